This design comes from an exercise in tuning for small area, a short achievable clock period and few clock cycles on the open sky130 flow, not from production work. Where RTL was checked, it was by simulation tests only, not by an equivalence proof against the original. The runs stand in the order in which they began. Some may have run side by side, so a run need not build on the results above it, and the first need not be the original design. Some runs may be left out. An edit can pass the tests and still lose a function that they never use. For runs 3 to 8 and 12 to 14, only the layout was checked, not whether the RTL still works. Power figures rest on the tool's default switching activity, not on a simulated workload.

File: flow/config.mk
export PLATFORM = sky130hd
export DESIGN_NAME = riscv_core
export DESIGN_NICKNAME = riscv_core
export VERILOG_FILES = /design/flow/design.v
export SDC_FILE = /design/flow/constraint.sdc
export NUM_CORES = 4
export LEC_CHECK = 0
export CAP_MARGIN = 20
export CORE_MARGIN = 2
export CORE_UTILIZATION = 40
export SLEW_MARGIN = 20
File: flow/constraint.sdc
create_clock -name core_clock -period 12.0 [get_ports {raw_clk}]
set_input_delay 2.4000 -clock core_clock [delete_from_list [all_inputs] [get_ports {raw_clk}]]
set_output_delay 2.4000 -clock core_clock [all_outputs]
set_load 0.01 [all_outputs]
File: flow/design.v
package riscv_pkg;
  localparam int addr_width = 16;
  localparam int xlen = 32;
  localparam logic [addr_width-1:0] start_pc = 16'h4000;
  localparam logic [6:0] op_lui     = 7'b0110111;
  localparam logic [6:0] op_auipc   = 7'b0010111;
  localparam logic [6:0] op_jal     = 7'b1101111;
  localparam logic [6:0] op_jalr    = 7'b1100111;
  localparam logic [6:0] op_branch  = 7'b1100011;
  localparam logic [6:0] op_load    = 7'b0000011;
  localparam logic [6:0] op_store   = 7'b0100011;
  localparam logic [6:0] op_alu_imm = 7'b0010011;
  localparam logic [6:0] op_alu_reg = 7'b0110011;
  localparam logic [6:0] op_system  = 7'b1110011;
  typedef struct packed {
    logic [6:0] funct7;
    logic [4:0] rs2;
    logic [4:0] rs1;
    logic [2:0] funct3;
    logic [4:0] rd;
    logic [6:0] opcode;
  } r_fmt_t;
  typedef struct packed {
    logic [11:0] imm;
    logic [4:0]  rs1;
    logic [2:0]  funct3;
    logic [4:0]  rd;
    logic [6:0]  opcode;
  } i_fmt_t;
  typedef struct packed {
    logic [6:0] imm_11_5;
    logic [4:0] rs2;
    logic [4:0] rs1;
    logic [2:0] funct3;
    logic [4:0] imm_4_0;
    logic [6:0] opcode;
  } s_fmt_t;
  typedef struct packed {
    logic       imm_12;
    logic [5:0] imm_10_5;
    logic [4:0] rs2;
    logic [4:0] rs1;
    logic [2:0] funct3;
    logic [3:0] imm_4_1;
    logic       imm_11;
    logic [6:0] opcode;
  } b_fmt_t;
  typedef struct packed {
    logic [19:0] imm_31_12;
    logic [4:0]  rd;
    logic [6:0]  opcode;
  } u_fmt_t;
  typedef struct packed {
    logic       imm_20;
    logic [9:0] imm_10_1;
    logic       imm_11;
    logic [7:0] imm_19_12;
    logic [4:0] rd;
    logic [6:0] opcode;
  } j_fmt_t;
  typedef union packed {
    r_fmt_t r;
    i_fmt_t i;
    s_fmt_t s;
    b_fmt_t b;
    u_fmt_t u;
    j_fmt_t j;
  } instr_u;
  typedef struct packed {
    logic [addr_width-1:0] addr;
    logic [xlen-1:0]       wdata;
    logic [3:0]            byte_en;
    logic                  enable;
    logic                  write;
  } mem_req_t;
  typedef struct packed {
    logic       branch_mode;
    logic [2:0] funct3;
    logic       alt;
  } alu_ctrl_t;
endpackage
`timescale 1ns/1ps
module alu
(
  input  riscv_pkg::alu_ctrl_t alu_ctrl,
  input  logic [31:0]          operand_a,
  input  logic [31:0]          operand_b,
  output logic [31:0]          result,
  output logic                 branch_taken
);
  logic [4:0] shamt;
  logic       lt_signed;
  logic       lt_unsigned;
  assign shamt = operand_b[4:0];
  assign lt_signed = $signed(operand_a) < $signed(operand_b);
  assign lt_unsigned = operand_a < operand_b;
  always_comb
  begin
    case (alu_ctrl.funct3)
      3'b000: result = alu_ctrl.alt ? operand_a - operand_b : operand_a + operand_b;
      3'b001: result = operand_a << shamt;
      3'b010: result = {31'd0, lt_signed};
      3'b011: result = {31'd0, lt_unsigned};
      3'b100: result = operand_a ^ operand_b;
      3'b101: result = alu_ctrl.alt ? $unsigned($signed(operand_a) >>> shamt)
                                    : operand_a >> shamt;
      3'b110: result = operand_a | operand_b;
      default: result = operand_a & operand_b;
    endcase
  end
  always_comb
  begin
    branch_taken = 1'b0;
    if (alu_ctrl.branch_mode)
      case (alu_ctrl.funct3)
        3'b000: branch_taken = (operand_a == operand_b);
        3'b001: branch_taken = (operand_a != operand_b);
        3'b100: branch_taken = lt_signed;
        3'b101: branch_taken = !lt_signed;
        3'b110: branch_taken = lt_unsigned;
        3'b111: branch_taken = !lt_unsigned;
        default: branch_taken = 1'b0;
      endcase
  end
endmodule
`timescale 1ns/1ps
module register_file
(
  input  logic        raw_clk,
  input  logic [4:0]  rs1_addr,
  input  logic [4:0]  rs2_addr,
  output logic [31:0] rs1_data,
  output logic [31:0] rs2_data,
  input  logic        rd_we,
  input  logic [4:0]  rd_addr,
  input  logic [31:0] rd_wdata
);
  logic [31:0] regs [1:31];
  assign rs1_data = (rs1_addr == 5'd0) ? 32'h0000_0000 : regs[rs1_addr];
  assign rs2_data = (rs2_addr == 5'd0) ? 32'h0000_0000 : regs[rs2_addr];
  always_ff @(posedge raw_clk)
  begin
    if (rd_we && rd_addr != 5'd0)
      regs[rd_addr] <= rd_wdata;
  end
endmodule
`timescale 1ns/1ps
module load_store_unit
(
  input  logic [2:0]  funct3,
  input  logic [1:0]  ea_low,
  input  logic [31:0] store_data,
  input  logic [31:0] rdata,
  output logic [31:0] wdata,
  output logic [3:0]  byte_en,
  output logic [31:0] load_value
);
  logic [7:0]  load_byte;
  logic [15:0] load_half;
  logic        unsigned_load;
  assign unsigned_load = funct3[2];
  always_comb
  begin
    case (funct3[1:0])
      2'b00:
      begin
        wdata = {4{store_data[7:0]}};
        byte_en = 4'b0001 << ea_low;
      end
      2'b01:
      begin
        wdata = {2{store_data[15:0]}};
        byte_en = ea_low[1] ? 4'b1100 : 4'b0011;
      end
      default:
      begin
        wdata = store_data;
        byte_en = 4'b1111;
      end
    endcase
  end
  assign load_byte = rdata[8*ea_low +: 8];
  assign load_half = ea_low[1] ? rdata[31:16] : rdata[15:0];
  always_comb
  begin
    case (funct3[1:0])
      2'b00: load_value = {{24{load_byte[7] & ~unsigned_load}}, load_byte};
      2'b01: load_value = {{16{load_half[15] & ~unsigned_load}}, load_half};
      default: load_value = rdata;
    endcase
  end
endmodule
`timescale 1ns/1ps
module core_control
(
  input  logic                 raw_clk,
  input  logic                 button_reset,
  input  logic                 button_halt,
  input  logic [31:0]          mem_rdata,
  output riscv_pkg::mem_req_t  mem_req,
  input  logic [31:0]          store_wdata,
  input  logic [3:0]           store_byte_en,
  input  logic [31:0]          load_value,
  output logic [2:0]           ls_funct3,
  output logic [1:0]           ea_low,
  output logic [4:0]           rs1_addr,
  output logic [4:0]           rs2_addr,
  input  logic [31:0]          rs1_data,
  input  logic [31:0]          rs2_data,
  output logic                 rd_we,
  output logic [4:0]           rd_addr,
  output logic [31:0]          rd_wdata,
  output riscv_pkg::alu_ctrl_t alu_ctrl,
  output logic [31:0]          operand_a,
  output logic [31:0]          operand_b,
  input  logic [31:0]          alu_result,
  input  logic                 branch_taken,
  output logic                 halted,
  output logic                 error
);
  typedef enum logic [3:0] {
    s_start, s_fetch, s_capture, s_decode, s_operand, s_writeback,
    s_branch, s_load, s_store, s_store_done, s_halted, s_error
  } state_t;
  state_t            state;
  riscv_pkg::instr_u instr;
  logic [15:0]       pc;
  logic [15:0]       pc_current;
  logic [15:0]       ea;
  logic [31:0]       result;
  logic [6:0]  opcode;
  logic [31:0] i_imm;
  logic [31:0] s_imm;
  logic [31:0] b_imm;
  logic [31:0] u_imm;
  logic [31:0] j_imm;
  logic [15:0] branch_target;
  logic [15:0] jal_target;
  assign opcode = instr.r.opcode;
  assign i_imm = {{20{instr.i.imm[11]}}, instr.i.imm};
  assign s_imm = {{20{instr.s.imm_11_5[6]}}, instr.s.imm_11_5, instr.s.imm_4_0};
  assign b_imm = {{19{instr.b.imm_12}}, instr.b.imm_12, instr.b.imm_11,
                  instr.b.imm_10_5, instr.b.imm_4_1, 1'b0};
  assign u_imm = {instr.u.imm_31_12, 12'h000};
  assign j_imm = {{11{instr.j.imm_20}}, instr.j.imm_20, instr.j.imm_19_12,
                  instr.j.imm_11, instr.j.imm_10_1, 1'b0};
  assign branch_target = pc_current + b_imm[15:0];
  assign jal_target    = pc_current + j_imm[15:0];
  assign rs1_addr  = instr.i.rs1;
  assign rs2_addr  = instr.s.rs2;
  assign rd_addr   = instr.r.rd;
  assign ls_funct3 = instr.i.funct3;
  assign ea_low    = ea[1:0];
  assign halted = (state == s_halted);
  assign error  = (state == s_error);
  always_comb
  begin
    alu_ctrl.branch_mode = (opcode == riscv_pkg::op_branch);
    alu_ctrl.funct3 = 3'b000;
    alu_ctrl.alt = 1'b0;
    operand_a = rs1_data;
    operand_b = i_imm;
    case (opcode)
      riscv_pkg::op_alu_reg:
      begin
        alu_ctrl.funct3 = instr.r.funct3;
        alu_ctrl.alt = instr.r.funct7[5];
        operand_b = rs2_data;
      end
      riscv_pkg::op_alu_imm:
      begin
        alu_ctrl.funct3 = instr.i.funct3;
        alu_ctrl.alt = (instr.i.funct3 == 3'b101) && instr.r.funct7[5];
      end
      riscv_pkg::op_branch:
      begin
        alu_ctrl.funct3 = instr.b.funct3;
        operand_b = rs2_data;
      end
      riscv_pkg::op_auipc:
      begin
        operand_a = {16'h0000, pc_current};
        operand_b = u_imm;
      end
      riscv_pkg::op_store:
        operand_b = s_imm;
      default:
        operand_b = i_imm;
    endcase
  end
  always_comb
  begin
    mem_req = '0;
    case (state)
      s_fetch:
      begin
        mem_req.enable = 1'b1;
        mem_req.addr = pc;
      end
      s_decode:
        if (opcode == riscv_pkg::op_load)
        begin
          mem_req.enable = 1'b1;
          mem_req.addr = {alu_result[15:2], 2'b00};
        end
      s_store:
      begin
        mem_req.enable = 1'b1;
        mem_req.write = 1'b1;
        mem_req.addr = {ea[15:2], 2'b00};
        mem_req.wdata = store_wdata;
        mem_req.byte_en = store_byte_en;
      end
      default:
        mem_req = '0;
    endcase
  end
  always_comb
  begin
    rd_we = 1'b0;
    rd_wdata = result;
    case (state)
      s_decode:
        case (opcode)
          riscv_pkg::op_lui:
          begin
            rd_we = 1'b1;
            rd_wdata = u_imm;
          end
          riscv_pkg::op_auipc:
          begin
            rd_we = 1'b1;
            rd_wdata = alu_result;
          end
          riscv_pkg::op_jal, riscv_pkg::op_jalr:
          begin
            rd_we = 1'b1;
            rd_wdata = {16'h0000, pc};
          end
          default:
            rd_we = 1'b0;
        endcase
      s_writeback:
        rd_we = 1'b1;
      s_load:
      begin
        rd_we = 1'b1;
        rd_wdata = load_value;
      end
      default:
        rd_we = 1'b0;
    endcase
  end
  always_ff @(posedge raw_clk)
  begin
    if (!button_reset)
    begin
      state <= s_start;
      pc <= riscv_pkg::start_pc;
    end
    else if (!button_halt && state != s_error)
      state <= s_halted;
    else
      case (state)
        s_start:
          state <= s_fetch;
        s_fetch:
        begin
          pc_current <= pc;
          pc <= pc + 16'd4;
          state <= s_capture;
        end
        s_capture:
        begin
          instr <= mem_rdata;
          state <= s_decode;
        end
        s_decode:
          case (opcode)
            riscv_pkg::op_lui, riscv_pkg::op_auipc:
              state <= s_fetch;
            riscv_pkg::op_jal:
            begin
              pc <= jal_target;
              state <= s_fetch;
            end
            riscv_pkg::op_jalr:
            begin
              pc <= {alu_result[15:2], 2'b00};
              state <= s_fetch;
            end
            riscv_pkg::op_alu_imm:
            begin
              result <= alu_result;
              state <= s_writeback;
            end
            riscv_pkg::op_alu_reg:
              state <= s_operand;
            riscv_pkg::op_branch:
              state <= s_branch;
            riscv_pkg::op_load:
            begin
              ea <= alu_result[15:0];
              state <= s_load;
            end
            riscv_pkg::op_store:
            begin
              ea <= alu_result[15:0];
              state <= s_store;
            end
            riscv_pkg::op_system:
              state <= s_halted;
            default:
              state <= s_error;
          endcase
        s_operand:
        begin
          result <= alu_result;
          state <= s_writeback;
        end
        s_branch:
        begin
          if (branch_taken)
            pc <= branch_target;
          state <= s_fetch;
        end
        s_writeback, s_load, s_store_done:
          state <= s_fetch;
        s_store:
          state <= s_store_done;
        s_halted:
          state <= s_halted;
        default:
          state <= s_error;
      endcase
  end
endmodule
`timescale 1ns/1ps
module riscv_core
(
  input  logic                raw_clk,
  input  logic                button_reset,
  input  logic                button_halt,
  output logic [15:0]         mem_addr,
  output logic [31:0]         mem_wdata,
  output logic [3:0]          mem_byte_en,
  output logic                mem_enable,
  output logic                mem_write,
  input  logic [31:0]         mem_rdata,
  output logic                halted,
  output logic                error
);
  riscv_pkg::mem_req_t mem_req;
  logic [31:0] store_wdata;
  logic [3:0]  store_byte_en;
  logic [31:0] load_value;
  logic [2:0]  ls_funct3;
  logic [1:0]  ea_low;
  logic [4:0]  rs1_addr;
  logic [4:0]  rs2_addr;
  logic [31:0] rs1_data;
  logic [31:0] rs2_data;
  logic        rd_we;
  logic [4:0]  rd_addr;
  logic [31:0] rd_wdata;
  riscv_pkg::alu_ctrl_t alu_ctrl;
  logic [31:0] operand_a;
  logic [31:0] operand_b;
  logic [31:0] alu_result;
  logic        branch_taken;
  core_control i_control
  (
    .raw_clk       (raw_clk),
    .button_reset  (button_reset),
    .button_halt   (button_halt),
    .mem_rdata     (mem_rdata),
    .mem_req       (mem_req),
    .store_wdata   (store_wdata),
    .store_byte_en (store_byte_en),
    .load_value    (load_value),
    .ls_funct3     (ls_funct3),
    .ea_low        (ea_low),
    .rs1_addr      (rs1_addr),
    .rs2_addr      (rs2_addr),
    .rs1_data      (rs1_data),
    .rs2_data      (rs2_data),
    .rd_we         (rd_we),
    .rd_addr       (rd_addr),
    .rd_wdata      (rd_wdata),
    .alu_ctrl      (alu_ctrl),
    .operand_a     (operand_a),
    .operand_b     (operand_b),
    .alu_result    (alu_result),
    .branch_taken  (branch_taken),
    .halted        (halted),
    .error         (error)
  );
  assign mem_addr    = mem_req.addr;
  assign mem_wdata   = mem_req.wdata;
  assign mem_byte_en = mem_req.byte_en;
  assign mem_enable  = mem_req.enable;
  assign mem_write   = mem_req.write;
  register_file i_register_file
  (
    .raw_clk  (raw_clk),
    .rs1_addr (rs1_addr),
    .rs2_addr (rs2_addr),
    .rs1_data (rs1_data),
    .rs2_data (rs2_data),
    .rd_we    (rd_we),
    .rd_addr  (rd_addr),
    .rd_wdata (rd_wdata)
  );
  alu i_alu
  (
    .alu_ctrl     (alu_ctrl),
    .operand_a    (operand_a),
    .operand_b    (operand_b),
    .result       (alu_result),
    .branch_taken (branch_taken)
  );
  load_store_unit i_load_store_unit
  (
    .funct3     (ls_funct3),
    .ea_low     (ea_low),
    .store_data (rs2_data),
    .rdata      (mem_rdata),
    .wdata      (store_wdata),
    .byte_en    (store_byte_en),
    .load_value (load_value)
  );
endmodule
File: flow/run.sh
#!/bin/bash
# synth_recipe.tcl (not shown) runs the flow's synth.tcl, then flattens the netlist and writes it again
# the make line also repeats each setting of config.mk as NAME=value (left out here)
make -C /OpenROAD-flow-scripts/flow DESIGN_CONFIG=/design/flow/config.mk WORK_HOME=/design/flow/orfs CLKGATE_MAP_FILE= SYNTH_SCRIPT=/design/flow/synth_recipe.tcl finish
==> results of run 1 <==
## cells by family after synthesis
group,Yosys count,synth area share (%)
flops,1118,52.17
simple gates,952,7.085
buf+inv,469,3.595
xor+xnor,55,0.7554
fa+ha+maj,126,2.519
mux,772,22.48
compound gates,1064,11.39
## critical path, stage by stage (launching register included)
cell and delay, ns:
dfxtp_4 0.64, buf_4 0.62, mux2i_1 0.17, a211o_1 0.32, a31o_1 0.29, nor4_4 0.27
buf_4 0.33, nor2_4 0.06, buf_4 0.28, inv_2 0.43, ha_1 0.31, fa_1 0.21
a21oi_1 0.09, o21bai_1 0.40, a21o_1 0.26, a41oi_1 0.13, buf_4 0.19, o21ai_0 0.32
o21ai_0 0.19, a22o_1 0.26, a211oi_1 0.28, nand4_1 0.13, o211a_1 0.30, a222oi_1 0.35
inv_1 0.09, clkdlybuf4s50_1 0.49
## metal layers
metal / vias up / wire, um
li1: 18506 / -
met1: 23839 / 99080
met2: 2983 / 113600
met3: 528 / 24500
met4: 8 / 14030
met5: - / 251
## flip-flops by register name, summed over array words and instances (netlist names), named ones only
signal / cells
i_control.result: 32
i_control.ea: 16
i_register_file.regs: 992
i_control.instr: 32
i_control.pc: 16
i_control.state: 4
i_control.pc_current: 16
## power by group through the flow
stage	Sequential [mW]	Clock, mW	Combinational, mW
2_1_floorplan	4.33	0	0.733
3_3_place_gp	4.37	0	1.15
3_5_place_dp	4.37	0	1.15
4_1_cts	4.28	3.72	1.16
5_1_grt	4.28	3.87	1.23
6_report	4.28	3.68	1.19
## cell type report
class | count | area share [%]
Sequential cell | 1118 | 46.91
Multi-Input combinational cell | 2969 | 40.38
Clock buffer | 133 | 4.119
Tap cell | 2072 | 3.652
Timing Repair Buffer | 252 | 3.049
Clock inverter | 81 | 1.260
Inverter | 117 | 0.6222
Antenna cell | 2 | 0.007050
## cell usage after synthesis (20+ instances only)
master / n
edfxtp_1: 1088
mux4_2: 512
nor2_1: 355
a21oi_1: 295
mux2i_1: 223
nand2_1: 206
o21ai_0: 159
clkbuf_1: 157
ha_1: 122
inv_1: 111
nand3_1: 98
buf_2: 72
nor3_1: 65
a211oi_1: 61
a21o_1: 53
o22ai_1: 53
buf_1: 52
o211ai_1: 51
buf_4: 41
xnor2_1: 37
a221o_1: 36
nor2b_1: 36
o21ai_1: 34
a22oi_1: 33
dfxtp_1: 30
o21bai_1: 28
and3_1: 27
a221oi_1: 25
mux2_2: 25
a31oi_1: 22
nand2b_1: 22
buf_6: 20
## metrics by stage
stage          utilization (%)  hold WS (ns)
3_3_place_gp             42.36        0.5637
3_5_place_dp             42.38        0.5648
4_1_cts                  44.79        0.5802
5_1_grt                  44.82        0.5868
2_1_floorplan                -        0.4444
6_report                 44.82        0.5783
## final timing paths
kind / to
setup reg to reg: i_register_file.regs[5][28]
setup / recovery: mem_addr[14]
hold reg to reg: i_control.pc_current[1]
hold / removal: i_control.pc_current[1]
==> summary.txt, run 1 <==
GP Congestion=1.041; placed cells=6,526; Clock Power Share=40.2%; TritonCTS clock tree=built; Seq/Total Area, Yosys=52.17%; Synth Instances=4,556; Hold Violations, Final=0; Final Power=9.154 mW; asr flop ratio synth=0%; Syn Std Cell Area=0.06377 mm^2; root buf cell=clkbuf_16; RSZ-0062 raised after global routing=false; fin. max-slew vios=0; Synth warnings=4; worst min-delay path class=reg -> reg; Comb pwr share=13.0%; cell taking the most area after synthesis=edfxtp_1; I/O Pins=91; Peak Freq=94.06 MHz; vias per inst=6.801; H-tree depth=3; internal power=6.750 mW; Worst Max-Slew Pin Slew=1.204 ns; share of layout cells above drive strength 1=22.55%; TritonCTS Buffers=114; hold_sp=i_control.pc[1]; M2 GR Usage=47.29%; Final Cycle Share=88.59%; min Tclk post-route=10.63 ns; vias in the first global route=43,925; chip width=403.3 um; leading cell type in the layout, fill and taps excluded=edfxtp_1; first-pass GRT wire length=350,400 um; Vias=45,864; DIE AREA=0.1626 mm^2; GRT Resource Usage Total=30.54%; fin cells=6,744; Sw Share=26.26%; Clock Path Buffers=3; R2R Setup Slk=2.80 ns; Die H=403.3 um; Register Area=0.03330 mm^2; FILL cells=13,972; Slew headroom=17.44%; P&R area growth vs syn=11.32%; final non-filler cell area=0.07099 mm^2; wire per inst=37.29 um; leak pwr=23.68 nW; switching pwr=2.404 mW; IO Port Bufs=90; Post-synth EDFFs=1,088; # DRC=0; largest net degree at the start of global routing=102; Max-Cap Viols=0; Hold Crit Depth=0; met1 usage=42.26%; critical-path maximum fanout=36; Clock Pin Slew Worst Setup and Hold Paths=0.07 ns; setup ws final=1.369 ns; clock sink total=1,118; Synth area leaders=edfxtp_1, mux4_2, mux2i_1; row count=146; Top FF cell, synth=edfxtp_1; Routed Antenna Nets=0; Startpoint Class=flop; Hold-fix buffers, CTS=0; CP Capture Type=output port; Final nets=4,733; Crit path arrival time=8.23 ns; Power Dens Cells=129.0 mW/mm^2; area share of the largest cell type after synthesis=51.23%; CP Class=reg -> out; Initial Utilization=40.26%; Setup WS pre-CTS=2.357 ns; syn_nets=4,717; global route total overflow=0; CP required=9.60 ns; setup bufs post-CTS=0; Core Area=0.1584 mm^2; dpl hpwl=165,300 um; Placement Cell Area=0.06712 mm^2; Final Setup Violations=0; initial DRC count=7,350; mean post-synth cell area=14.00 um^2; synthesis-stage register bit count=1,118; clk_skew=0.07561 ns; routed wire length=251,500 um; area of the multi-input gates=0.02866 mm^2; GR peak layer=met2; status=no timing/DRC/antenna violations; met3 Use GR=4.914%; initial antenna violation count=8; Reg2Reg Depth=19; clock latency (worst-skew pair)=0.78 ns; DRT Pass-1 Iters=7; sequential share of power=46.8%; total negative slack=0 ns; Worst IR Drop VDD=129.1 uV; commonest non-fill, non-tap cells in the layout=edfxtp_1, mux4_2, nor2_1; post-synth cell types=107; # resized after CTS=0
Testbench counts, summed over its fixed seeds: cycles 404,864.
==> inputs of run 2 (changes only) <==
==> flow/design.v (replaced) <==
package riscv_pkg;
  localparam int addr_width = 16;
  localparam int xlen = 32;
  localparam logic [addr_width-1:0] start_pc = 16'h4000;
  localparam logic [6:0] op_lui     = 7'b0110111;
  localparam logic [6:0] op_auipc   = 7'b0010111;
  localparam logic [6:0] op_jal     = 7'b1101111;
  localparam logic [6:0] op_jalr    = 7'b1100111;
  localparam logic [6:0] op_branch  = 7'b1100011;
  localparam logic [6:0] op_load    = 7'b0000011;
  localparam logic [6:0] op_store   = 7'b0100011;
  localparam logic [6:0] op_alu_imm = 7'b0010011;
  localparam logic [6:0] op_alu_reg = 7'b0110011;
  localparam logic [6:0] op_system  = 7'b1110011;
endpackage
`timescale 1ns/1ps
module alu
(
  input  logic [2:0]  funct3,
  input  logic        sub,           
  input  logic        arith,         
  input  logic [31:0] operand_a,
  input  logic [31:0] operand_b,
  output logic [31:0] result,
  output logic [31:0] sum,
  output logic        branch_taken
);
  logic [32:0] wide;
  logic        lt_signed;
  logic        lt_unsigned;
  logic        eq;
  logic [4:0]  shamt;
  logic        left;
  logic [31:0] sh_in;
  logic [32:0] sh_wide;
  logic [31:0] sh_out;
  logic [31:0] sh_res;
  assign wide = {1'b0, operand_a} + {1'b0, sub ? ~operand_b : operand_b} + {32'd0, sub};
  assign sum = wide[31:0];
  assign lt_unsigned = ~wide[32];
  assign lt_signed = (operand_a[31] ^ operand_b[31]) ? operand_a[31] : wide[31];
  assign eq = (operand_a == operand_b);
  assign shamt = operand_b[4:0];
  assign left = (funct3 == 3'b001);
  always_comb
    for (int i = 0; i < 32; i++)
      sh_in[i] = left ? operand_a[31 - i] : operand_a[i];
  assign sh_wide = $signed({arith & operand_a[31], sh_in}) >>> shamt;
  always_comb
    for (int i = 0; i < 32; i++)
      sh_out[i] = left ? sh_wide[31 - i] : sh_wide[i];
  assign sh_res = sh_out;
  always_comb
  begin
    case (funct3)
      3'b000: result = sum;
      3'b001: result = sh_res;
      3'b010: result = {31'd0, lt_signed};
      3'b011: result = {31'd0, lt_unsigned};
      3'b100: result = operand_a ^ operand_b;
      3'b101: result = sh_res;
      3'b110: result = operand_a | operand_b;
      default: result = operand_a & operand_b;
    endcase
  end
  always_comb
  begin
    logic cond;
    cond = funct3[2] ? (funct3[1] ? lt_unsigned : lt_signed) : eq;
    branch_taken = cond ^ funct3[0];
  end
endmodule
`timescale 1ns/1ps
module register_file
(
  input  logic        raw_clk,
  input  logic [4:0]  rs1_addr,
  input  logic [4:0]  rs2_addr,
  output logic [31:0] rs1_data,
  output logic [31:0] rs2_data,
  input  logic        rd_we,
  input  logic [4:0]  rd_addr,
  input  logic [31:0] rd_wdata
);
  logic [31:0] regs [1:31];
  assign rs1_data = (rs1_addr == 5'd0) ? 32'h0000_0000 : regs[rs1_addr];
  assign rs2_data = (rs2_addr == 5'd0) ? 32'h0000_0000 : regs[rs2_addr];
  always_ff @(posedge raw_clk)
  begin
    if (rd_we && rd_addr != 5'd0)
      regs[rd_addr] <= rd_wdata;
  end
endmodule
`timescale 1ns/1ps
module load_store_unit
(
  input  logic [2:0]  st_funct3,
  input  logic [1:0]  st_ea_low,
  input  logic [31:0] store_data,
  output logic [31:0] wdata,
  output logic [3:0]  byte_en,
  input  logic [2:0]  ld_funct3,
  input  logic [1:0]  ld_ea_low,
  input  logic [31:0] rdata,
  output logic [31:0] load_value
);
  logic [7:0]  load_byte;
  logic [15:0] load_half;
  logic        unsigned_load;
  always_comb
  begin
    case (st_funct3[1:0])
      2'b00:
      begin
        wdata = {4{store_data[7:0]}};
        byte_en = 4'b0001 << st_ea_low;
      end
      2'b01:
      begin
        wdata = {2{store_data[15:0]}};
        byte_en = st_ea_low[1] ? 4'b1100 : 4'b0011;
      end
      default:
      begin
        wdata = store_data;
        byte_en = 4'b1111;
      end
    endcase
  end
  assign unsigned_load = ld_funct3[2];
  assign load_byte = rdata[8*ld_ea_low +: 8];
  assign load_half = ld_ea_low[1] ? rdata[31:16] : rdata[15:0];
  always_comb
  begin
    case (ld_funct3[1:0])
      2'b00: load_value = {{24{load_byte[7] & ~unsigned_load}}, load_byte};
      2'b01: load_value = {{16{load_half[15] & ~unsigned_load}}, load_half};
      default: load_value = rdata;
    endcase
  end
endmodule
`timescale 1ns/1ps
module core_control
(
  input  logic                 raw_clk,
  input  logic                 button_reset,
  input  logic                 button_halt,
  input  logic [31:0]          mem_rdata,
  output logic [15:0]          mem_addr,
  output logic [31:0]          mem_wdata,
  output logic [3:0]           mem_byte_en,
  output logic                 mem_enable,
  output logic                 mem_write,
  output logic [2:0]           st_funct3,
  output logic [1:0]           st_ea_low,
  input  logic [31:0]          store_wdata,
  input  logic [3:0]           store_byte_en,
  output logic [2:0]           ld_funct3,
  output logic [1:0]           ld_ea_low,
  input  logic [31:0]          load_value,
  output logic [4:0]           rs1_addr,
  output logic [4:0]           rs2_addr,
  input  logic [31:0]          rs1_data,
  input  logic [31:0]          rs2_data,
  output logic                 rd_we,
  output logic [4:0]           rd_addr,
  output logic [31:0]          rd_wdata,
  output logic [2:0]           alu_funct3,
  output logic                 alu_sub,
  output logic                 alu_arith,
  output logic [31:0]          operand_a,
  output logic [31:0]          operand_b,
  input  logic [31:0]          alu_result,
  input  logic [31:0]          alu_sum,
  input  logic                 branch_taken,
  output logic                 halted,
  output logic                 error
);
  logic [15:0] req_addr;
  logic        req_en;
  logic        req_we;
  logic [31:0] req_wdata;
  logic [3:0]  req_be;
  logic        req_fetch;       
  logic        req_load;
  logic [4:0]  req_rd;
  logic [2:0]  req_f3;
  logic [15:0] resp_addr;
  logic        resp_fetch;
  logic        resp_load;
  logic [4:0]  resp_rd;
  logic [2:0]  resp_f3;
  logic [15:0] fpc;             
  logic [31:0] ir;
  logic [15:0] ir_pc;
  logic        ir_valid;
  logic        stopped;
  assign mem_addr    = req_addr;
  assign mem_enable  = req_en;
  assign mem_write   = req_we;
  assign mem_wdata   = req_wdata;
  assign mem_byte_en = req_be;
  logic [6:0]  opcode;
  logic [2:0]  funct3;
  logic [4:0]  rd;
  logic        is_lui, is_auipc, is_jal, is_jalr, is_branch;
  logic        is_load, is_store, is_alui, is_alur, is_system, is_unknown;
  logic [31:0] i_imm, s_imm, b_imm, u_imm, j_imm;
  assign opcode = ir[6:0];
  assign funct3 = ir[14:12];
  assign rd     = ir[11:7];
  assign is_lui    = (opcode == riscv_pkg::op_lui);
  assign is_auipc  = (opcode == riscv_pkg::op_auipc);
  assign is_jal    = (opcode == riscv_pkg::op_jal);
  assign is_jalr   = (opcode == riscv_pkg::op_jalr);
  assign is_branch = (opcode == riscv_pkg::op_branch);
  assign is_load   = (opcode == riscv_pkg::op_load);
  assign is_store  = (opcode == riscv_pkg::op_store);
  assign is_alui   = (opcode == riscv_pkg::op_alu_imm);
  assign is_alur   = (opcode == riscv_pkg::op_alu_reg);
  assign is_system = (opcode == riscv_pkg::op_system);
  assign is_unknown = !(is_lui || is_auipc || is_jal || is_jalr || is_branch || is_load ||
                        is_store || is_alui || is_alur || is_system);
  assign i_imm = {{20{ir[31]}}, ir[31:20]};
  assign s_imm = {{20{ir[31]}}, ir[31:25], ir[11:7]};
  assign b_imm = {{19{ir[31]}}, ir[31], ir[7], ir[30:25], ir[11:8], 1'b0};
  assign u_imm = {ir[31:12], 12'h000};
  assign j_imm = {{11{ir[31]}}, ir[31], ir[19:12], ir[20], ir[30:21], 1'b0};
  assign rs1_addr = ir[19:15];
  assign rs2_addr = ir[24:20];
  logic uses_rs1;
  logic uses_rs2;
  logic writes_rd;
  assign uses_rs1  = !(is_lui || is_auipc || is_jal);
  assign uses_rs2  = is_branch || is_store || is_alur;
  assign writes_rd = is_lui || is_auipc || is_jal || is_jalr || is_load || is_alui || is_alur;
  logic hazard;
  logic ld_wb;
  logic ex;
  logic redirect;
  logic memop;
  logic drop;
  logic halt_btn;
  logic stop_now;
  assign hazard = req_load && (req_rd != 5'd0) &&
                  ((uses_rs1 && rs1_addr == req_rd) || (uses_rs2 && rs2_addr == req_rd) ||
                   (writes_rd && rd == req_rd));
  assign ld_wb  = resp_load;
  assign ex     = ir_valid && !hazard && !ld_wb && !stopped;
  assign redirect = ex && (is_jal || is_jalr || (is_branch && branch_taken));
  assign memop    = ex && (is_load || is_store);
  assign drop     = resp_fetch && ir_valid && !ex;
  assign halt_btn = !button_halt && !error;
  assign stop_now = halt_btn || (ex && (is_system || is_unknown)) || stopped;
  assign alu_funct3 = funct3;
  assign alu_sub    = is_branch || ((is_alur || is_alui) && funct3[2:1] == 2'b01) ||
                      (is_alur && funct3 == 3'b000 && ir[30]);
  assign alu_arith  = ir[30];
  assign operand_a  = rs1_data;
  assign operand_b  = (is_alur || is_branch) ? rs2_data : is_store ? s_imm : i_imm;
  logic [15:0] pc_target;
  logic [15:0] jump_target;
  logic [15:0] link;
  logic [31:0] aux_value;
  assign pc_target   = ir_pc + (is_jal ? j_imm[15:0] : b_imm[15:0]);
  assign jump_target = is_jalr ? {alu_sum[15:2], 2'b00} : pc_target;
  assign link        = ir_pc + 16'd4;
  assign aux_value   = is_lui   ? u_imm :
                       is_auipc ? ({16'h0000, ir_pc} + u_imm) :
                                  {16'h0000, link};
  assign rd_we    = ld_wb || (ex && writes_rd);
  assign rd_addr  = ld_wb ? resp_rd : rd;
  assign rd_wdata = ld_wb ? load_value : ((is_alur || is_alui) ? alu_result : aux_value);
  assign ld_funct3 = resp_f3;
  assign ld_ea_low = resp_addr[1:0];
  assign st_funct3 = funct3;
  assign st_ea_low = alu_sum[1:0];
  assign halted = stopped && !error;
  always_ff @(posedge raw_clk)
  begin
    req_wdata <= store_wdata;
    req_be    <= store_byte_en;
    req_rd    <= rd;
    req_f3    <= funct3;
    resp_addr <= req_addr;
    resp_rd   <= req_rd;
    resp_f3   <= req_f3;
    if (!ir_valid || ex)
    begin
      ir    <= mem_rdata;
      ir_pc <= resp_addr;
    end
    if (!button_reset)
    begin
      req_addr   <= riscv_pkg::start_pc;
      req_en     <= 1'b1;
      req_we     <= 1'b0;
      req_fetch  <= 1'b1;
      req_load   <= 1'b0;
      fpc        <= riscv_pkg::start_pc + 16'd4;
      resp_fetch <= 1'b0;
      resp_load  <= 1'b0;
      ir_valid   <= 1'b0;
      stopped    <= 1'b0;
      error      <= 1'b0;
    end
    else
    begin
      resp_fetch <= req_fetch && !redirect && !drop;
      resp_load  <= req_load;
      if (!ir_valid || ex)
        ir_valid <= resp_fetch && !redirect;
      if (stop_now)
      begin
        req_en    <= 1'b0;
        req_we    <= 1'b0;
        req_fetch <= 1'b0;
        req_load  <= 1'b0;
        stopped   <= 1'b1;
        if (!halt_btn && !stopped && ex && is_unknown)
          error <= 1'b1;
      end
      else if (memop)
      begin
        req_addr  <= alu_sum[15:0];
        req_en    <= 1'b1;
        req_we    <= is_store;
        req_fetch <= 1'b0;
        req_load  <= is_load;
      end
      else
      begin
        req_en    <= 1'b1;
        req_we    <= 1'b0;
        req_fetch <= 1'b1;
        req_load  <= 1'b0;
        if (redirect)
        begin
          req_addr <= jump_target;
          fpc      <= jump_target + 16'd4;
        end
        else if (drop)
        begin
          req_addr <= resp_addr;
          fpc      <= resp_addr + 16'd4;
        end
        else
        begin
          req_addr <= fpc;
          fpc      <= fpc + 16'd4;
        end
      end
    end
  end
endmodule
`timescale 1ns/1ps
module riscv_core
(
  input  logic                raw_clk,
  input  logic                button_reset,
  input  logic                button_halt,
  output logic [15:0]         mem_addr,
  output logic [31:0]         mem_wdata,
  output logic [3:0]          mem_byte_en,
  output logic                mem_enable,
  output logic                mem_write,
  input  logic [31:0]         mem_rdata,
  output logic                halted,
  output logic                error
);
  logic [2:0]  st_funct3;
  logic [1:0]  st_ea_low;
  logic [31:0] store_wdata;
  logic [3:0]  store_byte_en;
  logic [2:0]  ld_funct3;
  logic [1:0]  ld_ea_low;
  logic [31:0] load_value;
  logic [4:0]  rs1_addr;
  logic [4:0]  rs2_addr;
  logic [31:0] rs1_data;
  logic [31:0] rs2_data;
  logic        rd_we;
  logic [4:0]  rd_addr;
  logic [31:0] rd_wdata;
  logic [2:0]  alu_funct3;
  logic        alu_sub;
  logic        alu_arith;
  logic [31:0] operand_a;
  logic [31:0] operand_b;
  logic [31:0] alu_result;
  logic [31:0] alu_sum;
  logic        branch_taken;
  core_control i_control
  (
    .raw_clk       (raw_clk),
    .button_reset  (button_reset),
    .button_halt   (button_halt),
    .mem_rdata     (mem_rdata),
    .mem_addr      (mem_addr),
    .mem_wdata     (mem_wdata),
    .mem_byte_en   (mem_byte_en),
    .mem_enable    (mem_enable),
    .mem_write     (mem_write),
    .st_funct3     (st_funct3),
    .st_ea_low     (st_ea_low),
    .store_wdata   (store_wdata),
    .store_byte_en (store_byte_en),
    .ld_funct3     (ld_funct3),
    .ld_ea_low     (ld_ea_low),
    .load_value    (load_value),
    .rs1_addr      (rs1_addr),
    .rs2_addr      (rs2_addr),
    .rs1_data      (rs1_data),
    .rs2_data      (rs2_data),
    .rd_we         (rd_we),
    .rd_addr       (rd_addr),
    .rd_wdata      (rd_wdata),
    .alu_funct3    (alu_funct3),
    .alu_sub       (alu_sub),
    .alu_arith     (alu_arith),
    .operand_a     (operand_a),
    .operand_b     (operand_b),
    .alu_result    (alu_result),
    .alu_sum       (alu_sum),
    .branch_taken  (branch_taken),
    .halted        (halted),
    .error         (error)
  );
  register_file i_register_file
  (
    .raw_clk  (raw_clk),
    .rs1_addr (rs1_addr),
    .rs2_addr (rs2_addr),
    .rs1_data (rs1_data),
    .rs2_data (rs2_data),
    .rd_we    (rd_we),
    .rd_addr  (rd_addr),
    .rd_wdata (rd_wdata)
  );
  alu i_alu
  (
    .funct3       (alu_funct3),
    .sub          (alu_sub),
    .arith        (alu_arith),
    .operand_a    (operand_a),
    .operand_b    (operand_b),
    .result       (alu_result),
    .sum          (alu_sum),
    .branch_taken (branch_taken)
  );
  load_store_unit i_load_store_unit
  (
    .st_funct3  (st_funct3),
    .st_ea_low  (st_ea_low),
    .store_data (rs2_data),
    .wdata      (store_wdata),
    .byte_en    (store_byte_en),
    .ld_funct3  (ld_funct3),
    .ld_ea_low  (ld_ea_low),
    .rdata      (mem_rdata),
    .load_value (load_value)
  );
endmodule
==> run 2 against run 1 <==
Compared with the run above:
- critical path depth increased by 1
- die area decreased by 2.4%
- count of clock-buffer cells in the layout increased by 14
- synthesized area decreased by 2.4%
- first-iteration DRC count decreased by 19%
- clock power increased by 2%
- critical endpoint is now i_control.fpc[14]
- highest routed layer is now met4
- sequential share of layout area increased by 1.1 points
- final cell count decreased by 3.5%
- routed wire length decreased by 9.0%
==> summary.txt, run 2 <==
cell taking the most area after synthesis=edfxtp_1; Slew headroom=22.98%; Setup WS pre-CTS=2.865 ns; Core Util, Final=45.45%; H-tree depth=3; final non-filler cell area=0.07009 mm^2; Final Setup Violations=0; mean post-synth cell area=14.45 um^2; RSZ-0062 raised after global routing=false; IO Port Bufs=90; Syn Std Cell Area=0.06222 mm^2; synthesis-stage register bit count=1,159; routed wire length=228,800 um; Placement Cell Area=0.06609 mm^2; max reg flops=992; GR peak layer=met2; Core Area=0.1542 mm^2; share of layout cells above drive strength 1=23.37%; Hold-fix buffers, CTS=0; most used cell, CP=buf_4; Synth area leaders=edfxtp_1, mux4_2, dfxtp_1; DIE AREA=0.1587 mm^2; Hold Violations, Final=0; fin cells=6,507; cell family with most CP delay=compound AO/OA/AOI/OAI gates; chip width=398.4 um; syn_nets=4,460; CP required=12.64 ns; total negative slack=0 ns; I/O Pins=91; Vias=42,376; met1 usage=39.13%; Critical-path top delay cell=a21o_1; Largest regs=i_register_file.regs (992), i_control.ir (32), i_control.req_wdata (32); # DRC=0; root buf cell=clkbuf_16; met3 Use GR=4.784%; global route total overflow=0; WP depth=26; commonest non-fill, non-tap cells in the layout=edfxtp_1, mux4_2, nand2_1; Hold Crit Depth=0; synth cell count leaders=edfxtp_1, mux4_2, nand2_1; worst min-delay path class=reg -> reg; clock latency (worst-skew pair)=0.78 ns; asr flop ratio synth=0%; GP Congestion=1.035; Final Cycle Share=78.21%; row count=144; TritonCTS clock tree=built; wire per inst=35.16 um; Power Dens Cells=148.6 mW/mm^2; Routed Antenna Nets=0; FILL cells=13,529; largest net degree at the start of global routing=138; Peak Freq=106.5 MHz; Top FF cell, synth=edfxtp_1; Final Power=10.42 mW; setup bufs post-CTS=0; Final nets=4,504; placed cells=6,273; clk_skew=0.06085 ns; register name with the most flops=i_register_file.regs; Die H=398.4 um; leak pwr=23.72 nW; Initial Utilization=40.34%; Crit path arrival time=10.03 ns; Clock Pin Slew Worst Setup and Hold Paths=0.06 ns; GRT Resource Usage Total=28.58%; P&R area growth vs syn=12.65%; Post-synth EDFFs=1,040; initial antenna violation count=6; fin. max-slew vios=0; TritonCTS Buffers=118; Synth warnings=4; status=no timing/DRC/antenna violations; # resized after CTS=0; Worst Max-Slew Pin Slew=1.153 ns; initial DRC count=5,981; Reg2Reg Depth=26; Max-Cap Viols=0; DRT Pass-1 Iters=8; Synth Instances=4,307; post-synth cell types=90; dpl hpwl=144,600 um; hold slack=0.3289 ns; Clock Path Buffers=3; vias in the first global route=41,185; M2 GR Usage=44.75%; setup ws final=2.615 ns; Worst IR Drop VDD=121.5 uV; max incr delay on CP=0.94 ns; CP Class=reg -> reg; CP Capture Type=flop; Startpoint Class=flop; area share of the largest cell type after synthesis=50.19%; first-pass GRT wire length=318,600 um; min Tclk post-route=9.385 ns; vias per inst=6.512; leading cell type in the layout, fill and taps excluded=edfxtp_1; cell with the most instances after synthesis=edfxtp_1; critical-path maximum fanout=51; crit path buf inv count=4; Seq/Total Area, Yosys=54.02%; clock sink total=1,159
[run 2: cell count changes after synthesis, moves of 28 or more]
cell	change
nor2_1	-65
buf_4	-38
mux4_2	+57
nand3_1	-60
edfxtp_1	-48
clkbuf_1	+39
a211oi_1	-29
nand2_1	+110
buf_2	-28
xor2_1	+45
o22ai_1	-36
dfxtp_1	+89
o21ai_1	-32
a221o_1	-32
[run 2: final cells by class]
| cell class | count | area, um^2 | area share (%) |
|---|---|---|---|
| clock inverters | 77 | 783.3 | 1.117 |
| diodes | 8 | 20.02 | 0.02856 |
| clock buffers | 147 | 3154 | 4.500 |
| well taps | 2044 | 2557 | 3.649 |
| inverters | 114 | 432.9 | 0.6177 |
| flip-flops and latches | 1159 | 33640 | 48.00 |
| multi-input cells | 2725 | 27430 | 39.13 |
| repair buffers | 233 | 2073 | 2.958 |
[run 2: final timing paths]
path,from,end,slack (ns)
hold reg to reg,i_control.req_f3[1],i_control.resp_f3[1],0.33
hold / removal,i_control.req_f3[1],i_control.resp_f3[1],0.33
setup reg to reg,flop,i_control.fpc[14],2.61
setup / recovery,flop,i_control.fpc[14],2.61
[run 2: metal layers]
layer,up-vias,part of all wire (%)
met2,2426,46
met4,0,5.0
met3,471,9.2
met5,-,0
li1,17358,-
met1,22121,39
[run 2: power by group]
part           leakage, nW  switching, mW  total (mW)  internal, mW
combinational         11.3           1.33        2.11         0.779
clock                 1.93           1.62        3.75          2.13
sequential            10.5         0.0899        4.56          4.47
total                 23.7           3.04        10.4          7.38
[run 2: kinds of logic (layout without fill, tap and decap cells)]
family | Yosys count | in the layout | synth area share (%)
flops | 1159 | 1159 | 54.02
xor+xnor | 126 | 126 | 1.774
mux | 818 | 818 | 24.70
simple gates | 836 | 836 | 5.914
fa+ha+maj | 118 | 118 | 2.409
other cells | 0 | 8 | 0
compound gates | 827 | 827 | 8.422
buf+inv | 423 | 571 | 2.755
Testbench counts for the RTL of run 2, summed over its fixed seeds: cycles 134,829.
==> inputs of run 3 (changes only) <==
--- a/flow/design.v
+++ b/flow/design.v
@@ -24,4 +24,3 @@
   output logic [31:0] result,
-  output logic [31:0] sum,
-  output logic        branch_taken
+  output logic [31:0] sum
 );
@@ -30,3 +29,2 @@
   logic        lt_unsigned;
-  logic        eq;
   logic [4:0]  shamt;
@@ -41,3 +39,2 @@
   assign lt_signed = (operand_a[31] ^ operand_b[31]) ? operand_a[31] : wide[31];
-  assign eq = (operand_a == operand_b);
   assign shamt = operand_b[4:0];
@@ -65,8 +62,2 @@
   end
-  always_comb
-  begin
-    logic cond;
-    cond = funct3[2] ? (funct3[1] ? lt_unsigned : lt_signed) : eq;
-    branch_taken = cond ^ funct3[0];
-  end
 endmodule
@@ -174,3 +165,2 @@
   input  logic [31:0]          alu_sum,
-  input  logic                 branch_taken,
   output logic                 halted,
@@ -192,3 +182,4 @@
   logic [2:0]  resp_f3;
-  logic [15:0] fpc;             
+  logic [15:0] last_fetch;      
+  logic [15:0] seq_addr;
   logic [31:0] ir;
@@ -197,2 +188,3 @@
   logic        stopped;
+  assign seq_addr    = last_fetch + 16'd4;
   assign mem_addr    = req_addr;
@@ -254,2 +246,10 @@
   assign stop_now = halt_btn || (ex && (is_system || is_unknown)) || stopped;
+  logic branch_taken;
+  logic cmp_eq;
+  logic cmp_ltu;
+  logic cmp_lt;
+  assign cmp_eq  = (rs1_data == rs2_data);
+  assign cmp_ltu = (rs1_data < rs2_data);
+  assign cmp_lt  = (rs1_data[31] ^ rs2_data[31]) ? rs1_data[31] : cmp_ltu;
+  assign branch_taken = (funct3[2] ? (funct3[1] ? cmp_ltu : cmp_lt) : cmp_eq) ^ funct3[0];
   assign alu_funct3 = funct3;
@@ -299,3 +299,3 @@
       req_load   <= 1'b0;
-      fpc        <= riscv_pkg::start_pc + 16'd4;
+      last_fetch <= riscv_pkg::start_pc;
       resp_fetch <= 1'b0;
@@ -338,4 +338,4 @@
         begin
-          req_addr <= jump_target;
-          fpc      <= jump_target + 16'd4;
+          req_addr   <= jump_target;
+          last_fetch <= jump_target;
         end
@@ -343,4 +343,4 @@
         begin
-          req_addr <= resp_addr;
-          fpc      <= resp_addr + 16'd4;
+          req_addr   <= resp_addr;
+          last_fetch <= resp_addr;
         end
@@ -348,4 +348,4 @@
         begin
-          req_addr <= fpc;
-          fpc      <= fpc + 16'd4;
+          req_addr   <= seq_addr;
+          last_fetch <= seq_addr;
         end
@@ -391,3 +391,2 @@
   logic [31:0] alu_sum;
-  logic        branch_taken;
   core_control i_control
@@ -424,3 +423,2 @@
     .alu_sum       (alu_sum),
-    .branch_taken  (branch_taken),
     .halted        (halted),
@@ -447,4 +445,3 @@
     .result       (alu_result),
-    .sum          (alu_sum),
-    .branch_taken (branch_taken)
+    .sum          (alu_sum)
   );
--- a/flow/config.mk
+++ b/flow/config.mk
@@ -7,2 +7,3 @@
 export LEC_CHECK = 0
+export ABC_CLOCK_PERIOD_IN_PS = 6000
 export CAP_MARGIN = 20
@@ -10,2 +11,3 @@
 export CORE_UTILIZATION = 40
+export SETUP_SLACK_MARGIN = 4
 export SLEW_MARGIN = 20
==> run 3 against run 2 <==
Compared with the run above:
- flip-flop and latch count unchanged
- still clean
- critical path depth down 7
- sequential power is essentially flat
- largest power group unchanged
- clock power is 3% lower
- highest routed layer is now met5
==> summary.txt, run 3 <==
Crit path arrival time=8.20 ns; Synth warnings=4; Synth area leaders=edfxtp_1, mux4_2, mux2i_1; vias in the first global route=43,039; Routed Antenna Nets=0; Peak Freq=129.5 MHz; Final Power=11.28 mW; P&R area growth vs syn=11.37%; register name with the most flops=i_register_file.regs; first-pass GRT wire length=332,300 um; syn_nets=4,799; largest net degree at the start of global routing=117; DIE AREA=0.1630 mm^2; Initial Utilization=40.31%; clk_skew=0.05734 ns; Clock Path Buffers=3; max reg flops=992; Hold Crit Depth=0; crit path buf inv count=3; initial DRC count=5,725; Vias=44,894; min Tclk post-route=7.721 ns; clock sink total=1,159; post-synth cell types=107; hold slack=0.3299 ns; Max-Cap Viols=0; status=no timing/DRC/antenna violations; WP depth=19; Seq/Total Area, Yosys=52.59%; Placement Cell Area=0.06703 mm^2; worst min-delay path class=reg -> reg; Post-synth EDFFs=1,040; dpl hpwl=151,700 um; vias per inst=6.569; Final Setup Violations=0; I/O Pins=91; GRT Resource Usage Total=28.77%; CP Class=reg -> reg; Startpoint Class=flop; Syn Std Cell Area=0.06392 mm^2; Slew headroom=13.16%; max incr delay on CP=0.73 ns; global route total overflow=0; leading cell type in the layout, fill and taps excluded=edfxtp_1; Synth Instances=4,615; share of layout cells above drive strength 1=20.02%; RSZ-0062 raised after global routing=false; Worst IR Drop VDD=125.6 uV; commonest non-fill, non-tap cells in the layout=edfxtp_1, mux4_2, a21oi_1; mean post-synth cell area=13.85 um^2; root buf cell=clkbuf_16; CP cell instances=buf_8, mux4_2, mux4_2, mux2i_1, nor2_1, inv_1, o21ai_0, xnor2_1, ha_1, or3_1, o32ai_1, a2111oi_1, a211oi_1, o31ai_2, a311o_1, xor2_1, a221oi_4, a221oi_4, buf_12; synth cell count leaders=edfxtp_1, mux4_2, nor2_1; row count=146; Top FF cell, synth=edfxtp_1; FILL cells=14,020; chip width=403.7 um; fin cells=6,834; asr flop ratio synth=0%; Final Cycle Share=64.35%; # DRC=0; wire per inst=35.09 um; Worst Max-Slew Pin Slew=1.295 ns; synthesis-stage register bit count=1,159; total negative slack=0 ns; Core Area=0.1586 mm^2; critical-path maximum fanout=42; cell with the most instances after synthesis=edfxtp_1; Critical-path top delay cell=mux2i_1; placed cells=6,606; TritonCTS Buffers=117; Largest regs=i_register_file.regs (992), i_control.ir (32), i_control.req_wdata (32); final non-filler cell area=0.07118 mm^2; fin. max-slew vios=0; CP Capture Type=flop; Hold Violations, Final=0; routed wire length=239,800 um; clock latency (worst-skew pair)=0.77 ns; leak pwr=24.25 nW; Reg2Reg Depth=19; Clock Pin Slew Worst Setup and Hold Paths=0.07 ns; TritonCTS clock tree=built; area share of the largest cell type after synthesis=48.86%; initial antenna violation count=6; GP Congestion=1.036; Die H=403.7 um; cell family with most CP delay=compound AO/OA/AOI/OAI gates; Hold-fix buffers, CTS=0; CP required=12.47 ns; IO Port Bufs=90; cell taking the most area after synthesis=edfxtp_1; Final nets=4,847; H-tree depth=3; Power Dens Cells=158.5 mW/mm^2; DRT Pass-1 Iters=6; R2R Setup Slk=4.28 ns
## run 3: changes by cell type after synthesis, moves of 26 or more
cell	before	now
mux4_1	1	35
clkbuf_8	0	26
a21oi_1	310	280
ha_1	115	146
mux2i_1	216	269
mux4_2	569	417
buf_1	59	23
nand2_1	316	273
mux2_2	30	64
o22ai_1	17	95
clkbuf_1	196	141
nand3_1	38	65
buf_4	3	31
o21ai_0	153	209
## run 3: path summary, 6_finish.rpt
path / from / endpoint
worst max-delay path: flop / i_register_file.regs[16][28]
worst min-delay path: i_control.req_f3[0] / i_control.resp_f3[0]
worst max register to register: flop / i_register_file.regs[16][28]
worst min register to register: i_control.req_f3[0] / i_control.resp_f3[0]
## run 3: what timing repair did
action	in CTS	in global routing
pin swaps	2	0
setup buffers	3	2
setup endpoints to repair	189	280
gates resized for setup	17	20
cloned	2	1
## run 3: final cells by class
class                           count  area (um^2)  share of cell area (%)
Sequential cell                  1159        33640                   47.26
Clock inverter                     55        514.2                  0.7225
Inverter                          135        509.2                  0.7154
Tap cell                         2072         2592                   3.642
Timing Repair Buffer              255         2380                   3.343
Antenna cell                        1        2.502                0.003516
Multi-Input combinational cell   2995        28240                   39.67
Clock buffer                      162         3307                   4.646
## run 3: logic make-up (layout without fill, tap and decap cells)
family                   count (synthesis)  in the layout  synth area share, %
flip-flops                            1159           1159                52.59
AO/OA/AOI/OAI                         1048           1049                10.68
AND/OR/NAND/NOR                        883            883                6.331
multiplexers                           790            790                21.63
buffers and inverters                  462            607                4.115
adder cells (fa/ha/maj)                150            150                2.968
XOR/XNOR                               123            123                1.685
other                                    0              1                    0
## run 3: report_power, final
part	total [mW]	switching (mW)	internal (mW)
Sequential	4.59	0.0898	4.50
Clock	3.65	1.60	2.06
Combinational	3.04	1.96	1.08
## run 3: layer usage
layer | track usage, % | part of all wire [%] | vias to the layer above
met5 | 0 | 0.021 | -
met4 | 13.91 | 5.7 | 8
met3 | 7.129 | 11 | 560
met2 | 43.30 | 44 | 2708
met1 | 39.01 | 39 | 23103
li1 | - | - | 18515
## run 3: through the flow
stage / utilization, % / worst slack (ns)
2_1_floorplan: - / 4.511
3_3_place_gp: 42.27 / 3.388
3_5_place_dp: 42.27 / 3.306
4_1_cts: 44.79 / 4.002
5_1_grt: 44.89 / 4.080
6_report: 44.89 / 4.279
==> inputs of run 4 (changes only) <==
--- a/flow/config.mk
+++ b/flow/config.mk
@@ -7,3 +7,2 @@
 export LEC_CHECK = 0
-export ABC_CLOCK_PERIOD_IN_PS = 6000
 export CAP_MARGIN = 20
@@ -11,3 +10,2 @@
 export CORE_UTILIZATION = 40
-export SETUP_SLACK_MARGIN = 4
 export SLEW_MARGIN = 20
==> run 4 against run 3 <==
Compared with the run above:
- still clean
- count of clock-buffer cells in the layout is the same
- critical path depth shrank 1
- final cell count shrank 0.10%
- first-iteration DRC count shrank 3.9%
- via count is essentially flat
- combinational power is essentially flat
- synthesized cell count is the same
- largest cell class unchanged
- highest routed layer unchanged
==> summary.txt, run 4 <==
min Tclk post-route=8.843 ns; Startpoint Class=flop; Syn Std Cell Area=0.06392 mm^2; syn_nets=4,799; Critical-path top delay cell=nor2_1; largest net degree at the start of global routing=117; Worst IR Drop VDD=125.0 uV; CP required=12.62 ns; Top FF cell, synth=edfxtp_1; worst min-delay path class=reg -> reg; critical-path maximum fanout=38; largest family of logic cells by synthesized area=multiplexers; mean post-synth cell area=13.85 um^2; vias per inst=6.580; cell family with most CP delay=simple AND/OR/NAND/NOR gates; # DRC=0; Core Area=0.1586 mm^2; XOR/XNOR Fraction of Synth Area=1.685%; Synth Instances=4,615; Worst Max-Slew Pin Slew=1.306 ns; Initial Utilization=40.31%; Power Dens Cells=158.6 mW/mm^2; Peak Freq=113.1 MHz; clock latency (worst-skew pair)=0.77 ns; crit path buf inv count=3; IO Port Bufs=90; Hold Violations, Final=0; initial antenna violation count=6; TritonCTS Buffers=117; DIE AREA=0.1630 mm^2; GRT Resource Usage Total=28.63%; H-tree depth=3; I/O Pins=91; row count=146; hold_sp=i_control.req_f3[0]; clk_skew=0.06246 ns; commonest non-fill, non-tap cells in the layout=edfxtp_1, mux4_2, a21oi_1; Largest regs=i_register_file.regs (992), i_control.ir (32), i_control.req_wdata (32); mux share of post-synthesis cell area=21.63%; DRT Pass-1 Iters=6; Synth area leaders=edfxtp_1, mux4_2, mux2i_1; total negative slack=0 ns; Clock Path Buffers=3; leak pwr=24.14 nW; root buf cell=clkbuf_16; CP Capture Type=flop; leading cell type in the layout, fill and taps excluded=edfxtp_1; RSZ-0062 raised after global routing=false; # resized after CTS=0; dpl hpwl=151,700 um; synth cell count leaders=edfxtp_1, mux4_2, nor2_1; wire per inst=34.83 um; synthesis-stage register bit count=1,159; initial DRC count=5,499; Crit path arrival time=9.46 ns; Routed Antenna Nets=0; Slew headroom=12.41%; asr flop ratio synth=0%; Max-Cap Viols=0; register name with the most flops=i_register_file.regs; GP Congestion=1.036; Seq/Total Area, Yosys=52.59%; hold slack=0.3298 ns; CP Class=reg -> reg; cell with the most instances after synthesis=edfxtp_1; share of layout cells above drive strength 1=19.73%; max reg flops=992; P&R area growth vs syn=10.92%; adder-cell share of the synthesized area=2.968%; post-synth cell types=107; routed wire length=237,800 um; Vias=44,922; vias in the first global route=42,908; status=no timing/DRC/antenna violations; Simple-Gate Fraction of Synth Area=6.331%; fin. max-slew vios=0; Compound-Gate Fraction of Synth Area=10.68%; Final Setup Violations=0; global route total overflow=0; chip width=403.7 um; first-pass GRT wire length=330,900 um; Post-synth EDFFs=1,040; Final Cycle Share=73.69%; Die H=403.7 um; area share of the largest cell type after synthesis=48.86%; Hold-fix buffers, CTS=0; most used cell, CP=buf_4; TritonCTS clock tree=built; clock sink total=1,159; setup bufs post-CTS=0; Clock Pin Slew Worst Setup and Hold Paths=0.06 ns; Synth warnings=4; Final nets=4,839; cell taking the most area after synthesis=edfxtp_1; max incr delay on CP=0.96 ns; CP cell instances=buf_4, buf_4, buf_4, mux4_2, o22ai_1, nor2_1, nand2_1, nor2_1, ha_1, nand4_1, nor4_1, nand3_1, o41ai_1, o21ai_1, or4_4, o211ai_4, mux2_2, o21ai_0
==> run 4: cell count changes in the layout (fill, tap and decap cells not counted), moves of 3 or more <==
cell	previous run	this run
buf_4	140	152
buf_6	10	1
buf_8	5	0
buf_16	3	0
==> run 4: cell type report <==
cell class	instances	area [um^2]
fillers	14049	87670
flip-flops and latches	1159	33640
multi-input cells	2994	28180
clock buffers	162	3307
well taps	2072	2592
repair buffers	248	2153
clock inverters	55	514.2
inverters	135	509.2
diodes	2	5.005
==> run 4: metrics by stage <==
step | power [mW] | util [%] | cell area [um^2] | instances | setup slack (ns)
final | 11.25 | 44.71 | 70890 | 6827 | 3.157
after global routing | 11.60 | 44.71 | 70890 | 6825 | 2.804
after CTS | 11.22 | 44.68 | 70850 | 6823 | 3.215
after detailed placement | 7.586 | 42.27 | 67030 | 6606 | 3.306
after global placement | 7.590 | 42.27 | 67030 | 6606 | 3.388
after floorplan | 6.508 | - | 63920 | 4615 | 4.511
==> run 4: worst paths after layout <==
kind / slack (ns) / cells after the start / endpoint
worst min-delay path: 0.33 / 0 / i_control.resp_f3[0]
worst max-delay path: 3.16 / 18 / i_control.req_addr[2]
worst min register to register: 0.33 / 0 / i_control.resp_f3[0]
worst max register to register: 3.16 / 18 / i_control.req_addr[2]
==> run 4: report_power, final <==
part / leakage, nW / switching (mW) / internal, mW
logic: 12.0 / 1.94 / 1.06
clock network: 1.88 / 1.59 / 2.06
registers: 10.3 / 0.0937 / 4.50
==> run 4: kinds of logic after synthesis <==
logic type	count (synthesis)
adders and majority gates	150
and+or+nand+nor	883
muxes	790
DFF	1159
buffers and inverters	462
xor gates and xnor gates	123
AOI/OAI and AO/OA	1048
==> run 4: routing by layer <==
| metal | up-vias | wire length, um | track usage, % |
|---|---|---|---|
| met3 | 542 | 25620 | 7.106 |
| met4 | 4 | 13200 | 13.67 |
| met1 | 23125 | 93140 | 38.74 |
| li1 | 18513 | - | - |
| met5 | - | 25 | 0 |
| met2 | 2738 | 105800 | 43.27 |
==> inputs of run 5 (changes only) <==
--- a/flow/design.v
+++ b/flow/design.v
@@ -67,4 +67,4 @@
   input  logic        raw_clk,
-  input  logic [4:0]  rs1_addr,
-  input  logic [4:0]  rs2_addr,
+  input  logic [31:1] rs1_sel,
+  input  logic [31:1] rs2_sel,
   output logic [31:0] rs1_data,
@@ -76,4 +76,12 @@
   logic [31:0] regs [1:31];
-  assign rs1_data = (rs1_addr == 5'd0) ? 32'h0000_0000 : regs[rs1_addr];
-  assign rs2_data = (rs2_addr == 5'd0) ? 32'h0000_0000 : regs[rs2_addr];
+  always_comb
+  begin
+    rs1_data = 32'h0000_0000;
+    rs2_data = 32'h0000_0000;
+    for (int i = 1; i < 32; i++)
+    begin
+      rs1_data = rs1_data | ({32{rs1_sel[i]}} & regs[i]);
+      rs2_data = rs2_data | ({32{rs2_sel[i]}} & regs[i]);
+    end
+  end
   always_ff @(posedge raw_clk)
@@ -151,4 +159,4 @@
   input  logic [31:0]          load_value,
-  output logic [4:0]           rs1_addr,
-  output logic [4:0]           rs2_addr,
+  output logic [31:1]          rs1_sel,
+  output logic [31:1]          rs2_sel,
   input  logic [31:0]          rs1_data,
@@ -187,2 +195,4 @@
   logic        ir_valid;
+  logic [4:0]  rs1_addr;
+  logic [4:0]  rs2_addr;
   logic        stopped;
@@ -291,2 +301,7 @@
       ir_pc <= resp_addr;
+      for (int i = 1; i < 32; i++)
+      begin
+        rs1_sel[i] <= (mem_rdata[19:15] == 5'(i));
+        rs2_sel[i] <= (mem_rdata[24:20] == 5'(i));
+      end
     end
@@ -377,4 +392,4 @@
   logic [31:0] load_value;
-  logic [4:0]  rs1_addr;
-  logic [4:0]  rs2_addr;
+  logic [31:1] rs1_sel;
+  logic [31:1] rs2_sel;
   logic [31:0] rs1_data;
@@ -409,4 +424,4 @@
     .load_value    (load_value),
-    .rs1_addr      (rs1_addr),
-    .rs2_addr      (rs2_addr),
+    .rs1_sel       (rs1_sel),
+    .rs2_sel       (rs2_sel),
     .rs1_data      (rs1_data),
@@ -429,4 +444,4 @@
     .raw_clk  (raw_clk),
-    .rs1_addr (rs1_addr),
-    .rs2_addr (rs2_addr),
+    .rs1_sel  (rs1_sel),
+    .rs2_sel  (rs2_sel),
     .rs1_data (rs1_data),
--- a/flow/config.mk
+++ b/flow/config.mk
@@ -7,2 +7,3 @@
 export LEC_CHECK = 0
+export ABC_CLOCK_PERIOD_IN_PS = 4500
 export CAP_MARGIN = 20
@@ -10,2 +11,3 @@
 export CORE_UTILIZATION = 40
+export SETUP_SLACK_MARGIN = 5
 export SLEW_MARGIN = 20
==> run 5 against run 4 <==
Compared with the run above:
- still clean on timing, DRC and antenna
- utilization is 1.3 points higher
- routed wire length increased by 27%
- maximum frequency is 29% higher
- critical path depth down 5
- highest routed layer unchanged
==> summary.txt, run 5 <==
Clock Power Share=35.2%; Max-Cap Viols=0; initial DRC count=11,946; RSZ-0062 raised after global routing=false; Syn Std Cell Area=0.05862 mm^2; chip width=386.8 um; Slew headroom=17.99%; Largest regs=i_register_file.regs (992), i_control.ir (32), i_control.req_wdata (32); Synth area leaders=edfxtp_1, a22oi_1, dfxtp_1; Power Dens Cells=165.9 mW/mm^2; cell with the most instances after synthesis=edfxtp_1; dpl hpwl=177,000 um; wire per inst=43.61 um; Seq/Total Area, Yosys=60.18%; Placement Cell Area=0.06267 mm^2; hold slack=0.3295 ns; status=no timing/DRC/antenna violations; min Tclk post-route=6.872 ns; max incr delay on CP=1.06 ns; setup ws final=5.128 ns; Final Cycle Share=57.27%; CP Capture Type=flop; initial antenna violation count=16; global route total overflow=0; critical-path maximum fanout=31; H-tree depth=3; Final Power=11.12 mW; CP cell instances=buf_4, a22oi_1, nand3_1, nor2_1, a31oi_2, buf_4, clkinv_1, buf_4, nor2_1, nor2_1, a21oi_1, o221ai_1, a41oi_4; Peak Freq=145.5 MHz; IO Port Bufs=90; clock sink total=1,211; GP Congestion=1.046; R2R Setup Slk=5.13 ns; TritonCTS Buffers=119; P&R area growth vs syn=14.34%; area share of the largest cell type after synthesis=56.45%; asr flop ratio synth=0%; Clock Pin Slew Worst Setup and Hold Paths=0.06 ns; vias per inst=7.557; # DRC=0; leading cell type in the layout, fill and taps excluded=edfxtp_1; Final nets=5,068; Worst IR Drop VDD=144.0 uV; Top FF cell, synth=edfxtp_1; routed wire length=302,100 um; clock latency (worst-skew pair)=0.83 ns; Die H=386.8 um; vias in the first global route=48,168; final non-filler cell area=0.06702 mm^2; TritonCTS clock tree=built; DRT Pass-1 Iters=13; CP Class=reg -> reg; total negative slack=0 ns; clk_skew=0.09221 ns; DIE AREA=0.1496 mm^2; Critical-path top delay cell=a41oi_4; register name with the most flops=i_register_file.regs; syn_nets=4,960; Synth Instances=4,775; Hold Violations, Final=0; mean post-synth cell area=12.28 um^2; switching pwr=3.536 mW; Routed Antenna Nets=0; sequential share of power=43.2%; fin. max-slew vios=0; Worst Max-Slew Pin Slew=1.211 ns; cell taking the most area after synthesis=edfxtp_1; worst min-delay path class=reg -> reg; Startpoint Class=flop; synth cell count leaders=edfxtp_1, a22oi_1, nor2_1; Post-synth EDFFs=1,102; Comb pwr share=21.6%; Synth warnings=4; crit path buf inv count=4; Vias=52,356; commonest non-fill, non-tap cells in the layout=edfxtp_1, a22oi_1, nor2_1; share of layout cells above drive strength 1=10.81%; max reg flops=992; Setup WS pre-CTS=4.911 ns; Final Setup Violations=0; Sw Share=31.82%; cell family with most CP delay=compound AO/OA/AOI/OAI gates; Core Area=0.1456 mm^2; post-synth cell types=95; internal power=7.579 mW; CP required=12.45 ns; Initial Utilization=40.27%; synthesis-stage register bit count=1,211; Crit path arrival time=7.32 ns; first-pass GRT wire length=403,500 um; GRT Resource Usage Total=38.90%; I/O Pins=91; largest net degree at the start of global routing=59; leak pwr=22.98 nW; root buf cell=clkbuf_16; row count=140; Clock Path Buffers=3
==> run 5: metal layers <==
metal / share of wire [%] / vias up / GRT usage [%]
met5: 0.056 / - / 0.4785
met4: 9.8 / 12 / 27.47
met3: 17 / 1773 / 18.13
met2: 40 / 5845 / 54.58
met1: 33 / 25169 / 46.94
li1: - / 19557 / -
==> run 5: worst reg2reg max path, stage by stage, from the launching register on <==
cell,delay [ns]
edfxtp_1,0.88
buf_4,0.69
a22oi_1,0.21
nand3_1,0.12
nor2_1,0.15
a31oi_2,0.31
buf_4,0.39
clkinv_1,0.21
buf_4,0.27
nor2_1,0.73
nor2_1,0.16
a21oi_1,0.68
o221ai_1,0.65
a41oi_4,1.06
==> run 5: final timing paths <==
check / startpoint / to / cells past startpoint
worst min-delay path: i_control.req_f3[1] / i_control.resp_f3[1] / 0
worst min register to register: i_control.req_f3[1] / i_control.resp_f3[1] / 0
worst max register to register: i_control.rs2_sel[7] / i_register_file.regs[4][19] / 13
worst max-delay path: i_control.rs2_sel[7] / i_register_file.regs[4][19] / 13
==> run 5: metrics by stage <==
stage          util, %  instances
2_1_floorplan        -       4775
3_3_place_gp     43.04       6660
3_5_place_dp     43.06       6662
4_1_cts          45.85       6888
5_1_grt          46.00       6904
6_report         46.04       6928
==> run 5: timing repair <==
action / 4_1_cts / 5_1_grt
resized for setup: 3 / 6
setup buffers: 0 / 13
gates cloned: 1 / 0
hold buffers: 0 / 0
pin swaps: 0 / 2
endpoints found under the setup margin: 75 / 310
==> run 5: cell type report <==
| class | instances | area (um^2) |
|---|---|---|
| diodes | 24 | 60.06 |
| multi-input cells | 3120 | 22180 |
| flip-flops and latches | 1211 | 35280 |
| repair buffers | 305 | 2587 |
| well taps | 1917 | 2399 |
| fillers | 12968 | 78540 |
| inverters | 126 | 480.5 |
| clock inverters | 73 | 845.8 |
| clock buffers | 152 | 3196 |
==> run 5: cell families after synthesis <==
| family | after synthesis | share of synthesized area (%) |
|---|---|---|
| AO/OA/AOI/OAI | 1652 | 20.64 |
| XOR/XNOR | 129 | 1.927 |
| buffers and inverters | 445 | 2.965 |
| multiplexers | 124 | 2.211 |
| adder cells (fa/ha/maj) | 150 | 3.240 |
| AND/OR/NAND/NOR | 1064 | 8.839 |
| flip-flops | 1211 | 60.18 |
==> run 5: power groups by stage <==
stage          clock network, mW  registers [mW]  logic (mW)
3_3_place_gp                   0            4.89        2.18
4_1_cts                     3.91            4.80        2.19
6_report                    3.91            4.80        2.41
5_1_grt                     4.07            4.80        2.40
2_1_floorplan                  0            4.87        1.17
3_5_place_dp                   0            4.89        2.18
==> inputs of run 6 (changes only) <==
--- a/flow/config.mk
+++ b/flow/config.mk
@@ -7,3 +7,2 @@
 export LEC_CHECK = 0
-export ABC_CLOCK_PERIOD_IN_PS = 4500
 export CAP_MARGIN = 20
@@ -11,3 +10,2 @@
 export CORE_UTILIZATION = 40
-export SETUP_SLACK_MARGIN = 5
 export SLEW_MARGIN = 20
==> run 6 against run 5 <==
Compared with the run above:
- still clean on timing, DRC and antenna
- synthesized area unchanged
- flip-flop and latch count is the same
- register-to-register slack worse by 0.70 ns
- total power shrank 0.16%
- final cell count fell by 0.35%
- clock skew rose by 0.00062 ns
- synthesized cell count unchanged
- first-iteration DRC count fell by 1.1%
- global-route usage shrank 0.082 points
- die area unchanged
- non-clock buffer count fell by 12
- combinational power barely moved
- critical path type unchanged
==> summary.txt, run 6 <==
syn_nets=4,960; vias in the first global route=48,261; GP Congestion=1.046; worst min-delay path class=reg -> reg; commonest non-fill, non-tap cells in the layout=edfxtp_1, a22oi_1, nor2_1; Crit path arrival time=7.97 ns; Vias=52,191; mean post-synth cell area=12.28 um^2; global route total overflow=0; # resized after CTS=0; I/O Pins=91; clock sink total=1,211; wire per inst=43.58 um; cell with the most instances after synthesis=edfxtp_1; DIE AREA=0.1496 mm^2; Max-Cap Viols=0; Largest regs=i_register_file.regs (992), i_control.ir (32), i_control.req_wdata (32); RSZ-0062 raised after global routing=false; crit path capture=i_register_file.regs[6][28]; Hold Violations, Final=0; Reg2Reg Depth=21; total negative slack=0 ns; Clock Pin Slew Worst Setup and Hold Paths=0.06 ns; Critical-path top delay cell=a2111oi_0; Final nets=5,055; Synth Instances=4,775; Worst IR Drop VDD=141.2 uV; clk_skew=0.09283 ns; hold slack=0.3285 ns; first-pass GRT wire length=402,900 um; uppermost layer routed=met5; vias per inst=7.560; root buf cell=clkbuf_16; post-synth cell types=95; max reg flops=992; clock latency (worst-skew pair)=0.82 ns; cell taking the most area after synthesis=edfxtp_1; area share of the largest cell type after synthesis=56.45%; IO Port Bufs=90; leak pwr=22.90 nW; initial antenna violation count=17; Power Dens Cells=166.1 mW/mm^2; switching pwr=3.527 mW; CP required=12.39 ns; Initial Utilization=40.27%; Routed Antenna Nets=0; dpl hpwl=177,000 um; Post-synth EDFFs=1,102; worst setup path start=i_control.rs2_sel[27]; fin. max-slew vios=0; Die H=386.8 um; setup bufs post-CTS=0; Peak Freq=132.0 MHz; RR Endpoint=i_register_file.regs[6][28]; synth cell count leaders=edfxtp_1, a22oi_1, nor2_1; Core Util, Final=45.91%; WL met2=120,300 um; met1 WL=99,820 um; P&R area growth vs syn=14.00%; routed wire length=300,900 um; register name with the most flops=i_register_file.regs; FILL cells=12,974; R2R Setup Slk=4.42 ns; chip width=386.8 um; CP Capture Type=flop; metal3 WL=51,530 um; Synth warnings=4; leading cell type in the layout, fill and taps excluded=edfxtp_1; Clock Power Share=35.3%; row count=140; H-tree depth=3; min Tclk post-route=7.576 ns; Worst Max-Slew Pin Slew=1.246 ns; Comb pwr share=21.4%; Hold-fix buffers, CTS=0; critical-path maximum fanout=31; Final Power=11.10 mW; internal power=7.571 mW; Final Cycle Share=63.14%; max incr delay on CP=0.91 ns; Sw Share=31.78%; TritonCTS clock tree=built; CP Class=reg -> reg; status=no timing/DRC/antenna violations; # DRC=0; initial DRC count=11,817; DRT Pass-1 Iters=11; TritonCTS Buffers=119; share of layout cells above drive strength 1=10.47%; Syn Std Cell Area=0.05862 mm^2; Seq/Total Area, Yosys=60.18%; asr flop ratio synth=0%; synthesis-stage register bit count=1,211; Synth area leaders=edfxtp_1, a22oi_1, dfxtp_1; sequential share of power=43.3%; GRT Resource Usage Total=38.82%; Startpoint Class=flop; Clock Path Buffers=3; Final Setup Violations=0; Top FF cell, synth=edfxtp_1; largest net degree at the start of global routing=59; Slew headroom=16.05%; Core Area=0.1456 mm^2; worst r2r src=i_control.rs2_sel[27]; CP cell instances=buf_4, a22o_1, a221oi_1, nand3_1, or4_1, inv_1, a21oi_1, xor2_1, ha_1, nor2_1, a2111oi_0, o2111ai_1, nand3_1, a211oi_1, o21bai_1, a21o_1, a221oi_1, o21ba_2, xor2_1, nor2_1, o21a_1
## run 6: cell types whose count changed in the layout (fill, tap and decap cells not counted), sizes merged
cell / before / now
a211oi: 22 / 21
diode: 24 / 13
buf: 215 / 203
## run 6: metrics by stage
step,setup WS (ns),area [um^2],instances
6_report,4.424,66830,6904
5_1_grt,4.448,66790,6891
4_1_cts,4.818,66720,6887
3_5_place_dp,4.911,62670,6662
3_3_place_gp,4.946,62650,6660
2_1_floorplan,5.630,58620,4775
## run 6: layout make-up
cell class	instances	area, um^2	area share [%]
timing repair buffer	293	2467	3.692
inverter	126	480.5	0.7190
clock buffer	152	3196	4.782
tap	1917	2399	3.589
antenna	13	32.53	0.04868
sequential	1211	35280	52.79
clock inverter	73	845.8	1.266
multi-input combinational	3119	22130	33.12
## run 6: cell families (layout without fill, tap and decap cells)
kind of cell / Yosys count / after routing / synth area share (%)
AOI/OAI and AO/OA: 1652 / 1652 / 20.64
DFF: 1211 / 1211 / 60.18
and+or+nand+nor: 1064 / 1064 / 8.839
buffers and inverters: 445 / 644 / 2.965
adders and majority gates: 150 / 150 / 3.240
xor gates and xnor gates: 129 / 129 / 1.927
muxes: 124 / 124 / 2.211
other: 0 / 13 / 0
## run 6: power by group through the flow
stage | sequential (mW) | combinational [mW] | clock, mW
after detailed placement | 4.89 | 2.18 | 0
after global routing | 4.81 | 2.37 | 4.07
final | 4.81 | 2.38 | 3.91
after CTS | 4.80 | 2.19 | 3.91
after global placement | 4.89 | 2.18 | 0
after floorplan | 4.87 | 1.17 | 0
## run 6: metal layers
| layer | track usage [%] | vias to the layer above |
|---|---|---|
| met5 | 0.4785 | - |
| met4 | 27.32 | 18 |
| met3 | 18.33 | 1784 |
| met2 | 54.62 | 5791 |
| met1 | 46.58 | 25098 |
| li1 | - | 19500 |
## run 6: worst min-delay path by stage
stage	startpoint	endpoint	slack, ns	depth (start not counted)
2_1_floorplan	i_control.req_f3[0]	i_control.resp_f3[0]	0.31	0
3_3_place_gp	i_control.req_f3[2]	i_control.resp_f3[2]	0.31	0
3_5_place_dp	i_control.req_f3[1]	i_control.resp_f3[1]	0.31	0
4_1_cts	i_control.req_f3[1]	i_control.resp_f3[1]	0.33	0
5_1_grt	i_control.req_f3[1]	i_control.resp_f3[1]	0.34	0
6_report	i_control.req_f3[1]	i_control.resp_f3[1]	0.33	0
## run 6: critical path: cells and delay by family, from the launching register on
kind | cells | cell delay, ns
xor gates and xnor gates | 2 | 0.39
adders and majority gates | 1 | 0.43
buffers and inverters | 2 | 0.69
AOI/OAI and AO/OA | 11 | 3.59
and+or+nand+nor | 5 | 1.39
DFF | 1 | 0.69
==> inputs of run 7 (changes only) <==
--- a/flow/design.v
+++ b/flow/design.v
@@ -195,2 +195,3 @@
   logic        ir_valid;
+  logic        ir_pt;           
   logic [4:0]  rs1_addr;
@@ -251,5 +252,29 @@
   assign ex     = ir_valid && !hazard && !ld_wb && !stopped;
-  assign redirect = ex && (is_jal || is_jalr || (is_branch && branch_taken));
+  logic pt_taken;
+  logic pt_fall;
+  logic squash_rdata;
+  logic squash_inflight;
+  assign redirect = ex && !ir_pt && (is_jal || is_jalr || (is_branch && branch_taken));
+  assign pt_taken = ex && ir_pt && is_branch && branch_taken;
+  assign pt_fall  = ex && ir_pt && is_branch && !branch_taken;
   assign memop    = ex && (is_load || is_store);
   assign drop     = resp_fetch && ir_valid && !ex;
+  logic [31:0] d_word;
+  logic        d_take;
+  logic        d_is_jal;
+  logic        d_is_bb;
+  logic [15:0] d_offset;
+  logic [15:0] d_target;
+  logic        pred;
+  assign d_word   = mem_rdata;
+  assign d_take   = resp_fetch && (!ir_valid || ex) && !squash_rdata;
+  assign d_is_jal = (d_word[6:0] == riscv_pkg::op_jal);
+  assign d_is_bb  = (d_word[6:0] == riscv_pkg::op_branch) && d_word[31];
+  assign d_offset = d_is_jal ? {d_word[15:12], d_word[20], d_word[30:21], 1'b0}
+                             : {{4{d_word[31]}}, d_word[7], d_word[30:25], d_word[11:8], 1'b0};
+  assign d_target = resp_addr + d_offset;
+  assign pred     = d_take && !memop && !redirect && !pt_fall &&
+                    (d_is_jal || (d_is_bb && req_fetch));
+  assign squash_rdata    = redirect || pt_taken;
+  assign squash_inflight = redirect || pt_fall || drop || (pred && d_is_jal);
   assign halt_btn = !button_halt && !error;
@@ -301,2 +326,3 @@
       ir_pc <= resp_addr;
+      ir_pt <= pred;
       for (int i = 1; i < 32; i++)
@@ -323,6 +349,8 @@
     begin
-      resp_fetch <= req_fetch && !redirect && !drop;
+      resp_fetch <= req_fetch && !squash_inflight;
       resp_load  <= req_load;
       if (!ir_valid || ex)
-        ir_valid <= resp_fetch && !redirect;
+        ir_valid <= resp_fetch && !squash_rdata;
+      else if (drop)
+        ir_pt <= 1'b0;
       if (stop_now)
@@ -356,2 +384,12 @@
         end
+        else if (pt_fall)
+        begin
+          req_addr   <= link + 16'd4;
+          last_fetch <= link + 16'd4;
+        end
+        else if (pred)
+        begin
+          req_addr   <= d_target;
+          last_fetch <= d_target;
+        end
         else if (drop)
--- a/flow/config.mk
+++ b/flow/config.mk
@@ -10,2 +10,3 @@
 export CORE_UTILIZATION = 40
+export SETUP_SLACK_MARGIN = 5
 export SLEW_MARGIN = 20
==> run 7 against run 6 <==
Compared with the run above:
- clock skew shrank 0.014 ns
- sequential power is essentially flat
- hold slack is essentially flat
- critical endpoint is now i_register_file.regs[12][12]
==> summary.txt, run 7 <==
clock sink total=1,212; Seq/Total Area, Yosys=58.59%; Critical-path top delay cell=xnor2_1; worst min-delay path class=reg -> reg; first-pass GRT wire length=409,200 um; chip width=392.1 um; status=no timing/DRC/antenna violations; largest net degree at the start of global routing=64; Clock Path Buffers=3; syn_nets=5,224; Reg2Reg Depth=19; Top FF cell, synth=edfxtp_1; Power Dens Cells=162.3 mW/mm^2; routed wire length=307,300 um; Largest regs=i_register_file.regs (992), i_control.ir (32), i_control.req_wdata (32); dpl hpwl=185,800 um; DIE AREA=0.1537 mm^2; leading cell type in the layout, fill and taps excluded=edfxtp_1; root buf cell=clkbuf_16; max incr delay on CP=0.91 ns; worst min-delay path endpoint=i_control.resp_f3[1]; worst r2r src=i_control.rs2_sel[21]; # DRC=0; clk_skew=0.07858 ns; Hold Violations, Final=0; Worst Max-Slew Pin Slew=1.205 ns; wire per inst=42.44 um; Final Setup Violations=0; Syn Std Cell Area=0.06024 mm^2; clock latency (worst-skew pair)=0.84 ns; CP Class=reg -> reg; Core Area=0.1496 mm^2; Routed Antenna Nets=0; row count=142; synth cell count leaders=edfxtp_1, a22oi_1, nor2_1; initial antenna violation count=12; cell with the most instances after synthesis=edfxtp_1; synthesis-stage register bit count=1,212; Sw Share=32.57%; Hold-fix buffers, CTS=0; Slew headroom=19.02%; Startpoint Class=flop; switching pwr=3.632 mW; Hold Crit Depth=0; total negative slack=0 ns; vias in the first global route=50,318; max reg flops=992; Worst IR Drop VDD=167.2 uV; fin. max-slew vios=0; internal power=7.521 mW; Final Power=11.15 mW; asr flop ratio synth=0%; hold_sp=i_control.req_f3[1]; Synth warnings=4; register name with the most flops=i_register_file.regs; TritonCTS Buffers=132; Synth area leaders=edfxtp_1, a22oi_1, dfxtp_1; TritonCTS clock tree=built; DRT Pass-1 Iters=12; Max-Cap Viols=0; CP cell instances=buf_4, a22o_1, a221oi_1, nand3_1, or4_1, inv_1, a21oi_1, xor2_1, ha_1, a41oi_1, a31oi_1, buf_4, a21o_1, a21o_1, a31oi_1, xnor2_1, nand2_1, o211ai_1, o31a_2; post-synth cell types=91; P&R area growth vs syn=14.08%; GP Congestion=1.084; setup ws final=4.813 ns; Post-synth EDFFs=1,102; Comb pwr share=20.9%; cell taking the most area after synthesis=edfxtp_1; RSZ-0062 raised after global routing=false; min Tclk post-route=7.187 ns; Core Util, Final=45.93%; Die H=392.1 um; critical-path maximum fanout=31; H-tree depth=4; Synth Instances=5,023; Clock Power Share=35.9%; GRT Resource Usage Total=38.72%; initial DRC count=11,203; global route total overflow=0; Final nets=5,308; R2R Setup Slk=4.81 ns; vias per inst=7.516; I/O Pins=91; IO Port Bufs=90; RR Endpoint=i_register_file.regs[12][12]; share of layout cells above drive strength 1=9.916%; Peak Freq=139.1 MHz; Crit path arrival time=7.71 ns; Setup WS pre-CTS=4.146 ns; sequential share of power=43.2%; leak pwr=23.57 nW; hold slack=0.3282 ns; CP required=12.52 ns; CP Capture Type=flop; mean post-synth cell area=11.99 um^2; Clock Pin Slew Worst Setup and Hold Paths=0.06 ns; Vias=54,423; Final Cycle Share=59.89%; commonest non-fill, non-tap cells in the layout=edfxtp_1, a22oi_1, nor2_1; Initial Utilization=40.26%; area share of the largest cell type after synthesis=54.94%
-- run 7: how the worst max path moves through the flow --
| stage | from | endpoint | slack, ns | cells past startpoint |
|---|---|---|---|---|
| after floorplan | i_control.ir[2] | i_register_file.regs[10][26] | 5.94 | 23 |
| after global placement | i_control.rs2_sel[29] | i_register_file.regs[17][28] | 4.17 | 24 |
| after detailed placement | i_control.rs2_sel[29] | i_register_file.regs[17][28] | 4.15 | 24 |
| after CTS | i_control.rs2_sel[24] | i_register_file.regs[27][30] | 5.03 | 22 |
| after global routing | i_control.rs2_sel[21] | i_register_file.regs[6][0] | 5.00 | 20 |
| final | i_control.rs2_sel[21] | i_register_file.regs[12][12] | 4.81 | 19 |
-- run 7: cell type report --
cell class                 count  area, um^2
multi-input combinational   3330       23690
sequential                  1212       35300
timing repair buffer         290        2420
inverter                     141       531.8
tap                         2016        2522
clock inverter                75       772.0
fill                       13634       80880
antenna                       11       27.53
clock buffer                 166        3461
-- run 7: worst max-delay path: cells and delay by family, from the launching register on --
family                   cells  cell delay [ns]
AO/OA/AOI/OAI               10             2.40
XOR/XNOR                     2             1.12
adder cells (fa/ha/maj)      1             0.41
buffers and inverters        3             1.21
flip-flops                   1             0.75
AND/OR/NAND/NOR              3             0.97
-- run 7: layer usage --
layer / wire (um) / up-vias / GRT usage [%]
met1: 101800 / 26120 / 45.79
met4: 30430 / 6 / 28.47
li1: - / 20483 / -
met3: 52510 / 1873 / 18.06
met5: 80 / - / 0
met2: 122400 / 5941 / 54.82
-- run 7: power groups by stage --
stage / clock network, mW / registers, mW / logic (mW)
final: 4.00 / 4.82 / 2.33
after global routing: 4.17 / 4.82 / 2.33
after CTS: 4.00 / 4.81 / 2.14
after detailed placement: 0 / 4.90 / 2.12
after global placement: 0 / 4.90 / 2.12
after floorplan: 0 / 4.85 / 1.19
-- run 7: repair_timing --
action | CTS | global route
hold endpoints to repair | 0 | 0
setup buffers | 2 | 2
resized for setup | 5 | 8
gates cloned | 0 | 1
setup endpoints to repair | 186 | 236
pin swaps | 0 | 2
-- run 7: metrics by stage --
stage	cell area, um^2	cells
final	68720	7241
after global routing	68690	7230
after CTS	68570	7226
after detailed placement	64310	6983
after global placement	64270	6981
after floorplan	60240	5023
-- run 7: kinds of logic (layout without fill, tap and decap cells) --
group / count (synthesis) / after routing / synth area share (%)
AOI/OAI and AO/OA: 1741 / 1742 / 21.09
xor gates and xnor gates: 145 / 145 / 2.108
adders and majority gates: 166 / 166 / 3.498
buffers and inverters: 482 / 672 / 3.099
DFF: 1212 / 1212 / 58.59
muxes: 118 / 118 / 2.034
other: 0 / 11 / 0
and+or+nand+nor: 1159 / 1159 / 9.574
==> inputs of run 8 (changes only) <==
--- a/flow/design.v
+++ b/flow/design.v
@@ -69,2 +69,4 @@
   input  logic [31:1] rs2_sel,
+  input  logic        rs1_byp,
+  input  logic        rs2_byp,
   output logic [31:0] rs1_data,
@@ -78,4 +80,4 @@
   begin
-    rs1_data = 32'h0000_0000;
-    rs2_data = 32'h0000_0000;
+    rs1_data = {32{rs1_byp}} & rd_wdata;
+    rs2_data = {32{rs2_byp}} & rd_wdata;
     for (int i = 1; i < 32; i++)
@@ -161,2 +163,4 @@
   output logic [31:1]          rs2_sel,
+  output logic                 rs1_byp,
+  output logic                 rs2_byp,
   input  logic [31:0]          rs1_data,
@@ -305,5 +309,24 @@
                                   {16'h0000, link};
-  assign rd_we    = ld_wb || (ex && writes_rd);
-  assign rd_addr  = ld_wb ? resp_rd : rd;
-  assign rd_wdata = ld_wb ? load_value : ((is_alur || is_alui) ? alu_result : aux_value);
+  logic        w_we;
+  logic [4:0]  w_rd;
+  logic [31:0] w_data;
+  logic        wb_we;
+  logic [4:0]  wb_rd;
+  logic [31:0] wb_data;
+  assign w_we   = ld_wb || (ex && writes_rd);
+  assign w_rd   = ld_wb ? resp_rd : rd;
+  assign w_data = ld_wb ? load_value : ((is_alur || is_alui) ? alu_result : aux_value);
+  assign rd_we    = wb_we;
+  assign rd_addr  = wb_rd;
+  assign rd_wdata = wb_data;
+  logic       take;
+  logic [4:0] rs1_next;
+  logic [4:0] rs2_next;
+  logic       byp1_next;
+  logic       byp2_next;
+  assign take      = !ir_valid || ex;
+  assign rs1_next  = take ? mem_rdata[19:15] : rs1_addr;
+  assign rs2_next  = take ? mem_rdata[24:20] : rs2_addr;
+  assign byp1_next = w_we && (w_rd == rs1_next) && (rs1_next != 5'd0);
+  assign byp2_next = w_we && (w_rd == rs2_next) && (rs2_next != 5'd0);
   assign ld_funct3 = resp_f3;
@@ -327,8 +350,12 @@
       ir_pt <= pred;
-      for (int i = 1; i < 32; i++)
-      begin
-        rs1_sel[i] <= (mem_rdata[19:15] == 5'(i));
-        rs2_sel[i] <= (mem_rdata[24:20] == 5'(i));
-      end
     end
+    for (int i = 1; i < 32; i++)
+    begin
+      rs1_sel[i] <= (rs1_next == 5'(i)) && !byp1_next;
+      rs2_sel[i] <= (rs2_next == 5'(i)) && !byp2_next;
+    end
+    rs1_byp <= byp1_next;
+    rs2_byp <= byp2_next;
+    wb_rd   <= w_rd;
+    wb_data <= w_data;
     if (!button_reset)
@@ -344,2 +371,3 @@
       ir_valid   <= 1'b0;
+      wb_we      <= 1'b0;
       stopped    <= 1'b0;
@@ -351,2 +379,3 @@
       resp_load  <= req_load;
+      wb_we      <= w_we;
       if (!ir_valid || ex)
@@ -432,2 +461,4 @@
   logic [31:1] rs2_sel;
+  logic        rs1_byp;
+  logic        rs2_byp;
   logic [31:0] rs1_data;
@@ -464,2 +495,4 @@
     .rs2_sel       (rs2_sel),
+    .rs1_byp       (rs1_byp),
+    .rs2_byp       (rs2_byp),
     .rs1_data      (rs1_data),
@@ -484,2 +517,4 @@
     .rs2_sel  (rs2_sel),
+    .rs1_byp  (rs1_byp),
+    .rs2_byp  (rs2_byp),
     .rs1_data (rs1_data),
==> run 8 against run 7 <==
Compared with the run above:
- first-iteration DRC count up 8.7%
- routed wire length up 4.2%
- maximum frequency up 4.1%
- clock skew down 0.023 ns
- setup slack better by 0.28 ns
- total power up 6.5%
- utilization up 0.14 points
- register-to-register slack better by 0.28 ns
==> summary.txt, run 8 <==
status=no timing/DRC/antenna violations; XOR/XNOR Fraction of Synth Area=2.295%; initial DRC count=12,176; vias in the first global route=51,096; Final Power=11.87 mW; clk_skew=0.05582 ns; clock sink total=1,252; Clock Power Share=35.8%; fin cells=7,410; Comb pwr share=22.2%; wire per inst=43.22 um; Seq/Total Area, Yosys=58.10%; min Tclk post-route=6.904 ns; root buf cell=clkbuf_16; Top FF cell, synth=edfxtp_1; Worst Max-Slew Pin Slew=1.184 ns; routed wire length=320,200 um; mux share of post-synthesis cell area=2.463%; largest net degree at the start of global routing=72; internal power=8.018 mW; Slew headroom=18.81%; # DRC=0; Hold Violations, Final=0; cell with the most instances after synthesis=edfxtp_1; Synth warnings=4; Worst IR Drop VDD=144.7 uV; I/O Pins=91; leak pwr=24.03 nW; CP Class=reg -> reg; P&R area growth vs syn=14.49%; setup ws final=5.096 ns; share of layout cells above drive strength 1=11.99%; H-tree depth=4; Setup WS pre-CTS=4.446 ns; placed cells=7,148; Syn Std Cell Area=0.06106 mm^2; Clock Path Buffers=3; register name with the most flops=i_register_file.regs; Sw Share=32.48%; vias per inst=7.451; Peak Freq=144.8 MHz; Synth Instances=5,156; Core Area=0.1517 mm^2; CP Capture Type=flop; asr flop ratio synth=0%; IO Port Bufs=90; Final Setup Violations=0; synthesis-stage register bit count=1,252; critical-path maximum fanout=25; Hold-fix buffers, CTS=0; mean post-synth cell area=11.84 um^2; area of the multi-input gates=0.02426 mm^2; first-pass GRT wire length=431,700 um; worst min-delay path class=reg -> reg; Die H=394.7 um; syn_nets=5,358; row count=143; CP required=12.65 ns; post-synth cell types=106; global route total overflow=0; commonest non-fill, non-tap cells in the layout=edfxtp_1, a22oi_1, a21oi_1; area share of the largest cell type after synthesis=51.15%; fin. max-slew vios=0; total negative slack=0 ns; leading cell type in the layout, fill and taps excluded=edfxtp_1; Initial Utilization=40.24%; Post-synth EDFFs=1,040; DRT Pass-1 Iters=17; R2R Setup Slk=5.10 ns; dpl hpwl=194,300 um; switching pwr=3.856 mW; Vias=55,210; Power Dens Cells=169.9 mW/mm^2; chip width=394.7 um; TritonCTS Buffers=134; RSZ-0062 raised after global routing=false; max reg flops=992; Clock Pin Slew Worst Setup and Hold Paths=0.06 ns; cell taking the most area after synthesis=edfxtp_1; Synth area leaders=edfxtp_1, a22oi_1, dfxtp_1; Startpoint Class=flop; FILL cells=13,835; clock latency (worst-skew pair)=0.81 ns; GRT Resource Usage Total=39.90%; Max-Cap Viols=0; initial antenna violation count=13; Crit path arrival time=7.55 ns; Simple-Gate Fraction of Synth Area=9.689%; TritonCTS clock tree=built; Register Area=0.03556 mm^2; synth cell count leaders=edfxtp_1, a22oi_1, nor2_1; sequential share of power=42.0%; DIE AREA=0.1558 mm^2; Final nets=5,459; largest family of logic cells by synthesized area=compound AO/OA/AOI/OAI gates; Compound-Gate Fraction of Synth Area=20.95%; Final Cycle Share=57.53%; Routed Antenna Nets=0; GP Congestion=1.081; adder-cell share of the synthesized area=3.471%
run 8: cell count changes after synthesis, moves of 25 or more:
cell	before	now
a22oi_1	623	922
a22o_1	148	62
a221oi_1	161	67
edfxtp_1	1102	1040
nor4_1	17	48
nand2_1	217	247
nor3_1	75	50
nand3_1	186	125
dfxtp_1	110	212
nand4_1	134	221
a222oi_1	64	1
run 8: final timing paths:
path | from | endpoint | cells after the start
hold / removal | i_control.req_f3[1] | i_control.resp_f3[1] | 0
setup / recovery | i_control.rs2_sel[16] | i_control.req_addr[15] | 18
setup reg to reg | i_control.rs2_sel[16] | i_control.req_addr[15] | 18
hold reg to reg | i_control.req_f3[1] | i_control.resp_f3[1] | 0
run 8: cell type report:
type,count,area share [%]
Antenna cell,16,0.05728
Clock buffer,174,5.269
Clock inverter,69,1.156
Inverter,135,0.7303
Multi-Input combinational cell,3432,34.71
Sequential cell,1252,50.87
Tap cell,2030,3.633
Timing Repair Buffer,302,3.580
run 8: power groups by stage:
stage	sequential (mW)	clock [mW]	combinational (mW)
2_1_floorplan	5.02	0	1.29
3_3_place_gp	5.07	0	2.47
3_5_place_dp	5.07	0	2.45
4_1_cts	4.98	4.25	2.47
5_1_grt	4.99	4.42	2.71
6_report	4.99	4.25	2.63
run 8: critical path, stage by stage (launching register included):
cell,delay [ns]
dfxtp_2,0.43
buf_4,0.41
a22o_1,0.33
a221oi_1,0.31
nand3_1,0.17
nor4_1,0.97
ha_1,0.41
a21o_1,0.16
a21oi_1,0.13
mux2i_1,0.09
a2111oi_0,0.45
o221a_2,0.29
a211o_1,0.37
a21o_2,0.46
nand3_2,0.46
or2_1,0.59
o31ai_1,0.37
o31a_1,0.21
o21ai_1,0.07
run 8: kinds of logic (layout without fill, tap and decap cells):
kind of cell,Yosys count,count (layout)
AOI/OAI and AO/OA,1805,1805
DFF,1252,1252
and+or+nand+nor,1165,1165
buffers and inverters,472,680
adders and majority gates,167,167
xor gates and xnor gates,160,160
muxes,135,135
other,0,16
run 8: per-layer routing:
| layer | routed length (um) | global-route usage [%] | part of all wire [%] | vias up |
|---|---|---|---|---|
| met1 | 107800 | 47.89 | 34 | 26179 |
| met2 | 125800 | 55.36 | 39 | 6163 |
| li1 | - | - | - | 20863 |
| met4 | 32060 | 28.18 | 10 | 16 |
| met5 | 306 | 1.478 | 0.096 | - |
| met3 | 54280 | 19.53 | 17 | 1989 |
run 8: per-stage QoR:
step | hold WS, ns | area [um^2] | utilization (%)
2_1_floorplan | 0.3096 | 61060 | -
3_3_place_gp | 0.3103 | 65250 | 43.01
3_5_place_dp | 0.3121 | 65270 | 43.02
4_1_cts | 0.3242 | 69790 | 46.00
5_1_grt | 0.3383 | 69880 | 46.06
6_report | 0.3250 | 69900 | 46.07
run 8: what timing repair did:
action | in CTS | in global routing
pin swaps | 0 | 1
endpoints found under the setup margin | 25 | 32
resized for setup | 6 | 6
cloned | 0 | 0
setup buffers | 0 | 3
==> inputs of run 9 (changes only) <==
--- a/flow/design.v
+++ b/flow/design.v
@@ -246,3 +246,2 @@
   logic ex;
-  logic redirect;
   logic memop;
@@ -256,9 +255,2 @@
   assign ex     = ir_valid && !hazard && !ld_wb && !stopped;
-  logic pt_taken;
-  logic pt_fall;
-  logic squash_rdata;
-  logic squash_inflight;
-  assign redirect = ex && !ir_pt && (is_jal || is_jalr || (is_branch && branch_taken));
-  assign pt_taken = ex && ir_pt && is_branch && branch_taken;
-  assign pt_fall  = ex && ir_pt && is_branch && !branch_taken;
   assign memop    = ex && (is_load || is_store);
@@ -266,3 +258,2 @@
   logic [31:0] d_word;
-  logic        d_take;
   logic        d_is_jal;
@@ -271,5 +262,3 @@
   logic [15:0] d_target;
-  logic        pred;
   assign d_word   = mem_rdata;
-  assign d_take   = resp_fetch && (!ir_valid || ex) && !squash_rdata;
   assign d_is_jal = (d_word[6:0] == riscv_pkg::op_jal);
@@ -279,6 +268,36 @@
   assign d_target = resp_addr + d_offset;
-  assign pred     = d_take && !memop && !redirect && !pt_fall &&
-                    (d_is_jal || (d_is_bb && req_fetch));
-  assign squash_rdata    = redirect || pt_taken;
-  assign squash_inflight = redirect || pt_fall || drop || (pred && d_is_jal);
+  logic [15:0] c_fetch_addr   [2];
+  logic [15:0] c_req_addr     [2];
+  logic        c_resp_fetch   [2];
+  logic        c_ir_valid     [2];
+  logic        c_ir_pt        [2];
+  for (genvar k = 0; k < 2; k++)
+  begin : g_outcome
+    logic bt;
+    logic redir;
+    logic pt_taken;
+    logic pt_fall;
+    logic d_take;
+    logic pred;
+    logic squash_rdata;
+    logic squash_inflight;
+    assign bt       = (k == 1);
+    assign redir    = ex && !ir_pt && (is_jal || is_jalr || (is_branch && bt));
+    assign pt_taken = ex && ir_pt && is_branch && bt;
+    assign pt_fall  = ex && ir_pt && is_branch && !bt;
+    assign squash_rdata = redir || pt_taken;
+    assign d_take   = resp_fetch && (!ir_valid || ex) && !squash_rdata;
+    assign pred     = d_take && !memop && !redir && !pt_fall &&
+                      (d_is_jal || (d_is_bb && req_fetch));
+    assign squash_inflight = redir || pt_fall || drop || (pred && d_is_jal);
+    assign c_fetch_addr[k] = redir   ? jump_target :
+                             pt_fall ? link + 16'd4 :
+                             pred    ? d_target :
+                             drop    ? resp_addr :
+                                       seq_addr;
+    assign c_req_addr[k]   = memop ? alu_sum[15:0] : c_fetch_addr[k];
+    assign c_resp_fetch[k] = req_fetch && !squash_inflight;
+    assign c_ir_valid[k]   = (!ir_valid || ex) ? (resp_fetch && !squash_rdata) : ir_valid;
+    assign c_ir_pt[k]      = (!ir_valid || ex) ? pred : (ir_pt && !drop);
+  end
   assign halt_btn = !button_halt && !error;
@@ -349,3 +368,2 @@
       ir_pc <= resp_addr;
-      ir_pt <= pred;
     end
@@ -360,2 +378,3 @@
     wb_data <= w_data;
+    ir_pt <= branch_taken ? c_ir_pt[1] : c_ir_pt[0];
     if (!button_reset)
@@ -377,9 +396,6 @@
     begin
-      resp_fetch <= req_fetch && !squash_inflight;
+      resp_fetch <= branch_taken ? c_resp_fetch[1] : c_resp_fetch[0];
       resp_load  <= req_load;
       wb_we      <= w_we;
-      if (!ir_valid || ex)
-        ir_valid <= resp_fetch && !squash_rdata;
-      else if (drop)
-        ir_pt <= 1'b0;
+      ir_valid   <= branch_taken ? c_ir_valid[1] : c_ir_valid[0];
       if (stop_now)
@@ -394,10 +410,2 @@
       end
-      else if (memop)
-      begin
-        req_addr  <= alu_sum[15:0];
-        req_en    <= 1'b1;
-        req_we    <= is_store;
-        req_fetch <= 1'b0;
-        req_load  <= is_load;
-      end
       else
@@ -405,30 +413,8 @@
         req_en    <= 1'b1;
-        req_we    <= 1'b0;
-        req_fetch <= 1'b1;
-        req_load  <= 1'b0;
-        if (redirect)
-        begin
-          req_addr   <= jump_target;
-          last_fetch <= jump_target;
-        end
-        else if (pt_fall)
-        begin
-          req_addr   <= link + 16'd4;
-          last_fetch <= link + 16'd4;
-        end
-        else if (pred)
-        begin
-          req_addr   <= d_target;
-          last_fetch <= d_target;
-        end
-        else if (drop)
-        begin
-          req_addr   <= resp_addr;
-          last_fetch <= resp_addr;
-        end
-        else
-        begin
-          req_addr   <= seq_addr;
-          last_fetch <= seq_addr;
-        end
+        req_we    <= memop && is_store;
+        req_fetch <= !memop;
+        req_load  <= memop && is_load;
+        req_addr  <= branch_taken ? c_req_addr[1] : c_req_addr[0];
+        if (!memop)
+          last_fetch <= branch_taken ? c_fetch_addr[1] : c_fetch_addr[0];
       end
==> flow/flow/run.sh (new file) <==
#!/bin/bash
set -euo pipefail
export SETUP_SLACK_MARGIN=${MARGIN:-7}
bash standard.sh > standard_flow.log 2>&1
==> flow/standard.sh (new file) <==
#!/bin/bash
# synth_recipe.tcl (not shown) runs the flow's synth.tcl, then flattens the netlist and writes it again
# the make line also repeats each setting of config.mk as NAME=value (left out here)
make -C /OpenROAD-flow-scripts/flow DESIGN_CONFIG=/design/flow/config.mk WORK_HOME=/design/flow/orfs CLKGATE_MAP_FILE= SYNTH_SCRIPT=/design/flow/synth_recipe.tcl "${@:-finish}"
--- a/flow/config.mk
+++ b/flow/config.mk
@@ -10,3 +10,2 @@
 export CORE_UTILIZATION = 40
-export SETUP_SLACK_MARGIN = 5
 export SLEW_MARGIN = 20
removed: flow/run.sh
==> run 9 against run 8 <==
Compared with the run above:
- count of clock-buffer cells in the layout up 16
- clock skew shrank 0.0048 ns
- setup slack improved by 1.7 ns
- sequential power about the same
- utilization up 1.9 points
- final cell count up 2.9%
- routed wire length rose by 2.8%
- critical path depth increased by 4
- non-clock buffer count increased by 125
- combinational power grew about 10%
- total power rose by 2.5%
- critical endpoint is now i_control.last_fetch[14]
- largest power group unchanged
==> summary.txt, run 9 <==
CP Capture Type=flop; synth cell count leaders=edfxtp_1, a22oi_1, nor2_1; clock latency (worst-skew pair)=0.81 ns; post-synth cell types=94; Max-Cap Viols=0; area share of the largest cell type after synthesis=50.95%; synthesis-stage register bit count=1,252; fin cells=7,628; fin. max-slew vios=0; Critical-path top delay cell=o21ai_2; most used cell, CP=buf_4; Core Area=0.1521 mm^2; TritonCTS Buffers=135; clock sink total=1,252; vias per inst=7.445; Routed Antenna Nets=0; Final Cycle Share=43.20%; routed wire length=329,100 um; Crit path arrival time=5.88 ns; total negative slack=0 ns; Initial Utilization=40.30%; row count=143; leading cell type in the layout, fill and taps excluded=edfxtp_1; first-pass GRT wire length=436,900 um; Synth area leaders=edfxtp_1, a22oi_1, dfxtp_1; GRT Resource Usage Total=40.30%; IO Port Bufs=90; Reg2Reg Depth=22; Hold Crit Depth=0; Hold-fix buffers, CTS=0; leak pwr=25.24 nW; root buf cell=clkbuf_16; H-tree depth=4; max incr delay on CP=0.42 ns; Vias=56,794; initial antenna violation count=21; cell taking the most area after synthesis=edfxtp_1; Final nets=5,674; Seq/Total Area, Yosys=57.88%; Startpoint Class=flop; Worst Max-Slew Pin Slew=1.257 ns; I/O Pins=91; mean post-synth cell area=11.68 um^2; CP cell instances=buf_4, buf_4, a22oi_1, nand4_1, nor4_2, buf_4, inv_1, ha_1, a22o_1, nor3_1, o21ai_0, o2111ai_1, a21boi_1, o21ai_2, nand4_1, buf_4, a21o_1, a21oi_4, buf_12, nor2_1, a211o_1, o211ai_1; Slew headroom=16.17%; cell family with most CP delay=compound AO/OA/AOI/OAI gates; WP depth=22; critical-path maximum fanout=17; asr flop ratio synth=0%; Peak Freq=192.9 MHz; Synth Instances=5,249; share of layout cells above drive strength 1=16.16%; DRT Pass-1 Iters=14; global route total overflow=0; vias in the first global route=52,768; Die H=395.4 um; Core Util, Final=47.99%; P&R area growth vs syn=19.09%; initial DRC count=11,978; FILL cells=13,544; Syn Std Cell Area=0.06129 mm^2; placed cells=7,238; RSZ-0062 raised after global routing=true; max reg flops=992; syn_nets=5,451; cell with the most instances after synthesis=edfxtp_1; GP Congestion=1.003; Clock Path Buffers=3; Final Setup Violations=0; Power Dens Cells=166.7 mW/mm^2; commonest non-fill, non-tap cells in the layout=edfxtp_1, a22oi_1, nand2_1; min Tclk post-route=5.183 ns; crit path buf inv count=6; largest net degree at the start of global routing=65; dpl hpwl=192,500 um; wire per inst=43.15 um; TritonCTS clock tree=built; DIE AREA=0.1564 mm^2; worst min-delay path class=reg -> reg; register name with the most flops=i_register_file.regs; Worst IR Drop VDD=157.2 uV; Hold Violations, Final=0; chip width=395.4 um; Clock Pin Slew Worst Setup and Hold Paths=0.07 ns; CP required=12.69 ns; CP Class=reg -> reg; Post-synth EDFFs=1,040; status=no timing/DRC/antenna violations; Synth warnings=9; clk_skew=0.05098 ns; Top FF cell, synth=edfxtp_1; # DRC=0
[run 9: changes by cell type in the layout (fill, tap and decap cells not counted), sizes merged, moves of 12 or more]
cell,previous run,this run
a22oi,922,939
buf,212,330
clkbuf,174,199
mux2,33,16
nand2,248,268
nand3,127,163
nor2,303,281
nor3,54,39
o211ai,42,54
o21ai,176,213
o31ai,7,20
xnor2,72,96
xor2,88,58
[run 9: per-stage QoR]
step                      power, mW  setup WS (ns)  hold slack, ns  instance area (um^2)
after floorplan               6.316          6.492          0.3096                 61360
after detailed placement      7.518          5.313          0.3136                 65550
after global placement        7.523          5.255          0.3104                 65540
after global routing          12.41          6.829          0.3272                 72950
final                         12.17          6.817          0.3267                 72990
after CTS                     11.86          6.888          0.3258                 71640
[run 9: worst register-to-register path, delay by kind of cell (launching register included)]
kind / cells / cell delay (ns)
AOI/OAI and AO/OA: 10 / 2.04
buffers and inverters: 6 / 1.48
and+or+nand+nor: 5 / 0.87
adders and majority gates: 1 / 0.36
DFF: 1 / 0.31
[run 9: what timing repair did]
| item | CTS | global route |
|---|---|---|
| gates cloned | 6 | 8 |
| pin swaps | 26 | 52 |
| setup endpoints to repair | 128 | 92 |
| setup buffers | 60 | 53 |
| resized for setup | 269 | 174 |
[run 9: path summary, 6_finish.rpt]
path | startpoint | end | slack, ns
max reg2reg | i_control.rs1_sel[28] | i_control.last_fetch[14] | 6.82
max | i_control.rs1_sel[28] | i_control.last_fetch[14] | 6.82
min | i_control.req_f3[0] | i_control.resp_f3[0] | 0.33
min reg2reg | i_control.req_f3[0] | i_control.resp_f3[0] | 0.33
[run 9: report_power, final]
part | total [mW] | switching, mW | internal (mW)
logic | 2.90 | 1.95 | 0.944
clock network | 4.31 | 1.87 | 2.44
registers | 4.97 | 0.140 | 4.83
total | 12.2 | 3.96 | 8.21
[run 9: per-layer routing]
layer	global-route usage (%)	vias up	wire, um
met5	0.3695	-	556
met4	31.29	48	35240
met3	19.61	2069	54450
met2	55.99	6025	130400
met1	47.36	27155	108500
li1	-	21497	-
[run 9: area by class of cell]
class	count	area [um^2]	area share (%)
clock buffer	190	3916	5.366
antenna	15	37.54	0.05143
inverter	142	560.5	0.7680
timing repair inverter	1	5.005	0.006857
clock inverter	58	628.1	0.8606
tap	2030	2540	3.480
timing repair buffer	427	4357	5.969
multi-input combinational	3513	25300	34.66
sequential	1252	35650	48.84
[run 9: cell families after synthesis]
group | after synthesis | share of synthesized area (%)
flip-flops | 1252 | 57.88
buffers and inverters | 485 | 3.040
XOR/XNOR | 154 | 2.201
multiplexers | 110 | 1.911
adder cells (fa/ha/maj) | 167 | 3.458
AO/OA/AOI/OAI | 1875 | 21.62
AND/OR/NAND/NOR | 1206 | 9.895
Testbench counts for the RTL of run 9, summed over its fixed seeds: cycles 132,078.
==> inputs of run 10 (changes only) <==
--- a/flow/design.v
+++ b/flow/design.v
@@ -52,3 +52,2 @@
     case (funct3)
-      3'b000: result = sum;
       3'b001: result = sh_res;
@@ -58,2 +57,3 @@
       3'b101: result = sh_res;
+      3'b000: result = operand_a ^ operand_b;
       3'b110: result = operand_a | operand_b;
@@ -260,4 +260,4 @@
   logic        d_is_bb;
-  logic [15:0] d_offset;
-  logic [15:0] d_target;
+  logic [15:0] d_target_j;
+  logic [15:0] d_target_b;
   assign d_word   = mem_rdata;
@@ -265,7 +265,7 @@
   assign d_is_bb  = (d_word[6:0] == riscv_pkg::op_branch) && d_word[31];
-  assign d_offset = d_is_jal ? {d_word[15:12], d_word[20], d_word[30:21], 1'b0}
-                             : {{4{d_word[31]}}, d_word[7], d_word[30:25], d_word[11:8], 1'b0};
-  assign d_target = resp_addr + d_offset;
+  assign d_target_j = resp_addr + {d_word[15:12], d_word[20], d_word[30:21], 1'b0};
+  assign d_target_b = resp_addr + {{4{d_word[31]}}, d_word[7], d_word[30:25], d_word[11:8], 1'b0};
   logic [15:0] c_fetch_addr   [2];
-  logic [15:0] c_req_addr     [2];
+  logic        c_pred_j       [2];
+  logic        c_pred_b       [2];
   logic        c_resp_fetch   [2];
@@ -292,8 +292,8 @@
     assign squash_inflight = redir || pt_fall || drop || (pred && d_is_jal);
-    assign c_fetch_addr[k] = redir   ? jump_target :
+    assign c_fetch_addr[k] = redir   ? pc_target :
                              pt_fall ? link + 16'd4 :
-                             pred    ? d_target :
                              drop    ? resp_addr :
                                        seq_addr;
-    assign c_req_addr[k]   = memop ? alu_sum[15:0] : c_fetch_addr[k];
+    assign c_pred_j[k]     = pred && d_is_jal;
+    assign c_pred_b[k]     = pred && !d_is_jal;
     assign c_resp_fetch[k] = req_fetch && !squash_inflight;
@@ -302,2 +302,8 @@
   end
+  logic use_ea;
+  logic pred_j;
+  logic pred_b;
+  assign use_ea = memop || (ex && is_jalr);
+  assign pred_j = branch_taken ? c_pred_j[1] : c_pred_j[0];
+  assign pred_b = branch_taken ? c_pred_b[1] : c_pred_b[0];
   assign halt_btn = !button_halt && !error;
@@ -313,3 +319,3 @@
   assign alu_funct3 = funct3;
-  assign alu_sub    = is_branch || ((is_alur || is_alui) && funct3[2:1] == 2'b01) ||
+  assign alu_sub    = ((is_alur || is_alui) && funct3[2:1] == 2'b01) ||
                       (is_alur && funct3 == 3'b000 && ir[30]);
@@ -317,5 +323,8 @@
   assign operand_a  = rs1_data;
-  assign operand_b  = (is_alur || is_branch) ? rs2_data : is_store ? s_imm : i_imm;
+  assign operand_b  = is_alur ? rs2_data : i_imm;
+  logic [15:0] ea_sum;
+  logic [15:0] ea_addr;
+  assign ea_sum  = rs1_data[15:0] + (is_store ? s_imm[15:0] : i_imm[15:0]);
+  assign ea_addr = {ea_sum[15:2], ea_sum[1:0] & {2{!is_jalr}}};
   logic [15:0] pc_target;
-  logic [15:0] jump_target;
   logic [15:0] link;
@@ -323,3 +332,2 @@
   assign pc_target   = ir_pc + (is_jal ? j_imm[15:0] : b_imm[15:0]);
-  assign jump_target = is_jalr ? {alu_sum[15:2], 2'b00} : pc_target;
   assign link        = ir_pc + 16'd4;
@@ -336,3 +344,6 @@
   assign w_rd   = ld_wb ? resp_rd : rd;
-  assign w_data = ld_wb ? load_value : ((is_alur || is_alui) ? alu_result : aux_value);
+  logic        w_sum;
+  assign w_sum  = (is_alur || is_alui) && (funct3 == 3'b000);
+  assign w_data = ld_wb ? load_value :
+                  w_sum ? alu_sum : ((is_alur || is_alui) ? alu_result : aux_value);
   assign rd_we    = wb_we;
@@ -353,3 +364,3 @@
   assign st_funct3 = funct3;
-  assign st_ea_low = alu_sum[1:0];
+  assign st_ea_low = ea_sum[1:0];
   assign halted = stopped && !error;
@@ -416,4 +427,17 @@
         req_load  <= memop && is_load;
-        req_addr  <= branch_taken ? c_req_addr[1] : c_req_addr[0];
-        if (!memop)
+        if (pred_j)
+          req_addr <= d_target_j;
+        else if (pred_b)
+          req_addr <= d_target_b;
+        else if (use_ea)
+          req_addr <= ea_addr;
+        else
+          req_addr <= branch_taken ? c_fetch_addr[1] : c_fetch_addr[0];
+        if (pred_j)
+          last_fetch <= d_target_j;
+        else if (pred_b)
+          last_fetch <= d_target_b;
+        else if (ex && is_jalr)
+          last_fetch <= ea_addr;
+        else if (!memop)
           last_fetch <= branch_taken ? c_fetch_addr[1] : c_fetch_addr[0];
==> flow/flow/run.sh (replaced) <==
#!/bin/bash
set -euo pipefail
export SETUP_SLACK_MARGIN=${MARGIN:-6.8}
bash standard.sh > standard_flow.log 2>&1
==> run 10 against run 9 <==
Compared with the run above:
- utilization rose by 0.28 points
- global-route usage up 0.81 points
- register-to-register slack lost 0.09 ns
- total power shrank 2.1%
- cell area up 3.1%
- die area increased by 2.1%
- sequential share of layout area shrank 1.4 points
- via count up 1.7%
- synthesized cell count increased by 1.8%
- non-clock buffer count rose by 34
- setup slack worse by 0.088 ns
- critical endpoint is now i_control.req_addr[9]
==> summary.txt, run 10 <==
Final Cycle Share=43.93%; asr flop ratio synth=0%; placed cells=7,347; met1 WL=117,600 um; Clock Pin Slew Worst Setup and Hold Paths=0.06 ns; metal3 WL=52,990 um; leading cell type in the layout, fill and taps excluded=edfxtp_1; worst r2r src=i_control.rs1_sel[20]; Hold-fix buffers, CTS=0; cell taking the most area after synthesis=edfxtp_1; commonest non-fill, non-tap cells in the layout=edfxtp_1, a22oi_1, nand2_1; Final Setup Violations=0; DRT Pass-1 Iters=13; clock sink total=1,252; Routed Antenna Nets=0; switching pwr=3.812 mW; Hold Crit Depth=0; IO Port Bufs=90; GRT Resource Usage Total=41.11%; routed wire length=342,700 um; initial antenna violation count=12; wire per inst=44.00 um; DIE AREA=0.1596 mm^2; critical-path maximum fanout=32; min Tclk post-route=5.271 ns; TritonCTS Buffers=137; max incr delay on CP=0.60 ns; first-pass GRT wire length=450,200 um; synth cell count leaders=edfxtp_1, a22oi_1, nor2_1; worst min-delay path class=reg -> reg; global route total overflow=0; syn_nets=5,570; TritonCTS clock tree=built; Sw Share=31.99%; Synth Instances=5,343; leak pwr=26.05 nW; Max-Cap Viols=0; max reg flops=992; # DRC=0; uppermost layer routed=met5; Power Dens Cells=158.4 mW/mm^2; Critical-path top delay cell=or4_4; worst setup path start=i_control.rs1_sel[20]; CP Capture Type=flop; vias in the first global route=53,237; dpl hpwl=200,900 um; status=no timing/DRC/antenna violations; I/O Pins=91; Final Power=11.92 mW; P&R area growth vs syn=20.21%; Vias=57,748; share of layout cells above drive strength 1=17.33%; Syn Std Cell Area=0.06258 mm^2; cell with the most instances after synthesis=edfxtp_1; root buf cell=clkbuf_16; Slew headroom=20.80%; vias per inst=7.415; mean post-synth cell area=11.71 um^2; total negative slack=0 ns; Reg2Reg Depth=19; Clock Path Buffers=3; Post-synth EDFFs=1,040; Comb pwr share=22.5%; chip width=399.5 um; Startpoint Class=flop; synthesis-stage register bit count=1,252; CP Class=reg -> reg; Crit path arrival time=5.98 ns; Synth warnings=10; internal power=8.106 mW; Worst IR Drop VDD=164.0 uV; Worst Max-Slew Pin Slew=1.188 ns; post-synth cell types=107; Final nets=5,823; Hold Violations, Final=0; largest net degree at the start of global routing=57; row count=145; clk_skew=0.06860 ns; register name with the most flops=i_register_file.regs; Peak Freq=189.7 MHz; hold_sp=i_control.req_f3[1]; CP cell instances=buf_8, a22oi_1, nand4_1, nor4_4, buf_6, clkinvlp_4, ha_1, nand4_1, a21oi_1, o311a_4, or4_4, nand3_4, o41ai_4, buf_6, nor2b_4, buf_8, and3_1, or4_1, o31ai_2; Synth area leaders=edfxtp_1, a22oi_1, dfxtp_1; Top FF cell, synth=edfxtp_1; final non-filler cell area=0.07523 mm^2; area share of the largest cell type after synthesis=49.90%; initial DRC count=11,874; Core Area=0.1558 mm^2; Clock Power Share=36.1%; Die H=399.5 um; Seq/Total Area, Yosys=56.68%; Core Util, Final=48.27%; sequential share of power=41.4%; H-tree depth=4; CP required=12.71 ns; fin cells=7,788; Initial Utilization=40.16%; clock latency (worst-skew pair)=0.83 ns; GP Congestion=1.036; Placement Cell Area=0.06662 mm^2; WL met2=137,100 um; RSZ-0062 raised after global routing=true; fin. max-slew vios=0
## run 10: cell count changes after synthesis, moves of 23 or more
cell      previous run  this run
ha_1               163       186
o21ai_0            203       172
xor2_1              58        83
nand3_1            162       121
nor3_1              38        91
o211ai_1            53        30
mux2i_1             90       121
## run 10: worst max-delay path: cells and delay by family (launching register included)
kind | cells | cell delay [ns]
buffers and inverters | 5 | 0.89
AO/OA/AOI/OAI | 5 | 1.08
AND/OR/NAND/NOR | 8 | 2.29
flip-flops | 1 | 0.32
adder cells (fa/ha/maj) | 1 | 0.35
## run 10: layout make-up
class	instances	area, um^2
Antenna cell	22	55.05
Clock buffer	175	3702
Clock inverter	76	879.6
Fill cell	13661	80610
Inverter	142	586.8
Multi-Input combinational cell	3602	26570
Sequential cell	1252	35650
Tap cell	2058	2575
Timing Repair Buffer	461	5209
## run 10: per-stage QoR
| stage | hold slack, ns | worst slack (ns) |
|---|---|---|
| finish | 0.3279 | 6.729 |
| global route | 0.3311 | 6.720 |
| CTS | 0.3285 | 6.797 |
| detailed placement | 0.3151 | 4.822 |
| global placement | 0.3108 | 4.941 |
| floorplan | 0.3096 | 6.986 |
## run 10: per-layer routing
layer | GRT usage, % | vias to the layer above
met1 | 50.51 | 27915
li1 | - | 21979
met4 | 31.04 | 12
met2 | 58.19 | 5995
met5 | 0 | -
met3 | 15.79 | 1847
## run 10: worst paths after layout
| path | endpoint | slack [ns] |
|---|---|---|
| max | i_control.req_addr[9] | 6.73 |
| min | i_control.resp_f3[1] | 0.33 |
| max reg2reg | i_control.req_addr[9] | 6.73 |
| min reg2reg | i_control.resp_f3[1] | 0.33 |
## run 10: power by group through the flow
stage	combinational, mW	clock [mW]	sequential [mW]
after floorplan	1.20	0	5.02
after global placement	2.26	0	5.03
after detailed placement	2.26	0	5.03
after CTS	2.44	4.31	4.93
after global routing	2.75	4.47	4.94
final	2.68	4.31	4.93
## run 10: logic make-up after synthesis
family,after synthesis,share of synthesized area [%]
flops,1252,56.68
simple gates,1219,10.11
fa+ha+maj,194,3.943
compound gates,1857,21.12
xor+xnor,181,2.533
buf+inv,489,3.063
mux,151,2.551
## run 10: timing repair
item,CTS,global route
gates cloned,9,15
pin swaps,38,67
resized for setup,349,152
endpoints found under the setup margin,67,52
setup buffers,56,88
Testbench counts for the RTL of run 10, summed over its fixed seeds: cycles 132,078.
==> inputs of run 11 (changes only) <==
--- a/flow/config.mk
+++ b/flow/config.mk
@@ -10,2 +10,4 @@
 export CORE_UTILIZATION = 40
+export CTS_CLUSTER_DIAMETER = 100
+export CTS_CLUSTER_SIZE = 20
 export SLEW_MARGIN = 20
==> run 11 against run 10 <==
Compared with the run above:
- combinational power down 1%
- register-to-register slack worse by 0.08 ns
- clock skew down 0.020 ns
- hold slack worse by 0.0081 ns
- sequential power about the same
- count of clock-buffer cells in the layout down 54
- die area unchanged
- critical path type is now in -> reg
- largest power group unchanged
==> summary.txt, run 11 <==
status=no timing/DRC/antenna violations; clock latency (worst-skew pair)=0.75 ns; Routed Antenna Nets=0; final non-filler cell area=0.07252 mm^2; Final Setup Violations=0; Slew headroom=18.30%; Initial Utilization=40.16%; setup ws final=6.639 ns; max incr delay on CP=0.99 ns; H-tree depth=3; hold_sp=i_control.req_f3[0]; Hold Violations, Final=0; global route total overflow=0; Die H=399.5 um; Critical-path top delay cell=a2111oi_2; RSZ-0062 raised after global routing=true; worst min-delay path endpoint=i_control.resp_f3[0]; worst r2r src=i_control.rs2_sel[14]; total negative slack=0 ns; P&R area growth vs syn=15.87%; Worst IR Drop VDD=120.1 uV; leak pwr=24.78 nW; post-synth cell types=107; Final Cycle Share=44.67%; RR Endpoint=i_control.wb_data[30]; Peak Freq=186.5 MHz; Top FF cell, synth=edfxtp_1; Core Area=0.1558 mm^2; Hold-fix buffers, CTS=0; critical-path maximum fanout=16; Startpoint Class=input port; Post-synth EDFFs=1,040; worst min-delay path class=reg -> reg; clk_skew=0.04908 ns; max reg flops=992; Vias=56,784; # DRC=0; commonest non-fill, non-tap cells in the layout=edfxtp_1, a22oi_1, nand2_1; Power Dens Cells=143.5 mW/mm^2; TritonCTS Buffers=77; initial DRC count=11,763; R2R Setup Slk=6.65 ns; vias per inst=7.441; Setup WS pre-CTS=4.822 ns; synth cell count leaders=edfxtp_1, a22oi_1, nor2_1; largest net degree at the start of global routing=57; CP Capture Type=flop; wire per inst=44.31 um; Hold Crit Depth=0; share of layout cells above drive strength 1=15.15%; Crit path arrival time=5.88 ns; CP cell instances=clkdlybuf4s50_1, mux4_2, nand2b_1, a211o_1, nand2_1, a21oi_1, a2111oi_2; root buf cell=clkbuf_16; row count=145; fin. max-slew vios=0; Seq/Total Area, Yosys=56.68%; synthesis-stage register bit count=1,252; area share of the largest cell type after synthesis=49.90%; cell family with most CP delay=compound AO/OA/AOI/OAI gates; GRT Resource Usage Total=40.52%; Synth warnings=10; mean post-synth cell area=11.71 um^2; DIE AREA=0.1596 mm^2; cell with the most instances after synthesis=edfxtp_1; Clock Path Buffers=3; Max-Cap Viols=0; min Tclk post-route=5.361 ns; chip width=399.5 um; IO Port Bufs=90; clock sink total=1,252; GP Congestion=1.036; Synth Instances=5,343; Clock Pin Slew Worst Setup and Hold Paths=0.09 ns; Synth area leaders=edfxtp_1, a22oi_1, dfxtp_1; leading cell type in the layout, fill and taps excluded=edfxtp_1; CP Class=in -> reg; CP required=12.52 ns; hold slack=0.3198 ns; Syn Std Cell Area=0.06258 mm^2; Placement Cell Area=0.06662 mm^2; DRT Pass-1 Iters=10; initial antenna violation count=9; vias in the first global route=52,425; dpl hpwl=200,900 um; first-pass GRT wire length=445,200 um; syn_nets=5,570; Worst Max-Slew Pin Slew=1.225 ns; I/O Pins=91; cell taking the most area after synthesis=edfxtp_1; asr flop ratio synth=0%; Reg2Reg Depth=20; crit path buf inv count=1; Final nets=5,734; register name with the most flops=i_register_file.regs; TritonCTS clock tree=built; Final Power=10.41 mW; routed wire length=338,100 um
==> run 11: how the worst max path moves through the flow <==
| stage | start | end | slack [ns] | cells past startpoint |
|---|---|---|---|---|
| floorplan | mem_rdata[21] | i_control.last_fetch[15] | 6.99 | 15 |
| global placement | i_control.rs1_sel[30] | i_control.req_addr[15] | 4.94 | 18 |
| detailed placement | i_control.rs1_sel[3] | i_control.req_addr[15] | 4.82 | 17 |
| CTS | i_control.rs2_sel[23] | i_control.last_fetch[12] | 6.80 | 21 |
| global route | i_control.rs2_sel[14] | i_control.wb_data[30] | 6.68 | 20 |
| finish | mem_rdata[31] | i_control.wb_data[16] | 6.64 | 7 |
==> run 11: per-layer routing <==
| metal | vias to the layer above | wire length (um) | global-route usage (%) | part of all wire, % |
|---|---|---|---|---|
| li1 | 21708 | - | - | - |
| met1 | 27565 | 116500 | 50.40 | 34 |
| met2 | 5755 | 135800 | 57.61 | 40 |
| met3 | 1748 | 52330 | 14.69 | 15 |
| met4 | 8 | 33510 | 29.91 | 9.9 |
| met5 | - | 70 | 0.1816 | 0.021 |
==> run 11: through the flow <==
step	utilization, %	std cells
floorplan	-	5343
global placement	42.74	7347
detailed placement	42.75	7347
CTS	45.49	7543
global route	46.52	7623
finish	46.53	7631
==> run 11: layout make-up <==
class	count	area (um^2)
clock inverters	16	229.0
clock buffers	121	2123
flip-flops and latches	1252	35660
inverters	142	585.6
well taps	2058	2575
fillers	13854	83330
repair buffers	432	4751
diodes	8	20.02
multi-input cells	3602	26570
==> run 11: cells by family (layout without fill, tap and decap cells) <==
logic type      count (synthesis)  count (layout)  synth area share, %
compound gates               1857            1857                21.12
xor+xnor                      181             181                2.533
fa+ha+maj                     194             194                3.943
buf+inv                       489             711                3.063
flops                        1252            1252                56.68
mux                           151             151                2.551
other cells                     0               8                    0
simple gates                 1219            1219                10.11
==> run 11: what timing repair did <==
action	4_1_cts	5_1_grt
resized for setup	330	181
setup endpoints to repair	67	54
hold endpoints to repair	0	0
gates cloned	5	12
pin swaps	34	57
setup buffers	54	68
==> run 11: power by group <==
part | switching [mW] | internal (mW) | leakage (nW)
logic | 1.76 | 0.884 | 12.1
clock network | 1.58 | 1.26 | 1.12
registers | 0.116 | 4.81 | 11.5
total | 3.46 | 6.95 | 24.8
==> inputs of run 12 (changes only) <==
--- a/flow/design.v
+++ b/flow/design.v
@@ -199,3 +199,2 @@
   logic        ir_valid;
-  logic        ir_pt;           
   logic [4:0]  rs1_addr;
@@ -257,18 +256,5 @@
   assign drop     = resp_fetch && ir_valid && !ex;
-  logic [31:0] d_word;
-  logic        d_is_jal;
-  logic        d_is_bb;
-  logic [15:0] d_target_j;
-  logic [15:0] d_target_b;
-  assign d_word   = mem_rdata;
-  assign d_is_jal = (d_word[6:0] == riscv_pkg::op_jal);
-  assign d_is_bb  = (d_word[6:0] == riscv_pkg::op_branch) && d_word[31];
-  assign d_target_j = resp_addr + {d_word[15:12], d_word[20], d_word[30:21], 1'b0};
-  assign d_target_b = resp_addr + {{4{d_word[31]}}, d_word[7], d_word[30:25], d_word[11:8], 1'b0};
   logic [15:0] c_fetch_addr   [2];
-  logic        c_pred_j       [2];
-  logic        c_pred_b       [2];
   logic        c_resp_fetch   [2];
   logic        c_ir_valid     [2];
-  logic        c_ir_pt        [2];
   for (genvar k = 0; k < 2; k++)
@@ -277,33 +263,12 @@
     logic redir;
-    logic pt_taken;
-    logic pt_fall;
-    logic d_take;
-    logic pred;
-    logic squash_rdata;
-    logic squash_inflight;
-    assign bt       = (k == 1);
-    assign redir    = ex && !ir_pt && (is_jal || is_jalr || (is_branch && bt));
-    assign pt_taken = ex && ir_pt && is_branch && bt;
-    assign pt_fall  = ex && ir_pt && is_branch && !bt;
-    assign squash_rdata = redir || pt_taken;
-    assign d_take   = resp_fetch && (!ir_valid || ex) && !squash_rdata;
-    assign pred     = d_take && !memop && !redir && !pt_fall &&
-                      (d_is_jal || (d_is_bb && req_fetch));
-    assign squash_inflight = redir || pt_fall || drop || (pred && d_is_jal);
-    assign c_fetch_addr[k] = redir   ? pc_target :
-                             pt_fall ? link + 16'd4 :
-                             drop    ? resp_addr :
-                                       seq_addr;
-    assign c_pred_j[k]     = pred && d_is_jal;
-    assign c_pred_b[k]     = pred && !d_is_jal;
-    assign c_resp_fetch[k] = req_fetch && !squash_inflight;
-    assign c_ir_valid[k]   = (!ir_valid || ex) ? (resp_fetch && !squash_rdata) : ir_valid;
-    assign c_ir_pt[k]      = (!ir_valid || ex) ? pred : (ir_pt && !drop);
+    assign bt    = (k == 1);
+    assign redir = ex && (is_jal || is_jalr || (is_branch && bt));
+    assign c_fetch_addr[k] = redir ? pc_target :
+                             drop  ? resp_addr :
+                                     seq_addr;
+    assign c_resp_fetch[k] = req_fetch && !redir && !drop;
+    assign c_ir_valid[k]   = (!ir_valid || ex) ? (resp_fetch && !redir) : ir_valid;
   end
   logic use_ea;
-  logic pred_j;
-  logic pred_b;
   assign use_ea = memop || (ex && is_jalr);
-  assign pred_j = branch_taken ? c_pred_j[1] : c_pred_j[0];
-  assign pred_b = branch_taken ? c_pred_b[1] : c_pred_b[0];
   assign halt_btn = !button_halt && !error;
@@ -389,3 +354,2 @@
     wb_data <= w_data;
-    ir_pt <= branch_taken ? c_ir_pt[1] : c_ir_pt[0];
     if (!button_reset)
@@ -427,7 +391,3 @@
         req_load  <= memop && is_load;
-        if (pred_j)
-          req_addr <= d_target_j;
-        else if (pred_b)
-          req_addr <= d_target_b;
-        else if (use_ea)
+        if (use_ea)
           req_addr <= ea_addr;
@@ -435,7 +395,3 @@
           req_addr <= branch_taken ? c_fetch_addr[1] : c_fetch_addr[0];
-        if (pred_j)
-          last_fetch <= d_target_j;
-        else if (pred_b)
-          last_fetch <= d_target_b;
-        else if (ex && is_jalr)
+        if (ex && is_jalr)
           last_fetch <= ea_addr;
--- a/flow/config.mk
+++ b/flow/config.mk
@@ -10,4 +10,2 @@
 export CORE_UTILIZATION = 40
-export CTS_CLUSTER_DIAMETER = 100
-export CTS_CLUSTER_SIZE = 20
 export SLEW_MARGIN = 20
==> run 12 against run 11 <==
Compared with the run above:
- still clean
- register-to-register slack improved by 0.11 ns
- flip-flop and latch count decreased by 1
- sequential power shrank 1%
- total power increased by 8.0%
- count of clock-buffer cells in the layout up 59
- sequential share of layout area is 1.3 points higher
- hold slack gained 0.012 ns
- first-iteration DRC count shrank 4.9%
- critical path depth grew 14
- critical path type is now reg -> reg
- critical endpoint is now i_control.last_fetch[10]
- largest power group unchanged
==> summary.txt, run 12 <==
Hold-fix buffers, CTS=0; commonest non-fill, non-tap cells in the layout=edfxtp_1, a22oi_1, nand2_1; Top FF cell, synth=edfxtp_1; Critical-path top delay cell=nor4_4; routed wire length=312,100 um; max incr delay on CP=0.42 ns; FILL cells=13,164; cell with the most instances after synthesis=edfxtp_1; wire per inst=43.45 um; Final nets=5,333; Core Util, Final=47.57%; # DRC=0; Slew headroom=17.63%; initial DRC count=11,189; vias per inst=7.522; Synth area leaders=edfxtp_1, a22oi_1, dfxtp_1; vias in the first global route=50,170; syn_nets=5,159; row count=141; post-synth cell types=80; global route total overflow=0; fin. max-slew vios=0; Hold Violations, Final=0; total negative slack=0 ns; share of layout cells above drive strength 1=14.36%; GP Congestion=1.035; Initial Utilization=40.37%; Synth Instances=4,958; Synth warnings=7; setup ws final=6.755 ns; Power Dens Cells=159.4 mW/mm^2; max reg flops=992; Syn Std Cell Area=0.05983 mm^2; clk_skew=0.04078 ns; Clock Path Buffers=3; CP Capture Type=flop; status=no timing/DRC/antenna violations; clock latency (worst-skew pair)=0.79 ns; RSZ-0062 raised after global routing=true; CP Class=reg -> reg; cell taking the most area after synthesis=edfxtp_1; Setup WS pre-CTS=5.529 ns; Clock Pin Slew Worst Setup and Hold Paths=0.06 ns; Crit path arrival time=5.91 ns; DRT Pass-1 Iters=13; Seq/Total Area, Yosys=59.26%; Core Area=0.1482 mm^2; register name with the most flops=i_register_file.regs; Startpoint Class=flop; I/O Pins=91; Die H=390.7 um; root buf cell=clkbuf_16; first-pass GRT wire length=416,700 um; clock sink total=1,251; CP cell instances=buf_4, buf_12, a22oi_1, nand4_1, nor4_4, buf_6, clkinvlp_4, ha_1, a21o_1, a21oi_1, nor2b_1, o211ai_1, a21oi_2, a2111oi_4, o221ai_4, mux2i_2, o211a_4, buf_12, mux2i_4, nor2_1, o32ai_1; min Tclk post-route=5.245 ns; H-tree depth=4; IO Port Bufs=90; Final Power=11.24 mW; largest net degree at the start of global routing=62; TritonCTS Buffers=135; worst min-delay path class=reg -> reg; leading cell type in the layout, fill and taps excluded=edfxtp_1; GRT Resource Usage Total=39.62%; initial antenna violation count=11; critical-path maximum fanout=18; Worst Max-Slew Pin Slew=1.233 ns; Post-synth EDFFs=1,040; hold_sp=i_control.req_f3[0]; Routed Antenna Nets=0; dpl hpwl=186,900 um; mean post-synth cell area=12.07 um^2; Max-Cap Viols=0; Final Cycle Share=43.71%; Peak Freq=190.7 MHz; leak pwr=23.92 nW; area share of the largest cell type after synthesis=52.20%; P&R area growth vs syn=17.83%; Final Setup Violations=0; synth cell count leaders=edfxtp_1, a22oi_1, clkbuf_1; TritonCTS clock tree=built; chip width=390.7 um; synthesis-stage register bit count=1,251; Worst IR Drop VDD=149.4 uV; asr flop ratio synth=0%; worst r2r src=i_control.rs1_sel[26]; most used cell, CP=buf_12; CP required=12.66 ns; worst setup path start=i_control.rs1_sel[26]; Vias=54,029; DIE AREA=0.1527 mm^2
==> run 12: cell type report <==
| cell class | count | area (um^2) | area share, % |
|---|---|---|---|
| diodes | 8 | 20.02 | 0.02840 |
| clock inverters | 70 | 863.3 | 1.225 |
| inverters | 141 | 558.0 | 0.7916 |
| multi-input cells | 3232 | 23580 | 33.45 |
| flip-flops and latches | 1251 | 35600 | 50.50 |
| repair buffers | 371 | 3746 | 5.314 |
| well taps | 1930 | 2415 | 3.425 |
| clock buffers | 180 | 3712 | 5.266 |
==> run 12: kinds of logic (layout without fill, tap and decap cells) <==
logic type,count (synthesis),count (layout),synth area share (%)
compound gates,1703,1703,20.28
fa+ha+maj,166,166,3.522
simple gates,1047,1047,8.865
other cells,0,8,0
mux,168,168,2.905
xor+xnor,148,148,2.167
buf+inv,475,762,2.999
flops,1251,1251,59.26
==> run 12: power breakdown <==
group	internal, mW	switching [mW]	total, mW
Combinational	0.687	1.35	2.03
Clock	2.47	1.86	4.33
Sequential	4.77	0.103	4.87
Total	7.93	3.31	11.2
==> run 12: per-layer routing <==
| metal | global-route usage [%] | share of wire [%] |
|---|---|---|
| met5 | 1.148 | 0.21 |
| met4 | 25.78 | 9.5 |
| met3 | 19.12 | 18 |
| met2 | 56.01 | 40 |
| met1 | 47.74 | 33 |
==> run 12: stage by stage <==
step / hold WS [ns] / instance area, um^2 / std cells
after floorplan: 0.3096 / 59840 / 4958
after global placement: 0.3109 / 64100 / 6864
after detailed placement: 0.3121 / 64120 / 6865
after CTS: 0.3317 / 69370 / 7126
after global routing: 0.3324 / 70480 / 7175
final: 0.3320 / 70500 / 7183
==> run 12: worst max-delay path: cells and delay by family (launching register included) <==
family          cells  cell delay, ns
simple gates        4            0.72
fa+ha+maj           1            0.25
mux                 2            0.51
flops               1            0.31
compound gates      9            2.01
buf+inv             5            1.28
==> run 12: path summary, 6_finish.rpt <==
path / to / slack [ns] / cells after the start
setup / recovery: i_control.last_fetch[10] / 6.76 / 21
hold / removal: i_control.resp_f3[0] / 0.33 / 0
setup reg to reg: i_control.last_fetch[10] / 6.76 / 21
hold reg to reg: i_control.resp_f3[0] / 0.33 / 0
==> run 12: timing repair <==
item                                   in CTS  in global routing
endpoints found under the hold margin       0                  0
pin swaps                                  10                 28
setup endpoints to repair                  94                 78
gates cloned                                0                  4
gates resized for setup                   143                162
setup buffers                              11                 45
==> inputs of run 13 (changes only) <==
--- a/flow/design.v
+++ b/flow/design.v
@@ -35,3 +35,10 @@
   logic [31:0] sh_res;
-  assign wide = {1'b0, operand_a} + {1'b0, sub ? ~operand_b : operand_b} + {32'd0, sub};
+  prefix_adder #(.W(32)) i_adder
+  (
+    .a    (operand_a),
+    .b    (sub ? ~operand_b : operand_b),
+    .cin  (sub),
+    .sum  (wide[31:0]),
+    .cout (wide[32])
+  );
   assign sum = wide[31:0];
@@ -63,2 +70,36 @@
 endmodule
+module prefix_adder #(parameter int W = 32)
+(
+  input  logic [W-1:0] a,
+  input  logic [W-1:0] b,
+  input  logic         cin,
+  output logic [W-1:0] sum,
+  output logic         cout
+);
+  localparam int L = $clog2(W);
+  logic [W-1:0] g [L+1];
+  logic [W-1:0] p [L+1];
+  logic [W-1:0] x;
+  assign x = a ^ b;
+  always_comb
+  begin
+    g[0] = a & b;
+    p[0] = x;
+    g[0][0] = (a[0] & b[0]) | (x[0] & cin);
+    for (int l = 0; l < L; l++)
+      for (int i = 0; i < W; i++)
+        if ((i >> l) & 1)
+        begin
+          g[l+1][i] = g[l][i] | (p[l][i] & g[l][((i >> l) << l) - 1]);
+          p[l+1][i] = p[l][i] & p[l][((i >> l) << l) - 1];
+        end
+        else
+        begin
+          g[l+1][i] = g[l][i];
+          p[l+1][i] = p[l][i];
+        end
+  end
+  assign sum  = x ^ {g[L][W-2:0], cin};
+  assign cout = g[L][W-1];
+endmodule
 `timescale 1ns/1ps
@@ -280,3 +321,13 @@
   assign cmp_eq  = (rs1_data == rs2_data);
-  assign cmp_ltu = (rs1_data < rs2_data);
+  logic [31:0] cmp_diff;
+  logic        cmp_carry;
+  prefix_adder #(.W(32)) i_compare
+  (
+    .a    (rs1_data),
+    .b    (~rs2_data),
+    .cin  (1'b1),
+    .sum  (cmp_diff),
+    .cout (cmp_carry)
+  );
+  assign cmp_ltu = !cmp_carry;
   assign cmp_lt  = (rs1_data[31] ^ rs2_data[31]) ? rs1_data[31] : cmp_ltu;
@@ -291,3 +342,11 @@
   logic [15:0] ea_addr;
-  assign ea_sum  = rs1_data[15:0] + (is_store ? s_imm[15:0] : i_imm[15:0]);
+  logic        ea_carry;
+  prefix_adder #(.W(16)) i_ea_adder
+  (
+    .a    (rs1_data[15:0]),
+    .b    (is_store ? s_imm[15:0] : i_imm[15:0]),
+    .cin  (1'b0),
+    .sum  (ea_sum),
+    .cout (ea_carry)
+  );
   assign ea_addr = {ea_sum[15:2], ea_sum[1:0] & {2{!is_jalr}}};
==> flow/flow/run.sh (replaced) <==
#!/bin/bash
set -euo pipefail
export SETUP_SLACK_MARGIN=${MARGIN:-7.0}
bash standard.sh > standard_flow.log 2>&1
--- a/flow/config.mk
+++ b/flow/config.mk
@@ -10,2 +10,4 @@
 export CORE_UTILIZATION = 40
+export CTS_CLUSTER_DIAMETER = 100
+export CTS_CLUSTER_SIZE = 20
 export SLEW_MARGIN = 20
==> run 13 against run 12 <==
Compared with the run above:
- still clean on timing, DRC and antenna
- clock skew rose by 0.044 ns
- count of clock-buffer cells in the layout shrank 52
- hold slack worse by 0.0076 ns
- critical endpoint is now i_control.wb_data[7]
- largest power group unchanged
==> summary.txt, run 13 <==
Final Cycle Share=42.59%; Core Area=0.1482 mm^2; largest net degree at the start of global routing=62; commonest non-fill, non-tap cells in the layout=edfxtp_1, a22oi_1, nand4_1; CP Capture Type=flop; Hold-fix buffers, CTS=0; Synth warnings=13; synthesis-stage register bit count=1,251; Routed Antenna Nets=0; Post-synth EDFFs=1,040; Syn Std Cell Area=0.05989 mm^2; Synth Instances=4,875; # DRC=0; Worst Max-Slew Pin Slew=1.157 ns; cell taking the most area after synthesis=edfxtp_1; vias in the first global route=49,062; worst min-delay path endpoint=i_control.resp_f3[1]; first-pass GRT wire length=405,300 um; clock sink total=1,251; CP required=12.59 ns; Final nets=5,208; GP Congestion=1.058; leak pwr=23.04 nW; Final Power=9.528 mW; cell with the most instances after synthesis=edfxtp_1; TritonCTS clock tree=built; Power Dens Cells=140.1 mW/mm^2; initial DRC count=12,545; chip width=390.9 um; CP Class=reg -> reg; IO Port Bufs=90; area share of the largest cell type after synthesis=52.15%; Top FF cell, synth=edfxtp_1; DIE AREA=0.1528 mm^2; Hold Violations, Final=0; row count=141; DRT Pass-1 Iters=22; root buf cell=clkbuf_16; H-tree depth=3; syn_nets=5,081; P&R area growth vs syn=13.59%; synth cell count leaders=edfxtp_1, a22oi_1, clkbuf_1; worst min-delay path class=reg -> reg; vias per inst=7.572; Die H=390.9 um; Clock Path Buffers=3; max reg flops=992; hold_sp=i_control.req_f3[1]; worst r2r src=i_control.ir[14]; R2R Setup Slk=6.89 ns; Seq/Total Area, Yosys=59.20%; clock latency (worst-skew pair)=0.77 ns; register name with the most flops=i_register_file.regs; critical-path maximum fanout=27; TritonCTS Buffers=74; RR Endpoint=i_control.wb_data[7]; wire per inst=43.39 um; dpl hpwl=179,000 um; mean post-synth cell area=12.28 um^2; Vias=53,026; global route total overflow=0; min Tclk post-route=5.111 ns; total negative slack=0 ns; Clock Pin Slew Worst Setup and Hold Paths=0.09 ns; Startpoint Class=flop; Initial Utilization=40.41%; Worst IR Drop VDD=127.7 uV; Hold Crit Depth=0; share of layout cells above drive strength 1=13.33%; clk_skew=0.08443 ns; asr flop ratio synth=0%; RSZ-0062 raised after global routing=true; GRT Resource Usage Total=38.35%; routed wire length=303,900 um; initial antenna violation count=12; fin. max-slew vios=0; Synth area leaders=edfxtp_1, a22oi_1, dfxtp_1; Final Setup Violations=0; I/O Pins=91; leading cell type in the layout, fill and taps excluded=edfxtp_1; status=no timing/DRC/antenna violations; Max-Cap Viols=0; Crit path arrival time=5.70 ns; Slew headroom=22.88%; Peak Freq=195.7 MHz; Reg2Reg Depth=13; post-synth cell types=104
[run 13: per-layer routing]
metal | wire length, um | GRT usage [%] | vias up
met2 | 121300 | 54.26 | 5885
met5 | 228 | 0.09569 | -
met3 | 50790 | 17.02 | 2032
li1 | - | - | 19939
met1 | 99900 | 46.01 | 25150
met4 | 31670 | 28.04 | 20
[run 13: per-stage QoR]
step	utilization [%]	hold WS, ns	area, um^2	setup slack [ns]	instances
global placement	43.07	0.3122	63830	6.090	6768
finish	45.90	0.3244	68030	6.889	7003
floorplan	-	0.3096	59890	7.102	4875
global route	45.89	0.3303	68010	6.973	6997
detailed placement	43.07	0.3138	63830	6.051	6768
CTS	45.14	0.3308	66890	7.004	6930
[run 13: worst max-delay path: stages (launching register included)]
cell and delay [ns]:
edfxtp_1 0.36, buf_4 0.26, clkinv_2 0.42, nand2_1 0.39
nor2_4 0.46, buf_4 0.49, mux2i_1 0.31, mux2_2 0.25
o22ai_1 0.09, a221oi_2 0.50, a221oi_1 0.18, o21ai_1 0.47
a221oi_1 0.24, nor2_2 0.47
[run 13: repair_timing]
| item | CTS | global route |
|---|---|---|
| endpoints found under the setup margin | 126 | 119 |
| setup buffers | 22 | 58 |
| gates cloned | 2 | 5 |
| pin swaps | 8 | 19 |
| gates resized for setup | 152 | 147 |
[run 13: kinds of logic (layout without fill, tap and decap cells)]
group / Yosys count / count (layout) / share of synthesized area [%]
AOI/OAI and AO/OA: 1668 / 1668 / 20.09
xor gates and xnor gates: 140 / 140 / 2.048
adders and majority gates: 171 / 171 / 3.711
buffers and inverters: 453 / 642 / 3.101
DFF: 1251 / 1251 / 59.20
muxes: 149 / 149 / 2.664
other: 0 / 9 / 0
and+or+nand+nor: 1043 / 1043 / 9.182
[run 13: final cells by class]
type / instances / area (um^2)
fill: 13278 / 80170
sequential: 1251 / 35640
tap: 1930 / 2415
timing repair buffer: 377 / 3725
antenna: 9 / 22.52
clock inverter: 10 / 160.2
clock buffer: 128 / 2107
inverter: 127 / 488.0
multi-input combinational: 3171 / 23470
[run 13: worst max path at each step]
stage,startpoint,cells after the start,end,slack [ns]
detailed placement,i_control.rs2_sel[27],18,i_control.wb_data[0],6.05
CTS,i_control.rs2_byp,20,i_control.wb_data[27],7.00
global placement,i_control.rs2_sel[7],20,i_control.wb_data[23],6.09
floorplan,i_control.ir[3],19,i_control.wb_data[8],7.10
finish,i_control.ir[14],13,i_control.wb_data[7],6.89
global route,i_control.ir[5],13,i_control.rs2_sel[9],6.97
[run 13: power by group]
part	leakage, nW	switching (mW)	total [mW]	internal [mW]
logic	10.4	1.25	1.88	0.634
registers	11.5	0.116	4.89	4.77
clock network	1.08	1.53	2.76	1.23
total	23.0	2.89	9.53	6.63
==> inputs of run 14 (changes only) <==
==> flow/flow/run.sh (replaced) <==
#!/bin/bash
set -euo pipefail
export SETUP_SLACK_MARGIN=${MARGIN:-7.5}
bash standard.sh > standard_flow.log 2>&1
==> run 14 against run 13 <==
Compared with the run above:
- clock skew down 0.020 ns
- utilization up 3.3 points
- clock power up 4%
- combinational power up 18%
- register-to-register slack better by 0.41 ns
- global-route usage up 3.3 points
- setup slack better by 0.41 ns
- largest cell class unchanged
- maximum frequency up 8.7%
==> summary.txt, run 14 <==
mux share of post-synthesis cell area=2.664%; TritonCTS clock tree=built; Placement Cell Area=0.06391 mm^2; chip width=390.9 um; setup ws final=7.297 ns; IO Port Bufs=90; critical-path maximum fanout=15; DRT Pass-1 Iters=11; placed cells=6,778; area share of the largest cell type after synthesis=52.15%; clk_skew=0.06488 ns; syn_nets=5,081; Vias=55,933; GRT Resource Usage Total=41.69%; leak pwr=24.99 nW; Reg2Reg Depth=18; Worst Max-Slew Pin Slew=1.156 ns; initial antenna violation count=20; register name with the most flops=i_register_file.regs; Seq/Total Area, Yosys=59.20%; DIE AREA=0.1528 mm^2; Hold Crit Depth=0; FILL cells=12,900; CP Class=reg -> reg; Synth Instances=4,875; fin. max-slew vios=0; mean post-synth cell area=12.28 um^2; asr flop ratio synth=0%; XOR/XNOR Fraction of Synth Area=2.048%; largest family of logic cells by synthesized area=compound AO/OA/AOI/OAI gates; Setup WS pre-CTS=5.274 ns; cell taking the most area after synthesis=edfxtp_1; worst min-delay path class=reg -> reg; clock latency (worst-skew pair)=0.78 ns; Slew headroom=22.94%; Post-synth EDFFs=1,040; CP required=12.71 ns; CP Capture Type=flop; initial DRC count=11,583; Clock Power Share=28.7%; vias in the first global route=50,890; clock sink total=1,251; Hold-fix buffers, CTS=0; fin cells=7,261; area of the multi-input gates=0.02483 mm^2; Compound-Gate Fraction of Synth Area=20.09%; total negative slack=0 ns; I/O Pins=91; Core Area=0.1482 mm^2; TritonCTS Buffers=77; max reg flops=992; Routed Antenna Nets=0; internal power=6.836 mW; share of layout cells above drive strength 1=21.46%; row count=141; Final nets=5,457; Peak Freq=212.6 MHz; Final Setup Violations=0; status=no timing/DRC/antenna violations; GP Congestion=1.037; Register Area=0.03568 mm^2; Comb pwr share=22.2%; cell with the most instances after synthesis=edfxtp_1; # DRC=0; routed wire length=335,100 um; Power Dens Cells=136.6 mW/mm^2; final non-filler cell area=0.07286 mm^2; largest net degree at the start of global routing=46; Crit path arrival time=5.41 ns; min Tclk post-route=4.703 ns; Startpoint Class=flop; H-tree depth=3; vias per inst=7.703; dpl hpwl=187,300 um; sequential share of power=49.1%; root buf cell=clkbuf_16; Max-Cap Viols=0; commonest non-fill, non-tap cells in the layout=edfxtp_1, a22oi_1, buf_4; synthesis-stage register bit count=1,251; Clock Pin Slew Worst Setup and Hold Paths=0.09 ns; Top FF cell, synth=edfxtp_1; Hold Violations, Final=0; post-synth cell types=104; hold slack=0.3362 ns; Clock Path Buffers=3; Simple-Gate Fraction of Synth Area=9.182%; wire per inst=46.16 um; Synth area leaders=edfxtp_1, a22oi_1, dfxtp_1; first-pass GRT wire length=434,500 um; Die H=390.9 um; leading cell type in the layout, fill and taps excluded=edfxtp_1; switching pwr=3.116 mW; Initial Utilization=40.41%; Synth warnings=13; P&R area growth vs syn=21.66%; RSZ-0062 raised after global routing=true; synth cell count leaders=edfxtp_1, a22oi_1, clkbuf_1; adder-cell share of the synthesized area=3.711%; Final Cycle Share=39.19%; global route total overflow=0; Syn Std Cell Area=0.05989 mm^2; Worst IR Drop VDD=120.7 uV; Sw Share=31.31%
## run 14: cell counts after synthesis
No cell type changed its count.
## run 14: power by group through the flow
stage          combinational, mW  clock [mW]  sequential (mW)
2_1_floorplan              0.901           0             4.96
3_5_place_dp                1.69           0             5.00
6_report                    2.21        2.86             4.88
5_1_grt                     2.25        2.99             4.89
4_1_cts                     1.95        2.85             4.88
3_3_place_gp                1.69           0             5.00
## run 14: final cells by class
cell class	count	share of cell area, %
Clock inverter	15	0.3057
Inverter	127	0.7213
Sequential cell	1251	48.98
Tap cell	1930	3.314
Multi-Input combinational cell	3171	34.08
Timing Repair Buffer	623	9.593
Clock buffer	120	2.928
Antenna cell	24	0.08243
## run 14: kinds of logic after synthesis
group | after synthesis
buffers and inverters | 453
muxes | 149
DFF | 1251
xor gates and xnor gates | 140
adders and majority gates | 171
and+or+nand+nor | 1043
AOI/OAI and AO/OA | 1668
## run 14: final timing paths
check,from,to,slack (ns)
worst max-delay path,i_control.rs1_sel[10],i_control.wb_data[16],7.30
worst min register to register,i_control.req_f3[1],i_control.resp_f3[1],0.34
worst max register to register,i_control.rs1_sel[10],i_control.wb_data[16],7.30
worst min-delay path,i_control.req_f3[1],i_control.resp_f3[1],0.34
## run 14: timing repair
| action | 4_1_cts | 5_1_grt |
|---|---|---|
| hold endpoints to repair | 0 | 0 |
| gates resized for setup | 452 | 227 |
| endpoints found under the setup margin | 132 | 126 |
| setup buffers | 177 | 113 |
| gates cloned | 22 | 12 |
| pin swaps | 65 | 130 |
## run 14: layer usage
metal	GRT usage (%)	share of wire, %	vias up
met4	33.84	12	22
met1	48.44	33	26870
met3	19.01	16	2291
li1	-	-	20501
met5	0.7337	0.16	-
met2	58.83	39	6249
## run 14: critical path, cell delays in order (launching register included)
cell and delay, ns:
dfxtp_4 0.45, bufbuf_16 0.37, a22oi_1 0.18, nand4_1 0.14, nor4_2 0.40, buf_4 0.27, inv_1 0.26, ha_2 0.37
o21a_1 0.19, o211ai_1 0.27, a21boi_2 0.13, a21oi_4 0.21, fa_2 0.53, o22ai_4 0.23, nor2_4 0.08, a31oi_4 0.18
buf_12 0.15, a221oi_2 0.04, a21oi_1 0.20
## run 14: metrics by stage
stage               total power [mW]  util, %
floorplan                      5.862        -
global placement               6.693    43.12
detailed placement             6.693    43.12
CTS                            9.677    47.51
global route                   10.13    49.13
finish                         9.952    49.17
==> inputs of run 15 (changes only) <==
--- a/flow/design.v
+++ b/flow/design.v
@@ -35,3 +35,3 @@
   logic [31:0] sh_res;
-  prefix_adder #(.W(32)) i_adder
+  prefix_adder #(.W(32), .L(5)) i_adder
   (
@@ -70,3 +70,3 @@
 endmodule
-module prefix_adder #(parameter int W = 32)
+module prefix_adder #(parameter int W = 32, parameter int L = 5)    
 (
@@ -78,3 +78,2 @@
 );
-  localparam int L = $clog2(W);
   logic [W-1:0] g [L+1];
@@ -323,3 +322,3 @@
   logic        cmp_carry;
-  prefix_adder #(.W(32)) i_compare
+  prefix_adder #(.W(32), .L(5)) i_compare
   (
@@ -343,3 +342,3 @@
   logic        ea_carry;
-  prefix_adder #(.W(16)) i_ea_adder
+  prefix_adder #(.W(16), .L(4)) i_ea_adder
   (
==> flow/flow/run.sh (replaced) <==
#!/bin/bash
set -euo pipefail
export SETUP_SLACK_MARGIN=${MARGIN:-7.0}
bash standard.sh > standard_flow.log 2>&1
==> run 15 against run 14 <==
Compared with the run above:
- largest cell class unchanged
- hold slack got worse by 0.012 ns
- still clean
- die area unchanged
- count of clock-buffer cells in the layout is 8 higher
- total power down 4.3%
==> summary.txt, run 15 <==
largest net degree at the start of global routing=62; largest family of logic cells by synthesized area=compound AO/OA/AOI/OAI gates; register name with the most flops=i_register_file.regs; hold slack=0.3244 ns; Post-synth EDFFs=1,040; min Tclk post-route=5.111 ns; mux share of post-synthesis cell area=2.664%; Simple-Gate Fraction of Synth Area=9.182%; Synth area leaders=edfxtp_1, a22oi_1, dfxtp_1; I/O Pins=91; adder-cell share of the synthesized area=3.711%; Crit path arrival time=5.70 ns; Power Dens Cells=140.1 mW/mm^2; dpl hpwl=179,000 um; Slew headroom=22.88%; Final Power=9.528 mW; Max-Cap Viols=0; Vias=53,026; Final nets=5,208; clk_skew=0.08443 ns; Worst Max-Slew Pin Slew=1.157 ns; chip width=390.9 um; post-synth cell types=104; DRT Pass-1 Iters=22; Clock Pin Slew Worst Setup and Hold Paths=0.09 ns; TritonCTS clock tree=built; # DRC=0; CP required=12.59 ns; max reg flops=992; share of layout cells above drive strength 1=13.33%; Synth Instances=4,875; Hold-fix buffers, CTS=0; cell with the most instances after synthesis=edfxtp_1; Core Area=0.1482 mm^2; setup ws final=6.889 ns; initial antenna violation count=12; GRT Resource Usage Total=38.35%; commonest non-fill, non-tap cells in the layout=edfxtp_1, a22oi_1, nand4_1; first-pass GRT wire length=405,300 um; wire per inst=43.39 um; Startpoint Class=flop; Final Setup Violations=0; TritonCTS Buffers=74; total negative slack=0 ns; root buf cell=clkbuf_16; global route total overflow=0; initial DRC count=12,545; leak pwr=23.04 nW; area share of the largest cell type after synthesis=52.15%; Syn Std Cell Area=0.05989 mm^2; clock sink total=1,251; Placement Cell Area=0.06383 mm^2; Synth warnings=13; row count=141; critical-path maximum fanout=27; Hold Violations, Final=0; GP Congestion=1.058; Routed Antenna Nets=0; IO Port Bufs=90; worst min-delay path class=reg -> reg; clock latency (worst-skew pair)=0.77 ns; Initial Utilization=40.41%; Top FF cell, synth=edfxtp_1; Die H=390.9 um; Final Cycle Share=42.59%; DIE AREA=0.1528 mm^2; status=no timing/DRC/antenna violations; Clock Path Buffers=3; fin. max-slew vios=0; syn_nets=5,081; final non-filler cell area=0.06803 mm^2; mean post-synth cell area=12.28 um^2; RSZ-0062 raised after global routing=true; routed wire length=303,900 um; leading cell type in the layout, fill and taps excluded=edfxtp_1; asr flop ratio synth=0%; CP Capture Type=flop; cell taking the most area after synthesis=edfxtp_1; Peak Freq=195.7 MHz; H-tree depth=3; vias in the first global route=49,062; P&R area growth vs syn=13.59%; CP Class=reg -> reg; Seq/Total Area, Yosys=59.20%; vias per inst=7.572; synth cell count leaders=edfxtp_1, a22oi_1, clkbuf_1; XOR/XNOR Fraction of Synth Area=2.048%; Compound-Gate Fraction of Synth Area=20.09%; synthesis-stage register bit count=1,251; Setup WS pre-CTS=6.051 ns; Worst IR Drop VDD=127.7 uV; R2R Setup Slk=6.89 ns
## run 15: cell count changes in the layout (fill, tap and decap cells not counted), sizes merged
cell / previous run / this run
inv: 129 / 128
buf: 504 / 281
dlygate4sd2: 1 / 0
diode: 24 / 9
bufbuf: 17 / 1
clkbuf: 132 / 133
clkinvlp: 9 / 2
clkinv: 4 / 7
clkdlybuf4s50: 89 / 90
## run 15: where the power goes
group / switching (mW) / internal [mW]
registers: 0.116 / 4.77
logic: 1.25 / 0.634
clock network: 1.53 / 1.23
## run 15: routing by layer
layer  wire, um  track usage (%)
met3      50790            17.02
met5        228          0.09569
met2     121300            54.26
met1      99900            46.01
met4      31670            28.04
## run 15: final timing paths
path	startpoint	endpoint	cells after the start
max	i_control.ir[14]	i_control.wb_data[7]	13
max reg2reg	i_control.ir[14]	i_control.wb_data[7]	13
min	i_control.req_f3[1]	i_control.resp_f3[1]	0
min reg2reg	i_control.req_f3[1]	i_control.resp_f3[1]	0
## run 15: layout make-up
class | instances | area (um^2)
flip-flops and latches | 1251 | 35640
inverters | 127 | 488.0
diodes | 9 | 22.52
clock buffers | 128 | 2107
repair buffers | 377 | 3725
multi-input cells | 3171 | 23470
well taps | 1930 | 2415
clock inverters | 10 | 160.2
fillers | 13278 | 80170
## run 15: per-stage QoR
| step | instances | util, % |
|---|---|---|
| 4_1_cts | 6930 | 45.14 |
| 3_5_place_dp | 6768 | 43.07 |
| 6_report | 7003 | 45.90 |
| 5_1_grt | 6997 | 45.89 |
| 3_3_place_gp | 6768 | 43.07 |
| 2_1_floorplan | 4875 | - |
## run 15: repair_timing
action                     in CTS  in global routing
setup endpoints to repair     126                119
gates cloned                    2                  5
hold endpoints to repair        0                  0
gates resized for setup       152                147
setup buffers                  22                 58
pin swaps                       8                 19
## run 15: cell families after synthesis
logic type,count (synthesis)
buffers and inverters,453
flip-flops,1251
adder cells (fa/ha/maj),171
XOR/XNOR,140
AO/OA/AOI/OAI,1668
multiplexers,149
AND/OR/NAND/NOR,1043
## run 15: worst max-delay path: stages, from the launching register on
cell and delay [ns]:
edfxtp_1 0.36, buf_4 0.26, clkinv_2 0.42, nand2_1 0.39, nor2_4 0.46, buf_4 0.49
mux2i_1 0.31, mux2_2 0.25, o22ai_1 0.09, a221oi_2 0.50, a221oi_1 0.18, o21ai_1 0.47
a221oi_1 0.24, nor2_2 0.47
Testbench counts for the RTL of run 15, summed over its fixed seeds: cycles 134,829.
==> inputs of run 16 (changes only) <==
==> flow/flow/run.sh (replaced) <==
#!/bin/bash
set -euo pipefail
export SETUP_SLACK_MARGIN=${MARGIN:-7.5}
bash standard.sh > standard_flow.log 2>&1
==> run 16 against run 15 <==
Compared with the run above:
- die area did not move
- via count is 5.5% higher
- routed wire length grew 10%
- critical path type unchanged
- largest cell class unchanged
==> summary.txt, run 16 <==
status=no timing/DRC/antenna violations; synth cell count leaders=edfxtp_1, a22oi_1, clkbuf_1; first-pass GRT wire length=434,500 um; Seq/Total Area, Yosys=59.20%; area of the multi-input gates=0.02483 mm^2; CP cell instances=bufbuf_16, a22oi_1, nand4_1, nor4_2, buf_4, inv_1, ha_2, o21a_1, o211ai_1, a21boi_2, a21oi_4, fa_2, o22ai_4, nor2_4, a31oi_4, buf_12, a221oi_2, a21oi_1; register name with the most flops=i_register_file.regs; Hold Violations, Final=0; Initial Utilization=40.41%; vias in the first global route=50,890; TritonCTS clock tree=built; Clock Pin Slew Worst Setup and Hold Paths=0.09 ns; chip width=390.9 um; Clock Path Buffers=3; Top FF cell, synth=edfxtp_1; Synth area leaders=edfxtp_1, a22oi_1, dfxtp_1; sequential share of power=49.1%; critical-path maximum fanout=15; P&R area growth vs syn=21.66%; Placement Cell Area=0.06391 mm^2; Slew headroom=22.94%; initial DRC count=11,583; initial antenna violation count=20; min Tclk post-route=4.703 ns; GRT Resource Usage Total=41.69%; asr flop ratio synth=0%; DIE AREA=0.1528 mm^2; CP required=12.71 ns; Die H=390.9 um; Synth Instances=4,875; Synth warnings=13; Final Cycle Share=39.19%; IO Port Bufs=90; dpl hpwl=187,300 um; GP Congestion=1.037; # DRC=0; share of layout cells above drive strength 1=21.46%; Core Area=0.1482 mm^2; cell taking the most area after synthesis=edfxtp_1; Peak Freq=212.6 MHz; routed wire length=335,100 um; Final Setup Violations=0; wire per inst=46.16 um; synthesis-stage register bit count=1,251; switching pwr=3.116 mW; Sw Share=31.31%; Final nets=5,457; Max-Cap Viols=0; clock latency (worst-skew pair)=0.78 ns; Worst IR Drop VDD=120.7 uV; Syn Std Cell Area=0.05989 mm^2; commonest non-fill, non-tap cells in the layout=edfxtp_1, a22oi_1, buf_4; I/O Pins=91; worst min-delay path class=reg -> reg; max reg flops=992; cell with the most instances after synthesis=edfxtp_1; fin. max-slew vios=0; H-tree depth=3; mean post-synth cell area=12.28 um^2; CP Capture Type=flop; CP Class=reg -> reg; area share of the largest cell type after synthesis=52.15%; max incr delay on CP=0.53 ns; Power Dens Cells=136.6 mW/mm^2; clock sink total=1,251; FILL cells=12,900; post-synth cell types=104; root buf cell=clkbuf_16; Comb pwr share=22.2%; syn_nets=5,081; Routed Antenna Nets=0; Worst Max-Slew Pin Slew=1.156 ns; TritonCTS Buffers=77; leading cell type in the layout, fill and taps excluded=edfxtp_1; vias per inst=7.703; Critical-path top delay cell=fa_2; Post-synth EDFFs=1,040; global route total overflow=0; Startpoint Class=flop; Register Area=0.03568 mm^2; DRT Pass-1 Iters=11; total negative slack=0 ns; internal power=6.836 mW; Crit path arrival time=5.41 ns; RSZ-0062 raised after global routing=true; row count=141; largest net degree at the start of global routing=46; Vias=55,933; clk_skew=0.06488 ns; Clock Power Share=28.7%; final non-filler cell area=0.07286 mm^2; leak pwr=24.99 nW
## run 16: worst paths after layout
| path | from | cells past startpoint | slack, ns | to |
|---|---|---|---|---|
| worst max-delay path | i_control.rs1_sel[10] | 18 | 7.30 | i_control.wb_data[16] |
| worst min-delay path | i_control.req_f3[1] | 0 | 0.34 | i_control.resp_f3[1] |
| worst max register to register | i_control.rs1_sel[10] | 18 | 7.30 | i_control.wb_data[16] |
| worst min register to register | i_control.req_f3[1] | 0 | 0.34 | i_control.resp_f3[1] |
## run 16: layout make-up
type	instances	share of cell area (%)
Sequential cell	1251	48.98
Multi-Input combinational cell	3171	34.08
Timing Repair Buffer	623	9.593
Tap cell	1930	3.314
Clock buffer	120	2.928
Inverter	127	0.7213
Clock inverter	15	0.3057
Antenna cell	24	0.08243
## run 16: kinds of logic (layout without fill, tap and decap cells)
| family | after synthesis | in the layout | share of synthesized area, % |
|---|---|---|---|
| muxes | 149 | 149 | 2.664 |
| xor gates and xnor gates | 140 | 140 | 2.048 |
| and+or+nand+nor | 1043 | 1043 | 9.182 |
| DFF | 1251 | 1251 | 59.20 |
| other | 0 | 24 | 0 |
| AOI/OAI and AO/OA | 1668 | 1668 | 20.09 |
| buffers and inverters | 453 | 885 | 3.101 |
| adders and majority gates | 171 | 171 | 3.711 |
## run 16: per-stage QoR
stage	setup WS, ns	util, %	instances	power, mW	hold slack, ns
2_1_floorplan	7.518	-	4875	5.862	0.3096
3_3_place_gp	5.305	43.12	6778	6.693	0.3127
3_5_place_dp	5.274	43.12	6778	6.693	0.3143
4_1_cts	7.330	47.51	7112	9.677	0.3372
5_1_grt	7.207	49.13	7240	10.13	0.3424
6_report	7.297	49.17	7261	9.952	0.3362
## run 16: worst max-delay path: cells and delay by family, from the launching register on
kind,cells,cell delay [ns]
compound gates,9,1.63
fa+ha+maj,2,0.90
buf+inv,4,1.05
flops,1,0.45
simple gates,3,0.62
## run 16: metal layers
layer  vias up  part of all wire (%)  GRT usage, %
li1      20501                     -             -
met3      2291                    16         19.01
met4        22                    12         33.84
met5         -                  0.16        0.7337
met1     26870                    33         48.44
met2      6249                    39         58.83
## run 16: power groups by stage
stage                     Combinational (mW)  Clock [mW]  Sequential [mW]
after global placement                  1.69           0             5.00
after detailed placement                1.69           0             5.00
after floorplan                        0.901           0             4.96
after global routing                    2.25        2.99             4.89
final                                   2.21        2.86             4.88
after CTS                               1.95        2.85             4.88
## run 16: timing repair
item	in CTS	in global routing
pin swaps	65	130
setup buffers	177	113
resized for setup	452	227
hold buffers	0	0
endpoints found under the setup margin	132	126
cloned	22	12

## separate check: timing with driven ports
How much do the figures lean on ideal ports? The routed layouts below were timed once more, with nothing changed but the port constraints. Step 1: set_driving_cell puts a clkbuf_16 on raw_clk and a buf_2 on each other input, an assumption about the parent block. Step 2, shift: input delay + t, output delay - t, t = (earliest + latest rising clock arrival at the registers) / 2. This alone moves slack from input paths to output paths. Three values: ideal ports, drivers, drivers and shift; two values: the first two.
run	t (ns)	slack for setup (ns)	hold slack, ns	worst setup path after step 2	worst slew at a driven data input, ns
run 1	0.816	1.369 / 1.295 / 2.111	0.578 / 0.578 / 0.578	register to output	0.05
run 2	0.828	2.615 / 2.615 / 2.615	0.329 / 0.329 / 0.329	register to register	0.06
run 3	0.823	4.279 / 4.279 / 4.279	0.330 / 0.330 / 0.330	register to register	0.05
run 4	0.820	3.157 / 3.157 / 3.157	0.330 / 0.330 / 0.330	register to register	0.04
run 5	0.863	5.128 / 5.128 / 5.128	0.329 / 0.329 / 0.329	register to register	0.06
run 6	0.859	4.424 / 4.424 / 4.424	0.328 / 0.328 / 0.328	register to register	0.06
run 7	0.885	4.813 / 4.813 / 4.471	0.328 / 0.328 / 0.328	input to register	0.06
run 8	0.882	5.096 / 5.096 / 4.750	0.325 / 0.325 / 0.325	input to register	0.06
run 9	0.871	6.817 / 6.816 / 6.136	0.327 / 0.327 / 0.327	input to register	0.05
run 10	0.883	6.729 / 6.729 / 5.985	0.328 / 0.328 / 0.328	input to register	0.05
run 11	0.813	6.639 / 6.651 / 5.886	0.320 / 0.320 / 0.320	input to register	0.05
run 12	0.851	6.755 / 6.755 / 6.279	0.332 / 0.332 / 0.332	input to register	0.06
run 13	0.816	6.889 / 6.889 / 6.294	0.324 / 0.324 / 0.324	input to register	0.04
run 14	0.828	7.297 / 7.297 / 6.676	0.336 / 0.336 / 0.336	input to register	0.05
run 15	0.816	6.889 / 6.889 / 6.294	0.324 / 0.324 / 0.324	input to register	0.04
run 16	0.828	7.297 / 7.297 / 6.676	0.336 / 0.336 / 0.336	input to register	0.05
After both steps every run listed still meets setup and hold. The setup slack of run 11, which loses most, moves by +0.012 ns with the drivers and by -0.753 ns with both steps.
